This is an optimization exercise on Yosys and OpenROAD, whose aim is small area, a short achievable clock period and few clock cycles per item, not a production implementation.
Where RTL was checked, it was by simulation tests only, not by an equivalence proof against the original.
The runs stand in the order in which they began. Some may have run side by side, so a run need not build on the results above it, and the first need not be the original design.
Some runs may be left out. An edit can pass the tests and still lose a function that they never use.
The RTL of runs 6 to 8, 10, 11, 13, 14, 18, 19, 25, 28 and 29 was laid out without a check of its function.

==> flow/design.v <==
package alu_pkg;
    localparam int DATA_W = 16;
    localparam int FRAC_W = 10;
    typedef logic signed [DATA_W-1:0]   fx_t;
    typedef logic signed [2*DATA_W-1:0] prod_t;   
    typedef logic [4:0]                 cnt_t;    
    typedef enum logic [3:0] {
        OP_FXADD = 4'd0,
        OP_FXSUB = 4'd1,
        OP_FXMUL = 4'd2,
        OP_FXMAC = 4'd3,
        OP_CLZ   = 4'd5,
        OP_LRCW  = 4'd6,
        OP_LFSR  = 4'd7
    } op_e;
    typedef struct packed {
        op_e op;
        fx_t a;
        fx_t b;
    } alu_req_t;
    typedef enum logic [1:0] {
        ST_IDLE = 2'd0,
        ST_CALC = 2'd1,
        ST_ACK  = 2'd2
    } ctrl_state_e;
    localparam fx_t FX_MAX = 16'sh7FFF;
    localparam fx_t FX_MIN = 16'sh8000;
endpackage
`timescale 1ns/10ps
module fx_arith (
    input  alu_pkg::alu_req_t i_cmd,
    input  alu_pkg::fx_t      i_acc,
    output alu_pkg::fx_t      o_res
);
    localparam logic signed [31:0] PROD_MAX = (32'sh00007FFF <<< alu_pkg::FRAC_W) + 32'sd1023;
    localparam logic signed [31:0] PROD_MIN = 32'shFFFF8000 <<< alu_pkg::FRAC_W;
    logic signed [alu_pkg::DATA_W:0] sum;
    logic signed [alu_pkg::DATA_W:0] diff;
    logic signed [31:0]              prod;
    logic signed [31:0]              mac;
    logic signed [31:0]              acc_ext;
    function automatic [15:0] sat17(input logic signed [16:0] v);
        if (v > 17'sh07FFF) begin
            sat17 = 16'h7FFF;
        end else if (v < 17'sh18000) begin
            sat17 = 16'h8000;
        end else begin
            sat17 = v[15:0];
        end
    endfunction
    function automatic [15:0] round_sat(input logic signed [31:0] p);
        logic signed [16:0] r;
        r = {p[25], p[25:10]} + {16'd0, p[9]};
        if (p > PROD_MAX) begin
            round_sat = 16'h7FFF;
        end else if (p < PROD_MIN) begin
            round_sat = 16'h8000;
        end else begin
            round_sat = sat17(r);   
        end
    endfunction
    assign sum  = {i_cmd.a[15], i_cmd.a} + {i_cmd.b[15], i_cmd.b};
    assign diff = {i_cmd.a[15], i_cmd.a} - {i_cmd.b[15], i_cmd.b};
    assign prod    = $signed(i_cmd.a) * $signed(i_cmd.b);
    assign acc_ext = {{6{i_acc[15]}}, i_acc, 10'd0};
    assign mac     = prod + acc_ext;
    always_comb begin
        case (i_cmd.op)
            alu_pkg::OP_FXADD: o_res = sat17(sum);
            alu_pkg::OP_FXSUB: o_res = sat17(diff);
            alu_pkg::OP_FXMUL: o_res = round_sat(prod);
            alu_pkg::OP_FXMAC: o_res = round_sat(mac);
            default:           o_res = '0;   
        endcase
    end
endmodule
`timescale 1ns/10ps
module bit_ops #(
    parameter int LFSR_MAX_STEPS = 8
) (
    input  alu_pkg::alu_req_t i_cmd,
    output alu_pkg::fx_t      o_res
);
    function automatic [4:0] clz16(input logic [15:0] v);
        logic [4:0] n;
        logic       hit;
        n   = '0;
        hit = 1'b0;
        for (int i = 15; i >= 0; i--) begin
            if (v[i]) begin
                hit = 1'b1;
            end else if (!hit) begin
                n = n + 1'b1;
            end
        end
        clz16 = n;
    endfunction
    function automatic [4:0] popcount(input logic [15:0] v);
        logic [4:0] n;
        n = '0;
        for (int i = 0; i < 16; i++) begin
            n = n + {4'd0, v[i]};
        end
        popcount = n;
    endfunction
    function automatic [15:0] lrcw(input logic [15:0] a, input logic [15:0] b);
        logic [15:0] nb;
        logic [4:0]  n;
        n    = popcount(a);
        nb   = ~b;
        lrcw = (b << n) | (nb >> (5'd16 - n));
    endfunction
    function automatic [15:0] lfsr_adv(input logic [15:0] seed, input logic [15:0] steps);
        logic [15:0] r;
        r = seed;
        for (int i = 0; i < LFSR_MAX_STEPS; i++) begin
            if (i < steps) begin
                r = {r[14:0], r[15] ^ r[13] ^ r[12] ^ r[10]};   
            end
        end
        if (steps > LFSR_MAX_STEPS) begin
            r = '0;
        end
        lfsr_adv = r;
    endfunction
    always_comb begin
        case (i_cmd.op)
            alu_pkg::OP_CLZ:  o_res = {11'd0, clz16(i_cmd.a)};
            alu_pkg::OP_LRCW: o_res = lrcw(i_cmd.a, i_cmd.b);
            alu_pkg::OP_LFSR: o_res = lfsr_adv(i_cmd.a, i_cmd.b);   
            default:          o_res = '0;
        endcase
    end
endmodule
`timescale 1ns/10ps
module alu_ctrl (
    input  logic     i_clk,
    input  logic     i_rst_n,
    input  logic     i_req,
    input  alu_pkg::alu_req_t i_cmd,
    input  alu_pkg::fx_t      i_arith_res,
    input  alu_pkg::fx_t      i_bits_res,
    output alu_pkg::alu_req_t o_cmd_q,
    output alu_pkg::fx_t      o_acc_q,
    output logic     o_ack,
    output alu_pkg::fx_t      o_result
);
    alu_pkg::ctrl_state_e state_q;
    alu_pkg::ctrl_state_e state_d;
    alu_pkg::alu_req_t    cmd_q;
    alu_pkg::fx_t         result_q;   
    alu_pkg::fx_t         sel_res;
    logic        accept;
    assign accept = (state_q == alu_pkg::ST_IDLE) && i_req;
    always_comb begin
        state_d = state_q;
        case (state_q)
            alu_pkg::ST_IDLE: begin
                if (i_req) begin
                    state_d = alu_pkg::ST_CALC;
                end
            end
            alu_pkg::ST_CALC: begin
                state_d = alu_pkg::ST_ACK;   
            end
            alu_pkg::ST_ACK: begin
                if (!i_req) begin
                    state_d = alu_pkg::ST_IDLE;
                end
            end
            default: begin
                state_d = alu_pkg::ST_IDLE;
            end
        endcase
    end
    always_ff @(posedge i_clk or negedge i_rst_n) begin
        if (!i_rst_n) begin
            state_q <= alu_pkg::ST_IDLE;
        end else begin
            state_q <= state_d;
        end
    end
    always_ff @(posedge i_clk) begin
        if (accept) begin
            cmd_q <= i_cmd;
        end
    end
    always_comb begin
        case (cmd_q.op)
            alu_pkg::OP_FXADD, alu_pkg::OP_FXSUB, alu_pkg::OP_FXMUL, alu_pkg::OP_FXMAC: begin
                sel_res = i_arith_res;
            end
            alu_pkg::OP_CLZ, alu_pkg::OP_LRCW, alu_pkg::OP_LFSR: begin
                sel_res = i_bits_res;
            end
            default: begin
                sel_res = '0;   
            end
        endcase
    end
    always_ff @(posedge i_clk or negedge i_rst_n) begin
        if (!i_rst_n) begin
            result_q <= '0;
        end else if (state_q == alu_pkg::ST_CALC) begin
            result_q <= sel_res;
        end
    end
    assign o_cmd_q  = cmd_q;
    assign o_acc_q  = result_q;
    assign o_result = result_q;   
    assign o_ack    = (state_q == alu_pkg::ST_ACK);
endmodule
`timescale 1ns/10ps
module alu_top #(
    parameter int LFSR_MAX_STEPS = 8
) (
    input  logic     i_clk,
    input  logic     i_rst_n,
    input  logic     i_req,
    input  alu_pkg::alu_req_t i_cmd,
    output logic     o_ack,
    output alu_pkg::fx_t      o_result
);
    alu_pkg::alu_req_t cmd_q;
    alu_pkg::fx_t      acc_q;
    alu_pkg::fx_t      arith_res;
    alu_pkg::fx_t      bits_res;
    alu_ctrl u_ctrl (
        .i_clk       (i_clk),
        .i_rst_n     (i_rst_n),
        .i_req       (i_req),
        .i_cmd       (i_cmd),
        .i_arith_res (arith_res),
        .i_bits_res  (bits_res),
        .o_cmd_q     (cmd_q),
        .o_acc_q     (acc_q),
        .o_ack       (o_ack),
        .o_result    (o_result)
    );
    fx_arith u_fx_arith (
        .i_cmd (cmd_q),
        .i_acc (acc_q),
        .o_res (arith_res)
    );
    bit_ops #(
        .LFSR_MAX_STEPS (LFSR_MAX_STEPS)
    ) u_bit_ops (
        .i_cmd (cmd_q),
        .o_res (bits_res)
    );
endmodule
==> flow/run.sh <==
#!/bin/bash
# synth_recipe.tcl (not shown) runs the flow's synth.tcl, then flattens the netlist and writes it again
# the make line also repeats each setting of config.mk as NAME=value (left out here)
make -C /OpenROAD-flow-scripts/flow DESIGN_CONFIG=/design/flow/config.mk WORK_HOME=/design/flow/orfs CLKGATE_MAP_FILE= SYNTH_SCRIPT=/design/flow/synth_recipe.tcl finish
==> flow/config.mk <==
export PLATFORM = sky130hd
export DESIGN_NAME = alu_top
export DESIGN_NICKNAME = alu_top
export VERILOG_FILES = /design/flow/design.v
export SDC_FILE = /design/flow/constraint.sdc
export NUM_CORES = 4
export LEC_CHECK = 0
export CAP_MARGIN = 20
export CORE_MARGIN = 2
export CORE_UTILIZATION = 40
export SLEW_MARGIN = 20
==> flow/constraint.sdc <==
create_clock -name core_clock -period 9.5 [get_ports {i_clk}]
set_input_delay 1.9000 -clock core_clock [delete_from_list [all_inputs] [get_ports {i_clk}]]
set_output_delay 1.9000 -clock core_clock [all_outputs]
set_load 0.01 [all_outputs]
==> results of run 1 <==
==> worst reg2reg max path: cells and delay by family (launching register included) <==
| kind | cells | cell delay (ns) |
|---|---|---|
| AO/OA/AOI/OAI | 9 | 2.11 |
| AND/OR/NAND/NOR | 8 | 1.59 |
| XOR/XNOR | 1 | 0.14 |
| flip-flops | 1 | 0.63 |
| buffers and inverters | 7 | 0.98 |
| adder cells (fa/ha/maj) | 8 | 3.55 |
==> flip-flops by register name, indices dropped and copies added (netlist names) <==
| signal | count |
|---|---|
| u_ctrl.cmd_q | 36 |
| u_ctrl.result_q | 16 |
| u_ctrl.state_q | 2 |
==> layer usage <==
metal  up-vias  wire length (um)  global-route usage
li1       9250                 -                   -
met1     10105             35400               0.411
met3       162              6290              0.0484
met5         -                 0                   0
met4         0              3400               0.111
met2       877             37700               0.498
==> layout make-up <==
cell class | count | area, um^2 | share of cell area
timing repair buffer | 263 | 2190 | 0.0914
tap | 688 | 861 | 0.0360
clock buffer | 5 | 125 | 0.00523
multi-input combinational | 2087 | 17800 | 0.743
clock inverter | 3 | 23.8 | 0.000993
inverter | 375 | 1420 | 0.0592
sequential | 54 | 1530 | 0.0640
==> through the flow <==
| step | hold slack [ns] | setup WS, ns | cell area (um^2) | util | std cells |
|---|---|---|---|---|---|
| final | 0.527 | 0.404 | 23900 | 0.457 | 3475 |
| after global routing | 0.564 | -0.00874 | 23900 | 0.457 | 3475 |
| after CTS | 0.531 | 0.0302 | 23600 | 0.450 | 3451 |
| after detailed placement | 0.515 | -0.149 | 23400 | 0.447 | 3438 |
| after global placement | 0.499 | -0.139 | 23400 | 0.447 | 3438 |
| after floorplan | 0.458 | 0.0735 | 21100 | - | 2656 |
==> timing repair <==
action	in CTS	in global routing
hold endpoints to repair	0	0
pin swaps	0	5
endpoints found under the setup margin	10	16
setup buffers	5	24
gates resized for setup	1	38
==> logic make-up after synthesis <==
family | after synthesis | share of synthesized area
AO/OA/AOI/OAI | 627 | 0.200
XOR/XNOR | 121 | 0.0526
adder cells (fa/ha/maj) | 435 | 0.355
buffers and inverters | 515 | 0.0929
flip-flops | 54 | 0.0725
multiplexers | 53 | 0.0303
AND/OR/NAND/NOR | 851 | 0.196
==> synth_stat cells, drive strengths merged (18+ instances only) <==
master	instances
nor2b	28
xor2	45
nor2	232
buf	22
o22ai	22
ha	159
and3	24
a31oi	32
a211oi	18
clkbuf	118
nand2b	35
nand2	274
a21o	25
nor3	43
dfrtp	18
fa	275
xnor2	73
or3	20
o21ai	155
inv	368
mux2i	37
o211ai	31
edfxtp	36
and2	59
a21oi	151
nand3	41
o21a	22
==> final timing paths <==
path | endpoint | slack, ns | cells past startpoint
hold / removal | u_ctrl.state_q[0] | 0.53 | 1
min in group asynchronous | u_ctrl.state_q[0] | 2.09 | 1
hold reg to reg | u_ctrl.state_q[0] | 0.53 | 1
max in group asynchronous | u_ctrl.result_q[8] | 6.81 | 1
setup reg to reg | u_ctrl.result_q[1] | 0.40 | 33
setup / recovery | u_ctrl.result_q[1] | 0.40 | 33
==> cells in the final DEF (no fill, tap or decap), types with 20 or more instances in the layout <==
cell type	Yosys	final
a21o_1	25	25
a21oi_1	150	145
a31oi_1	32	32
and2_1	59	59
and3_1	24	24
buf_4	0	202
clkdlybuf4s50_1	0	55
edfxtp_1	36	36
fa_1	275	273
ha_1	159	156
inv_1	364	362
mux2i_1	37	36
nand2_1	271	271
nand2b_1	35	35
nand3_1	41	41
nor2_1	229	228
nor2b_1	28	26
nor3_1	42	42
o211ai_1	27	27
o21a_1	22	21
o21ai_0	136	134
o22ai_1	22	22
or3_1	20	20
xnor2_1	72	68
xor2_1	45	43
==> results.yml, run 1 <==
drt:
  drc: 0
  drt-total-wl_um: 82800
  first_iter_violations: 2013
  ant_nets: 0
  vias_per_cell: 5.87
  num_vias: 20394
  wl_per_cell_um: 23.8
  first_pass_iters: 6
synthesis:
  ys_seq_area_frac: 0.0725
  yosysTopAreaCell: "fa_1"
  syn_avg_cell_area_um2: 7.95
  netlist_area_mm2: 0.0211
  synth-seq-cells: 54
  synth.net_count: 3129
  ys.flop_type: "edfxtp_1"
  synth_warnings: 3
  netlist_top_cells_area: "fa_1 (26%), ha_1 (9.4%), inv_1 (6.5%)"
  syn_inst: 2656
  ys_types: 108
  synth_top_area_share: 0.261
  synthArstFlopShare: 0.333
  synth-edff-count: 36
worst_setup_path:
  worst_path_max_delay_cell: "edfxtp_1"
  startpoint_type: "flip-flop"
  cp_max_fo: 16
  path_class: "reg2reg"
  cp_common_cell: "fa_1"
  r2r-start: "u_ctrl.cmd_q[1]"
  crit_arrival_ns: 9.35
  max_stage_delay_ns: 0.63
  endpoint_kind: "flip-flop"
  worstPathRequired_ns: 9.75
  path_delay_family: "adder cells"
  path_buf_inv: 7
  startpoint: "u_ctrl.cmd_q[1]"
sta:
  slew_viol_final: 0
  fin_setup_tns_ns: 0
  finalHoldViolCount: 0
  skew_ns: 0.0107
  period_minus_slack_ns: 9.10
  worstMarginPinSlew_ns: 1.07
  setup_viol: 0
  fin_crit_sh: 0.957
  slew_headroom: 0.283
  max_freq_mhz: 110
clock_tree:
  clockBufferDepth: 2
  h-tree-depth: 2
  clockRootBuffer: "clkbuf_16"
  insertion_delay_ns: 0.35
  cts_buffers: 5
  hold_buffers: 0
  clk_pin_slew_ns: 0.09
  cts_tree: "built"
  cts.sinks: 54
finish:
  nFillCells: 5192
  drive_gt1_frac: 0.119
  num-nets-final: 3259
  n_antenna_cell: 0
  area_growth_pct: 13.4
outcome:
  status: "no timing/DRC/antenna violations"
min_path:
  hp-class: "reg2reg"
  min_from: "u_ctrl.state_q[1]"
place:
  hpwl_um: 67600
  gp_congestion: 0.994
  numPortBuffers: 55
die:
  top_level_ports: 56
  die_h_um: 234
  die_x_um: 234
  rows: 84
  core-area_mm2: 0.0523
  dieArea_mm2: 0.0546
  start_util: 0.403
grt:
  grt_usage: 0.306
  grt_max_degree: 50
  antenna_found_initial: 2
  grt_overflow: 0
  grt_pass1_wl_um: 125000
  grt_pass1_vias: 20421
job:
  drv_cap: 0
Testbench counts, summed over its fixed seeds: cycles 14,400, ops 4,800.
Power of run 1 is left out: the tool's default activity adds up to more than one toggle a clock period on the data nets, which glitch-free logic cannot reach.
==> run 2: changes to the inputs <==
==> flow/design.v (replaced) <==
package alu_pkg;
    localparam int DATA_W = 16;
    localparam int FRAC_W = 10;
    typedef logic signed [DATA_W-1:0]   fx_t;
    typedef logic [4:0]                 cnt_t;    
    typedef enum logic [3:0] {
        OP_FXADD = 4'd0,
        OP_FXSUB = 4'd1,
        OP_FXMUL = 4'd2,
        OP_FXMAC = 4'd3,
        OP_CLZ   = 4'd5,
        OP_LRCW  = 4'd6,
        OP_LFSR  = 4'd7
    } op_e;
    typedef struct packed {
        op_e op;
        fx_t a;
        fx_t b;
    } alu_req_t;
    localparam int MUL_STEPS = 4;
endpackage
`timescale 1ns/10ps
module fx_arith (
    input  logic        i_clk,
    input  logic        i_idle,
    input  logic [2:0]  i_cnt,
    input  logic [3:0]  i_op,
    input  logic [15:0] i_a,
    input  logic [15:0] i_b,
    input  logic [3:0]  i_b_in,    
    input  logic [15:0] i_acc,
    output logic [15:0] o_res
);
    function automatic [15:0] sat22(input logic [21:0] v);
        if (!v[21] && (|v[20:15])) begin
            sat22 = 16'h7FFF;
        end else if (v[21] && !(&v[20:15])) begin
            sat22 = 16'h8000;
        end else begin
            sat22 = v[15:0];
        end
    endfunction
    function automatic [2:0] booth_enc(input logic [2:0] w);
        booth_enc[0] = w[1] ^ w[0];
        booth_enc[1] = (w[2] & ~w[1] & ~w[0]) | (~w[2] & w[1] & w[0]);
        booth_enc[2] = w[2];
    endfunction
    function automatic [16:0] booth_pp(input logic [2:0] e, input logic [15:0] a);
        logic [16:0] m;
        m = ({17{e[0]}} & {a[15], a}) | ({17{e[1]}} & {a, 1'b0});
        booth_pp = m ^ {17{e[2]}};
    endfunction
    logic        sub;
    logic [17:0] as_sum;
    logic [16:0] as_res;
    assign sub    = (i_op == alu_pkg::OP_FXSUB);
    assign as_sum = {i_a[15], i_a[15], i_a, 1'b1}
                  + {i_b[15] ^ sub, i_b[15] ^ sub, i_b ^ {16{sub}}, sub};
    assign as_res = as_sum[17:1];
    logic [4:0]  win;
    logic [5:0]  enc_q;
    logic [15:0] h_q;       
    logic [7:0]  lo_q;      
    logic [19:0] x;
    logic [19:0] y;
    logic [19:0] hx;
    logic [19:0] cs_s;
    logic [19:0] cs_c;
    logic [20:0] step_sum;
    logic [19:0] step;
    logic [16:0] pp0;
    logic [16:0] pp1;
    always_comb begin
        if (i_idle) begin
            win = {i_b_in, 1'b0};
        end else begin
            case (i_cnt[1:0])
                2'd0:    win = i_b[7:3];
                2'd1:    win = i_b[11:7];
                default: win = i_b[15:11];
            endcase
        end
    end
    always_ff @(posedge i_clk) begin
        enc_q <= {booth_enc(win[4:2]), booth_enc(win[2:0])};
    end
    assign pp0  = booth_pp(enc_q[2:0], i_a);
    assign pp1  = booth_pp(enc_q[5:3], i_a);
    assign hx   = {{4{h_q[15]}}, h_q};
    assign x    = {{3{pp0[16]}}, pp0};
    assign y    = {pp1[16], pp1, enc_q[5], enc_q[5]};
    assign cs_s = hx ^ x ^ y;
    assign cs_c = (hx & x) | (hx & y) | (x & y);
    assign step_sum = {cs_s, 1'b1} + {cs_c[18:0], enc_q[5], enc_q[2]};
    assign step     = step_sum[20:1];
    always_ff @(posedge i_clk) begin
        if (i_idle) begin
            h_q <= '0;
        end else begin
            h_q <= step[19:4];
        end
        lo_q <= {step[3:0], lo_q[7:4]};
    end
    logic        mac;
    logic [21:0] fin_sum_a;
    logic [21:0] fin_sum_b;
    logic [22:0] fin_sum;
    logic [21:0] fin;
    assign mac       = (i_op == alu_pkg::OP_FXMAC);
    assign fin_sum_a = {h_q, lo_q[7:2]};
    assign fin_sum_b = mac ? {{6{i_acc[15]}}, i_acc} : 22'd0;
    assign fin_sum   = {fin_sum_a, 1'b1} + {fin_sum_b, lo_q[1]};
    assign fin       = fin_sum[22:1];
    always_comb begin
        case (i_op)
            alu_pkg::OP_FXADD, alu_pkg::OP_FXSUB: o_res = sat22({{5{as_res[16]}}, as_res});
            alu_pkg::OP_FXMUL, alu_pkg::OP_FXMAC: o_res = sat22(fin);
            default:                              o_res = '0;
        endcase
    end
endmodule
`timescale 1ns/10ps
module bit_ops #(
    parameter int LFSR_MAX_STEPS = 8
) (
    input  logic [3:0]  i_op,
    input  logic [15:0] i_a,
    input  logic [15:0] i_b,
    input  logic [4:0]  i_pcnt,    
    output logic [4:0]  o_pcnt,
    output logic [15:0] o_res
);
    function automatic [4:0] clz16(input logic [15:0] v);
        logic [4:0] n;
        n = 5'd16;
        for (int i = 0; i < 16; i++) begin
            if (v[i]) begin
                n = 5'(15 - i);
            end
        end
        clz16 = n;
    endfunction
    function automatic [4:0] popcount(input logic [15:0] v);
        logic [4:0] n;
        n = '0;
        for (int i = 0; i < 16; i++) begin
            n = n + {4'd0, v[i]};
        end
        popcount = n;
    endfunction
    function automatic [15:0] lrcw(input logic [15:0] b, input logic [4:0] n);
        logic [15:0] x;
        x = b;
        if (n[0]) x = {x[14:0], ~x[15]};
        if (n[1]) x = {x[13:0], ~x[15:14]};
        if (n[2]) x = {x[11:0], ~x[15:12]};
        if (n[3]) x = {x[7:0],  ~x[15:8]};
        if (n[4]) x = ~x;
        lrcw = x;
    endfunction
    function automatic [15:0] lfsr_adv(input logic [15:0] a, input logic [15:0] b);
        logic [23:0] ext;
        logic [23:0] sh;
        for (int j = 1; j <= 8; j++) begin
            ext[8-j] = a[16-j] ^ a[14-j] ^ a[13-j] ^ a[11-j];
        end
        ext[23:8] = a;
        sh = ext;
        if (b[0]) sh = {sh[22:0], 1'b0};
        if (b[1]) sh = {sh[21:0], 2'b0};
        if (b[2]) sh = {sh[19:0], 4'b0};
        if (b[3]) sh = {sh[15:0], 8'b0};
        if ((|b[15:4]) || (b[3] && (|b[2:0]))) begin
            sh = '0;
        end
        lfsr_adv = sh[23:8];
    endfunction
    assign o_pcnt = popcount(i_a);
    always_comb begin
        case (i_op)
            alu_pkg::OP_CLZ:  o_res = {11'd0, clz16(i_a)};
            alu_pkg::OP_LRCW: o_res = lrcw(i_b, i_pcnt);
            alu_pkg::OP_LFSR: o_res = lfsr_adv(i_a, i_b);   
            default:          o_res = '0;
        endcase
    end
endmodule
`timescale 1ns/10ps
module alu_ctrl (
    input  logic        i_clk,
    input  logic        i_rst_n,
    input  logic        i_req,
    input  logic [3:0]  i_op,
    input  logic [15:0] i_arith_res,
    input  logic [15:0] i_bits_res,
    output logic        o_idle,
    output logic [2:0]  o_cnt,
    output logic [15:0] o_acc,
    output logic        o_ack,
    output logic [15:0] o_result
);
    logic        busy_q;
    logic        ack_q;
    logic [2:0]  cnt_q;
    logic [15:0] result_q;   
    logic        is_mul;
    logic        is_lrcw;
    logic        done;
    logic [15:0] sel_res;
    assign is_mul  = (i_op == alu_pkg::OP_FXMUL) || (i_op == alu_pkg::OP_FXMAC);
    assign is_lrcw = (i_op == alu_pkg::OP_LRCW);
    always_comb begin
        if (is_mul) begin
            done = busy_q && (cnt_q == alu_pkg::MUL_STEPS);
        end else if (is_lrcw) begin
            done = busy_q && (cnt_q == 3'd1);
        end else begin
            done = busy_q;
        end
    end
    always_ff @(posedge i_clk or negedge i_rst_n) begin
        if (!i_rst_n) begin
            busy_q <= 1'b0;
            ack_q  <= 1'b0;
            cnt_q  <= 3'd0;
        end else begin
            if (done) begin
                busy_q <= 1'b0;
                ack_q  <= 1'b1;
            end else if (!busy_q && !ack_q && i_req) begin
                busy_q <= 1'b1;
            end else if (ack_q && !i_req) begin
                ack_q  <= 1'b0;
            end
            if (busy_q) begin
                cnt_q <= cnt_q + 3'd1;
            end else begin
                cnt_q <= 3'd0;
            end
        end
    end
    always_comb begin
        case (i_op)
            alu_pkg::OP_FXADD, alu_pkg::OP_FXSUB, alu_pkg::OP_FXMUL, alu_pkg::OP_FXMAC: begin
                sel_res = i_arith_res;
            end
            alu_pkg::OP_CLZ, alu_pkg::OP_LRCW, alu_pkg::OP_LFSR: begin
                sel_res = i_bits_res;
            end
            default: begin
                sel_res = '0;   
            end
        endcase
    end
    always_ff @(posedge i_clk or negedge i_rst_n) begin
        if (!i_rst_n) begin
            result_q <= '0;
        end else if (done) begin
            result_q <= sel_res;
        end
    end
    assign o_idle   = !busy_q;
    assign o_cnt    = cnt_q;
    assign o_acc    = result_q;
    assign o_result = result_q;
    assign o_ack    = ack_q;
endmodule
`timescale 1ns/10ps
module alu_top #(
    parameter int LFSR_MAX_STEPS = 8
) (
    input  logic     i_clk,
    input  logic     i_rst_n,
    input  logic     i_req,
    input  alu_pkg::alu_req_t i_cmd,
    output logic     o_ack,
    output alu_pkg::fx_t      o_result
);
    logic [3:0]  op_q;
    logic [15:0] a_q;
    logic [15:0] b_q;
    logic        idle;
    logic [2:0]  cnt;
    logic [15:0] acc;
    logic [15:0] arith_res;
    logic [15:0] bits_res;
    logic [4:0]  pcnt_q;
    logic [4:0]  pcnt;
    always_ff @(posedge i_clk) begin
        op_q <= i_cmd.op;
        a_q  <= i_cmd.a;
        b_q  <= i_cmd.b;
    end
    alu_ctrl u_ctrl (
        .i_clk       (i_clk),
        .i_rst_n     (i_rst_n),
        .i_req       (i_req),
        .i_op        (op_q),
        .i_arith_res (arith_res),
        .i_bits_res  (bits_res),
        .o_idle      (idle),
        .o_cnt       (cnt),
        .o_acc       (acc),
        .o_ack       (o_ack),
        .o_result    (o_result)
    );
    fx_arith u_fx_arith (
        .i_clk   (i_clk),
        .i_idle  (idle),
        .i_cnt   (cnt),
        .i_op    (op_q),
        .i_a     (a_q),
        .i_b     (b_q),
        .i_b_in  (i_cmd.b[3:0]),
        .i_acc   (acc),
        .o_res   (arith_res)
    );
    always_ff @(posedge i_clk) begin
        pcnt_q <= pcnt;
    end
    bit_ops #(
        .LFSR_MAX_STEPS (LFSR_MAX_STEPS)
    ) u_bit_ops (
        .i_op    (op_q),
        .i_a     (a_q),
        .i_b     (b_q),
        .i_pcnt  (pcnt_q),
        .o_pcnt  (pcnt),
        .o_res   (bits_res)
    );
endmodule
==> results.yml, run 2 <==
outcome:
  status: "no timing/DRC/antenna violations"
worst_setup_path:
  path_cells: "buf_4 -> nor4b_4 -> buf_4 -> xnor2_1 -> ha_1 -> a31oi_1 -> nor2b_1 -> nor4_1 -> o31ai_1 -> a21oi_1 -> o21bai_1 -> mux2i_1 -> and2_1 -> o21ai_0 -> a22oi_1"
  crit_arrival_ns: 4.70
  max_stage_delay_ns: 0.71
  path_class: "reg2reg"
  cp_common_cell: "buf_4"
  worstPathRequired_ns: 9.76
  startpoint_type: "flip-flop"
  r2r_cells: 15
  worst_path_max_delay_cell: "mux2i_1"
  endpoint_kind: "flip-flop"
  cp_max_fo: 20
place:
  gp_congestion: 0.944
  hpwl_um: 23100
  numPortBuffers: 55
finish:
  nFillCells: 2381
  final_cell_mix: "a21oi_1 (95), nand2_1 (94), xnor2_1 (87), nor2_1 (78), dfxtp_1 (69)"
  n_antenna_cell: 0
  multi_input_area_mm2: 0.00733
  layout_commonest_cell: "a21oi_1"
  drive_gt1_frac: 0.0607
  num-nets-final: 1302
  area_growth_pct: 11.5
  ff_latch_area_mm2: 0.00193
die:
  die_h_um: 160
  dieArea_mm2: 0.0255
  die_x_um: 160
  start_util: 0.411
  top_level_ports: 56
  core-area_mm2: 0.0236
  rows: 56
synthesis:
  synth-seq-cells: 91
  netlist_top_cells_area: "dfxtp_1 (14%), ha_1 (8.8%), xnor2_1 (7.9%)"
  ys_seq_area_frac: 0.199
  ys.flop_type: "dfxtp_1"
  synth_top_area_share: 0.144
  synthArstFlopShare: 0.231
  yosysMostFrequentCell: "a21oi_1"
  syn_inst: 1154
  synth-edff-count: 0
  synth_warnings: 4
  netlist_area_mm2: 0.00970
  syn_avg_cell_area_um2: 8.40
  synth_common_cells: "a21oi_1 (95), nand2_1 (94), xnor2_1 (87)"
  ys_types: 79
  yosysTopAreaCell: "dfxtp_1"
  synth.net_count: 1291
drt:
  first_iter_violations: 735
  ant_nets: 0
  drt-total-wl_um: 29600
  first_pass_iters: 5
  wl_per_cell_um: 19.9
  drc: 0
  num_vias: 8648
  vias_per_cell: 5.81
grt:
  antenna_found_initial: 1
  grt_max_degree: 42
  grt_pass1_wl_um: 46800
  grt_overflow: 0
  grt_usage: 0.234
  grt_pass1_vias: 8436
clock_tree:
  cts_setup_buffers: 0
  clk_pin_slew_ns: 0.07
  cts_tree: "built"
  h-tree-depth: 3
  cts.sinks: 91
  clockBufferDepth: 2
  insertion_delay_ns: 0.36
  post_cts_resized: 0
  cts_buffers: 9
  clockRootBuffer: "clkbuf_16"
  hold_buffers: 0
min_path:
  hold_depth: 0
  hp-class: "reg2reg"
sta:
  rsz0062_at_grt: "no"
  fin_setup_tns_ns: 0
  slew_headroom: 0.247
  skew_ns: 0.00854
  period_minus_slack_ns: 4.44
  slew_viol_final: 0
  finalHoldViolCount: 0
  worstMarginPinSlew_ns: 1.13
  fin_crit_sh: 0.467
  max_freq_mhz: 225
  setup_viol: 0
job:
  drv_cap: 0
## run 2: cell types whose count changed in the layout (fill, tap and decap cells not counted), moves of 28 or more
cell      change
dfxtp_1      +69
ha_1         -88
mux2i_1      +28
a21oi_1      -50
buf_4       -188
fa_1        -243
edfxtp_1     -36
nand2_1     -177
nor2_1      -150
inv_1       -317
o21ai_0      -82
nand3_1      -32
## run 2: final timing paths
check	slack, ns	end	start
max	5.06	u_ctrl.result_q[13]	op_q[1]
min	0.37	u_fx_arith.lo_q[1]	u_fx_arith.lo_q[5]
max reg2reg	5.06	u_ctrl.result_q[13]	op_q[1]
min reg2reg	0.37	u_fx_arith.lo_q[1]	u_fx_arith.lo_q[5]
max in group asynchronous	7.63	u_ctrl.cnt_q[0]	i_rst_n
min in group asynchronous	1.51	u_ctrl.result_q[1]	i_rst_n
## run 2: routing by layer
layer  track usage  up-vias  part of all wire
met5             0        -                 0
met4        0.0674        0             0.022
met3        0.0564       50             0.070
met2         0.371      281              0.45
met1         0.315     4151              0.45
li1              -     4166                 -
## run 2: stage by stage
step	cells	setup slack, ns	hold WS, ns	utilization	cell area [um^2]
after floorplan	1154	5.43	0.334	-	9700
after global placement	1473	5.08	0.356	0.444	10500
after detailed placement	1473	5.14	0.361	0.444	10500
after CTS	1489	5.08	0.371	0.458	10800
after global routing	1489	4.71	0.381	0.458	10800
final	1489	5.06	0.372	0.458	10800
## run 2: cell families (layout without fill, tap and decap cells)
| group | after synthesis | in the layout | share of synthesized area |
|---|---|---|---|
| XOR/XNOR | 140 | 140 | 0.126 |
| multiplexers | 83 | 83 | 0.104 |
| flip-flops | 91 | 91 | 0.199 |
| adder cells (fa/ha/maj) | 98 | 98 | 0.150 |
| AND/OR/NAND/NOR | 307 | 307 | 0.156 |
| buffers and inverters | 116 | 132 | 0.0464 |
| AO/OA/AOI/OAI | 319 | 319 | 0.218 |
## run 2: area by class of cell
class                      count  area share
clock inverter                 4     0.00336
clock buffer                  12      0.0267
tap                          319      0.0369
inverter                      47      0.0163
timing repair buffer          69      0.0602
multi-input combinational    947       0.678
sequential                    91       0.178
## run 2: critical path: cells and delay by family, from the launching register on
kind	cells	cell delay, ns
XOR/XNOR	1	0.11
multiplexers	1	0.71
AO/OA/AOI/OAI	6	1.38
AND/OR/NAND/NOR	4	0.92
adder cells (fa/ha/maj)	1	0.42
buffers and inverters	2	0.51
flip-flops	1	0.30
Testbench counts for the RTL of run 2, summed over its fixed seeds: cycles 22,221, ops 4,800.
Power of run 2 is not shown: the default activity estimate is doubtful for this run.
==> run 3: changes to the inputs <==
--- a/flow/config.mk
+++ b/flow/config.mk
@@ -5,7 +5,9 @@
 export SDC_FILE = /design/flow/constraint.sdc
 export NUM_CORES = 4
 export LEC_CHECK = 0
+export ABC_CLOCK_PERIOD_IN_PS = 2700
 export CAP_MARGIN = 20
 export CORE_MARGIN = 2
 export CORE_UTILIZATION = 40
+export SETUP_SLACK_MARGIN = 5
 export SLEW_MARGIN = 20
==> results.yml, run 3 <==
outcome:
  status: "no timing/DRC/antenna violations"
sta:
  slew_headroom: 0.244
  setup_viol: 0
  slew_viol_final: 0
  rsz0062_at_grt: "yes"
  finalHoldViolCount: 0
  period_minus_slack_ns: 4.30
  timing.final.ws_setup_ns: 5.20
  worstMarginPinSlew_ns: 1.13
  fin_crit_sh: 0.453
  fin_setup_tns_ns: 0
  skew_ns: 0.0112
  max_freq_mhz: 232
drt:
  ant_nets: 0
  first_iter_violations: 736
  drc: 0
  wl_per_cell_um: 19.9
  num_vias: 8655
  first_pass_iters: 5
  drt-total-wl_um: 29700
  vias_per_cell: 5.81
die:
  die_x_um: 160
  die_h_um: 160
  dieArea_mm2: 0.0255
  top_level_ports: 56
  start_util: 0.411
  rows: 56
  core-area_mm2: 0.0236
worst_setup_path:
  path_class: "reg2reg"
  crit_arrival_ns: 4.57
  max_stage_delay_ns: 0.56
  worst_path_max_delay_cell: "mux2i_2"
  r2r_cells: 14
  path_buf_inv: 1
  worstPathRequired_ns: 9.76
  reg2reg_to: "u_ctrl.result_q[13]"
  r2r_slack_ns: 5.20
  path_cells: "nor4b_4 -> buf_4 -> xnor2_1 -> ha_1 -> a31oi_1 -> nor2b_1 -> nor4_1 -> o31ai_1 -> a21oi_1 -> o21bai_1 -> mux2i_2 -> and2_1 -> o21ai_0 -> a22oi_1"
  r2r-start: "op_q[0]"
  path_delay_family: "compound AO/OA/AOI/OAI gates"
  endpoint_kind: "flip-flop"
  cp_max_fo: 20
  startpoint_type: "flip-flop"
grt:
  grt_overflow: 0
  antenna_found_initial: 1
  grt_pass1_vias: 8436
  grt_max_degree: 42
  grt_usage: 0.234
  grt_pass1_wl_um: 46800
synthesis:
  yosysTopAreaCell: "dfxtp_1"
  synth-edff-count: 0
  syn_inst: 1154
  netlist_top_cells_area: "dfxtp_1 (14%), ha_1 (8.8%), xnor2_1 (7.9%)"
  synth_warnings: 4
  ys_seq_area_frac: 0.199
  ys.flop_type: "dfxtp_1"
  synthArstFlopShare: 0.231
  synth_common_cells: "a21oi_1 (95), nand2_1 (94), xnor2_1 (87)"
  synth_top_area_share: 0.144
  synth-seq-cells: 91
  netlist_area_mm2: 0.00970
  syn_avg_cell_area_um2: 8.40
  yosysMostFrequentCell: "a21oi_1"
  synth.net_count: 1291
  ys_types: 79
finish:
  layout_commonest_cell: "a21oi_1"
  finalNonFillerCells: 1489
  n_antenna_cell: 0
  num-nets-final: 1302
  stdcell_area_mm2: 0.0108
  final_cell_mix: "a21oi_1 (95), nand2_1 (93), xnor2_1 (87), nor2_1 (78), dfxtp_1 (69)"
  area_growth_pct: 11.7
  drive_gt1_frac: 0.0641
  multi_input_area_mm2: 0.00735
  ff_latch_area_mm2: 0.00193
  nFillCells: 2382
job:
  drv_cap: 0
clock_tree:
  cts.sinks: 91
  clockBufferDepth: 2
  clk_pin_slew_ns: 0.07
  clockRootBuffer: "clkbuf_16"
  cts_buffers: 9
  insertion_delay_ns: 0.36
  h-tree-depth: 3
  cts_tree: "built"
min_path:
  min_from: "u_fx_arith.lo_q[5]"
  hold_depth: 0
  min_to: "u_fx_arith.lo_q[1]"
  hp-class: "reg2reg"
place:
  hpwl_um: 23100
  numPortBuffers: 55
  pre_cts_ws_ns: 5.14
  dp.cells: 1473
  gp_congestion: 0.944
  place_area_mm2: 0.0105
## run 3: cell counts after synthesis
Identical to the previous run, type by type.
## run 3: per-stage QoR
stage | utilization | hold WS, ns
2_1_floorplan | - | 0.334
3_3_place_gp | 0.444 | 0.356
3_5_place_dp | 0.444 | 0.361
4_1_cts | 0.458 | 0.371
5_1_grt | 0.459 | 0.381
6_report | 0.459 | 0.372
## run 3: cell type report
class                           count  share of cell area
Clock buffer                       12              0.0267
Tap cell                          319              0.0368
Multi-Input combinational cell    947               0.679
Sequential cell                    91               0.178
Clock inverter                      4             0.00335
Timing Repair Buffer               69              0.0601
Inverter                           47              0.0163
## run 3: worst max-delay path by stage
stage,depth (start not counted),slack [ns],to,start
floorplan,13,5.43,pcnt_q[4],a_q[0]
global placement,15,5.08,u_ctrl.result_q[13],op_q[1]
detailed placement,13,5.14,u_ctrl.result_q[0],op_q[3]
CTS,15,5.08,u_ctrl.result_q[13],op_q[1]
global route,15,4.93,u_ctrl.result_q[13],op_q[1]
finish,14,5.20,u_ctrl.result_q[13],op_q[0]
## run 3: cell families after synthesis
| family | synth area share |
|---|---|
| compound gates | 0.218 |
| simple gates | 0.156 |
| xor+xnor | 0.126 |
| buf+inv | 0.0464 |
| fa+ha+maj | 0.150 |
| flops | 0.199 |
| mux | 0.104 |
## run 3: repair_timing
| item | in CTS | in global routing |
|---|---|---|
| setup buffers | 0 | 0 |
| setup endpoints to repair | 0 | 15 |
| hold buffers | 0 | 0 |
| endpoints found under the hold margin | 0 | 0 |
| gates resized for setup | 0 | 5 |
## run 3: routing by layer
layer	track usage	part of all wire
met5	0	0
met4	0.0674	0.023
met3	0.0564	0.073
met2	0.371	0.45
met1	0.315	0.45
Power of run 3 is not shown: the default activity estimate is doubtful for this run.
==> run 4: changes to the inputs <==
==> flow/design.v (replaced) <==
package alu_pkg;
    localparam int DATA_W = 16;
    localparam int FRAC_W = 10;
    typedef logic signed [DATA_W-1:0]   fx_t;
    typedef logic [4:0]                 cnt_t;    
    typedef enum logic [3:0] {
        OP_FXADD = 4'd0,
        OP_FXSUB = 4'd1,
        OP_FXMUL = 4'd2,
        OP_FXMAC = 4'd3,
        OP_CLZ   = 4'd5,
        OP_LRCW  = 4'd6,
        OP_LFSR  = 4'd7
    } op_e;
    typedef struct packed {
        op_e op;
        fx_t a;
        fx_t b;
    } alu_req_t;
    localparam int MUL_STEPS = 4;
endpackage
`timescale 1ns/10ps
module fx_arith (
    input  logic        i_clk,
    input  logic        i_first,   
    input  logic [1:0]  i_step,    
    input  logic        i_addsub,
    input  logic        i_sub,
    input  logic        i_mul,
    input  logic        i_mac,
    input  logic [15:0] i_a,
    input  logic [15:0] i_b,       
    input  logic [3:0]  i_b_in,    
    input  logic [15:0] i_acc,
    output logic [15:0] o_res      
);
    function automatic [15:0] sat22(input logic [21:0] v);
        if (!v[21] && (|v[20:15])) begin
            sat22 = 16'h7FFF;
        end else if (v[21] && !(&v[20:15])) begin
            sat22 = 16'h8000;
        end else begin
            sat22 = v[15:0];
        end
    endfunction
    function automatic [15:0] sat17(input logic [16:0] v);
        if (v[16] != v[15]) begin
            sat17 = {v[16], {15{v[15]}}};
        end else begin
            sat17 = v[15:0];
        end
    endfunction
    function automatic [2:0] booth_enc(input logic [2:0] w);
        booth_enc[0] = w[1] ^ w[0];
        booth_enc[1] = (w[2] & ~w[1] & ~w[0]) | (~w[2] & w[1] & w[0]);
        booth_enc[2] = w[2];
    endfunction
    function automatic [16:0] booth_pp(input logic [2:0] e, input logic [15:0] a);
        logic [16:0] m;
        m = ({17{e[0]}} & {a[15], a}) | ({17{e[1]}} & {a, 1'b0});
        booth_pp = m ^ {17{e[2]}};
    endfunction
    logic [17:0] as_sum;
    logic [16:0] as_res;
    assign as_sum = {i_a[15], i_a[15], i_a, 1'b1} + {i_b[15], i_b[15], i_b, i_sub};
    assign as_res = as_sum[17:1];
    logic [4:0]  win;
    logic [5:0]  enc_q;
    logic [15:0] h_q;       
    logic [7:0]  lo_q;      
    logic [19:0] x;
    logic [19:0] y;
    logic [19:0] hx;
    logic [19:0] cs_s;
    logic [19:0] cs_c;
    logic [20:0] step_sum;
    logic [19:0] sum;
    logic [16:0] pp0;
    logic [16:0] pp1;
    always_comb begin
        if (i_first) begin
            win = {i_b_in, 1'b0};
        end else begin
            case (i_step)
                2'd0:    win = i_b[7:3];
                2'd1:    win = i_b[11:7];
                default: win = i_b[15:11];
            endcase
        end
    end
    always_ff @(posedge i_clk) begin
        enc_q <= {booth_enc(win[4:2]), booth_enc(win[2:0])};
    end
    assign pp0  = booth_pp(enc_q[2:0], i_a);
    assign pp1  = booth_pp(enc_q[5:3], i_a);
    assign hx   = {{4{h_q[15]}}, h_q};
    assign x    = {{3{pp0[16]}}, pp0};
    assign y    = {pp1[16], pp1, enc_q[5], enc_q[5]};
    assign cs_s = hx ^ x ^ y;
    assign cs_c = (hx & x) | (hx & y) | (x & y);
    assign step_sum = {cs_s, 1'b1} + {cs_c[18:0], enc_q[5], enc_q[2]};
    assign sum      = step_sum[20:1];
    always_ff @(posedge i_clk) begin
        if (i_first) begin
            h_q <= '0;
        end else begin
            h_q <= sum[19:4];
        end
        lo_q <= {sum[3:0], lo_q[7:4]};
    end
    logic [21:0] fin_b;
    logic [22:0] fin_sum;
    logic [21:0] fin;
    assign fin_b   = {{6{i_acc[15] & i_mac}}, i_acc & {16{i_mac}}};
    assign fin_sum = {h_q, lo_q[7:2], 1'b1} + {fin_b, lo_q[1]};
    assign fin     = fin_sum[22:1];
    assign o_res = ({16{i_addsub}} & sat17(as_res))
                 | ({16{i_mul}}    & sat22(fin));
endmodule
`timescale 1ns/10ps
module bit_ops #(
    parameter int LFSR_MAX_STEPS = 8
) (
    input  logic        i_clk,
    input  logic        i_clz,
    input  logic        i_lrcw,
    input  logic        i_lfsr,
    input  logic [15:0] i_a,
    input  logic [15:0] i_b,
    output logic [15:0] o_res     
);
    function automatic [4:0] clz16(input logic [15:0] v);
        logic [4:0] n;
        n = 5'd16;
        for (int i = 0; i < 16; i++) begin
            if (v[i]) begin
                n = 5'(15 - i);
            end
        end
        clz16 = n;
    endfunction
    function automatic [2:0] pop4(input logic [3:0] v);
        pop4 = {2'd0, v[0]} + {2'd0, v[1]} + {2'd0, v[2]} + {2'd0, v[3]};
    endfunction
    function automatic [4:0] popcount(input logic [15:0] v);
        logic [3:0] lo;
        logic [3:0] hi;
        lo = {1'b0, pop4(v[3:0])} + {1'b0, pop4(v[7:4])};
        hi = {1'b0, pop4(v[11:8])} + {1'b0, pop4(v[15:12])};
        popcount = {1'b0, lo} + {1'b0, hi};
    endfunction
    function automatic [15:0] lrcw(input logic [15:0] b, input logic [4:0] n);
        logic [15:0] x;
        x = b;
        if (n[4]) x = ~x;
        if (n[3]) x = {x[7:0],  ~x[15:8]};
        if (n[2]) x = {x[11:0], ~x[15:12]};
        if (n[1]) x = {x[13:0], ~x[15:14]};
        if (n[0]) x = {x[14:0], ~x[15]};
        lrcw = x;
    endfunction
    function automatic [15:0] lfsr_adv(input logic [15:0] a, input logic [15:0] b);
        logic [23:0] ext;
        logic [23:0] sh;
        for (int j = 1; j <= 8; j++) begin
            ext[8-j] = a[16-j] ^ a[14-j] ^ a[13-j] ^ a[11-j];
        end
        ext[23:8] = a;
        sh = ext;
        if (b[3]) sh = {sh[15:0], 8'b0};
        if (b[2]) sh = {sh[19:0], 4'b0};
        if (b[1]) sh = {sh[21:0], 2'b0};
        if (b[0]) sh = {sh[22:0], 1'b0};
        if ((|b[15:4]) || (b[3] && (|b[2:0]))) begin
            sh = '0;
        end
        lfsr_adv = sh[23:8];
    endfunction
    logic [4:0] pcnt_q;
    always_ff @(posedge i_clk) begin
        pcnt_q <= popcount(i_a);
    end
    assign o_res = ({16{i_clz}}  & {11'd0, clz16(i_a)})
                 | ({16{i_lrcw}} & lrcw(i_b, pcnt_q))
                 | ({16{i_lfsr}} & lfsr_adv(i_a, i_b));
endmodule
`timescale 1ns/10ps
module alu_ctrl (
    input  logic        i_clk,
    input  logic        i_rst_n,
    input  logic        i_req,
    input  logic [3:0]  i_op,         
    input  logic        i_mul,        
    input  logic        i_lrcw,       
    input  logic [15:0] i_arith_res,  
    input  logic [15:0] i_bits_res,   
    output logic        o_first,      
    output logic [1:0]  o_step,       
    output logic [15:0] o_acc,
    output logic        o_ack,
    output logic [15:0] o_result
);
    logic        busy_q;
    logic        last_q;     
    logic        ack_q;
    logic [1:0]  step_q;
    logic [15:0] result_q;   
    logic        one_cycle;
    assign one_cycle = !((i_op == alu_pkg::OP_FXMUL) || (i_op == alu_pkg::OP_FXMAC)
                         || (i_op == alu_pkg::OP_LRCW));
    always_ff @(posedge i_clk or negedge i_rst_n) begin
        if (!i_rst_n) begin
            busy_q <= 1'b0;
            last_q <= 1'b0;
            ack_q  <= 1'b0;
            step_q <= 2'd0;
        end else begin
            if (!busy_q) begin
                step_q <= 2'd0;
                if (!ack_q && i_req) begin
                    busy_q <= 1'b1;
                    last_q <= one_cycle;
                end else if (ack_q && !i_req) begin
                    ack_q  <= 1'b0;
                end
            end else if (last_q) begin
                busy_q <= 1'b0;
                last_q <= 1'b0;
                ack_q  <= 1'b1;
            end else begin
                step_q <= step_q + 2'd1;
                last_q <= i_lrcw || (step_q == 2'd3);
            end
        end
    end
    always_ff @(posedge i_clk or negedge i_rst_n) begin
        if (!i_rst_n) begin
            result_q <= '0;
        end else if (busy_q && last_q) begin
            result_q <= i_arith_res | i_bits_res;
        end
    end
    assign o_first  = !busy_q;
    assign o_step   = step_q;
    assign o_acc    = result_q;
    assign o_result = result_q;
    assign o_ack    = ack_q;
endmodule
`timescale 1ns/10ps
module alu_top #(
    parameter int LFSR_MAX_STEPS = 8
) (
    input  logic     i_clk,
    input  logic     i_rst_n,
    input  logic     i_req,
    input  alu_pkg::alu_req_t i_cmd,
    output logic     o_ack,
    output alu_pkg::fx_t      o_result
);
    logic        f_add, f_sub, f_mul, f_mac, f_clz, f_lrcw, f_lfsr;
    logic [15:0] a_q;
    logic [15:0] bx_q;      
    logic        first;
    logic [1:0]  step;
    logic [15:0] acc;
    logic [15:0] arith_res;
    logic [15:0] bits_res;
    always_ff @(posedge i_clk) begin
        f_add  <= (i_cmd.op == alu_pkg::OP_FXADD);
        f_sub  <= (i_cmd.op == alu_pkg::OP_FXSUB);
        f_mul  <= (i_cmd.op == alu_pkg::OP_FXMUL);
        f_mac  <= (i_cmd.op == alu_pkg::OP_FXMAC);
        f_clz  <= (i_cmd.op == alu_pkg::OP_CLZ);
        f_lrcw <= (i_cmd.op == alu_pkg::OP_LRCW);
        f_lfsr <= (i_cmd.op == alu_pkg::OP_LFSR);
        a_q    <= i_cmd.a;
        bx_q   <= i_cmd.b ^ {16{i_cmd.op == alu_pkg::OP_FXSUB}};
    end
    alu_ctrl u_ctrl (
        .i_clk       (i_clk),
        .i_rst_n     (i_rst_n),
        .i_req       (i_req),
        .i_op        (i_cmd.op),
        .i_mul       (f_mul | f_mac),
        .i_lrcw      (f_lrcw),
        .i_arith_res (arith_res),
        .i_bits_res  (bits_res),
        .o_first     (first),
        .o_step      (step),
        .o_acc       (acc),
        .o_ack       (o_ack),
        .o_result    (o_result)
    );
    fx_arith u_fx_arith (
        .i_clk   (i_clk),
        .i_first (first),
        .i_step  (step),
        .i_addsub(f_add | f_sub),
        .i_sub   (f_sub),
        .i_mul   (f_mul | f_mac),
        .i_mac   (f_mac),
        .i_a     (a_q),
        .i_b     (bx_q),
        .i_b_in  (i_cmd.b[3:0]),
        .i_acc   (acc),
        .o_res   (arith_res)
    );
    bit_ops #(
        .LFSR_MAX_STEPS (LFSR_MAX_STEPS)
    ) u_bit_ops (
        .i_clk   (i_clk),
        .i_clz   (f_clz),
        .i_lrcw  (f_lrcw),
        .i_lfsr  (f_lfsr),
        .i_a     (a_q),
        .i_b     (bx_q),
        .o_res   (bits_res)
    );
endmodule
--- a/flow/config.mk
+++ b/flow/config.mk
@@ -5,7 +5,6 @@
 export SDC_FILE = /design/flow/constraint.sdc
 export NUM_CORES = 4
 export LEC_CHECK = 0
-export ABC_CLOCK_PERIOD_IN_PS = 2700
 export CAP_MARGIN = 20
 export CORE_MARGIN = 2
 export CORE_UTILIZATION = 40
==> results.yml, run 4 <==
outcome:
  status: "no timing/DRC/antenna violations"
grt:
  grt_max_degree: 28
  grt_usage: 0.228
  met2_usage: 0.344
  busiest_layer: "met2"
  grt_pass1_wl_um: 47200
  grt_overflow: 0
  antenna_found_initial: 0
  use_met3: 0.0389
  grt_pass1_vias: 8496
  use_met1: 0.331
sta:
  finalHoldViolCount: 0
  worstMarginPinSlew_ns: 1.04
  slew_headroom: 0.307
  skew_ns: 0.0136
  rsz0062_at_grt: "no"
  max_freq_mhz: 236
  period_minus_slack_ns: 4.23
  fin_setup_tns_ns: 0
  slew_viol_final: 0
  fin_crit_sh: 0.446
  setup_viol: 0
die:
  start_util: 0.406
  die_x_um: 164
  dieArea_mm2: 0.0268
  rows: 58
  die_h_um: 164
  top_level_ports: 56
  core-area_mm2: 0.0251
synthesis:
  synthArstFlopShare: 0.223
  syn_inst: 1180
  ys_seq_area_frac: 0.195
  yosysTopAreaCell: "dfxtp_1"
  netlist_area_mm2: 0.0102
  synth.net_count: 1326
  synth-seq-cells: 94
  synth_warnings: 4
  synth_top_area_share: 0.143
  synth-edff-count: 0
  ys_types: 82
  synth_common_cells: "nor2_1 (104), xnor2_1 (79), ha_1 (76)"
  yosysMostFrequentCell: "nor2_1"
  syn_avg_cell_area_um2: 8.63
  ys.flop_type: "dfxtp_1"
  netlist_top_cells_area: "dfxtp_1 (14%), ha_1 (9.3%), xnor2_1 (6.8%)"
clock_tree:
  cts.sinks: 94
  clockRootBuffer: "clkbuf_16"
  cts_buffers: 9
  hold_buffers: 0
  h-tree-depth: 3
  insertion_delay_ns: 0.37
  clk_pin_slew_ns: 0.08
  clockBufferDepth: 2
  cts_tree: "built"
finish:
  layout_commonest_cell: "nor2_1"
  area_growth_pct: 10.7
  final_cell_mix: "nor2_1 (102), xnor2_1 (79), ha_1 (76), inv_1 (69), a21oi_1 (69)"
  utilization: 0.449
  drive_gt1_frac: 0.0849
  n_antenna_cell: 0
  num-nets-final: 1331
place:
  numPortBuffers: 55
  hpwl_um: 23700
  gp_congestion: 0.925
drt:
  vias_per_cell: 5.94
  drt-total-wl_um: 30400
  first_iter_violations: 812
  wl_per_cell_um: 20.0
  drc: 0
  first_pass_iters: 5
  ant_nets: 0
  num_vias: 9026
min_path:
  hold_depth: 0
  hp-class: "reg2reg"
worst_setup_path:
  r2r_cells: 15
  crit_arrival_ns: 4.47
  cp_max_fo: 11
  worstPathRequired_ns: 9.73
  startpoint_type: "flip-flop"
  endpoint_kind: "flip-flop"
  path_class: "reg2reg"
job:
  drv_cap: 0
run 4: cell types whose count changed in the layout (fill, tap and decap cells not counted), sizes merged, moves of 11 or more:
cell    before  now
nor2b       13    2
o211ai      12   23
nand2       94   63
nor2        78  104
mux2i       64   40
mux4        14   30
nand3        9   20
inv         49   73
a21oi       96   70
run 4: final timing paths:
| kind | endpoint | slack, ns | startpoint |
|---|---|---|---|
| worst max-delay path | u_ctrl.result_q[7] | 5.27 | a_q[1] |
| worst min-delay path | u_fx_arith.lo_q[3] | 0.37 | u_fx_arith.lo_q[7] |
| worst max register to register | u_ctrl.result_q[7] | 5.27 | a_q[1] |
| worst min register to register | u_fx_arith.lo_q[3] | 0.37 | u_fx_arith.lo_q[7] |
| max in group asynchronous | u_ctrl.result_q[14] | 7.57 | i_rst_n |
| min in group asynchronous | u_ctrl.step_q[0] | 1.51 | i_rst_n |
run 4: layout make-up:
cell class / instances / area [um^2]
tap: 330 / 413
timing repair buffer: 65 / 633
sequential: 94 / 1990
inverter: 70 / 263
fill: 2526 / 13800
clock buffer: 9 / 225
multi-input combinational: 945 / 7660
clock inverter: 7 / 86.3
run 4: cell families after synthesis:
group                    synth area share
adder cells (fa/ha/maj)             0.154
multiplexers                        0.114
AO/OA/AOI/OAI                       0.230
buffers and inverters              0.0563
flip-flops                          0.195
XOR/XNOR                            0.106
AND/OR/NAND/NOR                     0.144
run 4: metal layers:
layer / routed length [um] / part of all wire
met5: 0 / 0
met4: 792 / 0.026
met3: 2020 / 0.067
met2: 13200 / 0.43
met1: 14400 / 0.47
run 4: through the flow:
step	std cells	setup slack (ns)	hold WS, ns	area [um^2]
after floorplan	1180	5.64	0.337	10200
after global placement	1502	4.98	0.359	10900
final	1520	5.27	0.375	11300
after CTS	1518	5.02	0.374	11200
after global routing	1520	4.99	0.382	11300
after detailed placement	1502	4.85	0.364	10900
run 4: repair_timing:
| action | CTS | global route |
|---|---|---|
| endpoints found under the setup margin | 3 | 13 |
| setup buffers | 0 | 2 |
| pin swaps | 0 | 1 |
| resized for setup | 3 | 7 |
run 4: worst max-delay path, stage by stage, from the launching register on:
cell	delay, ns
dfxtp_1	0.67
ha_1	0.33
o21a_1	0.20
a21oi_1	0.11
o21ai_0	0.29
nand3_1	0.14
nand2_1	0.13
o41ai_2	0.09
o21a_1	0.18
mux2_2	0.28
ha_1	0.46
inv_1	0.19
a21oi_1	0.29
a211oi_1	0.12
a2111oi_2	0.45
a31oi_1	0.14
Testbench counts for the RTL of run 4, summed over its fixed seeds: cycles 22,221, ops 4,800.
Power of run 4 is not shown: the default activity estimate is doubtful for this run.
==> run 5: changes to the inputs <==
==> flow/flow/run.sh (new file) <==
#!/bin/bash
# Standard layout, with the timing repair aiming further below the clock period.
set -euo pipefail
bash standard.sh SETUP_SLACK_MARGIN=6.4 finish > standard_flow.log 2>&1
==> flow/standard.sh (new file) <==
#!/bin/bash
# synth_recipe.tcl (not shown) runs the flow's synth.tcl, then flattens the netlist and writes it again
# the make line also repeats each setting of config.mk as NAME=value (left out here)
make -C /OpenROAD-flow-scripts/flow DESIGN_CONFIG=/design/flow/config.mk WORK_HOME=/design/flow/orfs CLKGATE_MAP_FILE= SYNTH_SCRIPT=/design/flow/synth_recipe.tcl "${@:-finish}"
--- a/flow/config.mk
+++ b/flow/config.mk
@@ -8,5 +8,4 @@
 export CAP_MARGIN = 20
 export CORE_MARGIN = 2
 export CORE_UTILIZATION = 40
-export SETUP_SLACK_MARGIN = 5
 export SLEW_MARGIN = 20
removed: flow/run.sh
==> results.yml, run 5 <==
sta:
  fin_crit_sh: 0.348
  max_freq_mhz: 302
  period_minus_slack_ns: 3.31
  slew_viol_final: 0
  rsz0062_at_grt: "yes"
  finalHoldViolCount: 0
  skew_ns: 0.0190
  slew_headroom: 0.333
  fin_setup_tns_ns: 0
  worstMarginPinSlew_ns: 0.999
  setup_viol: 0
worst_setup_path:
  worst_path_max_delay_cell: "o41ai_2"
  endpoint_kind: "flip-flop"
  worstPathRequired_ns: 9.77
  r2r-start: "f_mac"
  path_cells: "buf_6 -> and2_4 -> ha_4 -> o21ai_1 -> o21a_1 -> o21bai_4 -> a211oi_2 -> o41ai_2 -> nand3_1 -> o41ai_4 -> buf_6 -> buf_12 -> nand3_1 -> a41oi_2"
  startpoint_type: "flip-flop"
  reg2reg_to: "u_ctrl.result_q[5]"
  path_delay_family: "compound AO/OA/AOI/OAI gates"
  r2r_cells: 14
  r2r_slack_ns: 6.19
  startpoint: "f_mac"
  cp_max_fo: 8
  max_stage_delay_ns: 0.46
  crit_arrival_ns: 3.58
  path_class: "reg2reg"
  path_buf_inv: 3
finish:
  layout_commonest_cell: "buf_4"
  multi_input_area_mm2: 0.00882
  stdcell_area_mm2: 0.0138
  ff_latch_area_mm2: 0.00209
  final_cell_mix: "buf_4 (105), nor2_1 (98), xnor2_1 (73), inv_1 (59), nand2_1 (59)"
  area_growth_pct: 35.3
  num-nets-final: 1459
  n_antenna_cell: 0
  nFillCells: 2211
  drive_gt1_frac: 0.313
synthesis:
  synth-seq-cells: 94
  synth_top_area_share: 0.143
  yosysMostFrequentCell: "nor2_1"
  synth_warnings: 4
  ys.flop_type: "dfxtp_1"
  synth.net_count: 1326
  netlist_top_cells_area: "dfxtp_1 (14%), ha_1 (9.3%), xnor2_1 (6.8%)"
  syn_avg_cell_area_um2: 8.63
  ys_types: 82
  synth_common_cells: "nor2_1 (104), xnor2_1 (79), ha_1 (76)"
  synth-edff-count: 0
  syn_inst: 1180
  netlist_area_mm2: 0.0102
  ys_seq_area_frac: 0.195
  synthArstFlopShare: 0.223
  yosysTopAreaCell: "dfxtp_1"
drt:
  drt-total-wl_um: 35400
  ant_nets: 0
  wl_per_cell_um: 21.5
  first_iter_violations: 937
  first_pass_iters: 7
  vias_per_cell: 6.06
  num_vias: 9987
  drc: 0
die:
  die_x_um: 164
  core-area_mm2: 0.0251
  start_util: 0.406
  rows: 58
  top_level_ports: 56
  dieArea_mm2: 0.0268
  die_h_um: 164
place:
  hpwl_um: 23600
  place_area_mm2: 0.0109
  numPortBuffers: 55
  gp_congestion: 0.940
clock_tree:
  cts_tree: "built"
  hold_buffers: 0
  h-tree-depth: 3
  clockBufferDepth: 2
  cts.sinks: 94
  cts_buffers: 9
  clk_pin_slew_ns: 0.07
  insertion_delay_ns: 0.37
  clockRootBuffer: "clkbuf_16"
job:
  drv_cap: 0
min_path:
  min_to: "u_fx_arith.lo_q[3]"
  hold_depth: 0
  min_from: "u_fx_arith.lo_q[7]"
  hp-class: "reg2reg"
grt:
  grt_pass1_wl_um: 54100
  grt_overflow: 0
  grt_max_degree: 28
  grt_pass1_vias: 9770
  antenna_found_initial: 2
  grt_usage: 0.261
outcome:
  status: "no timing/DRC/antenna violations"
[run 5: metal layers]
metal	global-route usage	vias up	part of all wire
met4	0.0969	0	0.035
met2	0.406	487	0.45
met3	0.0632	88	0.093
li1	-	4577	-
met1	0.352	4835	0.42
met5	0	-	0
[run 5: worst register-to-register path, cell delays in order, from the launching register on]
cell and delay, ns:
dfxtp_4 0.37, buf_6 0.14, and2_4 0.15, ha_4 0.30, o21ai_1 0.10, o21a_1 0.23, o21bai_4 0.18, a211oi_2 0.10
o41ai_2 0.46, nand3_1 0.20, o41ai_4 0.33, buf_6 0.18, buf_12 0.14, nand3_1 0.11, a41oi_2 0.22
[run 5: how the worst max path moves through the flow]
stage	end	cells after the start
floorplan	u_fx_arith.h_q[13]	15
global placement	u_ctrl.result_q[7]	15
detailed placement	u_ctrl.result_q[7]	15
CTS	u_fx_arith.h_q[13]	14
global route	u_ctrl.result_q[5]	14
finish	u_ctrl.result_q[5]	14
[run 5: cell families (layout without fill, tap and decap cells)]
kind of cell               after synthesis  in the layout  share of synthesized area
muxes                                   78             78                      0.114
adders and majority gates              107            107                      0.154
DFF                                     94             94                      0.195
buffers and inverters                  141            278                     0.0563
and+or+nand+nor                        306            307                      0.144
xor gates and xnor gates               123            123                      0.106
AOI/OAI and AO/OA                      331            331                      0.230
[run 5: timing repair]
item	CTS	global route
pin swaps	78	69
endpoints found under the setup margin	67	29
gates resized for setup	230	93
cloned	6	0
setup buffers	108	18
[run 5: final cells by class]
type | instances | area share
clock buffers | 9 | 0.0163
clock inverters | 7 | 0.00672
inverters | 70 | 0.0194
multi-input cells | 946 | 0.640
flip-flops and latches | 94 | 0.152
well taps | 330 | 0.0300
repair buffers | 192 | 0.136
[run 5: metrics by stage]
stage	utilization	hold WS, ns	std cells	worst slack (ns)
after floorplan	-	0.337	1180	6.33
after global placement	0.435	0.359	1500	5.22
after detailed placement	0.435	0.363	1500	5.01
after CTS	0.524	0.375	1630	6.22
after global routing	0.549	0.409	1648	6.03
final	0.549	0.408	1648	6.19
Power of run 5 is not shown: the default activity estimate is doubtful for this run.
==> run 6: changes to the inputs <==
--- a/flow/design.v
+++ b/flow/design.v
@@ -122,12 +122,14 @@
     parameter int LFSR_MAX_STEPS = 8
 ) (
     input  logic        i_clk,
+    input  logic        i_first,   
+    input  logic [3:0]  i_b_in,    
     input  logic        i_clz,
     input  logic        i_lrcw,
-    input  logic        i_lfsr,
+    input  logic        i_lfsr,    
     input  logic [15:0] i_a,
-    input  logic [15:0] i_b,
-    output logic [15:0] o_res     
+    input  logic [15:0] i_hi,      
+    output logic [15:0] o_res      
 );
     function automatic [4:0] clz16(input logic [15:0] v);
         logic [4:0] n;
@@ -149,40 +151,34 @@
         hi = {1'b0, pop4(v[11:8])} + {1'b0, pop4(v[15:12])};
         popcount = {1'b0, lo} + {1'b0, hi};
     endfunction
-    function automatic [15:0] lrcw(input logic [15:0] b, input logic [4:0] n);
-        logic [15:0] x;
-        x = b;
-        if (n[4]) x = ~x;
-        if (n[3]) x = {x[7:0],  ~x[15:8]};
-        if (n[2]) x = {x[11:0], ~x[15:12]};
-        if (n[1]) x = {x[13:0], ~x[15:14]};
-        if (n[0]) x = {x[14:0], ~x[15]};
-        lrcw = x;
-    endfunction
-    function automatic [15:0] lfsr_adv(input logic [15:0] a, input logic [15:0] b);
-        logic [23:0] ext;
-        logic [23:0] sh;
-        for (int j = 1; j <= 8; j++) begin
-            ext[8-j] = a[16-j] ^ a[14-j] ^ a[13-j] ^ a[11-j];
+    logic [4:0] n_q;
+    always_ff @(posedge i_clk) begin
+        if (i_first) begin
+            n_q <= {1'b0, i_b_in};
+        end else begin
+            n_q <= popcount(i_a);
         end
-        ext[23:8] = a;
-        sh = ext;
-        if (b[3]) sh = {sh[15:0], 8'b0};
-        if (b[2]) sh = {sh[19:0], 4'b0};
-        if (b[1]) sh = {sh[21:0], 2'b0};
-        if (b[0]) sh = {sh[22:0], 1'b0};
-        if ((|b[15:4]) || (b[3] && (|b[2:0]))) begin
-            sh = '0;
+    end
+    logic [7:0]  fb;
+    logic [15:0] lo;
+    logic [15:0] hi;
+    logic [30:0] x;
+    always_comb begin
+        for (int j = 1; j <= 8; j++) begin
+            fb[8-j] = i_hi[16-j] ^ i_hi[14-j] ^ i_hi[13-j] ^ i_hi[11-j];
         end
-        lfsr_adv = sh[23:8];
-    endfunction
-    logic [4:0] pcnt_q;
-    always_ff @(posedge i_clk) begin
-        pcnt_q <= popcount(i_a);
     end
-    assign o_res = ({16{i_clz}}  & {11'd0, clz16(i_a)})
-                 | ({16{i_lrcw}} & lrcw(i_b, pcnt_q))
-                 | ({16{i_lfsr}} & lfsr_adv(i_a, i_b));
+    assign lo = i_lrcw ? ~i_hi : {fb, 8'd0};
+    assign hi = n_q[4] ? lo : i_hi;
+    always_comb begin
+        x = {hi, lo[15:1]};
+        if (n_q[3]) x = {x[22:0], 8'd0};
+        if (n_q[2]) x = {x[26:0], 4'd0};
+        if (n_q[1]) x = {x[28:0], 2'd0};
+        if (n_q[0]) x = {x[29:0], 1'd0};
+    end
+    assign o_res = ({16{i_clz}} & {11'd0, clz16(i_a)})
+                 | ({16{i_lrcw | i_lfsr}} & x[30:15]);
 endmodule
 `timescale 1ns/10ps
 module alu_ctrl (
@@ -272,9 +268,13 @@
         f_mac  <= (i_cmd.op == alu_pkg::OP_FXMAC);
         f_clz  <= (i_cmd.op == alu_pkg::OP_CLZ);
         f_lrcw <= (i_cmd.op == alu_pkg::OP_LRCW);
-        f_lfsr <= (i_cmd.op == alu_pkg::OP_LFSR);
+        f_lfsr <= (i_cmd.op == alu_pkg::OP_LFSR) && !((|i_cmd.b[15:4]) || (i_cmd.b[3] && (|i_cmd.b[2:0])));
         a_q    <= i_cmd.a;
-        bx_q   <= i_cmd.b ^ {16{i_cmd.op == alu_pkg::OP_FXSUB}};
+        if (i_cmd.op == alu_pkg::OP_LFSR) begin
+            bx_q <= i_cmd.a;
+        end else begin
+            bx_q <= i_cmd.b ^ {16{i_cmd.op == alu_pkg::OP_FXSUB}};
+        end
     end
     alu_ctrl u_ctrl (
         .i_clk       (i_clk),
@@ -309,11 +309,13 @@
         .LFSR_MAX_STEPS (LFSR_MAX_STEPS)
     ) u_bit_ops (
         .i_clk   (i_clk),
+        .i_first (first),
+        .i_b_in  (i_cmd.b[3:0]),
         .i_clz   (f_clz),
         .i_lrcw  (f_lrcw),
         .i_lfsr  (f_lfsr),
         .i_a     (a_q),
-        .i_b     (bx_q),
+        .i_hi    (bx_q),
         .o_res   (bits_res)
     );
 endmodule
==> flow/flow/run.sh (replaced) <==
#!/bin/bash
# Standard layout, with the timing repair aiming further below the clock
# period and small port buffers.
set -euo pipefail
bash standard.sh SETUP_SLACK_MARGIN=6.4 "BUFFER_PORTS_ARGS=-buffer_cell sky130_fd_sc_hd__buf_1" finish > standard_flow.log 2>&1
--- a/flow/config.mk
+++ b/flow/config.mk
@@ -7,5 +7,5 @@
 export LEC_CHECK = 0
 export CAP_MARGIN = 20
 export CORE_MARGIN = 2
-export CORE_UTILIZATION = 40
+export CORE_UTILIZATION = 65
 export SLEW_MARGIN = 20
==> results.yml, run 6 <==
clock_tree:
  clockRootBuffer: "clkbuf_16"
  hold_buffers: 0
  cts_tree: "built"
  h-tree-depth: 3
  cts.sinks: 94
  clk_pin_slew_ns: 0.07
  insertion_delay_ns: 0.36
  cts_buffers: 9
  clockBufferDepth: 2
sta:
  fin_setup_tns_ns: 0
  max_freq_mhz: 292
  finalHoldViolCount: 0
  slew_viol_final: 0
  setup_viol: 0
  rsz0062_at_grt: "yes"
  fin_crit_sh: 0.361
  timing.final.ws_setup_ns: 6.07
  period_minus_slack_ns: 3.43
  slew_headroom: 0.396
  skew_ns: 0.00619
  worstMarginPinSlew_ns: 0.905
finish:
  num-nets-final: 1398
  n_antenna_cell: 0
  layout_commonest_cell: "nor2_1"
  final_cell_mix: "nor2_1 (89), xnor2_1 (73), buf_4 (73), a21oi_1 (71), nand2_1 (62)"
  drive_gt1_frac: 0.296
  nFillCells: 834
  area_growth_pct: 25.6
grt:
  antenna_found_initial: 0
  grt_max_degree: 34
  grt_pass1_wl_um: 49700
  grt_pass1_vias: 9225
  grt_usage: 0.396
  grt_overflow: 0
min_path:
  hp-class: "reg2reg"
synthesis:
  synth_common_cells: "nor2_1 (92), a21oi_1 (88), xnor2_1 (86)"
  synth-edff-count: 0
  yosysTopAreaCell: "dfxtp_1"
  synth-seq-cells: 94
  yosysMostFrequentCell: "nor2_1"
  syn_inst: 1152
  netlist_top_cells_area: "dfxtp_1 (15%), ha_1 (9.7%), xnor2_1 (7.7%)"
  syn_avg_cell_area_um2: 8.47
  ys_seq_area_frac: 0.204
  synth_warnings: 4
  ys.flop_type: "dfxtp_1"
  ys_types: 89
  netlist_area_mm2: 0.00976
  synth_top_area_share: 0.150
  synth.net_count: 1298
  synthArstFlopShare: 0.223
die:
  die_x_um: 127
  rows: 44
  dieArea_mm2: 0.0160
  start_util: 0.669
  core-area_mm2: 0.0146
  die_h_um: 127
  top_level_ports: 56
job:
  drv_cap: 0
worst_setup_path:
  r2r_slack_ns: 6.07
  worst_path_max_delay_cell: "fa_1"
  path_class: "reg2reg"
  cp_max_fo: 4
  crit_arrival_ns: 3.73
  max_stage_delay_ns: 0.48
  startpoint_type: "flip-flop"
  worstPathRequired_ns: 9.80
  path_cells: "buf_6 -> a22oi_2 -> xnor2_2 -> fa_1 -> ha_4 -> buf_4 -> nor4_4 -> o21a_1 -> o21ai_2 -> a41oi_2 -> nor2_2 -> o31ai_4 -> nand2_1 -> a21oi_2"
  endpoint_kind: "flip-flop"
place:
  numPortBuffers: 55
  pre_cts_ws_ns: 5.44
  hpwl_um: 21700
  gp_congestion: 0.943
drt:
  first_iter_violations: 1032
  drc: 0
  num_vias: 9653
  first_pass_iters: 6
  drt-total-wl_um: 33100
  vias_per_cell: 6.70
  wl_per_cell_um: 23.0
  ant_nets: 0
outcome:
  status: "no timing/DRC/antenna violations"
## run 6: cell types whose count changed in the layout (fill, tap and decap cells not counted), moves of 13 or more
cell / delta
buf_1: +55
clkdlybuf4s50_1: -38
buf_4: -32
mux4_2: -27
xor2_1: -24
a21oi_1: +20
dlygate4sd2_1: -17
and2_1: +16
nor3_1: -14
inv_1: -13
nand2b_1: +13
## run 6: final cells by class
type,count,area (um^2),share of cell area
tap,184,230,0.0188
clock buffer,10,250,0.0204
sequential,94,2080,0.170
timing repair buffer,151,1020,0.0835
multi-input combinational,938,8370,0.683
clock inverter,6,73.8,0.00603
inverter,58,218,0.0178
## run 6: worst paths after layout
kind                                          from                 end  depth (start not counted)
worst max register to register              a_q[4]  u_fx_arith.h_q[13]                         14
worst min register to register  u_fx_arith.lo_q[5]  u_fx_arith.lo_q[1]                          0
worst max-delay path                        a_q[4]  u_fx_arith.h_q[13]                         14
min in group asynchronous                  i_rst_n  u_ctrl.result_q[0]                          2
max in group asynchronous                  i_rst_n        u_ctrl.ack_q                          2
worst min-delay path            u_fx_arith.lo_q[5]  u_fx_arith.lo_q[1]                          0
## run 6: cell families (layout without fill, tap and decap cells)
| group | count (synthesis) | in the layout | share of synthesized area |
|---|---|---|---|
| compound gates | 351 | 352 | 0.254 |
| simple gates | 312 | 314 | 0.159 |
| buf+inv | 123 | 225 | 0.0507 |
| xor+xnor | 114 | 114 | 0.114 |
| fa+ha+maj | 107 | 107 | 0.161 |
| flops | 94 | 94 | 0.204 |
| mux | 51 | 51 | 0.0577 |
## run 6: through the flow
step | hold slack [ns] | util | std cells | cell area [um^2]
final | 0.376 | 0.840 | 1441 | 12300
after global routing | 0.390 | 0.840 | 1441 | 12300
after CTS | 0.371 | 0.805 | 1421 | 11700
after detailed placement | 0.358 | 0.698 | 1331 | 10200
after global placement | 0.360 | 0.698 | 1331 | 10200
after floorplan | 0.337 | - | 1152 | 10000
## run 6: critical path, delay by kind of cell (launching register included)
kind                       cells  cell delay (ns)
AOI/OAI and AO/OA              6             1.33
DFF                            1             0.38
buffers and inverters          2             0.29
xor gates and xnor gates       1             0.15
and+or+nand+nor                3             0.55
adders and majority gates      2             0.67
## run 6: per-layer routing
layer / part of all wire / up-vias / global-route usage
met5: 0 / - / 0
met4: 0.059 / 0 / 0.189
met3: 0.085 / 144 / 0.0553
met2: 0.46 / 554 / 0.652
met1: 0.39 / 4595 / 0.515
li1: - / 4360 / -
## run 6: repair_timing
| item | CTS | global route |
|---|---|---|
| setup buffers | 71 | 20 |
| pin swaps | 80 | 67 |
| gates resized for setup | 158 | 76 |
| gates cloned | 3 | 0 |
| endpoints found under the setup margin | 36 | 32 |
| hold endpoints to repair | 0 | 0 |
Power of run 6 is left out: the tool's default activity adds up to more than one toggle a clock period on the data nets, which glitch-free logic cannot reach.
==> run 7: changes to the inputs <==
==> flow/flow/run.sh (replaced) <==
#!/bin/bash
# Standard layout, with the timing repair aiming further below the clock
# period and small port buffers.
set -euo pipefail
bash standard.sh SETUP_SLACK_MARGIN=5.8 "BUFFER_PORTS_ARGS=-buffer_cell sky130_fd_sc_hd__buf_1" finish > standard_flow.log 2>&1
==> results.yml, run 7 <==
synthesis:
  ys.flop_type: "dfxtp_1"
  yosysTopAreaCell: "dfxtp_1"
  synth-seq-cells: 94
  netlist_area_mm2: 0.00976
  synth_top_area_share: 0.150
  netlist_top_cells_area: "dfxtp_1 (15%), ha_1 (9.7%), xnor2_1 (7.7%)"
  yosysMostFrequentCell: "nor2_1"
  synth-edff-count: 0
  syn_inst: 1152
  syn_avg_cell_area_um2: 8.47
  ys_types: 89
  synth_common_cells: "nor2_1 (92), a21oi_1 (88), xnor2_1 (86)"
  synth.net_count: 1298
  synth_warnings: 4
  ys_seq_area_frac: 0.204
  synthArstFlopShare: 0.223
drt:
  topRoutingLayerUsed: "met4"
  dr_wl_met3_um: 1920
  drc: 0
  wl_met1_um: 12200
  wl_met2_um: 11600
  first_iter_violations: 727
  drt-total-wl_um: 26800
  vias_per_cell: 6.45
  num_vias: 8725
  wl_per_cell_um: 19.8
  ant_nets: 0
  first_pass_iters: 6
grt:
  grt_usage: 0.335
  grt_pass1_wl_um: 42400
  grt_overflow: 0
  grt_pass1_vias: 7910
  antenna_found_initial: 0
  grt_max_degree: 43
sta:
  fin_setup_tns_ns: 0
  setup_viol: 0
  finalHoldViolCount: 0
  slew_viol_final: 0
  slew_headroom: 0.404
  fin_crit_sh: 0.384
  rsz0062_at_grt: "yes"
  skew_ns: 0.00813
  max_freq_mhz: 274
  worstMarginPinSlew_ns: 0.894
  period_minus_slack_ns: 3.65
die:
  start_util: 0.669
  dieArea_mm2: 0.0160
  rows: 44
  core-area_mm2: 0.0146
  die_h_um: 127
  top_level_ports: 56
  die_x_um: 127
worst_setup_path:
  startpoint_type: "flip-flop"
  endpoint_kind: "flip-flop"
  path_class: "reg2reg"
  crit_arrival_ns: 3.93
  cp_max_fo: 7
  worstPathRequired_ns: 9.77
finish:
  num-nets-final: 1310
  n_antenna_cell: 0
  area_growth_pct: 7.85
  layout_commonest_cell: "nor2_1"
  drive_gt1_frac: 0.127
  final_cell_mix: "nor2_1 (91), xnor2_1 (85), a21oi_1 (85), ha_1 (70), nand2_1 (65)"
place:
  hpwl_um: 20700
  gp_congestion: 0.908
  numPortBuffers: 55
clock_tree:
  clk_pin_slew_ns: 0.07
  clockRootBuffer: "clkbuf_16"
  hold_buffers: 0
  cts.sinks: 94
  clockBufferDepth: 2
  h-tree-depth: 3
  cts_tree: "built"
  insertion_delay_ns: 0.36
  cts_buffers: 9
outcome:
  status: "no timing/DRC/antenna violations"
job:
  drv_cap: 0
min_path:
  hp-class: "reg2reg"
==> run 7: cell counts after synthesis <==
Identical to the previous run, type by type.
==> run 7: logic make-up (layout without fill, tap and decap cells) <==
logic type	count (synthesis)	count (layout)	share of synthesized area
AOI/OAI and AO/OA	351	351	0.254
and+or+nand+nor	312	313	0.159
buffers and inverters	123	139	0.0507
xor gates and xnor gates	114	114	0.114
adders and majority gates	107	107	0.161
DFF	94	94	0.204
muxes	51	51	0.0577
==> run 7: worst max-delay path, stage by stage, from the launching register on <==
cell	delay (ns)
dfxtp_2	0.36
fa_2	0.43
a21oi_4	0.16
o21ai_2	0.09
o21ba_2	0.20
o211ai_1	0.30
o21ai_2	0.11
and2_1	0.19
nor2_2	0.14
xnor2_2	0.17
ha_4	0.27
nor4b_1	0.15
a311oi_1	0.38
and3_4	0.31
o21ai_0	0.12
a41oi_1	0.20
==> run 7: through the flow <==
| step | setup WS [ns] | instance area, um^2 | cells | hold WS, ns | utilization |
|---|---|---|---|---|---|
| after global routing | 5.71 | 10500 | 1353 | 0.432 | 0.721 |
| after detailed placement | 5.22 | 9950 | 1330 | 0.419 | 0.682 |
| after CTS | 5.79 | 10300 | 1347 | 0.423 | 0.705 |
| after floorplan | 5.81 | 9760 | 1152 | 0.337 | - |
| final | 5.85 | 10500 | 1353 | 0.426 | 0.721 |
| after global placement | 5.32 | 9950 | 1330 | 0.416 | 0.682 |
==> run 7: cell type report <==
class / count / area, um^2
well taps: 184 / 230
multi-input cells: 936 / 7450
inverters: 58 / 218
clock inverters: 5 / 32.5
clock buffers: 11 / 243
flip-flops and latches: 94 / 2060
repair buffers: 65 / 292
fillers: 1214 / 4070
==> run 7: layer usage <==
| metal | track usage | vias to the layer above |
|---|---|---|
| met1 | 0.486 | 4122 |
| li1 | - | 4185 |
| met5 | 0 | - |
| met3 | 0.0515 | 62 |
| met4 | 0.147 | 0 |
| met2 | 0.495 | 356 |
==> run 7: worst paths after layout <==
kind / start / cells past startpoint / slack (ns) / to
max: f_sub / 15 / 5.85 / u_ctrl.result_q[3]
min: u_fx_arith.lo_q[7] / 0 / 0.43 / u_fx_arith.lo_q[3]
max reg2reg: f_sub / 15 / 5.85 / u_ctrl.result_q[3]
min reg2reg: u_fx_arith.lo_q[7] / 0 / 0.43 / u_fx_arith.lo_q[3]
max in group asynchronous: i_rst_n / 2 / 7.71 / u_ctrl.busy_q
min in group asynchronous: i_rst_n / 2 / 1.53 / u_ctrl.result_q[0]
==> run 7: repair_timing <==
action	in CTS	in global routing
gates cloned	0	1
pin swaps	1	8
setup endpoints to repair	24	22
setup buffers	1	5
resized for setup	21	67
Power of run 7 is not shown: the default activity estimate is doubtful for this run.
==> run 8: changes to the inputs <==
--- a/flow/design.v
+++ b/flow/design.v
@@ -169,7 +169,7 @@
         end
     end
     assign lo = i_lrcw ? ~i_hi : {fb, 8'd0};
-    assign hi = n_q[4] ? lo : i_hi;
+    assign hi = i_hi ^ {16{n_q[4]}};
     always_comb begin
         x = {hi, lo[15:1]};
         if (n_q[3]) x = {x[22:0], 8'd0};
@@ -192,6 +192,7 @@
     input  logic [15:0] i_bits_res,   
     output logic        o_first,      
     output logic [1:0]  o_step,       
+    output logic        o_acc_ok,     
     output logic [15:0] o_acc,
     output logic        o_ack,
     output logic [15:0] o_result
@@ -201,6 +202,7 @@
     logic        ack_q;
     logic [1:0]  step_q;
     logic [15:0] result_q;   
+    logic        acc_ok_q;   
     logic        one_cycle;
     assign one_cycle = !((i_op == alu_pkg::OP_FXMUL) || (i_op == alu_pkg::OP_FXMAC)
                          || (i_op == alu_pkg::OP_LRCW));
@@ -229,15 +231,21 @@
             end
         end
     end
+    always_ff @(posedge i_clk) begin
+        if (busy_q && last_q) begin
+            result_q <= i_arith_res | i_bits_res;
+        end
+    end
     always_ff @(posedge i_clk or negedge i_rst_n) begin
         if (!i_rst_n) begin
-            result_q <= '0;
+            acc_ok_q <= 1'b0;
         end else if (busy_q && last_q) begin
-            result_q <= i_arith_res | i_bits_res;
+            acc_ok_q <= 1'b1;
         end
     end
     assign o_first  = !busy_q;
     assign o_step   = step_q;
+    assign o_acc_ok = acc_ok_q;
     assign o_acc    = result_q;
     assign o_result = result_q;
     assign o_ack    = ack_q;
@@ -259,6 +267,8 @@
     logic        first;
     logic [1:0]  step;
     logic [15:0] acc;
+    logic        acc_ok;
+    logic        f_macc;    
     logic [15:0] arith_res;
     logic [15:0] bits_res;
     always_ff @(posedge i_clk) begin
@@ -266,6 +276,7 @@
         f_sub  <= (i_cmd.op == alu_pkg::OP_FXSUB);
         f_mul  <= (i_cmd.op == alu_pkg::OP_FXMUL);
         f_mac  <= (i_cmd.op == alu_pkg::OP_FXMAC);
+        f_macc <= (i_cmd.op == alu_pkg::OP_FXMAC) && acc_ok;
         f_clz  <= (i_cmd.op == alu_pkg::OP_CLZ);
         f_lrcw <= (i_cmd.op == alu_pkg::OP_LRCW);
         f_lfsr <= (i_cmd.op == alu_pkg::OP_LFSR) && !((|i_cmd.b[15:4]) || (i_cmd.b[3] && (|i_cmd.b[2:0])));
@@ -287,6 +298,7 @@
         .i_bits_res  (bits_res),
         .o_first     (first),
         .o_step      (step),
+        .o_acc_ok    (acc_ok),
         .o_acc       (acc),
         .o_ack       (o_ack),
         .o_result    (o_result)
@@ -298,7 +310,7 @@
         .i_addsub(f_add | f_sub),
         .i_sub   (f_sub),
         .i_mul   (f_mul | f_mac),
-        .i_mac   (f_mac),
+        .i_mac   (f_macc),
         .i_a     (a_q),
         .i_b     (bx_q),
         .i_b_in  (i_cmd.b[3:0]),
==> flow/flow/run.sh (replaced) <==
#!/bin/bash
# Standard layout, with the timing repair aiming further below the clock
# period and small port buffers.
set -euo pipefail
bash standard.sh SETUP_SLACK_MARGIN=6.4 "BUFFER_PORTS_ARGS=-buffer_cell sky130_fd_sc_hd__buf_1" finish > standard_flow.log 2>&1
==> results.yml, run 8 <==
die:
  core-area_mm2: 0.0139
  die_h_um: 123
  rows: 43
  dieArea_mm2: 0.0153
  start_util: 0.666
  top_level_ports: 56
  die_x_um: 123
worst_setup_path:
  crit_arrival_ns: 3.93
  startpoint_type: "flip-flop"
  cp_max_fo: 4
  path_class: "reg2reg"
  startpoint: "a_q[0]"
  worstPathRequired_ns: 9.81
  r2r-start: "a_q[0]"
  max_stage_delay_ns: 0.42
  endpoint_kind: "flip-flop"
  worst_path_max_delay_cell: "mux2i_2"
  cp_common_cell: "buf_4"
  path_cells: "buf_4 -> buf_4 -> nand2_1 -> xnor2_2 -> buf_4 -> ha_1 -> mux2i_2 -> o21bai_1 -> a21o_1 -> a2111oi_4 -> o31ai_2 -> o211ai_1 -> nand2_1 -> a2111o_1 -> nand4_1"
finish:
  multi_input_area_mm2: 0.00785
  final_cell_mix: "nor2_1 (84), xnor2_1 (78), a21oi_1 (63), buf_4 (61), nand2_1 (57)"
  nFillCells: 816
  ff_latch_area_mm2: 0.00220
  area_growth_pct: 25.3
  layout_commonest_cell: "nor2_1"
  drive_gt1_frac: 0.263
  stdcell_area_mm2: 0.0116
  n_antenna_cell: 0
  num-nets-final: 1300
synthesis:
  ys_types: 77
  netlist_area_mm2: 0.00928
  synthArstFlopShare: 0.0625
  synth.net_count: 1214
  synth-seq-cells: 96
  synth_common_cells: "xnor2_1 (95), nor2_1 (88), a21oi_1 (77)"
  synth_warnings: 4
  synth-edff-count: 16
  yosysMostFrequentCell: "xnor2_1"
  syn_avg_cell_area_um2: 8.69
  yosysTopAreaCell: "dfxtp_1"
  synth_top_area_share: 0.160
  netlist_top_cells_area: "dfxtp_1 (16%), ha_1 (10%), xnor2_1 (9.0%)"
  ys.flop_type: "dfxtp_1"
  syn_inst: 1068
  ys_seq_area_frac: 0.228
sta:
  worstMarginPinSlew_ns: 0.956
  rsz0062_at_grt: "yes"
  timing.final.ws_setup_ns: 5.88
  fin_setup_tns_ns: 0
  fin_crit_sh: 0.381
  finalHoldViolCount: 0
  setup_viol: 0
  skew_ns: 0.00751
  slew_headroom: 0.362
  period_minus_slack_ns: 3.62
  slew_viol_final: 0
  max_freq_mhz: 276
clock_tree:
  clockBufferDepth: 2
  cts_tree: "built"
  h-tree-depth: 3
  insertion_delay_ns: 0.36
  cts.sinks: 96
  cts_buffers: 9
  clk_pin_slew_ns: 0.07
  clockRootBuffer: "clkbuf_16"
drt:
  drc: 0
  vias_per_cell: 6.75
  ant_nets: 0
  wl_per_cell_um: 23.5
  first_iter_violations: 1018
  num_vias: 9044
  drt-total-wl_um: 31500
  first_pass_iters: 5
grt:
  met2_usage: 0.604
  grt_usage: 0.373
  grt_overflow: 0
  use_met1: 0.485
  grt_max_degree: 44
  grt_pass1_vias: 8074
  grt_pass1_wl_um: 43000
  use_met3: 0.0655
  busiest_layer: "met2"
  antenna_found_initial: 0
place:
  gp_congestion: 0.988
  place_area_mm2: 0.00968
  pre_cts_ws_ns: 5.65
  numPortBuffers: 55
  hpwl_um: 19700
outcome:
  status: "no timing/DRC/antenna violations"
min_path:
  hp-class: "reg2reg"
  min_from: "u_fx_arith.lo_q[6]"
job:
  drv_cap: 0
run 8: changes by cell type in the layout (fill, tap and decap cells not counted), moves of 16 or more:
| cell | delta |
|---|---|
| buf_4 | +53 |
| a21oi_1 | -22 |
| ha_4 | +25 |
| o21ai_0 | -30 |
| edfxtp_1 | +16 |
| ha_1 | -26 |
run 8: cell type report:
class	count	area share
Multi-Input combinational cell	860	0.675
Sequential cell	96	0.189
Timing Repair Buffer	129	0.0707
Clock buffer	9	0.0194
Tap cell	180	0.0194
Inverter	58	0.0187
Clock inverter	7	0.00743
run 8: worst max-delay path: cells and delay by family (launching register included):
kind                     cells  cell delay (ns)
AO/OA/AOI/OAI                6             1.54
XOR/XNOR                     1             0.15
adder cells (fa/ha/maj)      1             0.33
buffers and inverters        3             0.39
flip-flops                   1             0.39
multiplexers                 1             0.42
AND/OR/NAND/NOR              3             0.33
run 8: final timing paths:
kind                                       to  slack, ns  cells after the start
max reg2reg                u_fx_arith.h_q[13]       5.88                     15
max in group asynchronous     u_ctrl.acc_ok_q       7.85                      1
min in group asynchronous        u_ctrl.ack_q       1.40                      1
min reg2reg                u_fx_arith.lo_q[2]       0.39                      0
min                        u_fx_arith.lo_q[2]       0.39                      0
max                        u_fx_arith.h_q[13]       5.88                     15
run 8: cell families after synthesis:
| family | Yosys count | synth area share |
|---|---|---|
| simple gates | 272 | 0.143 |
| mux | 45 | 0.0559 |
| buf+inv | 113 | 0.0473 |
| compound gates | 302 | 0.219 |
| fa+ha+maj | 107 | 0.169 |
| xor+xnor | 133 | 0.138 |
| flops | 96 | 0.228 |
run 8: what timing repair did:
| item | 4_1_cts | 5_1_grt |
|---|---|---|
| pin swaps | 50 | 74 |
| hold endpoints to repair | 0 | 0 |
| setup endpoints to repair | 34 | 30 |
| gates cloned | 1 | 0 |
| hold buffers | 0 | 0 |
| setup buffers | 43 | 28 |
| gates resized for setup | 128 | 100 |
run 8: metrics by stage:
step	util	std cells	hold WS (ns)
4_1_cts	0.781	1311	0.380
2_1_floorplan	-	1068	0.337
5_1_grt	0.834	1339	0.385
3_5_place_dp	0.694	1251	0.371
3_3_place_gp	0.694	1251	0.367
6_report	0.834	1339	0.386
run 8: per-layer routing:
| layer | vias to the layer above | wire length (um) |
|---|---|---|
| met2 | 626 | 14100 |
| met3 | 166 | 3130 |
| met5 | - | 0 |
| met4 | 0 | 1960 |
| li1 | 4015 | - |
| met1 | 4237 | 12300 |
Power of run 8 is left out: the tool's default activity adds up to more than one toggle a clock period on the data nets, which glitch-free logic cannot reach.
==> run 9: changes to the inputs <==
--- a/flow/design.v
+++ b/flow/design.v
@@ -124,7 +124,8 @@
     input  logic        i_clk,
     input  logic        i_first,   
     input  logic [3:0]  i_b_in,    
-    input  logic        i_clz,
+    input  logic [15:0] i_a_in,    
+    output logic [4:0]  o_clz_in,  
     input  logic        i_lrcw,
     input  logic        i_lfsr,    
     input  logic [15:0] i_a,
@@ -177,8 +178,8 @@
         if (n_q[1]) x = {x[28:0], 2'd0};
         if (n_q[0]) x = {x[29:0], 1'd0};
     end
-    assign o_res = ({16{i_clz}} & {11'd0, clz16(i_a)})
-                 | ({16{i_lrcw | i_lfsr}} & x[30:15]);
+    assign o_clz_in = clz16(i_a_in);
+    assign o_res    = {16{i_lrcw | i_lfsr}} & x[30:15];
 endmodule
 `timescale 1ns/10ps
 module alu_ctrl (
@@ -190,6 +191,7 @@
     input  logic        i_lrcw,       
     input  logic [15:0] i_arith_res,  
     input  logic [15:0] i_bits_res,   
+    input  logic [4:0]  i_clz_in,     
     output logic        o_first,      
     output logic [1:0]  o_step,       
     output logic        o_acc_ok,     
@@ -204,8 +206,16 @@
     logic [15:0] result_q;   
     logic        acc_ok_q;   
     logic        one_cycle;
+    logic        is_clz;
+    logic        at_once;    
+    logic        take_now;
     assign one_cycle = !((i_op == alu_pkg::OP_FXMUL) || (i_op == alu_pkg::OP_FXMAC)
                          || (i_op == alu_pkg::OP_LRCW));
+    assign is_clz    = (i_op == alu_pkg::OP_CLZ);
+    assign at_once   = !((i_op == alu_pkg::OP_FXADD) || (i_op == alu_pkg::OP_FXSUB)
+                         || (i_op == alu_pkg::OP_FXMUL) || (i_op == alu_pkg::OP_FXMAC)
+                         || (i_op == alu_pkg::OP_LRCW) || (i_op == alu_pkg::OP_LFSR));
+    assign take_now  = !busy_q && !ack_q && i_req && at_once;
     always_ff @(posedge i_clk or negedge i_rst_n) begin
         if (!i_rst_n) begin
             busy_q <= 1'b0;
@@ -215,7 +225,9 @@
         end else begin
             if (!busy_q) begin
                 step_q <= 2'd0;
-                if (!ack_q && i_req) begin
+                if (!ack_q && i_req && at_once) begin
+                    ack_q  <= 1'b1;
+                end else if (!ack_q && i_req) begin
                     busy_q <= 1'b1;
                     last_q <= one_cycle;
                 end else if (ack_q && !i_req) begin
@@ -234,12 +246,14 @@
     always_ff @(posedge i_clk) begin
         if (busy_q && last_q) begin
             result_q <= i_arith_res | i_bits_res;
+        end else if (take_now) begin
+            result_q <= {11'd0, i_clz_in & {5{is_clz}}};
         end
     end
     always_ff @(posedge i_clk or negedge i_rst_n) begin
         if (!i_rst_n) begin
             acc_ok_q <= 1'b0;
-        end else if (busy_q && last_q) begin
+        end else if ((busy_q && last_q) || take_now) begin
             acc_ok_q <= 1'b1;
         end
     end
@@ -261,7 +275,7 @@
     output logic     o_ack,
     output alu_pkg::fx_t      o_result
 );
-    logic        f_add, f_sub, f_mul, f_mac, f_clz, f_lrcw, f_lfsr;
+    logic        f_add, f_sub, f_mul, f_mac, f_lrcw, f_lfsr;
     logic [15:0] a_q;
     logic [15:0] bx_q;      
     logic        first;
@@ -271,13 +285,13 @@
     logic        f_macc;    
     logic [15:0] arith_res;
     logic [15:0] bits_res;
+    logic [4:0]  clz_in;
     always_ff @(posedge i_clk) begin
         f_add  <= (i_cmd.op == alu_pkg::OP_FXADD);
         f_sub  <= (i_cmd.op == alu_pkg::OP_FXSUB);
         f_mul  <= (i_cmd.op == alu_pkg::OP_FXMUL);
         f_mac  <= (i_cmd.op == alu_pkg::OP_FXMAC);
         f_macc <= (i_cmd.op == alu_pkg::OP_FXMAC) && acc_ok;
-        f_clz  <= (i_cmd.op == alu_pkg::OP_CLZ);
         f_lrcw <= (i_cmd.op == alu_pkg::OP_LRCW);
         f_lfsr <= (i_cmd.op == alu_pkg::OP_LFSR) && !((|i_cmd.b[15:4]) || (i_cmd.b[3] && (|i_cmd.b[2:0])));
         a_q    <= i_cmd.a;
@@ -296,6 +310,7 @@
         .i_lrcw      (f_lrcw),
         .i_arith_res (arith_res),
         .i_bits_res  (bits_res),
+        .i_clz_in    (clz_in),
         .o_first     (first),
         .o_step      (step),
         .o_acc_ok    (acc_ok),
@@ -323,7 +338,8 @@
         .i_clk   (i_clk),
         .i_first (first),
         .i_b_in  (i_cmd.b[3:0]),
-        .i_clz   (f_clz),
+        .i_a_in  (i_cmd.a),
+        .o_clz_in(clz_in),
         .i_lrcw  (f_lrcw),
         .i_lfsr  (f_lfsr),
         .i_a     (a_q),
==> flow/flow/run.sh (replaced) <==
#!/bin/bash
# Standard layout, with the timing repair aiming further below the clock
# period and small port buffers.
set -euo pipefail
bash standard.sh SETUP_SLACK_MARGIN=6.1 "BUFFER_PORTS_ARGS=-buffer_cell sky130_fd_sc_hd__buf_1" finish > standard_flow.log 2>&1
==> results.yml, run 9 <==
outcome:
  status: "no timing/DRC/antenna violations"
finish:
  nFillCells: 935
  area_growth_pct: 19.7
  utilization: 0.805
  final_cell_mix: "nor2_1 (85), xnor2_1 (79), a21oi_1 (73), nand2_1 (61)"
  layout_commonest_cell: "nor2_1"
  drive_gt1_frac: 0.228
  num-nets-final: 1307
  n_antenna_cell: 0
clock_tree:
  hold_buffers: 0
  h-tree-depth: 3
  clockRootBuffer: "clkbuf_16"
  insertion_delay_ns: 0.36
  cts.sinks: 95
  clk_pin_slew_ns: 0.07
  cts_tree: "built"
  clockBufferDepth: 2
  cts_buffers: 9
synthesis:
  ys.flop_type: "dfxtp_1"
  ys_types: 79
  synth-edff-count: 16
  synth.net_count: 1230
  ys_seq_area_frac: 0.222
  netlist_area_mm2: 0.00941
  synth_common_cells: "nor2_1 (89), xnor2_1 (84), a21oi_1 (78)"
  netlist_top_cells_area: "dfxtp_1 (16%), ha_1 (9.8%), xnor2_1 (7.8%)"
  synth_warnings: 4
  synth-seq-cells: 95
  yosysTopAreaCell: "dfxtp_1"
  syn_avg_cell_area_um2: 8.66
  synthArstFlopShare: 0.0632
  yosysMostFrequentCell: "nor2_1"
  syn_inst: 1086
  synth_top_area_share: 0.155
sta:
  fin_setup_tns_ns: 0
  finalHoldViolCount: 0
  worstMarginPinSlew_ns: 0.937
  period_minus_slack_ns: 3.43
  slew_headroom: 0.374
  setup_viol: 0
  fin_crit_sh: 0.361
  max_freq_mhz: 292
  skew_ns: 0.00706
  slew_viol_final: 0
  rsz0062_at_grt: "yes"
die:
  core-area_mm2: 0.0140
  start_util: 0.672
  die_x_um: 124
  dieArea_mm2: 0.0154
  die_h_um: 124
  top_level_ports: 56
  rows: 43
worst_setup_path:
  worst_path_max_delay_cell: "fa_1"
  startpoint_type: "flip-flop"
  crit_arrival_ns: 3.67
  path_cells: "ha_4 -> fa_2 -> ha_4 -> fa_1 -> fa_1 -> ha_2 -> inv_1 -> fa_2 -> xnor2_1 -> mux2_4"
  worstPathRequired_ns: 9.74
  cp_max_fo: 6
  path_delay_family: "adder cells"
  path_class: "reg2reg"
  max_stage_delay_ns: 0.51
  endpoint_kind: "flip-flop"
  path_buf_inv: 1
drt:
  ant_nets: 0
  first_iter_violations: 799
  num_vias: 8754
  first_pass_iters: 6
  drc: 0
  drt-total-wl_um: 28100
  vias_per_cell: 6.49
  wl_per_cell_um: 20.8
job:
  drv_cap: 0
min_path:
  hp-class: "reg2reg"
grt:
  grt_usage: 0.350
  antenna_found_initial: 0
  grt_overflow: 0
  grt_pass1_vias: 8185
  grt_max_degree: 34
  grt_pass1_wl_um: 43000
place:
  gp_congestion: 0.936
  hpwl_um: 20100
  numPortBuffers: 55
==> run 9: metrics by stage <==
| stage | instances | hold slack, ns | worst slack (ns) | instance area (um^2) |
|---|---|---|---|---|
| 2_1_floorplan | 1086 | 0.337 | 6.11 | 9500 |
| 3_3_place_gp | 1275 | 0.368 | 5.32 | 9740 |
| 3_5_place_dp | 1275 | 0.367 | 5.15 | 9740 |
| 4_1_cts | 1322 | 0.383 | 6.11 | 10700 |
| 5_1_grt | 1348 | 0.399 | 5.98 | 11300 |
| 6_report | 1348 | 0.390 | 6.07 | 11300 |
==> run 9: area by class of cell <==
cell class                      instances  area (um^2)  share of cell area
Clock inverter                          4         30.0             0.00267
Timing Repair Buffer                  117          693              0.0616
Sequential cell                        95         2180               0.193
Clock buffer                           12          246              0.0219
Inverter                               62          233              0.0207
Multi-Input combinational cell        878         7650               0.680
Tap cell                              180          225              0.0200
==> run 9: worst paths after layout <==
kind / from / endpoint / slack (ns) / depth (start not counted)
max in group asynchronous: i_rst_n / u_ctrl.acc_ok_q / 7.81 / 1
setup reg to reg: a_q[4] / u_bit_ops.n_q[3] / 6.07 / 10
setup / recovery: a_q[4] / u_bit_ops.n_q[3] / 6.07 / 10
hold reg to reg: u_fx_arith.lo_q[7] / u_fx_arith.lo_q[3] / 0.39 / 0
min in group asynchronous: i_rst_n / u_ctrl.step_q[1] / 1.42 / 1
hold / removal: u_fx_arith.lo_q[7] / u_fx_arith.lo_q[3] / 0.39 / 0
==> run 9: cells by family after synthesis <==
kind of cell	Yosys count	share of synthesized area
simple gates	272	0.140
buf+inv	113	0.0466
flops	95	0.222
fa+ha+maj	105	0.164
xor+xnor	124	0.128
mux	44	0.0523
compound gates	333	0.246
==> run 9: routing by layer <==
metal  GRT usage  part of all wire
met1       0.455              0.41
met2       0.568              0.46
met3      0.0614             0.080
met4       0.160             0.046
met5           0                 0
==> run 9: worst reg2reg max path, cell delays in order, from the launching register on <==
cell     delay [ns]
dfxtp_4        0.45
ha_4           0.24
fa_2           0.41
ha_4           0.23
fa_1           0.49
fa_1           0.51
ha_2           0.19
inv_1          0.05
fa_2           0.33
xnor2_1        0.13
mux2_4         0.27
==> run 9: timing repair <==
item / in CTS / in global routing
pin swaps: 32 / 55
gates resized for setup: 111 / 84
setup endpoints to repair: 32 / 23
setup buffers: 31 / 26
Testbench counts for the RTL of run 9, summed over its fixed seeds: cycles 21,608, ops 4,800.
Power of run 9 is not shown: the default activity estimate is doubtful for this run.
==> run 10: changes to the inputs <==
--- a/flow/design.v
+++ b/flow/design.v
@@ -27,7 +27,7 @@
     input  logic        i_addsub,
     input  logic        i_sub,
     input  logic        i_mul,
-    input  logic        i_mac,
+    input  logic        i_mac_in,  
     input  logic [15:0] i_a,
     input  logic [15:0] i_b,       
     input  logic [3:0]  i_b_in,    
@@ -66,17 +66,17 @@
     assign as_res = as_sum[17:1];
     logic [4:0]  win;
     logic [5:0]  enc_q;
-    logic [15:0] h_q;       
+    logic [26:0] h_q;       
     logic [7:0]  lo_q;      
-    logic [19:0] x;
-    logic [19:0] y;
-    logic [19:0] hx;
-    logic [19:0] cs_s;
-    logic [19:0] cs_c;
-    logic [20:0] step_sum;
-    logic [19:0] sum;
+    logic [26:0] x;
+    logic [26:0] y;
+    logic [26:0] cs_s;
+    logic [26:0] cs_c;
+    logic [27:0] step_sum;
+    logic [26:0] sum;
     logic [16:0] pp0;
     logic [16:0] pp1;
+    logic [15:0] acc_in;
     always_comb begin
         if (i_first) begin
             win = {i_b_in, 1'b0};
@@ -93,29 +93,23 @@
     end
     assign pp0  = booth_pp(enc_q[2:0], i_a);
     assign pp1  = booth_pp(enc_q[5:3], i_a);
-    assign hx   = {{4{h_q[15]}}, h_q};
-    assign x    = {{3{pp0[16]}}, pp0};
-    assign y    = {pp1[16], pp1, enc_q[5], enc_q[5]};
-    assign cs_s = hx ^ x ^ y;
-    assign cs_c = (hx & x) | (hx & y) | (x & y);
-    assign step_sum = {cs_s, 1'b1} + {cs_c[18:0], enc_q[5], enc_q[2]};
-    assign sum      = step_sum[20:1];
+    assign x    = {{10{pp0[16]}}, pp0};
+    assign y    = {{8{pp1[16]}}, pp1, enc_q[5], enc_q[5]};
+    assign cs_s = h_q ^ x ^ y;
+    assign cs_c = (h_q & x) | (h_q & y) | (x & y);
+    assign step_sum = {cs_s, 1'b1} + {cs_c[25:0], enc_q[5], enc_q[2]};
+    assign sum      = step_sum[27:1];
+    assign acc_in = i_acc & {16{i_mac_in}};
     always_ff @(posedge i_clk) begin
         if (i_first) begin
-            h_q <= '0;
+            h_q <= {{1{acc_in[15]}}, acc_in, 1'b1, 9'd0};
         end else begin
-            h_q <= sum[19:4];
+            h_q <= {{4{sum[26]}}, sum[26:4]};
         end
         lo_q <= {sum[3:0], lo_q[7:4]};
     end
-    logic [21:0] fin_b;
-    logic [22:0] fin_sum;
-    logic [21:0] fin;
-    assign fin_b   = {{6{i_acc[15] & i_mac}}, i_acc & {16{i_mac}}};
-    assign fin_sum = {h_q, lo_q[7:2], 1'b1} + {fin_b, lo_q[1]};
-    assign fin     = fin_sum[22:1];
     assign o_res = ({16{i_addsub}} & sat17(as_res))
-                 | ({16{i_mul}}    & sat22(fin));
+                 | ({16{i_mul}}    & sat22({h_q[15:0], lo_q[7:2]}));
 endmodule
 `timescale 1ns/10ps
 module bit_ops #(
@@ -142,15 +136,26 @@
         end
         clz16 = n;
     endfunction
-    function automatic [2:0] pop4(input logic [3:0] v);
-        pop4 = {2'd0, v[0]} + {2'd0, v[1]} + {2'd0, v[2]} + {2'd0, v[3]};
+    function automatic [1:0] fa(input logic x, input logic y, input logic z);
+        fa = {(x & y) | (x & z) | (y & z), x ^ y ^ z};
     endfunction
     function automatic [4:0] popcount(input logic [15:0] v);
-        logic [3:0] lo;
-        logic [3:0] hi;
-        lo = {1'b0, pop4(v[3:0])} + {1'b0, pop4(v[7:4])};
-        hi = {1'b0, pop4(v[11:8])} + {1'b0, pop4(v[15:12])};
-        popcount = {1'b0, lo} + {1'b0, hi};
+        logic [1:0] a1, a2, a3, a4, a5, b6, b7, b8, b9, c10, c11, c12, c13, c14;
+        a1  = fa(v[0], v[1], v[2]);
+        a2  = fa(v[3], v[4], v[5]);
+        a3  = fa(v[6], v[7], v[8]);
+        a4  = fa(v[9], v[10], v[11]);
+        a5  = fa(v[12], v[13], v[14]);
+        b6  = fa(a1[0], a2[0], a3[0]);            
+        b7  = fa(a4[0], a5[0], v[15]);            
+        b8  = fa(a1[1], a2[1], a3[1]);            
+        b9  = fa(a4[1], a5[1], 1'b0);             
+        c10 = fa(b6[0], b7[0], 1'b0);             
+        c11 = fa(b6[1], b7[1], b8[0]);            
+        c12 = fa(b8[1], b9[1], c11[1]);           
+        c13 = fa(b9[0], c10[1], c11[0]);          
+        c14 = fa(c12[0], c13[1], 1'b0);           
+        popcount = {c12[1] & c14[1], c12[1] ^ c14[1], c14[0], c13[0], c10[0]};
     endfunction
     logic [4:0] n_q;
     always_ff @(posedge i_clk) begin
@@ -282,7 +287,6 @@
     logic [1:0]  step;
     logic [15:0] acc;
     logic        acc_ok;
-    logic        f_macc;    
     logic [15:0] arith_res;
     logic [15:0] bits_res;
     logic [4:0]  clz_in;
@@ -291,7 +295,6 @@
         f_sub  <= (i_cmd.op == alu_pkg::OP_FXSUB);
         f_mul  <= (i_cmd.op == alu_pkg::OP_FXMUL);
         f_mac  <= (i_cmd.op == alu_pkg::OP_FXMAC);
-        f_macc <= (i_cmd.op == alu_pkg::OP_FXMAC) && acc_ok;
         f_lrcw <= (i_cmd.op == alu_pkg::OP_LRCW);
         f_lfsr <= (i_cmd.op == alu_pkg::OP_LFSR) && !((|i_cmd.b[15:4]) || (i_cmd.b[3] && (|i_cmd.b[2:0])));
         a_q    <= i_cmd.a;
@@ -325,7 +328,7 @@
         .i_addsub(f_add | f_sub),
         .i_sub   (f_sub),
         .i_mul   (f_mul | f_mac),
-        .i_mac   (f_macc),
+        .i_mac_in((i_cmd.op == alu_pkg::OP_FXMAC) && acc_ok),
         .i_a     (a_q),
         .i_b     (bx_q),
         .i_b_in  (i_cmd.b[3:0]),
==> flow/flow/run.sh (replaced) <==
#!/bin/bash
# Standard layout, with the timing repair aiming further below the clock
# period and small port buffers.
set -euo pipefail
bash standard.sh SETUP_SLACK_MARGIN=5.8 "BUFFER_PORTS_ARGS=-buffer_cell sky130_fd_sc_hd__buf_1" finish > standard_flow.log 2>&1
==> results.yml, run 10 <==
outcome:
  status: "no timing/DRC/antenna violations"
clock_tree:
  h-tree-depth: 3
  clk_pin_slew_ns: 0.08
  cts_tree: "built"
  cts.sinks: 103
  insertion_delay_ns: 0.37
  clockBufferDepth: 2
  cts_buffers: 9
  clockRootBuffer: "clkbuf_16"
worst_setup_path:
  startpoint_type: "flip-flop"
  reg2reg_to: "u_fx_arith.h_q[25]"
  cp_max_fo: 5
  worstPathRequired_ns: 9.81
  startpoint: "u_fx_arith.enc_q[1]"
  r2r_slack_ns: 5.74
  r2r_cells: 16
  endpoint_kind: "flip-flop"
  crit_arrival_ns: 4.07
  path_class: "reg2reg"
  r2r-start: "u_fx_arith.enc_q[1]"
die:
  top_level_ports: 56
  core-area_mm2: 0.0132
  die_x_um: 120
  start_util: 0.665
  dieArea_mm2: 0.0145
  die_h_um: 120
  rows: 42
synthesis:
  ys_seq_area_frac: 0.256
  synth.net_count: 1172
  synth_common_cells: "nor2_1 (87), xnor2_1 (87), dfxtp_1 (81)"
  synth_warnings: 4
  netlist_area_mm2: 0.00881
  syn_inst: 1045
  synth_top_area_share: 0.184
  ys.flop_type: "dfxtp_1"
  ys_types: 70
  synth-seq-cells: 103
  netlist_top_cells_area: "dfxtp_1 (18%), xnor2_1 (8.6%), fa_1 (8.2%)"
  synth-edff-count: 16
  synthArstFlopShare: 0.0583
  syn_avg_cell_area_um2: 8.43
  yosysTopAreaCell: "dfxtp_1"
finish:
  area_growth_pct: 15.3
  layout_commonest_cell: "nor2_1"
  final_cell_mix: "nor2_1 (86), xnor2_1 (80), a21oi_1 (72), nand2_1 (71)"
  num-nets-final: 1227
  n_antenna_cell: 0
  largest_register_ffs: 26
  top_register: "u_fx_arith.h_q"
  drive_gt1_frac: 0.143
drt:
  first_pass_iters: 7
  drc: 0
  ant_nets: 0
  num_vias: 8048
  wl_per_cell_um: 20.6
  first_iter_violations: 873
  drt-total-wl_um: 26400
  vias_per_cell: 6.28
grt:
  grt_pass1_vias: 7466
  grt_overflow: 0
  antenna_found_initial: 0
  grt_max_degree: 36
  grt_pass1_wl_um: 40200
  grt_usage: 0.360
place:
  gp_congestion: 0.942
  numPortBuffers: 55
  hpwl_um: 18800
min_path:
  hp-class: "reg2reg"
  min_from: "u_fx_arith.lo_q[7]"
  hold_depth: 0
  min_to: "u_fx_arith.lo_q[3]"
sta:
  fin_crit_sh: 0.395
  slew_headroom: 0.270
  period_minus_slack_ns: 3.76
  skew_ns: 0.00792
  setup_viol: 0
  worstMarginPinSlew_ns: 1.09
  max_freq_mhz: 266
  rsz0062_at_grt: "yes"
  fin_setup_tns_ns: 0
  slew_viol_final: 0
  finalHoldViolCount: 0
job:
  drv_cap: 0
==> run 10: cell count changes in the layout (fill, tap and decap cells not counted), moves of 11 or more <==
cell and change:
buf_4 -18, dfxtp_1 +17, dfxtp_4 -11, ha_4 -20, inv_1 +11, nor3_1 -14
o21ai_0 +26
==> run 10: area by class of cell <==
cell class                 instances  area (um^2)
clock buffer                      10          250
multi-input combinational        812         6460
timing repair buffer             100          577
clock inverter                     6         72.6
inverter                          74          282
tap                              176          220
sequential                       103         2300
fill                             946         3080
==> run 10: metal layers <==
layer  vias up  part of all wire  GRT usage
li1       3796                 -          -
met1      3785              0.42      0.487
met2       384              0.47      0.574
met3        83             0.071     0.0604
met4         0             0.042      0.145
met5         -                 0          0
==> run 10: what timing repair did <==
action                                  CTS  global route
setup buffers                            22            17
gates cloned                              0             0
gates resized for setup                  64            47
endpoints found under the hold margin     0             0
endpoints found under the setup margin   34            25
pin swaps                                22            35
hold buffers                              0             0
==> run 10: worst max-delay path by stage <==
| stage | slack (ns) | to | depth (start not counted) |
|---|---|---|---|
| 6_report | 5.74 | u_fx_arith.h_q[25] | 16 |
| 5_1_grt | 5.62 | u_fx_arith.h_q[21] | 15 |
| 4_1_cts | 5.80 | u_fx_arith.h_q[21] | 13 |
| 3_5_place_dp | 4.85 | u_fx_arith.h_q[21] | 15 |
| 3_3_place_gp | 4.99 | u_fx_arith.h_q[21] | 15 |
| 2_1_floorplan | 5.81 | u_fx_arith.h_q[21] | 17 |
==> run 10: cell families (layout without fill, tap and decap cells) <==
| kind of cell | count (synthesis) | in the layout | share of synthesized area |
|---|---|---|---|
| muxes | 26 | 26 | 0.0331 |
| buffers and inverters | 130 | 190 | 0.0564 |
| xor gates and xnor gates | 133 | 133 | 0.136 |
| adders and majority gates | 88 | 88 | 0.156 |
| AOI/OAI and AO/OA | 316 | 316 | 0.233 |
| and+or+nand+nor | 249 | 249 | 0.131 |
| DFF | 103 | 103 | 0.256 |
==> run 10: worst max-delay path: stages, from the launching register on <==
cell	delay, ns
dfxtp_4	0.38
buf_12	0.13
buf_4	0.13
a22oi_2	0.13
xor2_1	0.12
fa_1	0.49
inv_1	0.05
ha_1	0.22
a21o_1	0.24
a2111oi_4	0.34
nor3_2	0.09
a221o_1	0.36
a21oi_4	0.23
a21oi_2	0.09
or3_4	0.38
a21oi_4	0.17
a21o_1	0.13
==> run 10: through the flow <==
step | std cells | setup WS, ns | hold WS [ns] | instance area (um^2) | utilization
2_1_floorplan | 1045 | 5.81 | 0.326 | 8900 | -
3_3_place_gp | 1225 | 4.99 | 0.347 | 9130 | 0.689
3_5_place_dp | 1225 | 4.85 | 0.349 | 9130 | 0.689
4_1_cts | 1263 | 5.80 | 0.365 | 9830 | 0.742
5_1_grt | 1281 | 5.62 | 0.372 | 10200 | 0.767
6_report | 1281 | 5.74 | 0.367 | 10200 | 0.767
Power of run 10 is left out: the tool's default activity adds up to more than one toggle a clock period on the data nets, which glitch-free logic cannot reach.
==> run 11: changes to the inputs <==
==> flow/flow/run.sh (replaced) <==
#!/bin/bash
# Standard layout, with the timing repair aiming further below the clock
# period and small port buffers.
set -euo pipefail
bash standard.sh SETUP_SLACK_MARGIN=6.1 "BUFFER_PORTS_ARGS=-buffer_cell sky130_fd_sc_hd__buf_1" finish > standard_flow.log 2>&1
==> results.yml, run 11 <==
finish:
  drive_gt1_frac: 0.208
  top_register: "u_fx_arith.h_q"
  nFillCells: 877
  num-nets-final: 1253
  largest_register_ffs: 26
  n_antenna_cell: 0
  utilization: 0.804
  area_growth_pct: 20.9
  layout_commonest_cell: "nor2_1"
  final_cell_mix: "nor2_1 (86), xnor2_1 (80), nand2_1 (70), inv_1 (66), a21oi_1 (63)"
  stdcell_area_mm2: 0.0107
worst_setup_path:
  worstPathRequired_ns: 9.80
  max_stage_delay_ns: 0.44
  cp_common_cell: "a21oi_4"
  endpoint_kind: "flip-flop"
  crit_arrival_ns: 4.04
  cp_max_fo: 7
  worst_path_max_delay_cell: "fa_1"
  path_delay_family: "compound AO/OA/AOI/OAI gates"
  path_buf_inv: 1
  startpoint_type: "flip-flop"
  path_class: "reg2reg"
  path_cells: "a22oi_2 -> xor2_2 -> fa_1 -> inv_2 -> ha_4 -> a21oi_4 -> o21ai_2 -> a2111oi_4 -> nor3_2 -> a221o_1 -> a21oi_4 -> a21oi_2 -> or3_4 -> a21oi_4 -> a21o_1"
die:
  top_level_ports: 56
  rows: 42
  start_util: 0.665
  dieArea_mm2: 0.0145
  die_x_um: 120
  core-area_mm2: 0.0132
  die_h_um: 120
sta:
  slew_viol_final: 0
  fin_setup_tns_ns: 0
  fin_crit_sh: 0.394
  finalHoldViolCount: 0
  skew_ns: 0.0127
  slew_headroom: 0.286
  max_freq_mhz: 267
  period_minus_slack_ns: 3.74
  rsz0062_at_grt: "yes"
  setup_viol: 0
  worstMarginPinSlew_ns: 1.07
place:
  hpwl_um: 19100
  numPortBuffers: 55
  gp_congestion: 0.958
  place_area_mm2: 0.00927
clock_tree:
  cts_tree: "built"
  clockRootBuffer: "clkbuf_16"
  cts_buffers: 9
  clockBufferDepth: 2
  h-tree-depth: 3
  cts.sinks: 103
  clk_pin_slew_ns: 0.08
  insertion_delay_ns: 0.36
synthesis:
  synthArstFlopShare: 0.0583
  synth_common_cells: "nor2_1 (87), xnor2_1 (87), dfxtp_1 (81)"
  syn_avg_cell_area_um2: 8.43
  ys_seq_area_frac: 0.256
  ys_types: 70
  synth-seq-cells: 103
  ys.flop_type: "dfxtp_1"
  synth-edff-count: 16
  synth_warnings: 4
  synth.net_count: 1172
  syn_inst: 1045
  yosysTopAreaCell: "dfxtp_1"
  synth_top_area_share: 0.184
  netlist_area_mm2: 0.00881
  netlist_top_cells_area: "dfxtp_1 (18%), xnor2_1 (8.6%), fa_1 (8.2%)"
min_path:
  hp-class: "reg2reg"
grt:
  grt_overflow: 0
  grt_pass1_vias: 7748
  grt_usage: 0.373
  grt_max_degree: 36
  grt_pass1_wl_um: 41700
  antenna_found_initial: 0
outcome:
  status: "no timing/DRC/antenna violations"
drt:
  num_vias: 8451
  wl_per_cell_um: 21.6
  first_iter_violations: 929
  ant_nets: 0
  first_pass_iters: 6
  drt-total-wl_um: 28200
  drc: 0
  vias_per_cell: 6.47
job:
  drv_cap: 0
==> run 11: worst reg2reg max path: cells and delay by family (launching register included) <==
| family | cells | cell delay, ns |
|---|---|---|
| AO/OA/AOI/OAI | 9 | 1.91 |
| adder cells (fa/ha/maj) | 2 | 0.65 |
| AND/OR/NAND/NOR | 2 | 0.47 |
| flip-flops | 1 | 0.38 |
| XOR/XNOR | 1 | 0.18 |
| buffers and inverters | 1 | 0.08 |
==> run 11: through the flow <==
step	setup WS, ns	hold WS [ns]	std cells
2_1_floorplan	5.98	0.326	1045
3_3_place_gp	5.33	0.369	1224
3_5_place_dp	5.27	0.364	1224
4_1_cts	5.87	0.366	1286
5_1_grt	5.60	0.377	1307
6_report	5.76	0.366	1307
==> run 11: final timing paths <==
kind,cells after the start,start,endpoint,slack [ns]
worst max-delay path,15,u_fx_arith.enc_q[0],u_fx_arith.h_q[25],5.76
worst min-delay path,0,u_fx_arith.lo_q[6],u_fx_arith.lo_q[2],0.37
worst max register to register,15,u_fx_arith.enc_q[0],u_fx_arith.h_q[25],5.76
worst min register to register,0,u_fx_arith.lo_q[6],u_fx_arith.lo_q[2],0.37
max in group asynchronous,1,i_rst_n,u_ctrl.ack_q,7.85
min in group asynchronous,1,i_rst_n,u_ctrl.step_q[1],1.41
==> run 11: area by class of cell <==
type                    count  area, um^2  area share
well taps                 176         220      0.0207
clock buffers              11         233      0.0218
flip-flops and latches    103        2300       0.216
inverters                  74         290      0.0273
multi-input cells         812        6770       0.635
repair buffers            126         800      0.0751
clock inverters             5        37.5     0.00352
==> run 11: timing repair <==
item | 4_1_cts | 5_1_grt
endpoints found under the hold margin | 0 | 0
endpoints found under the setup margin | 35 | 32
gates cloned | 0 | 0
pin swaps | 38 | 47
setup buffers | 46 | 20
hold buffers | 0 | 0
resized for setup | 81 | 89
==> run 11: routing by layer <==
metal / part of all wire / vias up / track usage
met4: 0.043 / 0 / 0.128
met3: 0.087 / 108 / 0.0769
met2: 0.46 / 478 / 0.593
met1: 0.40 / 4014 / 0.506
met5: 0 / - / 0
li1: - / 3851 / -
==> run 11: logic make-up (layout without fill, tap and decap cells) <==
logic type               count (synthesis)  after routing  synth area share
AO/OA/AOI/OAI                          316            316             0.233
AND/OR/NAND/NOR                        249            249             0.131
flip-flops                             103            103             0.256
XOR/XNOR                               133            133             0.136
buffers and inverters                  130            216            0.0564
adder cells (fa/ha/maj)                 88             88             0.156
multiplexers                            26             26            0.0331
Power of run 11 is left out for the same reason.
==> run 12: changes to the inputs <==
==> flow/design.v: back to that of run 9 <==
==> flow/flow/run.sh (replaced) <==
#!/bin/bash
# Standard layout, with the timing repair aiming further below the clock
# period and small port buffers.
set -euo pipefail
bash standard.sh SETUP_SLACK_MARGIN=5.8 "BUFFER_PORTS_ARGS=-buffer_cell sky130_fd_sc_hd__buf_1" finish > standard_flow.log 2>&1
==> results.yml, run 12 <==
worst_setup_path:
  crit_arrival_ns: 3.88
  startpoint_type: "flip-flop"
  path_delay_family: "compound AO/OA/AOI/OAI gates"
  endpoint_kind: "flip-flop"
  path_buf_inv: 0
  worstPathRequired_ns: 9.78
  cp_max_fo: 6
  worst_path_max_delay_cell: "fa_1"
  path_class: "reg2reg"
  max_stage_delay_ns: 0.49
  path_cells: "a22oi_1 -> xnor2_1 -> fa_1 -> ha_4 -> and3_1 -> or3b_2 -> o211ai_1 -> a31oi_2 -> o21bai_1 -> a21o_1 -> a31oi_4 -> o311ai_1"
drt:
  wl_per_cell_um: 20.5
  first_iter_violations: 712
  num_vias: 8460
  first_pass_iters: 7
  drt-total-wl_um: 26800
  vias_per_cell: 6.45
  drc: 0
  ant_nets: 0
clock_tree:
  clockRootBuffer: "clkbuf_16"
  clk_pin_slew_ns: 0.08
  cts_tree: "built"
  clockBufferDepth: 2
  hold_buffers: 0
  h-tree-depth: 3
  cts_buffers: 9
  insertion_delay_ns: 0.36
  cts.sinks: 95
synthesis:
  ys_types: 79
  ys_seq_area_frac: 0.222
  synth_top_area_share: 0.155
  netlist_area_mm2: 0.00941
  synth_common_cells: "nor2_1 (89), xnor2_1 (84), a21oi_1 (78)"
  ys.flop_type: "dfxtp_1"
  synth-edff-count: 16
  synthArstFlopShare: 0.0632
  synth_warnings: 4
  synth-seq-cells: 95
  yosysTopAreaCell: "dfxtp_1"
  syn_inst: 1086
  synth.net_count: 1230
  netlist_top_cells_area: "dfxtp_1 (16%), ha_1 (9.8%), xnor2_1 (7.8%)"
  yosysMostFrequentCell: "nor2_1"
  syn_avg_cell_area_um2: 8.66
place:
  hpwl_um: 20400
  numPortBuffers: 55
  gp_congestion: 0.967
die:
  rows: 43
  core-area_mm2: 0.0140
  die_h_um: 124
  top_level_ports: 56
  die_x_um: 124
  start_util: 0.672
  dieArea_mm2: 0.0154
sta:
  rsz0062_at_grt: "yes"
  slew_viol_final: 0
  slew_headroom: 0.344
  period_minus_slack_ns: 3.60
  setup_viol: 0
  fin_crit_sh: 0.379
  max_freq_mhz: 278
  fin_setup_tns_ns: 0
  skew_ns: 0.0152
  worstMarginPinSlew_ns: 0.983
  finalHoldViolCount: 0
finish:
  n_antenna_cell: 0
  layout_commonest_cell: "nor2_1"
  area_growth_pct: 11.0
  final_cell_mix: "nor2_1 (89), xnor2_1 (83), a21oi_1 (77), ha_1 (63), nand2_1 (61)"
  utilization: 0.746
  num-nets-final: 1270
  drive_gt1_frac: 0.127
min_path:
  hp-class: "reg2reg"
grt:
  grt_overflow: 0
  antenna_found_initial: 0
  grt_max_degree: 34
  grt_usage: 0.338
  grt_pass1_vias: 7860
  grt_pass1_wl_um: 41400
job:
  drv_cap: 0
outcome:
  status: "no timing/DRC/antenna violations"
## run 12: routing by layer
metal / GRT usage / routed length (um)
met1: 0.460 / 11600
met2: 0.538 / 12200
met3: 0.0468 / 1990
met4: 0.147 / 1110
met5: 0 / 0
## run 12: path summary, 6_finish.rpt
kind | start | endpoint | slack, ns | cells after the start
worst max-delay path | a_q[6] | u_fx_arith.h_q[15] | 5.90 | 12
worst min-delay path | u_fx_arith.lo_q[5] | u_fx_arith.lo_q[1] | 0.36 | 0
worst max register to register | a_q[6] | u_fx_arith.h_q[15] | 5.90 | 12
worst min register to register | u_fx_arith.lo_q[5] | u_fx_arith.lo_q[1] | 0.36 | 0
max in group asynchronous | i_rst_n | u_ctrl.step_q[1] | 7.83 | 1
min in group asynchronous | i_rst_n | u_ctrl.ack_q | 1.41 | 1
## run 12: what timing repair did
action,4_1_cts,5_1_grt
setup endpoints to repair,21,21
cloned,0,0
setup buffers,4,15
resized for setup,28,59
pin swaps,2,16
## run 12: cell type report
type	instances	area (um^2)
fill	1091	3550
timing repair buffer	80	409
multi-input combinational	878	7150
tap	180	225
clock inverter	5	42.5
sequential	95	2150
inverter	62	233
clock buffer	11	233
## run 12: logic make-up (layout without fill, tap and decap cells)
group / count (synthesis) / after routing / synth area share
compound gates: 333 / 333 / 0.246
simple gates: 272 / 272 / 0.140
xor+xnor: 124 / 124 / 0.128
buf+inv: 113 / 158 / 0.0466
fa+ha+maj: 105 / 105 / 0.164
flops: 95 / 95 / 0.222
mux: 44 / 44 / 0.0523
## run 12: through the flow
stage / cell area [um^2] / setup slack (ns) / hold WS, ns / instances
global route: 10400 / 5.72 / 0.366 / 1311
floorplan: 9420 / 5.82 / 0.337 / 1086
finish: 10400 / 5.90 / 0.356 / 1311
CTS: 10100 / 5.81 / 0.361 / 1296
global placement: 9700 / 5.29 / 0.346 / 1276
detailed placement: 9700 / 5.14 / 0.351 / 1276
Testbench counts for the RTL of run 12, summed over its fixed seeds: cycles 21,608, ops 4,800.
Power of run 12 is not shown: the default activity estimate is doubtful for this run.
==> run 13: changes to the inputs <==
==> flow/design.v: back to that of run 10 <==
--- a/flow/config.mk
+++ b/flow/config.mk
@@ -7,5 +7,5 @@
 export LEC_CHECK = 0
 export CAP_MARGIN = 20
 export CORE_MARGIN = 2
-export CORE_UTILIZATION = 65
+export CORE_UTILIZATION = 80
 export SLEW_MARGIN = 20
==> results.yml, run 13 <==
outcome:
  status: "stopped before the end"
  stop_stage: "global routing (5_1_grt)"
  error: "[ERROR GRT-0232] Routing congestion too high. Check the congestion heatmap in the GUI."
synthesis:
  synth-edff-count: 16
  synth.net_count: 1172
  synthArstFlopShare: 0.0583
  synth_top_area_share: 0.184
  netlist_area_mm2: 0.00881
  syn_avg_cell_area_um2: 8.43
  netlist_top_cells_area: "dfxtp_1 (18%), xnor2_1 (8.6%), fa_1 (8.2%)"
  ys_seq_area_frac: 0.256
  ys_types: 70
  synth_warnings: 4
  syn_inst: 1045
  synth-seq-cells: 103
  synth_common_cells: "nor2_1 (87), xnor2_1 (87), dfxtp_1 (81)"
  yosysTopAreaCell: "dfxtp_1"
  ys.flop_type: "dfxtp_1"
die:
  start_util: 0.816
  die_h_um: 109
  die_x_um: 109
  top_level_ports: 56
  rows: 38
place:
  gp_congestion: 0.978
  dp.cells: 1189
  hpwl_um: 19100
  numPortBuffers: 55
clock_tree:
  clockBufferDepth: 2
  clockRootBuffer: "clkbuf_8"
  h-tree-depth: 3
  cts_buffers: 9
  cts.sinks: 103
grt:
  grt_usage: 0.965
  grt_overflow: 984
  grt_max_degree: 36
sta:
  worst_endpoint_kind: "sequential cell input"
  crit_endpoint: "u_fx_arith.h_q[21]$_DFF_P_/D"
[run 13: timing repair]
item | in CTS
pin swaps | 30
gates cloned | 0
setup endpoints to repair | 36
setup buffers | 39
hold buffers | 0
gates resized for setup | 77
[run 13: kinds of logic after synthesis]
kind of cell / after synthesis / synth area share
flip-flops: 103 / 0.256
adder cells (fa/ha/maj): 88 / 0.156
AND/OR/NAND/NOR: 249 / 0.131
XOR/XNOR: 133 / 0.136
buffers and inverters: 130 / 0.0564
AO/OA/AOI/OAI: 316 / 0.233
multiplexers: 26 / 0.0331
[run 13: worst min-delay path by stage]
stage	start	to	slack (ns)	cells past startpoint
after CTS	u_fx_arith.lo_q[7]	u_fx_arith.lo_q[3]	0.36	0
after global placement	u_fx_arith.lo_q[7]	u_fx_arith.lo_q[3]	0.35	0
after floorplan	u_fx_arith.lo_q[6]	u_fx_arith.lo_q[2]	0.33	0
after detailed placement	u_fx_arith.lo_q[6]	u_fx_arith.lo_q[2]	0.34	0
[run 13: per-layer routing]
layer  overflow  GRT usage
met5          1      0.196
met4        235       1.15
met3         10      0.693
met2        730       1.30
met1          8      0.838
[run 13: per-stage QoR]
| step | cell area, um^2 | setup slack [ns] | hold WS (ns) |
|---|---|---|---|
| after floorplan | 8900 | 5.81 | 0.326 |
| after global placement | 9080 | 5.03 | 0.345 |
| after detailed placement | 9080 | 4.80 | 0.341 |
| after CTS | 9910 | 5.78 | 0.361 |
==> run 14: changes to the inputs <==
--- a/flow/design.v
+++ b/flow/design.v
@@ -24,14 +24,16 @@
     input  logic        i_clk,
     input  logic        i_first,   
     input  logic [1:0]  i_step,    
-    input  logic        i_addsub,
-    input  logic        i_sub,
+    input  logic [15:0] i_a_in,    
+    input  logic [15:0] i_bx_in,   
+    input  logic        i_sub_in,  
     input  logic        i_mul,
     input  logic        i_mac_in,  
     input  logic [15:0] i_a,
     input  logic [15:0] i_b,       
     input  logic [3:0]  i_b_in,    
     input  logic [15:0] i_acc,
+    output logic [15:0] o_as_res,  
     output logic [15:0] o_res      
 );
     function automatic [15:0] sat22(input logic [21:0] v);
@@ -62,7 +64,8 @@
     endfunction
     logic [17:0] as_sum;
     logic [16:0] as_res;
-    assign as_sum = {i_a[15], i_a[15], i_a, 1'b1} + {i_b[15], i_b[15], i_b, i_sub};
+    assign as_sum = {i_a_in[15], i_a_in[15], i_a_in, 1'b1}
+                  + {i_bx_in[15], i_bx_in[15], i_bx_in, i_sub_in};
     assign as_res = as_sum[17:1];
     logic [4:0]  win;
     logic [5:0]  enc_q;
@@ -108,8 +111,8 @@
         end
         lo_q <= {sum[3:0], lo_q[7:4]};
     end
-    assign o_res = ({16{i_addsub}} & sat17(as_res))
-                 | ({16{i_mul}}    & sat22({h_q[15:0], lo_q[7:2]}));
+    assign o_as_res = sat17(as_res);
+    assign o_res    = {16{i_mul}} & sat22({h_q[15:0], lo_q[7:2]});
 endmodule
 `timescale 1ns/10ps
 module bit_ops #(
@@ -197,6 +200,7 @@
     input  logic [15:0] i_arith_res,  
     input  logic [15:0] i_bits_res,   
     input  logic [4:0]  i_clz_in,     
+    input  logic [15:0] i_as_in,      
     output logic        o_first,      
     output logic [1:0]  o_step,       
     output logic        o_acc_ok,     
@@ -212,13 +216,14 @@
     logic        acc_ok_q;   
     logic        one_cycle;
     logic        is_clz;
+    logic        is_as;
     logic        at_once;    
     logic        take_now;
     assign one_cycle = !((i_op == alu_pkg::OP_FXMUL) || (i_op == alu_pkg::OP_FXMAC)
                          || (i_op == alu_pkg::OP_LRCW));
     assign is_clz    = (i_op == alu_pkg::OP_CLZ);
-    assign at_once   = !((i_op == alu_pkg::OP_FXADD) || (i_op == alu_pkg::OP_FXSUB)
-                         || (i_op == alu_pkg::OP_FXMUL) || (i_op == alu_pkg::OP_FXMAC)
+    assign is_as     = (i_op == alu_pkg::OP_FXADD) || (i_op == alu_pkg::OP_FXSUB);
+    assign at_once   = !((i_op == alu_pkg::OP_FXMUL) || (i_op == alu_pkg::OP_FXMAC)
                          || (i_op == alu_pkg::OP_LRCW) || (i_op == alu_pkg::OP_LFSR));
     assign take_now  = !busy_q && !ack_q && i_req && at_once;
     always_ff @(posedge i_clk or negedge i_rst_n) begin
@@ -252,7 +257,7 @@
         if (busy_q && last_q) begin
             result_q <= i_arith_res | i_bits_res;
         end else if (take_now) begin
-            result_q <= {11'd0, i_clz_in & {5{is_clz}}};
+            result_q <= {11'd0, i_clz_in & {5{is_clz}}} | (i_as_in & {16{is_as}});
         end
     end
     always_ff @(posedge i_clk or negedge i_rst_n) begin
@@ -280,9 +285,11 @@
     output logic     o_ack,
     output alu_pkg::fx_t      o_result
 );
-    logic        f_add, f_sub, f_mul, f_mac, f_lrcw, f_lfsr;
+    logic        f_mul, f_mac, f_lrcw, f_lfsr;
     logic [15:0] a_q;
     logic [15:0] bx_q;      
+    logic        sub_in;
+    logic [15:0] as_res;
     logic        first;
     logic [1:0]  step;
     logic [15:0] acc;
@@ -290,9 +297,8 @@
     logic [15:0] arith_res;
     logic [15:0] bits_res;
     logic [4:0]  clz_in;
+    assign sub_in = (i_cmd.op == alu_pkg::OP_FXSUB);
     always_ff @(posedge i_clk) begin
-        f_add  <= (i_cmd.op == alu_pkg::OP_FXADD);
-        f_sub  <= (i_cmd.op == alu_pkg::OP_FXSUB);
         f_mul  <= (i_cmd.op == alu_pkg::OP_FXMUL);
         f_mac  <= (i_cmd.op == alu_pkg::OP_FXMAC);
         f_lrcw <= (i_cmd.op == alu_pkg::OP_LRCW);
@@ -301,7 +307,7 @@
         if (i_cmd.op == alu_pkg::OP_LFSR) begin
             bx_q <= i_cmd.a;
         end else begin
-            bx_q <= i_cmd.b ^ {16{i_cmd.op == alu_pkg::OP_FXSUB}};
+            bx_q <= i_cmd.b;
         end
     end
     alu_ctrl u_ctrl (
@@ -314,6 +320,7 @@
         .i_arith_res (arith_res),
         .i_bits_res  (bits_res),
         .i_clz_in    (clz_in),
+        .i_as_in     (as_res),
         .o_first     (first),
         .o_step      (step),
         .o_acc_ok    (acc_ok),
@@ -325,14 +332,16 @@
         .i_clk   (i_clk),
         .i_first (first),
         .i_step  (step),
-        .i_addsub(f_add | f_sub),
-        .i_sub   (f_sub),
+        .i_a_in  (i_cmd.a),
+        .i_bx_in (i_cmd.b ^ {16{sub_in}}),
+        .i_sub_in(sub_in),
         .i_mul   (f_mul | f_mac),
         .i_mac_in((i_cmd.op == alu_pkg::OP_FXMAC) && acc_ok),
         .i_a     (a_q),
         .i_b     (bx_q),
         .i_b_in  (i_cmd.b[3:0]),
         .i_acc   (acc),
+        .o_as_res(as_res),
         .o_res   (arith_res)
     );
     bit_ops #(
--- a/flow/config.mk
+++ b/flow/config.mk
@@ -7,5 +7,5 @@
 export LEC_CHECK = 0
 export CAP_MARGIN = 20
 export CORE_MARGIN = 2
-export CORE_UTILIZATION = 80
+export CORE_UTILIZATION = 65
 export SLEW_MARGIN = 20
==> results.yml, run 14 <==
clock_tree:
  hold_buffers: 0
  clk_pin_slew_ns: 0.08
  h-tree-depth: 3
  insertion_delay_ns: 0.36
  cts.sinks: 101
  cts_tree: "built"
  clockRootBuffer: "clkbuf_16"
  clockBufferDepth: 2
  cts_buffers: 9
finish:
  n_antenna_cell: 0
  num-nets-final: 1249
  area_growth_pct: 13.5
  layout_commonest_cell: "nor2_1"
  largest_register_ffs: 26
  drive_gt1_frac: 0.138
  final_cell_mix: "nor2_1 (83), nand2_1 (79), dfxtp_1 (73), inv_1 (69), o21ai_0 (55)"
  utilization: 0.753
  top_register: "u_fx_arith.h_q"
die:
  core-area_mm2: 0.0138
  rows: 43
  top_level_ports: 56
  die_x_um: 123
  dieArea_mm2: 0.0151
  start_util: 0.663
  die_h_um: 123
min_path:
  min_from: "u_fx_arith.lo_q[7]"
  hp-class: "reg2reg"
  hold_depth: 0
  min_to: "u_fx_arith.lo_q[3]"
grt:
  grt_pass1_vias: 7933
  grt_usage: 0.374
  grt_max_degree: 31
  antenna_found_initial: 0
  grt_pass1_wl_um: 42500
  grt_overflow: 0
worst_setup_path:
  endpoint_kind: "flip-flop"
  worstPathRequired_ns: 9.58
  crit_arrival_ns: 5.45
  r2r_slack_ns: 6.00
  path_class: "in2reg"
  r2r_cells: 12
  cp_max_fo: 6
  startpoint_type: "primary input"
  reg2reg_to: "u_fx_arith.h_q[22]"
  r2r-start: "u_fx_arith.enc_q[4]"
place:
  gp_congestion: 0.978
  hpwl_um: 20100
  numPortBuffers: 55
drt:
  num_vias: 8565
  first_iter_violations: 916
  wl_per_cell_um: 21.3
  vias_per_cell: 6.56
  ant_nets: 0
  drc: 0
  first_pass_iters: 5
  drt-total-wl_um: 27800
synthesis:
  synth-edff-count: 16
  netlist_top_cells_area: "dfxtp_1 (17%), fa_1 (8.1%), ha_1 (7.2%)"
  syn_inst: 1064
  netlist_area_mm2: 0.00917
  synth-seq-cells: 101
  synthArstFlopShare: 0.0594
  yosysMostFrequentCell: "nor2_1"
  ys_types: 73
  synth.net_count: 1193
  yosysTopAreaCell: "dfxtp_1"
  ys_seq_area_frac: 0.241
  synth_warnings: 4
  syn_avg_cell_area_um2: 8.62
  synth_top_area_share: 0.173
  ys.flop_type: "dfxtp_1"
  synth_common_cells: "nor2_1 (85), nand2_1 (80), dfxtp_1 (79)"
sta:
  worstMarginPinSlew_ns: 1.07
  fin_crit_sh: 0.565
  fin_setup_tns_ns: 0
  slew_viol_final: 0
  setup_viol: 0
  max_freq_mhz: 186
  finalHoldViolCount: 0
  skew_ns: 0.0117
  rsz0062_at_grt: "yes"
  slew_headroom: 0.278
  holdWs_ns: 0.404
  period_minus_slack_ns: 5.37
job:
  drv_cap: 0
outcome:
  status: "no timing/DRC/antenna violations"
run 14: changes by cell type after synthesis, moves of 6 or more:
cell / change
xnor2_1: -31
a21oi_1: -28
o211ai_1: +19
mux2_2: +18
o21ai_0: -17
nor3_1: +14
a21o_1: -12
nand2_1: +9
or3_1: +9
clkbuf_1: -8
xor2_1: -7
xor3_1: +7
o21a_1: +6
run 14: per-stage QoR:
stage | worst slack (ns) | instances | cell area, um^2
2_1_floorplan | 4.01 | 1064 | 9200
3_3_place_gp | 3.11 | 1254 | 9470
3_5_place_dp | 3.05 | 1254 | 9470
4_1_cts | 4.19 | 1294 | 10200
5_1_grt | 3.99 | 1305 | 10400
6_report | 4.13 | 1305 | 10400
run 14: worst max path at each step:
| stage | cells past startpoint | from | slack (ns) | to |
|---|---|---|---|---|
| global route | 17 | i_cmd[35] | 3.99 | u_ctrl.result_q[12] |
| detailed placement | 17 | i_cmd[33] | 3.05 | u_ctrl.result_q[7] |
| finish | 16 | i_cmd[33] | 4.13 | u_ctrl.result_q[12] |
| global placement | 17 | i_cmd[33] | 3.11 | u_ctrl.result_q[8] |
| floorplan | 15 | i_cmd[33] | 4.01 | u_ctrl.result_q[12] |
| CTS | 16 | i_cmd[33] | 4.19 | u_ctrl.result_q[12] |
run 14: timing repair:
action / CTS / global route
resized for setup: 49 / 38
endpoints found under the setup margin: 33 / 26
cloned: 1 / 0
pin swaps: 18 / 17
setup buffers: 23 / 11
run 14: per-layer routing:
layer  GRT usage  part of all wire  up-vias  wire length (um)
met2       0.613              0.47      443             13100
met1       0.489              0.40     4051             11200
met5           0                 0        -                 0
li1            -                 -     3979                 -
met4       0.172             0.049        0              1360
met3      0.0534             0.077       92              2130
run 14: layout make-up:
cell class                 count  area, um^2
timing repair buffer          96         588
multi-input combinational    836        6770
clock inverter                 7        76.3
tap                          180         225
clock buffer                   9         225
sequential                   101        2230
inverter                      76         290
fill                        1020        3420
run 14: kinds of logic (layout without fill, tap and decap cells):
kind of cell,Yosys count,in the layout,share of synthesized area
simple gates,288,289,0.151
buf+inv,128,188,0.0536
fa+ha+maj,90,90,0.153
flops,101,101,0.241
mux,47,47,0.0599
compound gates,309,309,0.231
xor+xnor,101,101,0.110
run 14: worst max-delay path: stages:
cell and delay, ns:
buf_8 0.10, nor4b_4 0.29, buf_6 0.18, xor2_1 0.16, ha_1 0.30, buf_4 0.16, a311o_1 0.35, a2111oi_4 0.36
o21ai_2 0.10, and2_4 0.17, xor2_4 0.16, ha_4 0.26, or4_1 0.38, or3_1 0.35, o311ai_2 0.11, o22ai_1 0.12
Power of run 14 is not shown: default switching activity piles up to over one toggle a cycle in this logic, so the estimate is an artifact.
==> run 15: changes to the inputs <==
==> flow/design.v: back to that of run 9 <==
--- a/flow/config.mk
+++ b/flow/config.mk
@@ -7,5 +7,5 @@
 export LEC_CHECK = 0
 export CAP_MARGIN = 20
 export CORE_MARGIN = 2
-export CORE_UTILIZATION = 65
+export CORE_UTILIZATION = 72
 export SLEW_MARGIN = 20
==> results.yml, run 15 <==
outcome:
  status: "no timing/DRC/antenna violations"
synthesis:
  netlist_top_cells_area: "dfxtp_1 (16%), ha_1 (9.8%), xnor2_1 (7.8%)"
  synth.net_count: 1230
  netlist_area_mm2: 0.00941
  synthArstFlopShare: 0.0632
  syn_avg_cell_area_um2: 8.66
  synth_top_area_share: 0.155
  yosysTopAreaCell: "dfxtp_1"
  syn_inst: 1086
  yosysMostFrequentCell: "nor2_1"
  synth-edff-count: 16
  synth_common_cells: "nor2_1 (89), xnor2_1 (84), a21oi_1 (78)"
  ys_seq_area_frac: 0.222
  ys.flop_type: "dfxtp_1"
  ys_types: 79
  synth-seq-cells: 95
  synth_warnings: 4
worst_setup_path:
  path_class: "reg2reg"
  r2r-start: "a_q[4]"
  startpoint: "a_q[4]"
  endpoint: "u_fx_arith.h_q[15]"
  cp_max_fo: 6
  worstPathRequired_ns: 9.78
  startpoint_type: "flip-flop"
  r2r_cells: 12
  endpoint_kind: "flip-flop"
  reg2reg_to: "u_fx_arith.h_q[15]"
  crit_arrival_ns: 3.97
  r2r_slack_ns: 5.81
clock_tree:
  clk_pin_slew_ns: 0.08
  clockRootBuffer: "clkbuf_16"
  cts_tree: "built"
  insertion_delay_ns: 0.37
  hold_buffers: 0
  clockBufferDepth: 2
  h-tree-depth: 3
  cts.sinks: 95
  cts_buffers: 9
finish:
  nFillCells: 833
  drive_gt1_frac: 0.128
  area_growth_pct: 10.6
  layout_commonest_cell: "nor2_1"
  final_cell_mix: "nor2_1 (89), xnor2_1 (83), a21oi_1 (77), ha_1 (64), nand2_1 (61)"
  num-nets-final: 1262
  n_antenna_cell: 0
sta:
  setup_viol: 0
  fin_setup_tns_ns: 0
  period_minus_slack_ns: 3.69
  finalHoldViolCount: 0
  max_freq_mhz: 271
  slew_viol_final: 0
  worstMarginPinSlew_ns: 0.957
  skew_ns: 0.0110
  rsz0062_at_grt: "yes"
  slew_headroom: 0.361
  fin_crit_sh: 0.389
grt:
  grt_usage: 0.386
  grt_max_degree: 34
  grt_overflow: 0
  grt_pass1_wl_um: 42400
  antenna_found_initial: 0
  grt_pass1_vias: 7953
die:
  rows: 41
  dieArea_mm2: 0.0140
  core-area_mm2: 0.0127
  start_util: 0.742
  die_x_um: 118
  die_h_um: 118
  top_level_ports: 56
drt:
  vias_per_cell: 6.72
  wl_per_cell_um: 21.1
  first_pass_iters: 6
  ant_nets: 0
  drt-total-wl_um: 27300
  first_iter_violations: 979
  drc: 0
  num_vias: 8704
place:
  gp_congestion: 0.983
  numPortBuffers: 55
  hpwl_um: 20000
job:
  drv_cap: 0
min_path:
  hp-class: "reg2reg"
[run 15: cell count changes after synthesis, sizes merged, moves of 13 or more]
cell	delta
a21oi	+29
xnor2	+28
ha	+21
a21o	+20
nand2	-19
and2	+17
o211ai	-13
[run 15: critical path: stages, from the launching register on]
cell,delay (ns)
dfxtp_2,0.38
a22oi_1,0.27
xnor2_1,0.18
fa_1,0.49
ha_4,0.32
and3_1,0.21
or3b_2,0.48
o211ai_1,0.25
a31oi_1,0.15
o21bai_1,0.24
a21o_1,0.23
a31oi_4,0.12
o311ai_1,0.27
[run 15: repair_timing]
action                                  in CTS  in global routing
gates resized for setup                     30                 62
pin swaps                                    2                 12
endpoints found under the setup margin      24                 20
setup buffers                                4                 10
[run 15: worst min-delay path by stage]
stage | startpoint | endpoint | slack, ns | depth (start not counted)
floorplan | u_fx_arith.lo_q[5] | u_fx_arith.lo_q[1] | 0.34 | 0
global placement | u_fx_arith.lo_q[5] | u_fx_arith.lo_q[1] | 0.38 | 0
detailed placement | u_fx_arith.lo_q[5] | u_fx_arith.lo_q[1] | 0.37 | 0
CTS | u_fx_arith.lo_q[5] | u_fx_arith.lo_q[1] | 0.38 | 0
global route | u_fx_arith.lo_q[5] | u_fx_arith.lo_q[1] | 0.39 | 0
finish | u_fx_arith.lo_q[5] | u_fx_arith.lo_q[1] | 0.39 | 0
[run 15: cell type report]
| class | instances | area, um^2 | share of cell area |
|---|---|---|---|
| tap | 172 | 215 | 0.0207 |
| clock buffer | 10 | 250 | 0.0240 |
| sequential | 95 | 2150 | 0.206 |
| multi-input combinational | 878 | 7160 | 0.688 |
| inverter | 62 | 233 | 0.0224 |
| clock inverter | 6 | 70.1 | 0.00673 |
| timing repair buffer | 72 | 334 | 0.0321 |
[run 15: logic make-up (layout without fill, tap and decap cells)]
logic type      count (synthesis)  count (layout)  share of synthesized area
compound gates                333             333                      0.246
simple gates                  272             272                      0.140
xor+xnor                      124             124                      0.128
buf+inv                       113             150                     0.0466
fa+ha+maj                     105             105                      0.164
flops                          95              95                      0.222
mux                            44              44                     0.0523
[run 15: through the flow]
step | utilization | setup WS, ns | cells | area [um^2] | hold slack, ns
after floorplan | - | 5.82 | 1086 | 9420 | 0.337
after global placement | 0.763 | 5.28 | 1265 | 9670 | 0.379
after detailed placement | 0.763 | 5.18 | 1265 | 9670 | 0.368
after CTS | 0.796 | 5.81 | 1285 | 10100 | 0.384
after global routing | 0.821 | 5.63 | 1295 | 10400 | 0.394
final | 0.821 | 5.81 | 1295 | 10400 | 0.389
[run 15: layer usage]
metal,track usage,wire length [um],vias up,part of all wire
met2,0.615,12400,547,0.45
met3,0.0642,2550,111,0.093
met5,0,0,-,0
li1,-,-,4010,-
met1,0.511,10900,4036,0.40
met4,0.183,1450,0,0.053
Testbench counts for the RTL of run 15, summed over its fixed seeds: cycles 21,608, ops 4,800.
Power of run 15 is not shown: the default activity estimate is doubtful for this run.
==> run 16: changes to the inputs <==
--- a/flow/design.v
+++ b/flow/design.v
@@ -142,15 +142,26 @@
         end
         clz16 = n;
     endfunction
-    function automatic [2:0] pop4(input logic [3:0] v);
-        pop4 = {2'd0, v[0]} + {2'd0, v[1]} + {2'd0, v[2]} + {2'd0, v[3]};
+    function automatic [1:0] fa(input logic x, input logic y, input logic z);
+        fa = {(x & y) | (x & z) | (y & z), x ^ y ^ z};
     endfunction
     function automatic [4:0] popcount(input logic [15:0] v);
-        logic [3:0] lo;
-        logic [3:0] hi;
-        lo = {1'b0, pop4(v[3:0])} + {1'b0, pop4(v[7:4])};
-        hi = {1'b0, pop4(v[11:8])} + {1'b0, pop4(v[15:12])};
-        popcount = {1'b0, lo} + {1'b0, hi};
+        logic [1:0] a1, a2, a3, a4, a5, b6, b7, b8, b9, c10, c11, c12, c13, c14;
+        a1  = fa(v[0], v[1], v[2]);
+        a2  = fa(v[3], v[4], v[5]);
+        a3  = fa(v[6], v[7], v[8]);
+        a4  = fa(v[9], v[10], v[11]);
+        a5  = fa(v[12], v[13], v[14]);
+        b6  = fa(a1[0], a2[0], a3[0]);            
+        b7  = fa(a4[0], a5[0], v[15]);            
+        b8  = fa(a1[1], a2[1], a3[1]);            
+        b9  = fa(a4[1], a5[1], 1'b0);             
+        c10 = fa(b6[0], b7[0], 1'b0);             
+        c11 = fa(b6[1], b7[1], b8[0]);            
+        c12 = fa(b8[1], b9[1], c11[1]);           
+        c13 = fa(b9[0], c10[1], c11[0]);          
+        c14 = fa(c12[0], c13[1], 1'b0);           
+        popcount = {c12[1] & c14[1], c12[1] ^ c14[1], c14[0], c13[0], c10[0]};
     endfunction
     logic [4:0] n_q;
     always_ff @(posedge i_clk) begin
==> flow/flow/run.sh (replaced) <==
#!/bin/bash
# Standard layout, with the timing repair aiming further below the clock
# period and small port buffers.
set -euo pipefail
bash standard.sh SETUP_SLACK_MARGIN=6.0 "BUFFER_PORTS_ARGS=-buffer_cell sky130_fd_sc_hd__buf_1" finish > standard_flow.log 2>&1
--- a/flow/config.mk
+++ b/flow/config.mk
@@ -7,5 +7,5 @@
 export LEC_CHECK = 0
 export CAP_MARGIN = 20
 export CORE_MARGIN = 2
-export CORE_UTILIZATION = 72
+export CORE_UTILIZATION = 65
 export SLEW_MARGIN = 20
==> results.yml, run 16 <==
outcome:
  status: "no timing/DRC/antenna violations"
finish:
  finalNonFillerCells: 1344
  ff_latch_area_mm2: 0.00215
  n_antenna_cell: 0
  layout_commonest_cell: "nor2_1"
  final_cell_mix: "nor2_1 (90), xnor2_1 (78), nand2_1 (72), a21oi_1 (70), ha_1 (60)"
  nFillCells: 1134
  area_growth_pct: 12.6
  drive_gt1_frac: 0.134
  utilization: 0.742
  num-nets-final: 1294
  multi_input_area_mm2: 0.00728
die:
  start_util: 0.659
  top_level_ports: 56
  rows: 44
  core-area_mm2: 0.0144
  die_h_um: 125
  dieArea_mm2: 0.0156
  die_x_um: 125
sta:
  setup_viol: 0
  period_minus_slack_ns: 3.56
  fin_crit_sh: 0.375
  holdWs_ns: 0.365
  max_freq_mhz: 281
  rsz0062_at_grt: "yes"
  fin_setup_tns_ns: 0
  finalHoldViolCount: 0
  skew_ns: 0.0134
  slew_headroom: 0.288
  slew_viol_final: 0
  worstMarginPinSlew_ns: 1.07
worst_setup_path:
  worstPathRequired_ns: 9.69
  startpoint_type: "flip-flop"
  cp_max_fo: 5
  path_buf_inv: 0
  endpoint_kind: "flip-flop"
  worst_path_max_delay_cell: "a2111o_1"
  max_stage_delay_ns: 0.44
  path_class: "reg2reg"
  crit_arrival_ns: 3.75
  path_delay_family: "compound AO/OA/AOI/OAI gates"
  path_cells: "ha_4 -> o21a_1 -> a2111o_1 -> a21oi_2 -> o211ai_1 -> a21o_1 -> a21oi_2 -> nor2b_2 -> nor3_2 -> mux2_4 -> ha_4 -> or3_4 -> o32ai_4 -> nor4_2 -> o2111ai_1"
synthesis:
  ys_seq_area_frac: 0.221
  ys.flop_type: "dfxtp_1"
  synthSimpleGateAreaFrac: 0.159
  synth_compound_area_frac: 0.228
  muxShareOfSynthArea: 0.0525
  netlist_top_cells_area: "dfxtp_1 (15%), ha_1 (8.7%), xnor2_1 (7.3%)"
  syn_avg_cell_area_um2: 8.55
  synth_top_area_share: 0.154
  synth.net_count: 1245
  yosysTopAreaCell: "dfxtp_1"
  syn_inst: 1108
  synth-adder-area-share: 0.155
  synth-seq-cells: 95
  synth_warnings: 4
  synth-edff-count: 16
  synth_common_cells: "nor2_1 (93), xnor2_1 (79), a21oi_1 (75)"
  netlist_area_mm2: 0.00947
  ys_types: 80
  synth_comb_area_leader: "compound AO/OA/AOI/OAI gates"
  synthArstFlopShare: 0.0632
  yosysMostFrequentCell: "nor2_1"
  synth_xor_area_frac: 0.139
grt:
  antenna_found_initial: 0
  grt_max_degree: 43
  grt_pass1_wl_um: 43300
  grt_usage: 0.353
  grt_overflow: 0
  grt_pass1_vias: 8069
place:
  hpwl_um: 20600
  gp_congestion: 1.00
  numPortBuffers: 55
  dp.cells: 1298
drt:
  first_iter_violations: 839
  wl_per_cell_um: 20.8
  ant_nets: 0
  drt-total-wl_um: 27900
  vias_per_cell: 6.55
  drc: 0
  first_pass_iters: 5
  num_vias: 8809
clock_tree:
  cts_buffers: 9
  cts_tree: "built"
  cts.sinks: 95
  insertion_delay_ns: 0.36
  clockBufferDepth: 2
  hold_buffers: 0
  clk_pin_slew_ns: 0.06
  h-tree-depth: 3
  clockRootBuffer: "clkbuf_16"
min_path:
  hp-class: "reg2reg"
job:
  drv_cap: 0
run 16: cell types whose count changed after synthesis, sizes merged, moves of 8 or more:
cell    before  now
inv         61   50
ha          74   66
buf          9   20
xor2        32   50
nand2b       7   17
nand2       61   72
a21o        34   20
run 16: per-stage QoR:
step           worst slack (ns)  area (um^2)
2_1_floorplan              6.02         9510
3_3_place_gp               5.65         9770
3_5_place_dp               5.57         9770
4_1_cts                    5.91        10400
5_1_grt                    5.87        10700
6_report                   5.94        10700
run 16: cells by family (layout without fill, tap and decap cells):
group | Yosys count | count (layout)
buffers and inverters | 106 | 156
adder cells (fa/ha/maj) | 98 | 98
flip-flops | 95 | 95
multiplexers | 47 | 47
XOR/XNOR | 137 | 137
AO/OA/AOI/OAI | 316 | 317
AND/OR/NAND/NOR | 309 | 310
run 16: what timing repair did:
item	4_1_cts	5_1_grt
pin swaps	19	29
setup endpoints to repair	28	28
setup buffers	20	9
resized for setup	36	65
gates cloned	1	1
run 16: routing by layer:
layer | GRT usage | share of wire | up-vias
met2 | 0.548 | 0.46 | 449
met3 | 0.0494 | 0.085 | 65
met1 | 0.498 | 0.42 | 4190
met4 | 0.135 | 0.035 | 0
met5 | 0 | 0 | -
li1 | - | - | 4105
run 16: final timing paths:
path,startpoint,slack [ns],end,cells past startpoint
max,bx_q[1],5.94,u_ctrl.result_q[3],15
min,u_fx_arith.lo_q[5],0.37,u_fx_arith.lo_q[1],0
max reg2reg,bx_q[1],5.94,u_ctrl.result_q[3],15
min reg2reg,u_fx_arith.lo_q[5],0.37,u_fx_arith.lo_q[1],0
max in group asynchronous,i_rst_n,7.78,u_ctrl.ack_q,1
min in group asynchronous,i_rst_n,1.44,u_ctrl.last_q,1
run 16: cell type report:
cell class / instances / share of cell area
clock buffers: 10 / 0.0215
flip-flops and latches: 95 / 0.202
multi-input cells: 909 / 0.683
repair buffers: 91 / 0.0494
inverters: 51 / 0.0180
well taps: 184 / 0.0216
clock inverters: 4 / 0.00458
Testbench counts for the RTL of run 16, summed over its fixed seeds: cycles 21,608, ops 4,800.
Power of run 16 is not shown: the default activity estimate is doubtful for this run.
==> run 17: changes to the inputs <==
==> flow/flow/run.sh (replaced) <==
#!/bin/bash
# Standard layout, with the timing repair aiming further below the clock
# period and small port buffers.
set -euo pipefail
bash standard.sh SETUP_SLACK_MARGIN=5.6 "BUFFER_PORTS_ARGS=-buffer_cell sky130_fd_sc_hd__buf_1" finish > standard_flow.log 2>&1
==> results.yml, run 17 <==
sta:
  fin_setup_tns_ns: 0
  period_minus_slack_ns: 3.78
  setup_viol: 0
  worstMarginPinSlew_ns: 1.04
  slew_headroom: 0.305
  fin_crit_sh: 0.398
  holdWs_ns: 0.358
  finalHoldViolCount: 0
  skew_ns: 0.00849
  rsz0062_at_grt: "no"
  slew_viol_final: 0
  max_freq_mhz: 265
finish:
  layout_commonest_cell: "nor2_1"
  finalNonFillerCells: 1320
  multi_input_area_mm2: 0.00704
  n_antenna_cell: 0
  area_growth_pct: 7.52
  final_cell_mix: "nor2_1 (93), xnor2_1 (79), a21oi_1 (73), nand2_1 (72), ha_1 (64)"
  drive_gt1_frac: 0.0757
  stdcell_area_mm2: 0.0102
  nFillCells: 1187
  num-nets-final: 1268
  ff_latch_area_mm2: 0.00211
place:
  gp_congestion: 0.949
  numPortBuffers: 55
  hpwl_um: 20700
  dp.cells: 1300
  place_area_mm2: 0.00975
worst_setup_path:
  reg2reg_to: "u_ctrl.result_q[3]"
  r2r-start: "bx_q[9]"
  cp_max_fo: 16
  max_stage_delay_ns: 0.63
  worst_path_max_delay_cell: "dfxtp_1"
  path_class: "reg2reg"
  crit_arrival_ns: 3.98
  worstPathRequired_ns: 9.70
  path_buf_inv: 0
  endpoint_kind: "flip-flop"
  r2r_cells: 15
  path_delay_family: "simple AND/OR/NAND/NOR gates"
  startpoint_type: "flip-flop"
  path_cells: "ha_1 -> and4_1 -> and3_1 -> a21oi_1 -> o211ai_1 -> a21o_1 -> a21oi_2 -> nor2b_1 -> nor3_2 -> mux2_4 -> ha_4 -> or3_4 -> o32ai_2 -> nor4_1 -> o2111ai_1"
  r2r_slack_ns: 5.72
die:
  rows: 44
  start_util: 0.659
  top_level_ports: 56
  die_x_um: 125
  dieArea_mm2: 0.0156
  die_h_um: 125
  core-area_mm2: 0.0144
synthesis:
  ys_seq_area_frac: 0.221
  netlist_area_mm2: 0.00947
  netlist_top_cells_area: "dfxtp_1 (15%), ha_1 (8.7%), xnor2_1 (7.3%)"
  syn_avg_cell_area_um2: 8.55
  yosysTopAreaCell: "dfxtp_1"
  synthSimpleGateAreaFrac: 0.159
  synth-edff-count: 16
  synth_top_area_share: 0.154
  muxShareOfSynthArea: 0.0525
  synth_comb_area_leader: "compound AO/OA/AOI/OAI gates"
  synth_compound_area_frac: 0.228
  yosysMostFrequentCell: "nor2_1"
  synthArstFlopShare: 0.0632
  synth_warnings: 4
  synth-adder-area-share: 0.155
  synth_common_cells: "nor2_1 (93), xnor2_1 (79), a21oi_1 (75)"
  syn_inst: 1108
  synth.net_count: 1245
  ys_types: 80
  synth-seq-cells: 95
  ys.flop_type: "dfxtp_1"
  synth_xor_area_frac: 0.139
clock_tree:
  hold_buffers: 0
  cts.sinks: 95
  cts_tree: "built"
  clockBufferDepth: 2
  h-tree-depth: 3
  insertion_delay_ns: 0.36
  clockRootBuffer: "clkbuf_16"
  clk_pin_slew_ns: 0.07
  cts_buffers: 9
drt:
  first_pass_iters: 5
  wl_per_cell_um: 20.1
  wl_met1_um: 11700
  first_iter_violations: 747
  ant_nets: 0
  topRoutingLayerUsed: "met5"
  wl_met2_um: 12100
  drt-total-wl_um: 26600
  num_vias: 8462
  vias_per_cell: 6.41
  dr_wl_met3_um: 2050
  drc: 0
grt:
  grt_max_degree: 43
  grt_usage: 0.344
  grt_pass1_vias: 7923
  grt_pass1_wl_um: 42400
  antenna_found_initial: 1
  grt_overflow: 0
outcome:
  status: "no timing/DRC/antenna violations"
min_path:
  min_from: "u_fx_arith.lo_q[6]"
  hold_depth: 0
  min_to: "u_fx_arith.lo_q[2]"
  hp-class: "reg2reg"
job:
  drv_cap: 0
-- run 17: logic make-up (layout without fill, tap and decap cells) --
group,count (synthesis),in the layout
muxes,47,47
AOI/OAI and AO/OA,316,316
xor gates and xnor gates,137,137
DFF,95,95
adders and majority gates,98,98
buffers and inverters,106,134
and+or+nand+nor,309,309
-- run 17: metrics by stage --
step	setup WS, ns	util
finish	5.72	0.709
global route	5.56	0.709
CTS	5.62	0.702
detailed placement	5.25	0.678
global placement	5.37	0.678
floorplan	5.85	-
-- run 17: layer usage --
layer  vias up  global-route usage
li1       4070                   -
met1      3973               0.483
met2       370               0.550
met3        47              0.0451
met4         2               0.117
met5         -                   0
-- run 17: cell type report --
| type | instances | share of cell area |
|---|---|---|
| multi-input cells | 907 | 0.692 |
| clock inverters | 7 | 0.00614 |
| flip-flops and latches | 95 | 0.207 |
| repair buffers | 67 | 0.0316 |
| well taps | 184 | 0.0226 |
| clock buffers | 9 | 0.0221 |
| inverters | 51 | 0.0188 |
-- run 17: worst max path at each step --
stage	startpoint	to	slack, ns	depth (start not counted)
floorplan	a_q[0]	u_ctrl.result_q[3]	5.85	15
global placement	a_q[0]	u_ctrl.result_q[0]	5.37	15
detailed placement	a_q[0]	u_ctrl.result_q[9]	5.25	15
CTS	f_macc	u_ctrl.result_q[10]	5.62	11
global route	a_q[0]	u_ctrl.result_q[3]	5.56	15
finish	bx_q[9]	u_ctrl.result_q[3]	5.72	15
-- run 17: worst reg2reg max path, stage by stage (launching register included) --
cell       delay, ns
dfxtp_1         0.63
ha_1            0.37
and4_1          0.23
and3_1          0.18
a21oi_1         0.11
o211ai_1        0.16
a21o_1          0.22
a21oi_2         0.17
nor2b_1         0.07
nor3_2          0.17
mux2_4          0.19
ha_4            0.25
or3_4           0.41
o32ai_2         0.26
nor4_1          0.10
o2111ai_1       0.10
-- run 17: what timing repair did --
| action | in CTS | in global routing |
|---|---|---|
| pin swaps | 0 | 6 |
| cloned | 0 | 0 |
| setup buffers | 0 | 4 |
| endpoints found under the setup margin | 15 | 25 |
| resized for setup | 12 | 13 |
Power of run 17 is not shown: the default activity estimate is doubtful for this run.
==> run 18: changes to the inputs <==
--- a/flow/design.v
+++ b/flow/design.v
@@ -17,7 +17,7 @@
         fx_t a;
         fx_t b;
     } alu_req_t;
-    localparam int MUL_STEPS = 4;
+    localparam int MUL_STEPS = 3;
 endpackage
 `timescale 1ns/10ps
 module fx_arith (
@@ -30,17 +30,18 @@
     input  logic        i_mac,
     input  logic [15:0] i_a,
     input  logic [15:0] i_b,       
-    input  logic [3:0]  i_b_in,    
+    input  logic [5:0]  i_b_in,    
+    input  logic [15:0] i_a_in,    
     input  logic [15:0] i_acc,
     output logic [15:0] o_res      
 );
-    function automatic [15:0] sat22(input logic [21:0] v);
-        if (!v[21] && (|v[20:15])) begin
-            sat22 = 16'h7FFF;
-        end else if (v[21] && !(&v[20:15])) begin
-            sat22 = 16'h8000;
+    function automatic [15:0] sat24(input logic [23:0] v);
+        if (!v[23] && (|v[22:15])) begin
+            sat24 = 16'h7FFF;
+        end else if (v[23] && !(&v[22:15])) begin
+            sat24 = 16'h8000;
         end else begin
-            sat22 = v[15:0];
+            sat24 = v[15:0];
         end
     endfunction
     function automatic [15:0] sat17(input logic [16:0] v);
@@ -50,72 +51,83 @@
             sat17 = v[15:0];
         end
     endfunction
-    function automatic [2:0] booth_enc(input logic [2:0] w);
-        booth_enc[0] = w[1] ^ w[0];
-        booth_enc[1] = (w[2] & ~w[1] & ~w[0]) | (~w[2] & w[1] & w[0]);
-        booth_enc[2] = w[2];
+    function automatic [4:0] booth_enc(input logic [3:0] w);
+        logic [2:0] t;
+        t = w[2:0] ^ {3{w[3]}};
+        booth_enc[0] = ~t[2] & (t[1] ^ t[0]);
+        booth_enc[1] = (~t[2] & t[1] & t[0]) | (t[2] & ~t[1] & ~t[0]);
+        booth_enc[2] = t[2] & (t[1] ^ t[0]);
+        booth_enc[3] = t[2] & t[1] & t[0];
+        booth_enc[4] = w[3];
     endfunction
-    function automatic [16:0] booth_pp(input logic [2:0] e, input logic [15:0] a);
-        logic [16:0] m;
-        m = ({17{e[0]}} & {a[15], a}) | ({17{e[1]}} & {a, 1'b0});
-        booth_pp = m ^ {17{e[2]}};
+    function automatic [18:0] booth_pp(input logic [4:0] e, input logic [15:0] a,
+                                       input logic [17:0] a3);
+        logic [18:0] m;
+        m = ({19{e[0]}} & {{3{a[15]}}, a})
+          | ({19{e[1]}} & {{2{a[15]}}, a, 1'b0})
+          | ({19{e[2]}} & {a3[17], a3})
+          | ({19{e[3]}} & {a[15], a, 2'b0});
+        booth_pp = m ^ {19{e[4]}};
     endfunction
     logic [17:0] as_sum;
     logic [16:0] as_res;
     assign as_sum = {i_a[15], i_a[15], i_a, 1'b1} + {i_b[15], i_b[15], i_b, i_sub};
     assign as_res = as_sum[17:1];
-    logic [4:0]  win;
-    logic [5:0]  enc_q;
+    logic [17:0] a3_q;
+    always_ff @(posedge i_clk) begin
+        a3_q <= {i_a_in[15], i_a_in[15], i_a_in} + {i_a_in[15], i_a_in, 1'b0};
+    end
+    logic [6:0]  win;
+    logic [9:0]  enc_q;
     logic [15:0] h_q;       
-    logic [7:0]  lo_q;      
-    logic [19:0] x;
-    logic [19:0] y;
-    logic [19:0] hx;
-    logic [19:0] cs_s;
-    logic [19:0] cs_c;
-    logic [20:0] step_sum;
-    logic [19:0] sum;
-    logic [16:0] pp0;
-    logic [16:0] pp1;
+    logic [11:0] lo_q;      
+    logic [21:0] x;
+    logic [21:0] y;
+    logic [21:0] hx;
+    logic [21:0] cs_s;
+    logic [21:0] cs_c;
+    logic [22:0] step_sum;
+    logic [21:0] sum;
+    logic [18:0] pp0;
+    logic [18:0] pp1;
     always_comb begin
         if (i_first) begin
             win = {i_b_in, 1'b0};
         end else begin
             case (i_step)
-                2'd0:    win = i_b[7:3];
-                2'd1:    win = i_b[11:7];
-                default: win = i_b[15:11];
+                2'd0:    win = i_b[11:5];
+                default: win = {{3{i_b[15]}}, i_b[14:11]};
             endcase
         end
     end
     always_ff @(posedge i_clk) begin
-        enc_q <= {booth_enc(win[4:2]), booth_enc(win[2:0])};
+        enc_q <= {booth_enc(win[6:3]), booth_enc(win[3:0])};
     end
-    assign pp0  = booth_pp(enc_q[2:0], i_a);
-    assign pp1  = booth_pp(enc_q[5:3], i_a);
-    assign hx   = {{4{h_q[15]}}, h_q};
-    assign x    = {{3{pp0[16]}}, pp0};
-    assign y    = {pp1[16], pp1, enc_q[5], enc_q[5]};
+    assign pp0  = booth_pp(enc_q[4:0], i_a, a3_q);
+    assign pp1  = booth_pp(enc_q[9:5], i_a, a3_q);
+    assign hx   = {{6{h_q[15]}}, h_q};
+    assign x    = {{3{pp0[18]}}, pp0};
+    assign y    = {pp1, {3{enc_q[9]}}};
     assign cs_s = hx ^ x ^ y;
     assign cs_c = (hx & x) | (hx & y) | (x & y);
-    assign step_sum = {cs_s, 1'b1} + {cs_c[18:0], enc_q[5], enc_q[2]};
-    assign sum      = step_sum[20:1];
+    assign step_sum = {cs_s, 1'b1} + {cs_c[20:0], enc_q[9], enc_q[4]};
+    assign sum      = step_sum[22:1];
     always_ff @(posedge i_clk) begin
         if (i_first) begin
             h_q <= '0;
         end else begin
-            h_q <= sum[19:4];
+            h_q <= sum[21:6];
         end
-        lo_q <= {sum[3:0], lo_q[7:4]};
+        lo_q <= {sum[5:0], lo_q[11:6]};
     end
-    logic [21:0] fin_b;
-    logic [22:0] fin_sum;
-    logic [21:0] fin;
-    assign fin_b   = {{6{i_acc[15] & i_mac}}, i_acc & {16{i_mac}}};
-    assign fin_sum = {h_q, lo_q[7:2], 1'b1} + {fin_b, lo_q[1]};
-    assign fin     = fin_sum[22:1];
+    logic [23:0] fin_b;
+    logic [24:0] fin_sum;
+    logic [23:0] fin;
+    assign fin_b   = {{8{i_acc[15] & i_mac}}, i_acc & {16{i_mac}}};
+    assign fin_sum = {h_q, lo_q[11:4], 1'b1} + {fin_b, lo_q[3]};
+    assign fin     = fin_sum[24:1];
     assign o_res = ({16{i_addsub}} & sat17(as_res))
-                 | ({16{i_mul}}    & sat22(fin));
+                 | ({16{i_mul}}    & sat24(fin));
 endmodule
 `timescale 1ns/10ps
 module bit_ops #(
@@ -250,7 +262,7 @@
                 ack_q  <= 1'b1;
             end else begin
                 step_q <= step_q + 2'd1;
-                last_q <= i_lrcw || (step_q == 2'd3);
+                last_q <= i_lrcw || (step_q == 2'd2);
             end
         end
     end
@@ -339,7 +351,8 @@
         .i_mac   (f_macc),
         .i_a     (a_q),
         .i_b     (bx_q),
-        .i_b_in  (i_cmd.b[3:0]),
+        .i_b_in  (i_cmd.b[5:0]),
+        .i_a_in  (i_cmd.a),
         .i_acc   (acc),
         .o_res   (arith_res)
     );
==> flow/flow/run.sh (replaced) <==
#!/bin/bash
# Standard layout, with the timing repair aiming further below the clock
# period and small port buffers.
set -euo pipefail
bash standard.sh SETUP_SLACK_MARGIN=5.8 "BUFFER_PORTS_ARGS=-buffer_cell sky130_fd_sc_hd__buf_1" finish > standard_flow.log 2>&1
==> results.yml, run 18 <==
outcome:
  status: "no timing/DRC/antenna violations"
sta:
  finalHoldViolCount: 0
  fin_crit_sh: 0.399
  worstMarginPinSlew_ns: 0.894
  skew_ns: 0.0163
  max_freq_mhz: 264
  slew_headroom: 0.404
  fin_setup_tns_ns: 0
  period_minus_slack_ns: 3.79
  rsz0062_at_grt: "yes"
  setup_viol: 0
  slew_viol_final: 0
grt:
  antenna_found_initial: 1
  grt_overflow: 0
  grt_usage: 0.361
  grt_pass1_vias: 9826
  grt_pass1_wl_um: 51800
  grt_max_degree: 44
worst_setup_path:
  startpoint_type: "flip-flop"
  r2r_slack_ns: 5.71
  crit_arrival_ns: 4.09
  endpoint_kind: "flip-flop"
  path_delay_family: "compound AO/OA/AOI/OAI gates"
  path_buf_inv: 0
  worstPathRequired_ns: 9.80
  path_class: "reg2reg"
  path_cells: "a222oi_1 -> xnor2_1 -> fa_1 -> ha_1 -> o21a_1 -> o21ai_0 -> nand2b_1 -> a41oi_2 -> o21ai_2 -> a311oi_2 -> nor2_1 -> a2111oi_2 -> nor3b_1"
  cp_max_fo: 18
  worst_path_max_delay_cell: "a222oi_1"
  max_stage_delay_ns: 0.51
finish:
  drive_gt1_frac: 0.173
  stdcell_area_mm2: 0.0134
  final_cell_mix: "xnor2_1 (104), nand2_1 (89), nor2_1 (87), a21oi_1 (73), ha_1 (71)"
  layout_commonest_cell: "xnor2_1"
  area_growth_pct: 16.8
  largest_register_ffs: 18
  top_register: "u_fx_arith.a3_q"
  num-nets-final: 1567
  n_antenna_cell: 0
synthesis:
  ys_types: 83
  synth_top_area_share: 0.166
  syn_inst: 1346
  syn_avg_cell_area_um2: 8.50
  netlist_top_cells_area: "dfxtp_1 (17%), ha_1 (9.4%), xnor2_1 (8.0%)"
  synth_warnings: 4
  ys_seq_area_frac: 0.221
  synth_common_cells: "xnor2_1 (105), dfxtp_1 (95), nand2_1 (89)"
  ys.flop_type: "dfxtp_1"
  synth-edff-count: 16
  synth.net_count: 1506
  synth-seq-cells: 117
  yosysMostFrequentCell: "xnor2_1"
  netlist_area_mm2: 0.0114
  synthArstFlopShare: 0.0513
  yosysTopAreaCell: "dfxtp_1"
clock_tree:
  insertion_delay_ns: 0.43
  h-tree-depth: 4
  cts.sinks: 117
  clk_pin_slew_ns: 0.06
  cts_tree: "built"
  clockRootBuffer: "clkbuf_16"
  clockBufferDepth: 2
  hold_buffers: 0
  cts_buffers: 17
job:
  drv_cap: 0
place:
  place_area_mm2: 0.0118
  hpwl_um: 25300
  numPortBuffers: 55
  gp_congestion: 0.925
die:
  die_h_um: 137
  core-area_mm2: 0.0172
  dieArea_mm2: 0.0187
  die_x_um: 137
  rows: 48
  top_level_ports: 56
  start_util: 0.664
drt:
  ant_nets: 0
  first_pass_iters: 6
  num_vias: 10828
  wl_per_cell_um: 21.5
  drc: 0
  first_iter_violations: 1284
  drt-total-wl_um: 35300
  vias_per_cell: 6.58
min_path:
  hp-class: "reg2reg"
## run 18: changes by cell type after synthesis, moves of 17 or more
cell      previous run  this run
a221oi_1             2        31
a22oi_1             35         3
xnor2_1             79       105
ha_1                66        86
inv_1               50        68
o21ai_0             54        84
a22o_1               0        31
clkbuf_1            34        57
xor2_1              50        22
dfxtp_1             73        95
nand2_1             72        89
## run 18: stage by stage
step	hold WS [ns]	cells	utilization	worst slack, ns
6_report	0.378	1645	0.775	5.71
5_1_grt	0.372	1645	0.775	5.51
4_1_cts	0.375	1608	0.736	5.80
3_5_place_dp	0.378	1564	0.683	4.84
3_3_place_gp	0.385	1564	0.683	4.95
2_1_floorplan	0.334	1346	-	5.79
## run 18: timing repair
action | in CTS | in global routing
setup buffers | 12 | 35
pin swaps | 18 | 47
gates cloned | 0 | 1
resized for setup | 66 | 91
endpoints found under the setup margin | 32 | 27
## run 18: layout make-up
class / instances / area [um^2]
fill: 1213 / 3880
multi-input combinational: 1096 / 8990
inverter: 69 / 262
clock inverter: 12 / 119
clock buffer: 20 / 478
tap: 225 / 282
timing repair buffer: 106 / 627
sequential: 117 / 2600
## run 18: worst register-to-register path, cell delays in order, from the launching register on
cell and delay [ns]:
dfxtp_4 0.41, a222oi_1 0.51, xnor2_1 0.20, fa_1 0.45, ha_1 0.35, o21a_1 0.12, o21ai_0 0.16, nand2b_1 0.13
a41oi_2 0.27, o21ai_2 0.12, a311oi_2 0.44, nor2_1 0.12, a2111oi_2 0.28, nor3b_1 0.09
## run 18: path summary, 6_finish.rpt
| kind | start | to | depth (start not counted) |
|---|---|---|---|
| min in group asynchronous | i_rst_n | u_ctrl.step_q[1] | 1 |
| min | u_fx_arith.lo_q[10] | u_fx_arith.lo_q[4] | 0 |
| max reg2reg | u_fx_arith.enc_q[5] | u_fx_arith.h_q[12] | 13 |
| max | u_fx_arith.enc_q[5] | u_fx_arith.h_q[12] | 13 |
| max in group asynchronous | i_rst_n | u_ctrl.acc_ok_q | 1 |
| min reg2reg | u_fx_arith.lo_q[10] | u_fx_arith.lo_q[4] | 0 |
## run 18: cells by family after synthesis
logic type | Yosys count | synth area share
buffers and inverters | 134 | 0.0443
adder cells (fa/ha/maj) | 121 | 0.155
AO/OA/AOI/OAI | 423 | 0.258
AND/OR/NAND/NOR | 366 | 0.161
flip-flops | 117 | 0.221
XOR/XNOR | 135 | 0.113
multiplexers | 50 | 0.0466
## run 18: per-layer routing
layer,vias up,GRT usage,routed length (um)
met5,-,0,13
li1,5072,-,-
met1,5140,0.483,15200
met4,2,0.144,1500
met3,107,0.0785,2630
met2,507,0.566,16000
Power of run 18 is not shown: the default activity estimate is doubtful for this run.
==> run 19: changes to the inputs <==
==> flow/flow/run.sh (replaced) <==
#!/bin/bash
# Standard layout, with the timing repair aiming further below the clock
# period and small port buffers.
set -euo pipefail
bash standard.sh SETUP_SLACK_MARGIN=6.0 "BUFFER_PORTS_ARGS=-buffer_cell sky130_fd_sc_hd__buf_1" finish > standard_flow.log 2>&1
==> results.yml, run 19 <==
drt:
  drt-total-wl_um: 36900
  wl_per_cell_um: 22.0
  ant_nets: 0
  first_iter_violations: 1181
  vias_per_cell: 6.67
  drc: 0
  num_vias: 11215
  first_pass_iters: 8
sta:
  holdWs_ns: 0.421
  fin_crit_sh: 0.384
  worstMarginPinSlew_ns: 1.07
  skew_ns: 0.0111
  finalHoldViolCount: 0
  period_minus_slack_ns: 3.65
  max_freq_mhz: 274
  fin_setup_tns_ns: 0
  slew_headroom: 0.277
  rsz0062_at_grt: "yes"
  setup_viol: 0
  slew_viol_final: 0
clock_tree:
  cts_buffers: 17
  clockBufferDepth: 2
  clockRootBuffer: "clkbuf_16"
  h-tree-depth: 4
  insertion_delay_ns: 0.42
  clk_pin_slew_ns: 0.06
  cts.sinks: 117
  cts_tree: "built"
worst_setup_path:
  worstPathRequired_ns: 9.84
  cp_max_fo: 4
  r2r_slack_ns: 5.85
  crit_arrival_ns: 3.99
  endpoint_kind: "flip-flop"
  r2r_cells: 14
  path_class: "in2reg"
  startpoint_type: "primary input"
synthesis:
  synth-edff-count: 16
  synth-seq-cells: 117
  synth_common_cells: "xnor2_1 (105), dfxtp_1 (95), nand2_1 (89)"
  netlist_area_mm2: 0.0114
  netlist_top_cells_area: "dfxtp_1 (17%), ha_1 (9.4%), xnor2_1 (8.0%)"
  synth.net_count: 1506
  syn_inst: 1346
  yosysMostFrequentCell: "xnor2_1"
  synth_warnings: 4
  ys_seq_area_frac: 0.221
  synth_top_area_share: 0.166
  synthArstFlopShare: 0.0513
  syn_avg_cell_area_um2: 8.50
  yosysTopAreaCell: "dfxtp_1"
  ys.flop_type: "dfxtp_1"
  ys_types: 83
place:
  numPortBuffers: 55
  dp.cells: 1565
  gp_congestion: 0.978
  hpwl_um: 24700
min_path:
  hold_depth: 0
  hp-class: "reg2reg"
finish:
  nFillCells: 1037
  drive_gt1_frac: 0.252
  layout_commonest_cell: "xnor2_1"
  top_register: "u_fx_arith.a3_q"
  n_antenna_cell: 0
  final_cell_mix: "xnor2_1 (103), nor2_1 (85), nand2_1 (84), buf_4 (79), a21oi_1 (68)"
  area_growth_pct: 24.9
  largest_register_ffs: 18
  finalNonFillerCells: 1681
  num-nets-final: 1603
grt:
  grt_pass1_wl_um: 53000
  grt_usage: 0.370
  grt_pass1_vias: 9993
  grt_overflow: 0
  antenna_found_initial: 1
  grt_max_degree: 44
die:
  start_util: 0.664
  rows: 48
  die_x_um: 137
  core-area_mm2: 0.0172
  top_level_ports: 56
  die_h_um: 137
  dieArea_mm2: 0.0187
outcome:
  status: "no timing/DRC/antenna violations"
job:
  drv_cap: 0
[run 19: metal layers]
metal / global-route usage / up-vias / routed length (um)
met2: 0.574 / 586 / 16500
met3: 0.0878 / 125 / 3280
met1: 0.494 / 5346 / 15300
li1: - / 5158 / -
met5: 0 / - / 0
met4: 0.157 / 0 / 1840
[run 19: critical path, stage by stage]
cell and delay (ns):
buf_6 0.09, ha_4 0.13, inv_2 0.03, fa_2 0.36, nor2b_2 0.15, o21ai_1 0.10
a21boi_2 0.18, o21ai_2 0.09, a21boi_2 0.16, o21ai_1 0.12, a21o_1 0.20, a2111o_1 0.37
o211ai_1 0.10
[run 19: cell type report]
class | count | area (um^2) | share of cell area
clock inverter | 14 | 150 | 0.0105
sequential | 117 | 2620 | 0.183
multi-input combinational | 1096 | 9600 | 0.672
clock buffer | 18 | 450 | 0.0315
timing repair buffer | 142 | 926 | 0.0648
tap | 225 | 282 | 0.0197
inverter | 69 | 264 | 0.0185
[run 19: stage by stage]
stage	worst slack [ns]	area (um^2)	utilization
2_1_floorplan	5.79	11600	-
3_3_place_gp	5.15	11800	0.686
3_5_place_dp	5.05	11800	0.686
4_1_cts	5.90	13500	0.781
5_1_grt	5.76	14300	0.829
6_report	5.85	14300	0.829
[run 19: timing repair]
action                     CTS  global route
cloned                       1             0
pin swaps                   47            66
hold buffers                 0             0
resized for setup          158           131
setup endpoints to repair   36            31
setup buffers               48            34
[run 19: logic make-up after synthesis]
group                      after synthesis  synth area share
buffers and inverters                  134            0.0443
muxes                                   50            0.0466
DFF                                    117             0.221
AOI/OAI and AO/OA                      423             0.258
xor gates and xnor gates               135             0.113
adders and majority gates              121             0.155
and+or+nand+nor                        366             0.161
[run 19: worst paths after layout]
check	to	startpoint
setup / recovery	u_fx_arith.a3_q[15]	i_cmd[16]
hold / removal	u_fx_arith.lo_q[5]	u_fx_arith.lo_q[11]
setup reg to reg	u_ctrl.result_q[3]	f_macc
hold reg to reg	u_fx_arith.lo_q[5]	u_fx_arith.lo_q[11]
max in group asynchronous	u_ctrl.busy_q	i_rst_n
min in group asynchronous	u_ctrl.last_q	i_rst_n
Power of run 19 is not shown: the default activity estimate is doubtful for this run.
==> run 20: changes to the inputs <==
==> flow/design.v: back to that of run 16 <==
==> flow/flow/run.sh (replaced) <==
#!/bin/bash
# Standard layout, with the timing repair aiming further below the clock
# period and small port buffers.
set -euo pipefail
bash standard.sh SETUP_SLACK_MARGIN=5.8 "BUFFER_PORTS_ARGS=-buffer_cell sky130_fd_sc_hd__buf_1" finish > standard_flow.log 2>&1
==> results.yml, run 20 <==
die:
  die_x_um: 125
  rows: 44
  die_h_um: 125
  dieArea_mm2: 0.0156
  core-area_mm2: 0.0144
  top_level_ports: 56
  start_util: 0.659
synthesis:
  synth-edff-count: 16
  synth_common_cells: "nor2_1 (93), xnor2_1 (79), a21oi_1 (75)"
  synth-seq-cells: 95
  synth_warnings: 4
  synthArstFlopShare: 0.0632
  synth.net_count: 1245
  syn_avg_cell_area_um2: 8.55
  synth_top_area_share: 0.154
  yosysTopAreaCell: "dfxtp_1"
  syn_inst: 1108
  ys_types: 80
  netlist_top_cells_area: "dfxtp_1 (15%), ha_1 (8.7%), xnor2_1 (7.3%)"
  ys_seq_area_frac: 0.221
  netlist_area_mm2: 0.00947
  ys.flop_type: "dfxtp_1"
  yosysMostFrequentCell: "nor2_1"
job:
  drv_cap: 0
outcome:
  status: "no timing/DRC/antenna violations"
clock_tree:
  cts.sinks: 95
  cts_buffers: 9
  cts_tree: "built"
  insertion_delay_ns: 0.36
  clk_pin_slew_ns: 0.08
  hold_buffers: 0
  clockRootBuffer: "clkbuf_16"
  h-tree-depth: 3
  clockBufferDepth: 2
worst_setup_path:
  path_class: "reg2reg"
  r2r-start: "a_q[0]"
  path_delay_family: "compound AO/OA/AOI/OAI gates"
  reg2reg_to: "u_ctrl.result_q[2]"
  worstPathRequired_ns: 9.70
  path_buf_inv: 0
  startpoint_type: "flip-flop"
  startpoint: "a_q[0]"
  cp_max_fo: 4
  crit_arrival_ns: 3.78
  endpoint_kind: "flip-flop"
  worst_path_max_delay_cell: "a2111o_1"
  max_stage_delay_ns: 0.41
  r2r_slack_ns: 5.91
  path_cells: "ha_4 -> a211o_1 -> a2111o_1 -> a21oi_2 -> o211ai_1 -> a21o_1 -> a21oi_2 -> nor2b_1 -> nor3_2 -> mux2_4 -> ha_4 -> or3_4 -> o221ai_2 -> a31oi_1 -> o2111ai_1"
  r2r_cells: 15
min_path:
  min_from: "u_fx_arith.lo_q[6]"
  hp-class: "reg2reg"
  min_to: "u_fx_arith.lo_q[2]"
  hold_depth: 0
sta:
  rsz0062_at_grt: "yes"
  fin_crit_sh: 0.377
  max_freq_mhz: 279
  setup_viol: 0
  fin_setup_tns_ns: 0
  period_minus_slack_ns: 3.59
  slew_headroom: 0.310
  slew_viol_final: 0
  finalHoldViolCount: 0
  skew_ns: 0.00955
  worstMarginPinSlew_ns: 1.03
grt:
  grt_max_degree: 43
  grt_overflow: 0
  grt_usage: 0.347
  grt_pass1_wl_um: 42700
  antenna_found_initial: 1
  grt_pass1_vias: 7989
drt:
  num_vias: 8520
  drc: 0
  first_iter_violations: 744
  drt-total-wl_um: 26700
  vias_per_cell: 6.43
  first_pass_iters: 5
  ant_nets: 0
  wl_per_cell_um: 20.1
place:
  numPortBuffers: 55
  hpwl_um: 20700
  gp_congestion: 0.949
  place_area_mm2: 0.00975
finish:
  num-nets-final: 1274
  area_growth_pct: 8.73
  layout_commonest_cell: "nor2_1"
  stdcell_area_mm2: 0.0103
  drive_gt1_frac: 0.0876
  final_cell_mix: "nor2_1 (93), xnor2_1 (79), a21oi_1 (72), nand2_1 (72), ha_1 (62)"
  n_antenna_cell: 0
==> run 20: cell types whose count changed in the layout (fill, tap and decap cells not counted), moves of 20 or more <==
cell     delta
ha_4       -20
xor2_1     +28
a22o_1     -31
a22oi_1    +32
xnor2_1    -24
buf_4      -63
==> run 20: metal layers <==
layer / routed length, um / part of all wire / vias to the layer above / GRT usage
met2: 12200 / 0.46 / 349 / 0.558
met1: 11700 / 0.44 / 4037 / 0.481
met5: 11 / 0.00041 / - / 0
met3: 2110 / 0.079 / 55 / 0.0520
li1: - / - / 4077 / -
met4: 751 / 0.028 / 2 / 0.118
==> run 20: final cells by class <==
cell class	instances	area [um^2]
sequential	95	2120
clock buffer	9	225
timing repair buffer	73	367
tap	184	230
multi-input combinational	907	7100
fill	1176	4070
clock inverter	7	62.6
inverter	51	191
==> run 20: timing repair <==
action / 4_1_cts / 5_1_grt
pin swaps: 9 / 8
endpoints found under the setup margin: 22 / 25
setup buffers: 5 / 5
resized for setup: 20 / 19
gates cloned: 0 / 0
==> run 20: worst max-delay path by stage <==
stage                         end  slack [ns]  cells after the start
2_1_floorplan  u_ctrl.result_q[3]        5.85                     15
3_3_place_gp   u_ctrl.result_q[0]        5.37                     15
3_5_place_dp   u_ctrl.result_q[9]        5.25                     15
4_1_cts        u_ctrl.result_q[3]        5.82                     15
5_1_grt        u_fx_arith.h_q[15]        5.78                     13
6_report       u_ctrl.result_q[2]        5.91                     15
==> run 20: metrics by stage <==
stage	instances	util	setup WS, ns	hold slack, ns
final	1326	0.717	5.91	0.358
after global routing	1326	0.717	5.78	0.377
after CTS	1321	0.709	5.82	0.358
after detailed placement	1300	0.678	5.25	0.343
after global placement	1300	0.678	5.37	0.345
after floorplan	1108	-	5.85	0.334
==> run 20: cell families after synthesis <==
logic type                 Yosys count  share of synthesized area
DFF                                 95                      0.221
xor gates and xnor gates           137                      0.139
muxes                               47                     0.0525
and+or+nand+nor                    309                      0.159
buffers and inverters              106                     0.0462
adders and majority gates           98                      0.155
AOI/OAI and AO/OA                  316                      0.228
Testbench counts for the RTL of run 20, summed over its fixed seeds: cycles 21,608, ops 4,800.
Power of run 20 is not shown: the default activity estimate is doubtful for this run.
==> run 21: changes to the inputs <==
--- a/flow/config.mk
+++ b/flow/config.mk
@@ -5,6 +5,7 @@
 export SDC_FILE = /design/flow/constraint.sdc
 export NUM_CORES = 4
 export LEC_CHECK = 0
+export ABC_AREA = 1
 export CAP_MARGIN = 20
 export CORE_MARGIN = 2
 export CORE_UTILIZATION = 65
==> results.yml, run 21 <==
outcome:
  status: "no timing/DRC/antenna violations"
clock_tree:
  cts.sinks: 95
  insertion_delay_ns: 0.36
  clk_pin_slew_ns: 0.08
  hold_buffers: 0
  h-tree-depth: 3
  cts_buffers: 9
  clockRootBuffer: "clkbuf_16"
  clockBufferDepth: 2
  cts_tree: "built"
synthesis:
  yosysMostFrequentCell: "nand2_1"
  ys_types: 54
  synth.net_count: 1669
  ys.flop_type: "dfxtp_1"
  syn_avg_cell_area_um2: 6.51
  synthArstFlopShare: 0.0632
  netlist_area_mm2: 0.00997
  synth_warnings: 4
  synth_common_cells: "nand2_1 (339), inv_1 (219), nand3_1 (172)"
  yosysTopAreaCell: "dfxtp_1"
  syn_inst: 1532
  synth-seq-cells: 95
  netlist_top_cells_area: "dfxtp_1 (15%), nand2_1 (13%), nand3_1 (8.6%)"
  ys_seq_area_frac: 0.210
  synth_top_area_share: 0.147
  synth-edff-count: 16
sta:
  setup_viol: 0
  finalHoldViolCount: 0
  worstMarginPinSlew_ns: 0.872
  rsz0062_at_grt: "yes"
  holdWs_ns: 0.402
  fin_setup_tns_ns: 0
  max_freq_mhz: 287
  fin_crit_sh: 0.367
  slew_viol_final: 0
  slew_headroom: 0.417
  skew_ns: 0.0144
  period_minus_slack_ns: 3.48
worst_setup_path:
  path_cells: "inv_1 -> o22ai_1 -> xor2_1 -> fa_1 -> inv_1 -> ha_1 -> a21oi_1 -> nor2_1 -> nor2_1 -> o21ai_0 -> a21oi_1 -> inv_1 -> a21oi_1 -> o21ai_1 -> nand2_1 -> nand2_1 -> nand2_1 -> a21oi_1"
  worstPathRequired_ns: 9.72
  path_delay_family: "compound AO/OA/AOI/OAI gates"
  startpoint_type: "flip-flop"
  path_buf_inv: 3
  worst_path_max_delay_cell: "dfxtp_1"
  reg2reg_to: "u_fx_arith.h_q[14]"
  crit_arrival_ns: 3.70
  r2r_cells: 18
  max_stage_delay_ns: 0.49
  r2r_slack_ns: 6.02
  cp_common_cell: "a21oi_1"
  endpoint_kind: "flip-flop"
  path_class: "reg2reg"
  cp_max_fo: 6
  r2r-start: "a_q[0]"
die:
  rows: 45
  top_level_ports: 56
  core-area_mm2: 0.0151
  start_util: 0.661
  die_h_um: 128
  die_x_um: 128
  dieArea_mm2: 0.0163
place:
  place_area_mm2: 0.0102
  numPortBuffers: 55
  hpwl_um: 23800
  gp_congestion: 0.984
finish:
  num-nets-final: 1688
  area_growth_pct: 5.00
  multi_input_area_mm2: 0.00679
  ff_latch_area_mm2: 0.00210
  utilization: 0.694
  stdcell_area_mm2: 0.0105
  layout_commonest_cell: "nand2_1"
  nFillCells: 1372
  final_cell_mix: "nand2_1 (339), inv_1 (218), nand3_1 (172), nor2_1 (139), a21oi_1 (99)"
  n_antenna_cell: 0
  drive_gt1_frac: 0.0296
min_path:
  hp-class: "reg2reg"
  min_from: "u_fx_arith.lo_q[7]"
  hold_depth: 0
  min_to: "u_fx_arith.lo_q[3]"
grt:
  grt_max_degree: 34
  grt_pass1_wl_um: 46900
  grt_usage: 0.366
  grt_pass1_vias: 9227
  antenna_found_initial: 0
  grt_overflow: 0
job:
  drv_cap: 0
drt:
  first_iter_violations: 1050
  drt-total-wl_um: 29100
  first_pass_iters: 6
  ant_nets: 0
  drc: 0
  num_vias: 10086
  wl_per_cell_um: 16.7
  vias_per_cell: 5.79
-- run 21: layout make-up --
type	instances	share of cell area
Clock buffer	9	0.0215
Clock inverter	6	0.00490
Inverter	222	0.0800
Multi-Input combinational cell	1165	0.649
Sequential cell	95	0.201
Tap cell	188	0.0225
Timing Repair Buffer	58	0.0219
-- run 21: what timing repair did --
item                                    4_1_cts  5_1_grt
cloned                                        0        0
endpoints found under the setup margin        3       16
gates resized for setup                       1        6
setup buffers                                 0        1
-- run 21: cells by family (layout without fill, tap and decap cells) --
kind of cell	after synthesis	after routing	synth area share
and+or+nand+nor	709	709	0.304
buffers and inverters	272	295	0.109
AOI/OAI and AO/OA	266	266	0.148
adders and majority gates	98	98	0.147
DFF	95	95	0.210
xor gates and xnor gates	91	91	0.0807
muxes	1	1	0.00113
-- run 21: how the worst max path moves through the flow --
stage	from	end	slack (ns)	depth (start not counted)
after floorplan	u_fx_arith.enc_q[2]	u_fx_arith.h_q[11]	6.36	15
after global placement	i_cmd[32]	u_ctrl.result_q[4]	5.83	9
after detailed placement	u_fx_arith.enc_q[2]	u_fx_arith.h_q[14]	5.79	17
after CTS	u_fx_arith.enc_q[5]	u_fx_arith.h_q[14]	5.85	16
after global routing	a_q[0]	u_fx_arith.h_q[14]	5.80	18
final	a_q[0]	u_fx_arith.h_q[14]	6.02	18
-- run 21: metal layers --
| metal | global-route usage | wire, um | vias to the layer above |
|---|---|---|---|
| met5 | 0 | 0 | - |
| met4 | 0.189 | 1550 | 0 |
| met3 | 0.0388 | 1730 | 91 |
| met2 | 0.581 | 12900 | 414 |
| met1 | 0.497 | 12900 | 4525 |
| li1 | - | - | 5056 |
-- run 21: metrics by stage --
stage	instances	setup slack [ns]
after floorplan	1532	6.36
after global placement	1727	5.83
final	1743	6.02
after detailed placement	1727	5.79
after CTS	1742	5.85
after global routing	1743	5.80
Power of run 21 is not shown: the default activity estimate is doubtful for this run.
==> run 22: changes to the inputs <==
--- a/flow/config.mk
+++ b/flow/config.mk
@@ -5,8 +5,8 @@
 export SDC_FILE = /design/flow/constraint.sdc
 export NUM_CORES = 4
 export LEC_CHECK = 0
-export ABC_AREA = 1
 export CAP_MARGIN = 20
 export CORE_MARGIN = 2
 export CORE_UTILIZATION = 65
+export PLACE_DENSITY = 0.72
 export SLEW_MARGIN = 20
==> results.yml, run 22 <==
worst_setup_path:
  path_delay_family: "compound AO/OA/AOI/OAI gates"
  r2r_slack_ns: 5.91
  path_cells: "ha_4 -> a211o_1 -> a2111o_1 -> a21oi_2 -> o211ai_1 -> a21o_1 -> a21oi_2 -> nor2b_1 -> nor3_2 -> mux2_4 -> ha_4 -> or3_4 -> o221ai_2 -> a31oi_1 -> o2111ai_1"
  path_class: "reg2reg"
  worstPathRequired_ns: 9.70
  max_stage_delay_ns: 0.41
  crit_arrival_ns: 3.78
  path_buf_inv: 0
  cp_max_fo: 4
  worst_path_max_delay_cell: "a2111o_1"
  endpoint_kind: "flip-flop"
  startpoint_type: "flip-flop"
grt:
  grt_max_degree: 43
  grt_overflow: 0
  grt_usage: 0.347
  grt_pass1_vias: 7989
  grt_pass1_wl_um: 42700
  antenna_found_initial: 1
drt:
  num_vias: 8520
  first_pass_iters: 5
  ant_nets: 0
  drt-total-wl_um: 26700
  wl_per_cell_um: 20.1
  vias_per_cell: 6.43
  first_iter_violations: 744
  drc: 0
synthesis:
  synth_top_area_share: 0.154
  synth.net_count: 1245
  synthArstFlopShare: 0.0632
  synth_common_cells: "nor2_1 (93), xnor2_1 (79), a21oi_1 (75)"
  yosysMostFrequentCell: "nor2_1"
  synth-seq-cells: 95
  ys_types: 80
  synth_warnings: 4
  yosysTopAreaCell: "dfxtp_1"
  netlist_top_cells_area: "dfxtp_1 (15%), ha_1 (8.7%), xnor2_1 (7.3%)"
  ys_seq_area_frac: 0.221
  ys.flop_type: "dfxtp_1"
  netlist_area_mm2: 0.00947
  synth-edff-count: 16
  syn_inst: 1108
  syn_avg_cell_area_um2: 8.55
sta:
  period_minus_slack_ns: 3.59
  fin_crit_sh: 0.377
  fin_setup_tns_ns: 0
  slew_viol_final: 0
  max_freq_mhz: 279
  slew_headroom: 0.310
  skew_ns: 0.00955
  rsz0062_at_grt: "yes"
  worstMarginPinSlew_ns: 1.03
  finalHoldViolCount: 0
  setup_viol: 0
clock_tree:
  cts_tree: "built"
  insertion_delay_ns: 0.36
  cts.sinks: 95
  cts_buffers: 9
  clockRootBuffer: "clkbuf_16"
  clockBufferDepth: 2
  clk_pin_slew_ns: 0.08
  h-tree-depth: 3
die:
  rows: 44
  die_h_um: 125
  die_x_um: 125
  start_util: 0.659
  core-area_mm2: 0.0144
  dieArea_mm2: 0.0156
  top_level_ports: 56
min_path:
  hp-class: "reg2reg"
finish:
  layout_commonest_cell: "nor2_1"
  area_growth_pct: 8.73
  drive_gt1_frac: 0.0876
  final_cell_mix: "nor2_1 (93), xnor2_1 (79), a21oi_1 (72), nand2_1 (72), ha_1 (62)"
  ff_latch_area_mm2: 0.00212
  n_antenna_cell: 0
  nFillCells: 1176
  multi_input_area_mm2: 0.00710
  num-nets-final: 1274
place:
  numPortBuffers: 55
  gp_congestion: 0.949
  hpwl_um: 20700
job:
  drv_cap: 0
outcome:
  status: "no timing/DRC/antenna violations"
==> run 22: changes by cell type in the layout (fill, tap and decap cells not counted), sizes merged, moves of 19 or more <==
cell,change
o21ai,-36
mux2i,+35
nor2,-46
nand3,-155
inv,-170
xnor2,+57
a22oi,+35
a21oi,-25
o22ai,-26
nand2,-273
xor2,-19
==> run 22: cell families (layout without fill, tap and decap cells) <==
group | Yosys count | count (layout) | synth area share
simple gates | 309 | 309 | 0.159
flops | 95 | 95 | 0.221
mux | 47 | 47 | 0.0525
buf+inv | 106 | 140 | 0.0462
fa+ha+maj | 98 | 98 | 0.155
xor+xnor | 137 | 137 | 0.139
compound gates | 316 | 316 | 0.228
==> run 22: timing repair <==
action / CTS / global route
setup buffers: 5 / 5
endpoints found under the setup margin: 22 / 25
resized for setup: 20 / 19
hold buffers: 0 / 0
pin swaps: 9 / 8
==> run 22: worst paths after layout <==
check | depth (start not counted) | startpoint | to
min in group asynchronous | 1 | i_rst_n | u_ctrl.step_q[1]
min reg2reg | 0 | u_fx_arith.lo_q[6] | u_fx_arith.lo_q[2]
max reg2reg | 15 | a_q[0] | u_ctrl.result_q[2]
min | 0 | u_fx_arith.lo_q[6] | u_fx_arith.lo_q[2]
max | 15 | a_q[0] | u_ctrl.result_q[2]
max in group asynchronous | 1 | i_rst_n | u_ctrl.last_q
==> run 22: through the flow <==
| stage | utilization | std cells | setup WS, ns | hold slack [ns] | instance area (um^2) |
|---|---|---|---|---|---|
| 2_1_floorplan | - | 1108 | 5.85 | 0.334 | 9480 |
| 3_3_place_gp | 0.678 | 1300 | 5.37 | 0.345 | 9750 |
| 3_5_place_dp | 0.678 | 1300 | 5.25 | 0.343 | 9750 |
| 4_1_cts | 0.709 | 1321 | 5.82 | 0.358 | 10200 |
| 5_1_grt | 0.717 | 1326 | 5.78 | 0.377 | 10300 |
| 6_report | 0.717 | 1326 | 5.91 | 0.358 | 10300 |
==> run 22: routing by layer <==
metal / global-route usage / wire length [um]
met5: 0 / 11
met4: 0.118 / 751
met3: 0.0520 / 2110
met2: 0.558 / 12200
met1: 0.481 / 11700
==> run 22: cell type report <==
class / count / share of cell area
clock buffers: 9 / 0.0219
clock inverters: 7 / 0.00608
inverters: 51 / 0.0186
multi-input cells: 907 / 0.690
flip-flops and latches: 95 / 0.206
well taps: 184 / 0.0224
repair buffers: 73 / 0.0356
==> run 22: worst register-to-register path, cell delays in order, from the launching register on <==
cell,delay [ns]
dfxtp_4,0.37
ha_4,0.24
a211o_1,0.27
a2111o_1,0.41
a21oi_2,0.18
o211ai_1,0.15
a21o_1,0.22
a21oi_2,0.17
nor2b_1,0.07
nor3_2,0.11
mux2_4,0.19
ha_4,0.22
or3_4,0.42
o221ai_2,0.20
a31oi_1,0.06
o2111ai_1,0.14
Power of run 22 is not shown: the default activity estimate is doubtful for this run.
==> run 23: changes to the inputs <==
==> flow/flow/run.sh (replaced) <==
#!/bin/bash
# Standard layout, with the timing repair aiming further below the clock
# period and small port buffers.
set -euo pipefail
bash standard.sh SETUP_SLACK_MARGIN=6.0 "BUFFER_PORTS_ARGS=-buffer_cell sky130_fd_sc_hd__buf_1" finish > standard_flow.log 2>&1
--- a/flow/config.mk
+++ b/flow/config.mk
@@ -5,8 +5,8 @@
 export SDC_FILE = /design/flow/constraint.sdc
 export NUM_CORES = 4
 export LEC_CHECK = 0
+export ABC_AREA = 1
 export CAP_MARGIN = 20
 export CORE_MARGIN = 2
 export CORE_UTILIZATION = 65
-export PLACE_DENSITY = 0.72
 export SLEW_MARGIN = 20
==> results.yml, run 23 <==
finish:
  area_growth_pct: 5.99
  nFillCells: 1363
  n_antenna_cell: 0
  drive_gt1_frac: 0.0430
  final_cell_mix: "nand2_1 (339), inv_1 (214), nand3_1 (172), nor2_1 (138), a21oi_1 (97)"
  stdcell_area_mm2: 0.0106
  num-nets-final: 1692
  layout_commonest_cell: "nand2_1"
die:
  top_level_ports: 56
  core-area_mm2: 0.0151
  dieArea_mm2: 0.0163
  rows: 45
  die_x_um: 128
  start_util: 0.661
  die_h_um: 128
synthesis:
  synth-seq-cells: 95
  yosysTopAreaCell: "dfxtp_1"
  synth_common_cells: "nand2_1 (339), inv_1 (219), nand3_1 (172)"
  synth-edff-count: 16
  syn_inst: 1532
  synth_comb_area_leader: "simple AND/OR/NAND/NOR gates"
  syn_avg_cell_area_um2: 6.51
  synth_compound_area_frac: 0.148
  synth_xor_area_frac: 0.0807
  muxShareOfSynthArea: 0.00113
  netlist_area_mm2: 0.00997
  ys_types: 54
  ys.flop_type: "dfxtp_1"
  yosysMostFrequentCell: "nand2_1"
  synth_warnings: 4
  synthSimpleGateAreaFrac: 0.304
  synth_top_area_share: 0.147
  ys_seq_area_frac: 0.210
  synth.net_count: 1669
  synth-adder-area-share: 0.147
  synthArstFlopShare: 0.0632
  netlist_top_cells_area: "dfxtp_1 (15%), nand2_1 (13%), nand3_1 (8.6%)"
grt:
  antenna_found_initial: 0
  met2_usage: 0.581
  busiest_layer: "met2"
  grt_usage: 0.366
  grt_max_degree: 34
  grt_pass1_wl_um: 46900
  grt_overflow: 0
  use_met3: 0.0388
  grt_pass1_vias: 9227
  use_met1: 0.497
min_path:
  min_from: "u_fx_arith.lo_q[6]"
  hp-class: "reg2reg"
worst_setup_path:
  r2r-start: "bx_q[7]"
  path_buf_inv: 0
  path_class: "reg2reg"
  startpoint_type: "flip-flop"
  path_delay_family: "compound AO/OA/AOI/OAI gates"
  path_cells: "ha_1 -> a21oi_1 -> o21ai_0 -> a21oi_1 -> nand2_1 -> nand2_1 -> a22o_1 -> ha_2 -> nor2_1 -> nor2_1 -> nand2_1 -> o21a_1 -> nand2_1 -> nand2_1 -> nand2_1"
  worstPathRequired_ns: 9.60
  endpoint_kind: "flip-flop"
  crit_arrival_ns: 3.40
  max_stage_delay_ns: 0.61
  cp_max_fo: 6
  worst_path_max_delay_cell: "dfxtp_1"
  cp_common_cell: "nand2_1"
  startpoint: "bx_q[7]"
drt:
  ant_nets: 0
  first_pass_iters: 6
  wl_per_cell_um: 16.8
  drt-total-wl_um: 29400
  drc: 0
  vias_per_cell: 5.79
  num_vias: 10107
  first_iter_violations: 1105
sta:
  max_freq_mhz: 303
  finalHoldViolCount: 0
  setup_viol: 0
  slew_headroom: 0.423
  skew_ns: 0.0133
  rsz0062_at_grt: "no"
  timing.final.ws_setup_ns: 6.20
  fin_setup_tns_ns: 0
  slew_viol_final: 0
  period_minus_slack_ns: 3.30
  worstMarginPinSlew_ns: 0.858
  fin_crit_sh: 0.348
place:
  hpwl_um: 23800
  gp_congestion: 0.984
  place_area_mm2: 0.0102
  numPortBuffers: 55
  pre_cts_ws_ns: 5.79
clock_tree:
  cts_tree: "built"
  clk_pin_slew_ns: 0.08
  cts_buffers: 9
  clockBufferDepth: 2
  clockRootBuffer: "clkbuf_16"
  cts.sinks: 95
  insertion_delay_ns: 0.35
  h-tree-depth: 3
job:
  drv_cap: 0
outcome:
  status: "no timing/DRC/antenna violations"
==> run 23: path summary, 6_finish.rpt <==
check | slack [ns] | cells after the start | to
min in group asynchronous | 1.41 | 1 | u_ctrl.ack_q
max in group asynchronous | 7.86 | 1 | u_ctrl.step_q[1]
hold / removal | 0.40 | 0 | u_fx_arith.lo_q[2]
hold reg to reg | 0.40 | 0 | u_fx_arith.lo_q[2]
setup reg to reg | 6.20 | 15 | u_ctrl.result_q[0]
setup / recovery | 6.20 | 15 | u_ctrl.result_q[0]
==> run 23: stage by stage <==
stage | std cells | hold WS, ns | utilization
floorplan | 1532 | 0.334 | -
detailed placement | 1727 | 0.396 | 0.674
finish | 1747 | 0.398 | 0.700
global placement | 1727 | 0.401 | 0.674
CTS | 1742 | 0.401 | 0.693
global route | 1747 | 0.397 | 0.700
==> run 23: kinds of logic after synthesis <==
logic type | Yosys count
compound gates | 266
xor+xnor | 91
fa+ha+maj | 98
buf+inv | 272
flops | 95
mux | 1
simple gates | 709
==> run 23: worst reg2reg max path: stages (launching register included) <==
cell     delay [ns]
dfxtp_1        0.61
ha_1           0.40
a21oi_1        0.31
o21ai_0        0.20
a21oi_1        0.22
nand2_1        0.09
nand2_1        0.06
a22o_1         0.15
ha_2           0.35
nor2_1         0.13
nor2_1         0.05
nand2_1        0.14
o21a_1         0.14
nand2_1        0.05
nand2_1        0.05
nand2_1        0.08
==> run 23: repair_timing <==
action / CTS / global route
pin swaps: 0 / 1
gates cloned: 0 / 1
endpoints found under the hold margin: 0 / 0
setup buffers: 0 / 4
hold buffers: 0 / 0
resized for setup: 2 / 26
endpoints found under the setup margin: 7 / 22
==> run 23: metal layers <==
layer,vias up,part of all wire
met3,86,0.066
met5,-,0
met1,4530,0.44
met4,0,0.054
li1,5063,-
met2,428,0.44
==> run 23: area by class of cell <==
class / instances / area [um^2] / area share
clock buffers: 9 / 225 / 0.0213
clock inverters: 6 / 51.3 / 0.00486
inverters: 222 / 852 / 0.0806
multi-input cells: 1165 / 6830 / 0.647
flip-flops and latches: 95 / 2110 / 0.200
well taps: 188 / 235 / 0.0223
repair buffers: 61 / 251 / 0.0238
repair inverters: 1 / 7.51 / 0.000711
Power of run 23 is not shown: the default activity estimate is doubtful for this run.
==> run 24: changes to the inputs <==
==> flow/flow/run.sh (replaced) <==
#!/bin/bash
# Standard layout, with the timing repair aiming further below the clock
# period and small port buffers.
set -euo pipefail
bash standard.sh SETUP_SLACK_MARGIN=6.5 "BUFFER_PORTS_ARGS=-buffer_cell sky130_fd_sc_hd__buf_1" finish > standard_flow.log 2>&1
==> results.yml, run 24 <==
outcome:
  status: "no timing/DRC/antenna violations"
die:
  dieArea_mm2: 0.0163
  die_h_um: 128
  start_util: 0.661
  core-area_mm2: 0.0151
  rows: 45
  top_level_ports: 56
  die_x_um: 128
place:
  hpwl_um: 23900
  numPortBuffers: 55
  gp_congestion: 0.951
synthesis:
  syn_avg_cell_area_um2: 6.51
  synth_comb_area_leader: "simple AND/OR/NAND/NOR gates"
  synth_common_cells: "nand2_1 (339), inv_1 (219), nand3_1 (172)"
  synthArstFlopShare: 0.0632
  synth_top_area_share: 0.147
  synth_xor_area_frac: 0.0807
  synth_warnings: 4
  netlist_area_mm2: 0.00997
  muxShareOfSynthArea: 0.00113
  synth-adder-area-share: 0.147
  syn_inst: 1532
  synth-seq-cells: 95
  synth.net_count: 1669
  yosysTopAreaCell: "dfxtp_1"
  synth-edff-count: 16
  yosysMostFrequentCell: "nand2_1"
  ys_types: 54
  synthSimpleGateAreaFrac: 0.304
  ys_seq_area_frac: 0.210
  ys.flop_type: "dfxtp_1"
  synth_compound_area_frac: 0.148
  netlist_top_cells_area: "dfxtp_1 (15%), nand2_1 (13%), nand3_1 (8.6%)"
worst_setup_path:
  path_class: "reg2reg"
  crit_arrival_ns: 3.49
  max_stage_delay_ns: 0.43
  worst_path_max_delay_cell: "fa_1"
  cp_max_fo: 5
  worstPathRequired_ns: 9.75
  path_cells: "buf_4 -> o21ai_0 -> xor2_2 -> buf_4 -> fa_1 -> ha_1 -> inv_1 -> o21bai_1 -> a21oi_1 -> nor2_1 -> a211oi_1 -> nand3_1 -> o21ai_0 -> a21oi_1"
  endpoint_kind: "flip-flop"
  startpoint_type: "flip-flop"
sta:
  skew_ns: 0.0127
  fin_crit_sh: 0.341
  rsz0062_at_grt: "yes"
  max_freq_mhz: 309
  slew_headroom: 0.439
  worstMarginPinSlew_ns: 0.833
  fin_setup_tns_ns: 0
  finalHoldViolCount: 0
  setup_viol: 0
  slew_viol_final: 0
  period_minus_slack_ns: 3.24
job:
  drv_cap: 0
drt:
  num_vias: 10929
  drc: 0
  first_iter_violations: 1356
  drt-total-wl_um: 33100
  vias_per_cell: 6.12
  ant_nets: 0
  first_pass_iters: 6
  wl_per_cell_um: 18.6
grt:
  grt_usage: 0.381
  antenna_found_initial: 0
  grt_overflow: 0
  grt_max_degree: 34
  grt_pass1_vias: 9624
  grt_pass1_wl_um: 48700
finish:
  nFillCells: 1141
  layout_commonest_cell: "nand2_1"
  final_cell_mix: "nand2_1 (320), inv_1 (204), nand3_1 (165), nor2_1 (129), o21ai_0 (76)"
  num-nets-final: 1729
  drive_gt1_frac: 0.167
  area_growth_pct: 17.9
  n_antenna_cell: 0
clock_tree:
  cts_tree: "built"
  cts.sinks: 95
  insertion_delay_ns: 0.37
  clockRootBuffer: "clkbuf_16"
  clockBufferDepth: 2
  hold_buffers: 0
  h-tree-depth: 3
  clk_pin_slew_ns: 0.08
  cts_buffers: 9
min_path:
  hp-class: "reg2reg"
run 24: cell counts after synthesis:
No cell type changed its count.
run 24: per-layer routing:
layer,wire length [um],share of wire,track usage,vias up
met5,0,0,0,-
met4,2210,0.067,0.213,0
met3,2700,0.081,0.0547,151
met2,15200,0.46,0.611,604
met1,13100,0.39,0.496,5032
li1,-,-,-,5142
run 24: kinds of logic (layout without fill, tap and decap cells):
family	count (synthesis)	in the layout
compound gates	266	266
xor+xnor	91	91
fa+ha+maj	98	98
buf+inv	272	334
flops	95	95
mux	1	1
simple gates	709	712
run 24: path summary, 6_finish.rpt:
path	slack (ns)	startpoint	to	cells past startpoint
worst max-delay path	6.26	u_fx_arith.enc_q[0]	u_fx_arith.h_q[15]	14
worst min-delay path	0.41	u_fx_arith.lo_q[7]	u_fx_arith.lo_q[3]	0
worst max register to register	6.26	u_fx_arith.enc_q[0]	u_fx_arith.h_q[15]	14
worst min register to register	0.41	u_fx_arith.lo_q[7]	u_fx_arith.lo_q[3]	0
max in group asynchronous	7.88	i_rst_n	u_ctrl.acc_ok_q	1
min in group asynchronous	1.39	i_rst_n	u_ctrl.step_q[0]	1
run 24: final cells by class:
| type | count | area [um^2] | area share |
|---|---|---|---|
| clock inverter | 7 | 81.3 | 0.00692 |
| timing repair buffer | 95 | 537 | 0.0457 |
| clock buffer | 9 | 225 | 0.0192 |
| multi-input combinational | 1168 | 7640 | 0.650 |
| tap | 188 | 235 | 0.0200 |
| sequential | 95 | 2160 | 0.184 |
| timing repair inverter | 1 | 6.26 | 0.000532 |
| inverter | 222 | 867 | 0.0738 |
run 24: critical path, delay by kind of cell (launching register included):
family	cells	cell delay [ns]
XOR/XNOR	1	0.18
adder cells (fa/ha/maj)	2	0.81
flip-flops	1	0.34
buffers and inverters	3	0.44
AND/OR/NAND/NOR	2	0.19
AO/OA/AOI/OAI	6	1.15
run 24: metrics by stage:
step | setup slack (ns) | util | area, um^2 | hold WS (ns) | instances
2_1_floorplan | 6.49 | - | 9980 | 0.334 | 1532
3_3_place_gp | 5.79 | 0.674 | 10200 | 0.392 | 1726
3_5_place_dp | 5.68 | 0.674 | 10200 | 0.392 | 1726
4_1_cts | 6.44 | 0.723 | 10900 | 0.402 | 1756
5_1_grt | 6.14 | 0.779 | 11800 | 0.401 | 1785
6_report | 6.26 | 0.779 | 11800 | 0.408 | 1785
run 24: what timing repair did:
item / in CTS / in global routing
cloned: 0 / 4
resized for setup: 92 / 158
setup endpoints to repair: 62 / 31
setup buffers: 14 / 25
pin swaps: 21 / 51
Power of run 24 is not shown: the default activity estimate is doubtful for this run.
==> run 25: changes to the inputs <==
--- a/flow/design.v
+++ b/flow/design.v
@@ -43,13 +43,6 @@
             sat22 = v[15:0];
         end
     endfunction
-    function automatic [15:0] sat17(input logic [16:0] v);
-        if (v[16] != v[15]) begin
-            sat17 = {v[16], {15{v[15]}}};
-        end else begin
-            sat17 = v[15:0];
-        end
-    endfunction
     function automatic [2:0] booth_enc(input logic [2:0] w);
         booth_enc[0] = w[1] ^ w[0];
         booth_enc[1] = (w[2] & ~w[1] & ~w[0]) | (~w[2] & w[1] & w[0]);
@@ -60,10 +53,12 @@
         m = ({17{e[0]}} & {a[15], a}) | ({17{e[1]}} & {a, 1'b0});
         booth_pp = m ^ {17{e[2]}};
     endfunction
-    logic [17:0] as_sum;
-    logic [16:0] as_res;
-    assign as_sum = {i_a[15], i_a[15], i_a, 1'b1} + {i_b[15], i_b[15], i_b, i_sub};
-    assign as_res = as_sum[17:1];
+    logic [16:0] as_sum;
+    logic [15:0] as_res;
+    logic        as_ovf;
+    assign as_sum = {i_a, 1'b1} + {i_b, i_sub};
+    assign as_ovf = (i_a[15] == i_b[15]) && (as_sum[16] != i_a[15]);
+    assign as_res = as_ovf ? {i_a[15], {15{~i_a[15]}}} : as_sum[16:1];
     logic [4:0]  win;
     logic [5:0]  enc_q;
     logic [15:0] h_q;       
@@ -114,7 +109,7 @@
     assign fin_b   = {{6{i_acc[15] & i_mac}}, i_acc & {16{i_mac}}};
     assign fin_sum = {h_q, lo_q[7:2], 1'b1} + {fin_b, lo_q[1]};
     assign fin     = fin_sum[22:1];
-    assign o_res = ({16{i_addsub}} & sat17(as_res))
+    assign o_res = ({16{i_addsub}} & as_res)
                  | ({16{i_mul}}    & sat22(fin));
 endmodule
 `timescale 1ns/10ps
==> flow/flow/run.sh (replaced) <==
#!/bin/bash
# Standard layout, with the timing repair aiming further below the clock
# period and small port buffers.
set -euo pipefail
bash standard.sh SETUP_SLACK_MARGIN=6.2 "BUFFER_PORTS_ARGS=-buffer_cell sky130_fd_sc_hd__buf_1" finish > standard_flow.log 2>&1
==> results.yml, run 25 <==
place:
  gp_congestion: 0.993
  hpwl_um: 23100
  numPortBuffers: 55
die:
  die_h_um: 127
  die_x_um: 127
  start_util: 0.671
  dieArea_mm2: 0.0161
  core-area_mm2: 0.0146
  rows: 44
  top_level_ports: 56
sta:
  slew_viol_final: 0
  finalHoldViolCount: 0
  max_freq_mhz: 299
  worstMarginPinSlew_ns: 0.894
  skew_ns: 0.0137
  period_minus_slack_ns: 3.35
  rsz0062_at_grt: "yes"
  fin_setup_tns_ns: 0
  fin_crit_sh: 0.352
  setup_viol: 0
  slew_headroom: 0.398
job:
  drv_cap: 0
finish:
  drive_gt1_frac: 0.0838
  n_antenna_cell: 0
  area_growth_pct: 8.81
  layout_commonest_cell: "nand2_1"
  num-nets-final: 1645
  final_cell_mix: "nand2_1 (306), inv_1 (208), nand3_1 (132), nor2_1 (109), o21ai_0 (103)"
clock_tree:
  h-tree-depth: 3
  clockRootBuffer: "clkbuf_16"
  cts_buffers: 9
  clockBufferDepth: 2
  cts_tree: "built"
  cts.sinks: 95
  clk_pin_slew_ns: 0.09
  insertion_delay_ns: 0.37
  hold_buffers: 0
synthesis:
  yosysMostFrequentCell: "nand2_1"
  yosysTopAreaCell: "dfxtp_1"
  netlist_area_mm2: 0.00983
  synth-seq-cells: 95
  ys_seq_area_frac: 0.213
  synth_common_cells: "nand2_1 (308), inv_1 (213), nand3_1 (133)"
  synth-edff-count: 16
  ys_types: 53
  synth.net_count: 1611
  netlist_top_cells_area: "dfxtp_1 (15%), nand2_1 (12%), inv_1 (8.1%)"
  syn_avg_cell_area_um2: 6.65
  synth_warnings: 4
  ys.flop_type: "dfxtp_1"
  synth_top_area_share: 0.149
  syn_inst: 1477
  synthArstFlopShare: 0.0632
drt:
  drt-total-wl_um: 29400
  vias_per_cell: 5.85
  ant_nets: 0
  wl_per_cell_um: 17.3
  drc: 0
  num_vias: 9939
  first_pass_iters: 5
  first_iter_violations: 880
grt:
  busiest_layer: "met2"
  antenna_found_initial: 0
  met2_usage: 0.594
  grt_pass1_wl_um: 45700
  grt_pass1_vias: 8916
  grt_max_degree: 34
  use_met3: 0.0418
  grt_usage: 0.360
  grt_overflow: 0
  use_met1: 0.476
worst_setup_path:
  worstPathRequired_ns: 9.80
  endpoint_kind: "flip-flop"
  path_class: "reg2reg"
  startpoint_type: "flip-flop"
  crit_arrival_ns: 3.65
  r2r-start: "u_fx_arith.enc_q[1]"
  cp_max_fo: 5
  startpoint: "u_fx_arith.enc_q[1]"
min_path:
  hp-class: "reg2reg"
  min_from: "u_fx_arith.lo_q[6]"
outcome:
  status: "no timing/DRC/antenna violations"
==> run 25: changes by cell type in the layout (fill, tap and decap cells not counted), sizes merged, moves of 3 or more <==
cell    previous run  this run
nand2            348       324
clkbuf            14         9
nand3            172       136
o21bai             4         7
nand4             13        16
o21ai             93       109
nor2             141       121
ha                66        63
buf               90        69
o211ai            13        18
==> run 25: cells by family after synthesis <==
group           count (synthesis)  share of synthesized area
fa+ha+maj                      95                      0.145
flops                          95                      0.213
xor+xnor                       95                     0.0854
mux                             2                    0.00216
compound gates                287                      0.164
simple gates                  633                      0.282
buf+inv                       270                      0.108
==> run 25: path summary, 6_finish.rpt <==
| kind | endpoint | slack [ns] | depth (start not counted) |
|---|---|---|---|
| worst max-delay path | u_fx_arith.h_q[12] | 6.15 | 17 |
| worst min-delay path | u_fx_arith.lo_q[2] | 0.40 | 0 |
| worst max register to register | u_fx_arith.h_q[12] | 6.15 | 17 |
| worst min register to register | u_fx_arith.lo_q[2] | 0.40 | 0 |
| max in group asynchronous | u_ctrl.step_q[0] | 7.83 | 1 |
| min in group asynchronous | u_ctrl.last_q | 1.41 | 1 |
==> run 25: what timing repair did <==
action	4_1_cts	5_1_grt
endpoints found under the setup margin	12	34
gates resized for setup	7	49
setup buffers	3	9
endpoints found under the hold margin	0	0
gates cloned	0	1
pin swaps	0	7
==> run 25: final cells by class <==
class	instances	area [um^2]
Sequential cell	95	2120
Clock buffer	9	225
Fill cell	1269	3950
Inverter	223	856
Timing Repair Buffer	69	312
Multi-Input combinational cell	1112	6870
Timing Repair inverter	1	7.51
Tap cell	184	230
Clock inverter	7	72.6
==> run 25: through the flow <==
step	util	cells	instance area, um^2	setup WS (ns)	hold slack [ns]
5_1_grt	0.730	1700	10700	5.95	0.397
3_5_place_dp	0.686	1671	10000	5.83	0.402
4_1_cts	0.709	1690	10400	6.21	0.403
3_3_place_gp	0.686	1671	10000	5.97	0.396
6_report	0.730	1700	10700	6.15	0.401
2_1_floorplan	-	1477	9830	6.41	0.334
==> run 25: worst max-delay path, cell delays in order, from the launching register on <==
cell,delay [ns]
dfxtp_2,0.42
clkinvlp_4,0.19
o22ai_1,0.26
xor2_1,0.27
fa_1,0.52
ha_4,0.32
nand2_1,0.07
nor2_1,0.09
inv_1,0.06
nor3_1,0.17
nor2_1,0.10
o21bai_1,0.23
nand2_1,0.09
nand2_2,0.10
nand3_1,0.07
nand2_1,0.08
o21ai_0,0.10
a21oi_1,0.15
==> run 25: metal layers <==
metal | wire length, um | vias up
met1 | 12400 | 4553
met2 | 13600 | 395
met4 | 1460 | 0
met5 | 0 | -
met3 | 1930 | 83
li1 | - | 4908
Power of run 25 is not shown: the default activity estimate is doubtful for this run.
==> run 26: changes to the inputs <==
--- a/flow/design.v
+++ b/flow/design.v
@@ -43,6 +43,13 @@
             sat22 = v[15:0];
         end
     endfunction
+    function automatic [15:0] sat17(input logic [16:0] v);
+        if (v[16] != v[15]) begin
+            sat17 = {v[16], {15{v[15]}}};
+        end else begin
+            sat17 = v[15:0];
+        end
+    endfunction
     function automatic [2:0] booth_enc(input logic [2:0] w);
         booth_enc[0] = w[1] ^ w[0];
         booth_enc[1] = (w[2] & ~w[1] & ~w[0]) | (~w[2] & w[1] & w[0]);
@@ -53,12 +60,10 @@
         m = ({17{e[0]}} & {a[15], a}) | ({17{e[1]}} & {a, 1'b0});
         booth_pp = m ^ {17{e[2]}};
     endfunction
-    logic [16:0] as_sum;
-    logic [15:0] as_res;
-    logic        as_ovf;
-    assign as_sum = {i_a, 1'b1} + {i_b, i_sub};
-    assign as_ovf = (i_a[15] == i_b[15]) && (as_sum[16] != i_a[15]);
-    assign as_res = as_ovf ? {i_a[15], {15{~i_a[15]}}} : as_sum[16:1];
+    logic [17:0] as_sum;
+    logic [16:0] as_res;
+    assign as_sum = {i_a[15], i_a[15], i_a, 1'b1} + {i_b[15], i_b[15], i_b, i_sub};
+    assign as_res = as_sum[17:1];
     logic [4:0]  win;
     logic [5:0]  enc_q;
     logic [15:0] h_q;       
@@ -109,7 +114,7 @@
     assign fin_b   = {{6{i_acc[15] & i_mac}}, i_acc & {16{i_mac}}};
     assign fin_sum = {h_q, lo_q[7:2], 1'b1} + {fin_b, lo_q[1]};
     assign fin     = fin_sum[22:1];
-    assign o_res = ({16{i_addsub}} & as_res)
+    assign o_res = ({16{i_addsub}} & sat17(as_res))
                  | ({16{i_mul}}    & sat22(fin));
 endmodule
 `timescale 1ns/10ps
==> results.yml, run 26 <==
worst_setup_path:
  endpoint_kind: "flip-flop"
  worstPathRequired_ns: 9.79
  r2r-start: "u_fx_arith.enc_q[3]"
  reg2reg_to: "u_fx_arith.h_q[15]"
  startpoint_type: "flip-flop"
  startpoint: "u_fx_arith.enc_q[3]"
  crit_arrival_ns: 3.49
  path_class: "reg2reg"
  r2r_cells: 12
  cp_max_fo: 9
  r2r_slack_ns: 6.30
clock_tree:
  clockRootBuffer: "clkbuf_16"
  h-tree-depth: 3
  clk_pin_slew_ns: 0.08
  clockBufferDepth: 2
  insertion_delay_ns: 0.35
  cts_tree: "built"
  cts.sinks: 95
  cts_buffers: 9
  hold_buffers: 0
finish:
  nFillCells: 1316
  num-nets-final: 1698
  ff_latch_area_mm2: 0.00212
  drive_gt1_frac: 0.0722
  n_antenna_cell: 0
  layout_commonest_cell: "nand2_1"
  final_cell_mix: "nand2_1 (339), inv_1 (211), nand3_1 (171), nor2_1 (137), a21oi_1 (91)"
  area_growth_pct: 8.70
  multi_input_area_mm2: 0.00702
sta:
  rsz0062_at_grt: "yes"
  skew_ns: 0.0137
  timing.final.ws_setup_ns: 6.30
  slew_viol_final: 0
  max_freq_mhz: 313
  fin_setup_tns_ns: 0
  slew_headroom: 0.420
  period_minus_slack_ns: 3.20
  fin_crit_sh: 0.337
  setup_viol: 0
  holdWs_ns: 0.404
  worstMarginPinSlew_ns: 0.862
  finalHoldViolCount: 0
grt:
  use_met3: 0.0388
  grt_pass1_wl_um: 46900
  grt_max_degree: 34
  use_met1: 0.497
  grt_overflow: 0
  antenna_found_initial: 0
  busiest_layer: "met2"
  grt_usage: 0.367
  grt_pass1_vias: 9228
  met2_usage: 0.581
die:
  top_level_ports: 56
  start_util: 0.661
  dieArea_mm2: 0.0163
  die_x_um: 128
  rows: 45
  die_h_um: 128
  core-area_mm2: 0.0151
drt:
  vias_per_cell: 5.79
  first_pass_iters: 5
  wl_per_cell_um: 17.1
  drc: 0
  num_vias: 10158
  first_iter_violations: 1102
  drt-total-wl_um: 29900
  ant_nets: 0
place:
  numPortBuffers: 55
  gp_congestion: 0.984
  pre_cts_ws_ns: 5.79
  hpwl_um: 23800
synthesis:
  netlist_area_mm2: 0.00997
  synth.net_count: 1669
  yosysTopAreaCell: "dfxtp_1"
  syn_inst: 1532
  synthArstFlopShare: 0.0632
  ys_seq_area_frac: 0.210
  ys_types: 54
  syn_avg_cell_area_um2: 6.51
  yosysMostFrequentCell: "nand2_1"
  synth-edff-count: 16
  synth_common_cells: "nand2_1 (339), inv_1 (219), nand3_1 (172)"
  synth-seq-cells: 95
  synth_warnings: 4
  netlist_top_cells_area: "dfxtp_1 (15%), nand2_1 (13%), nand3_1 (8.6%)"
  synth_top_area_share: 0.147
  ys.flop_type: "dfxtp_1"
outcome:
  status: "no timing/DRC/antenna violations"
min_path:
  min_to: "u_fx_arith.lo_q[2]"
  hp-class: "reg2reg"
  hold_depth: 0
  min_from: "u_fx_arith.lo_q[6]"
job:
  drv_cap: 0
[run 26: routing by layer]
| metal | wire length (um) | vias to the layer above |
|---|---|---|
| met5 | 0 | - |
| met4 | 1650 | 0 |
| met3 | 1900 | 93 |
| met2 | 13400 | 427 |
| met1 | 13000 | 4563 |
| li1 | - | 5075 |
[run 26: kinds of logic (layout without fill, tap and decap cells)]
group                    Yosys count  in the layout  synth area share
flip-flops                        95             95             0.210
adder cells (fa/ha/maj)           98             98             0.147
XOR/XNOR                          91             91            0.0807
buffers and inverters            272            305             0.109
AND/OR/NAND/NOR                  709            709             0.304
multiplexers                       1              1           0.00113
AO/OA/AOI/OAI                    266            266             0.148
[run 26: cell type report]
type | count | share of cell area
inverter | 222 | 0.0793
clock buffer | 9 | 0.0208
multi-input combinational | 1165 | 0.648
sequential | 95 | 0.196
tap | 188 | 0.0217
clock inverter | 6 | 0.00473
timing repair inverter | 2 | 0.00139
timing repair buffer | 66 | 0.0278
[run 26: worst max path at each step]
stage,to,depth (start not counted),slack [ns]
detailed placement,u_fx_arith.h_q[14],17,5.79
global route,u_fx_arith.h_q[14],18,6.10
global placement,u_ctrl.result_q[4],9,5.83
floorplan,u_fx_arith.h_q[11],15,6.36
CTS,u_fx_arith.h_q[14],18,6.16
finish,u_fx_arith.h_q[15],12,6.30
[run 26: worst max-delay path: stages (launching register included)]
cell and delay (ns):
dfxtp_2 0.37, clkinvlp_4 0.16, buf_4 0.21, o22ai_1 0.23, xor2_1 0.23, fa_1 0.45, ha_2 0.42, nand2_1 0.14
nor4_1 0.49, nand3_1 0.13, nand3_1 0.12, o21ai_0 0.07, a21oi_1 0.12
[run 26: what timing repair did]
item | 4_1_cts | 5_1_grt
hold endpoints to repair | 0 | 0
resized for setup | 11 | 64
cloned | 0 | 2
setup endpoints to repair | 25 | 31
pin swaps | 0 | 9
setup buffers | 0 | 9
[run 26: metrics by stage]
stage               area [um^2]   util  cells
floorplan                  9970      -   1532
global placement          10200  0.674   1727
detailed placement        10200  0.674   1727
CTS                       10500  0.694   1742
global route              10800  0.718   1753
finish                    10800  0.718   1753
Testbench counts for the RTL of run 26, summed over its fixed seeds: cycles 21,608, ops 4,800.
Power of run 26 is not shown: the default activity estimate is doubtful for this run.
==> run 27: changes to the inputs <==
==> flow/flow/run.sh (replaced) <==
#!/bin/bash
# Standard layout, with the timing repair aiming further below the clock
# period and small port buffers.
set -euo pipefail
bash standard.sh SETUP_SLACK_MARGIN=6.3 "BUFFER_PORTS_ARGS=-buffer_cell sky130_fd_sc_hd__buf_1" finish > standard_flow.log 2>&1
==> results.yml, run 27 <==
synthesis:
  ys_seq_area_frac: 0.210
  syn_inst: 1532
  syn_avg_cell_area_um2: 6.51
  yosysMostFrequentCell: "nand2_1"
  synth_warnings: 4
  netlist_area_mm2: 0.00997
  synth-edff-count: 16
  ys.flop_type: "dfxtp_1"
  synth_top_area_share: 0.147
  synth_common_cells: "nand2_1 (339), inv_1 (219), nand3_1 (172)"
  synthArstFlopShare: 0.0632
  netlist_top_cells_area: "dfxtp_1 (15%), nand2_1 (13%), nand3_1 (8.6%)"
  synth.net_count: 1669
  yosysTopAreaCell: "dfxtp_1"
  ys_types: 54
  synth-seq-cells: 95
sta:
  max_freq_mhz: 310
  setup_viol: 0
  fin_crit_sh: 0.339
  slew_viol_final: 0
  skew_ns: 0.0158
  finalHoldViolCount: 0
  slew_headroom: 0.443
  worstMarginPinSlew_ns: 0.835
  period_minus_slack_ns: 3.22
  rsz0062_at_grt: "yes"
  fin_setup_tns_ns: 0
die:
  top_level_ports: 56
  core-area_mm2: 0.0151
  rows: 45
  start_util: 0.661
  die_h_um: 128
  die_x_um: 128
  dieArea_mm2: 0.0163
place:
  gp_congestion: 0.984
  hpwl_um: 23800
  numPortBuffers: 55
drt:
  drt-total-wl_um: 30500
  ant_nets: 0
  drc: 0
  first_pass_iters: 6
  num_vias: 10372
  wl_per_cell_um: 17.3
  vias_per_cell: 5.90
  first_iter_violations: 1202
finish:
  layout_commonest_cell: "nand2_1"
  nFillCells: 1261
  drive_gt1_frac: 0.0923
  num-nets-final: 1704
  multi_input_area_mm2: 0.00721
  area_growth_pct: 11.0
  final_cell_mix: "nand2_1 (336), inv_1 (211), nand3_1 (169), nor2_1 (136), a21oi_1 (91)"
  ff_latch_area_mm2: 0.00213
  n_antenna_cell: 0
clock_tree:
  hold_buffers: 0
  cts_buffers: 9
  cts_tree: "built"
  h-tree-depth: 3
  insertion_delay_ns: 0.36
  clockBufferDepth: 2
  clockRootBuffer: "clkbuf_16"
  cts.sinks: 95
  clk_pin_slew_ns: 0.08
grt:
  grt_pass1_wl_um: 47200
  grt_overflow: 0
  grt_pass1_vias: 9320
  grt_usage: 0.369
  grt_max_degree: 34
  antenna_found_initial: 0
worst_setup_path:
  cp_max_fo: 8
  worst_path_max_delay_cell: "fa_1"
  path_class: "reg2reg"
  path_cells: "clkinvlp_4 -> o22ai_1 -> xor2_1 -> fa_1 -> ha_4 -> nand2_1 -> nor2_1 -> inv_1 -> nor2_1 -> a21oi_1 -> inv_1 -> a21oi_2 -> o21ai_2 -> nand2_1 -> nand2_1 -> nand2_1 -> a21oi_1"
  startpoint_type: "flip-flop"
  max_stage_delay_ns: 0.49
  path_delay_family: "adder cells"
  r2r-start: "u_fx_arith.enc_q[4]"
  r2r_slack_ns: 6.28
  cp_common_cell: "nand2_1"
  r2r_cells: 17
  endpoint_kind: "flip-flop"
  path_buf_inv: 3
  reg2reg_to: "u_fx_arith.h_q[14]"
  crit_arrival_ns: 3.51
  worstPathRequired_ns: 9.79
outcome:
  status: "no timing/DRC/antenna violations"
min_path:
  hold_depth: 0
  hp-class: "reg2reg"
  min_from: "u_fx_arith.lo_q[6]"
  min_to: "u_fx_arith.lo_q[2]"
job:
  drv_cap: 0
==> run 27: layout make-up <==
| cell class | instances | share of cell area |
|---|---|---|
| clock buffer | 9 | 0.0203 |
| clock inverter | 6 | 0.00463 |
| inverter | 222 | 0.0775 |
| multi-input combinational | 1165 | 0.651 |
| sequential | 95 | 0.192 |
| tap | 188 | 0.0213 |
| timing repair buffer | 72 | 0.0314 |
| timing repair inverter | 2 | 0.00136 |
==> run 27: how the worst max path moves through the flow <==
stage,start,endpoint,slack [ns],cells after the start
2_1_floorplan,u_fx_arith.enc_q[2],u_fx_arith.h_q[11],6.36,15
3_3_place_gp,i_cmd[32],u_ctrl.result_q[4],5.83,9
3_5_place_dp,u_fx_arith.enc_q[2],u_fx_arith.h_q[14],5.79,17
4_1_cts,u_fx_arith.enc_q[0],u_fx_arith.h_q[14],6.27,18
5_1_grt,a_q[3],u_fx_arith.h_q[14],6.05,17
6_report,u_fx_arith.enc_q[4],u_fx_arith.h_q[14],6.28,17
==> run 27: worst register-to-register path: stages (launching register included) <==
cell        delay (ns)
dfxtp_1           0.39
clkinvlp_4        0.20
o22ai_1           0.21
xor2_1            0.28
fa_1              0.49
ha_4              0.32
nand2_1           0.09
nor2_1            0.17
inv_1             0.09
nor2_1            0.17
a21oi_1           0.09
inv_1             0.11
a21oi_2           0.08
o21ai_2           0.15
nand2_1           0.08
nand2_1           0.06
nand2_1           0.05
a21oi_1           0.11
==> run 27: kinds of logic after synthesis <==
kind of cell / after synthesis / share of synthesized area
adder cells (fa/ha/maj): 98 / 0.147
multiplexers: 1 / 0.00113
AND/OR/NAND/NOR: 709 / 0.304
AO/OA/AOI/OAI: 266 / 0.148
flip-flops: 95 / 0.210
buffers and inverters: 272 / 0.109
XOR/XNOR: 91 / 0.0807
==> run 27: repair_timing <==
action / in CTS / in global routing
gates cloned: 0 / 2
pin swaps: 1 / 24
endpoints found under the setup margin: 30 / 56
gates resized for setup: 24 / 91
setup buffers: 4 / 11
==> run 27: routing by layer <==
layer	up-vias	GRT usage	wire (um)
met4	0	0.201	1710
met3	101	0.0384	1960
li1	5081	-	-
met5	-	0	0
met2	465	0.580	13700
met1	4725	0.500	13100
==> run 27: metrics by stage <==
stage / setup slack [ns] / util / area (um^2) / instances / hold WS (ns)
after CTS: 6.27 / 0.698 / 10500 / 1746 / 0.401
after detailed placement: 5.79 / 0.674 / 10200 / 1727 / 0.396
after global placement: 5.83 / 0.674 / 10200 / 1727 / 0.401
after floorplan: 6.36 / - / 9970 / 1532 / 0.334
after global routing: 6.05 / 0.733 / 11100 / 1759 / 0.397
final: 6.28 / 0.733 / 11100 / 1759 / 0.401
Power of run 27 is not shown: the default activity estimate is doubtful for this run.
==> run 28: changes to the inputs <==
==> flow/design.v: back to that of run 10 <==
==> flow/flow/run.sh (replaced) <==
#!/bin/bash
# Standard layout, with the timing repair aiming further below the clock
# period and small port buffers.
set -euo pipefail
bash standard.sh SETUP_SLACK_MARGIN=6.0 "BUFFER_PORTS_ARGS=-buffer_cell sky130_fd_sc_hd__buf_1" finish > standard_flow.log 2>&1
==> results.yml, run 28 <==
worst_setup_path:
  reg2reg_to: "u_fx_arith.h_q[22]"
  worstPathRequired_ns: 9.75
  path_class: "reg2reg"
  cp_max_fo: 6
  worst_path_max_delay_cell: "fa_1"
  crit_arrival_ns: 3.69
  max_stage_delay_ns: 0.45
  cp_common_cell: "nand2_1"
  r2r-start: "u_fx_arith.enc_q[0]"
  path_buf_inv: 2
  startpoint_type: "flip-flop"
  endpoint_kind: "flip-flop"
  startpoint: "u_fx_arith.enc_q[0]"
  r2r_cells: 16
  path_cells: "clkinvlp_2 -> o22ai_1 -> xor2_1 -> fa_1 -> ha_1 -> nand2_1 -> nor2_1 -> inv_1 -> nor3_1 -> nand3_1 -> nand4_1 -> nand2_1 -> nand3_1 -> nand2_1 -> nand3_1 -> nand2_1"
  path_delay_family: "simple AND/OR/NAND/NOR gates"
  r2r_slack_ns: 6.07
place:
  dp.cells: 1594
  numPortBuffers: 55
  hpwl_um: 21600
  gp_congestion: 0.992
  pre_cts_ws_ns: 5.78
die:
  dieArea_mm2: 0.0155
  die_h_um: 124
  top_level_ports: 56
  die_x_um: 124
  rows: 44
  start_util: 0.656
  core-area_mm2: 0.0144
finish:
  top_register: "u_fx_arith.h_q"
  area_growth_pct: 7.84
  largest_register_ffs: 26
  layout_commonest_cell: "nand2_1"
  drive_gt1_frac: 0.0625
  num-nets-final: 1561
  nFillCells: 1281
  final_cell_mix: "nand2_1 (256), inv_1 (197), nand3_1 (179), nor2_1 (114), o21ai_0 (100)"
  finalNonFillerCells: 1623
  n_antenna_cell: 0
sta:
  timing.final.ws_setup_ns: 6.07
  fin_crit_sh: 0.362
  slew_headroom: 0.411
  setup_viol: 0
  rsz0062_at_grt: "yes"
  skew_ns: 0.00866
  fin_setup_tns_ns: 0
  worstMarginPinSlew_ns: 0.874
  slew_viol_final: 0
  finalHoldViolCount: 0
  max_freq_mhz: 291
  period_minus_slack_ns: 3.43
clock_tree:
  clk_pin_slew_ns: 0.08
  insertion_delay_ns: 0.36
  hold_buffers: 0
  cts_tree: "built"
  clockBufferDepth: 2
  cts_buffers: 9
  cts.sinks: 103
  clockRootBuffer: "clkbuf_16"
  h-tree-depth: 3
min_path:
  hold_depth: 0
  min_from: "u_fx_arith.lo_q[7]"
  min_to: "u_fx_arith.lo_q[3]"
  hp-class: "reg2reg"
synthesis:
  synth_common_cells: "nand2_1 (259), inv_1 (203), nand3_1 (179)"
  ys_seq_area_frac: 0.239
  synthArstFlopShare: 0.0583
  yosysMostFrequentCell: "nand2_1"
  syn_inst: 1398
  synth.net_count: 1525
  synth_warnings: 4
  synth-seq-cells: 103
  synth_top_area_share: 0.172
  yosysTopAreaCell: "dfxtp_1"
  ys_types: 48
  netlist_area_mm2: 0.00943
  synth-edff-count: 16
  netlist_top_cells_area: "dfxtp_1 (17%), nand2_1 (10%), nand3_1 (9.5%)"
  ys.flop_type: "dfxtp_1"
  syn_avg_cell_area_um2: 6.75
grt:
  grt_pass1_wl_um: 43600
  antenna_found_initial: 0
  grt_usage: 0.350
  grt_max_degree: 34
  grt_overflow: 0
  grt_pass1_vias: 8692
outcome:
  status: "no timing/DRC/antenna violations"
drt:
  vias_per_cell: 5.82
  drt-total-wl_um: 27500
  ant_nets: 0
  first_iter_violations: 812
  num_vias: 9451
  first_pass_iters: 5
  drc: 0
  wl_per_cell_um: 17.0
job:
  drv_cap: 0
## run 28: cell types whose count changed after synthesis, moves of 5 or more
cell / change
inv_1: -16
nor2_1: -23
o21ai_0: +13
nand3_1: +7
a21o_1: +5
xnor2_1: -5
nand2_1: -80
a21oi_1: -12
ha_1: -14
xor2_1: -20
dfxtp_1: +8
o211ai_1: -5
buf_1: -6
a21oi_2: +10
## run 28: per-layer routing
metal / global-route usage / routed length [um] / vias to the layer above
met5: 0 / 0 / -
met4: 0.154 / 1380 / 0
met3: 0.0533 / 1750 / 77
met2: 0.566 / 12600 / 399
met1: 0.465 / 11800 / 4285
li1: - / - / 4690
## run 28: area by class of cell
type / count / area, um^2 / area share
flip-flops and latches: 103 / 2260 / 0.222
clock buffers: 11 / 254 / 0.0250
clock inverters: 5 / 48.8 / 0.00480
repair buffers: 66 / 305 / 0.0300
repair inverters: 4 / 27.5 / 0.00271
multi-input cells: 1042 / 6240 / 0.614
well taps: 184 / 230 / 0.0226
inverters: 208 / 803 / 0.0790
## run 28: how the worst max path moves through the flow
stage	end	slack (ns)	cells after the start
after floorplan	u_fx_arith.h_q[20]	6.28	12
after global placement	u_fx_arith.h_q[15]	5.84	14
after detailed placement	u_fx_arith.h_q[15]	5.78	14
after CTS	u_fx_arith.h_q[15]	6.02	15
after global routing	u_fx_arith.h_q[22]	5.89	16
final	u_fx_arith.h_q[22]	6.07	16
## run 28: kinds of logic after synthesis
family          after synthesis  share of synthesized area
buf+inv                     253                      0.105
fa+ha+maj                    88                      0.145
flops                       103                      0.239
compound gates              281                      0.169
mux                           1                    0.00106
simple gates                606                      0.279
xor+xnor                     66                     0.0621
## run 28: per-stage QoR
step | hold slack, ns | area (um^2) | utilization
6_report | 0.407 | 10200 | 0.708
4_1_cts | 0.396 | 9980 | 0.695
3_5_place_dp | 0.375 | 9680 | 0.673
5_1_grt | 0.410 | 10200 | 0.708
2_1_floorplan | 0.326 | 9430 | -
3_3_place_gp | 0.382 | 9680 | 0.673
## run 28: timing repair
| action | in CTS | in global routing |
|---|---|---|
| endpoints found under the hold margin | 0 | 0 |
| cloned | 0 | 4 |
| gates resized for setup | 2 | 36 |
| setup buffers | 0 | 9 |
| setup endpoints to repair | 9 | 41 |
Power of run 28 is left out: the tool's default activity adds up to more than one toggle a clock period on the data nets, which glitch-free logic cannot reach.
==> run 29: changes to the inputs <==
==> flow/flow/run.sh (replaced) <==
#!/bin/bash
# Standard layout, with the timing repair aiming further below the clock
# period and small port buffers.
set -euo pipefail
bash standard.sh SETUP_SLACK_MARGIN=6.2 "BUFFER_PORTS_ARGS=-buffer_cell sky130_fd_sc_hd__buf_1" finish > standard_flow.log 2>&1
==> results.yml, run 29 <==
outcome:
  status: "no timing/DRC/antenna violations"
clock_tree:
  h-tree-depth: 3
  insertion_delay_ns: 0.37
  clk_pin_slew_ns: 0.08
  cts.sinks: 103
  cts_tree: "built"
  clockRootBuffer: "clkbuf_16"
  clockBufferDepth: 2
  cts_buffers: 9
place:
  hpwl_um: 21600
  gp_congestion: 0.992
  numPortBuffers: 55
synthesis:
  yosysMostFrequentCell: "nand2_1"
  synth_warnings: 4
  ys.flop_type: "dfxtp_1"
  syn_inst: 1398
  netlist_area_mm2: 0.00943
  yosysTopAreaCell: "dfxtp_1"
  netlist_top_cells_area: "dfxtp_1 (17%), nand2_1 (10%), nand3_1 (9.5%)"
  synthArstFlopShare: 0.0583
  ys_types: 48
  synth_top_area_share: 0.172
  synth_common_cells: "nand2_1 (259), inv_1 (203), nand3_1 (179)"
  synth-edff-count: 16
  synth.net_count: 1525
  synth-seq-cells: 103
  syn_avg_cell_area_um2: 6.75
  ys_seq_area_frac: 0.239
sta:
  worstMarginPinSlew_ns: 0.854
  slew_headroom: 0.425
  max_freq_mhz: 306
  finalHoldViolCount: 0
  setup_viol: 0
  fin_setup_tns_ns: 0
  holdWs_ns: 0.406
  rsz0062_at_grt: "yes"
  fin_crit_sh: 0.344
  skew_ns: 0.00817
  slew_viol_final: 0
  period_minus_slack_ns: 3.27
finish:
  final_cell_mix: "nand2_1 (251), inv_1 (196), nand3_1 (177), nor2_1 (112), o21ai_0 (95)"
  ff_latch_area_mm2: 0.00228
  layout_commonest_cell: "nand2_1"
  largest_register_ffs: 26
  drive_gt1_frac: 0.112
  nFillCells: 1161
  top_register: "u_fx_arith.h_q"
  num-nets-final: 1571
  utilization: 0.746
  multi_input_area_mm2: 0.00665
  n_antenna_cell: 0
  area_growth_pct: 13.6
job:
  drv_cap: 0
drt:
  ant_nets: 0
  first_pass_iters: 5
  drc: 0
  vias_per_cell: 5.94
  wl_per_cell_um: 17.8
  drt-total-wl_um: 29100
  num_vias: 9699
  first_iter_violations: 1030
worst_setup_path:
  cp_max_fo: 6
  max_stage_delay_ns: 0.50
  path_class: "reg2reg"
  endpoint_kind: "flip-flop"
  worstPathRequired_ns: 9.75
  worst_path_max_delay_cell: "fa_1"
  crit_arrival_ns: 3.52
  path_cells: "clkinvlp_4 -> buf_4 -> o22ai_1 -> xor2_1 -> fa_1 -> inv_1 -> ha_1 -> nand2_1 -> nor2_2 -> inv_1 -> nor2_1 -> nand3_1 -> nand4_1 -> buf_4 -> a21oi_1 -> o21ai_0 -> nand2_1"
  startpoint_type: "flip-flop"
  path_delay_family: "adder cells"
  path_buf_inv: 5
min_path:
  hp-class: "reg2reg"
grt:
  antenna_found_initial: 0
  grt_overflow: 0
  grt_pass1_wl_um: 44200
  grt_usage: 0.355
  grt_max_degree: 34
  grt_pass1_vias: 8811
die:
  dieArea_mm2: 0.0155
  die_x_um: 124
  die_h_um: 124
  start_util: 0.656
  core-area_mm2: 0.0144
  top_level_ports: 56
  rows: 44
-- run 29: cell types whose count changed in the layout (fill, tap and decap cells not counted), moves of 6 or more --
cell     previous run  this run
buf_4               9        18
dfxtp_1            75        69
ha_1               48        32
ha_4                0        14
o22ai_1            33        19
o22ai_2             0        12
-- run 29: layer usage --
layer | global-route usage | wire, um | vias to the layer above
li1 | - | - | 4719
met1 | 0.468 | 12000 | 4393
met2 | 0.566 | 13400 | 495
met3 | 0.0563 | 2130 | 92
met4 | 0.184 | 1650 | 0
met5 | 0 | 0 | -
-- run 29: layout make-up --
class                      count  share of cell area
sequential                   103               0.213
timing repair buffer          78              0.0409
multi-input combinational   1042               0.620
tap                          184              0.0215
clock inverter                 5             0.00455
clock buffer                  11              0.0237
inverter                     208              0.0751
timing repair inverter         2             0.00140
-- run 29: cell families (layout without fill, tap and decap cells) --
kind of cell	after synthesis	after routing	synth area share
xor gates and xnor gates	66	66	0.0621
adders and majority gates	88	88	0.145
buffers and inverters	253	304	0.105
muxes	1	1	0.00106
and+or+nand+nor	606	606	0.279
AOI/OAI and AO/OA	281	281	0.169
DFF	103	103	0.239
-- run 29: worst paths after layout --
kind                                     start                 end  slack [ns]  cells past startpoint
max                        u_fx_arith.enc_q[0]  u_fx_arith.h_q[14]        6.23                     17
min                         u_fx_arith.lo_q[7]  u_fx_arith.lo_q[3]        0.41                      0
max reg2reg                u_fx_arith.enc_q[0]  u_fx_arith.h_q[14]        6.23                     17
min reg2reg                 u_fx_arith.lo_q[7]  u_fx_arith.lo_q[3]        0.41                      0
max in group asynchronous              i_rst_n    u_ctrl.step_q[1]        7.81                      1
min in group asynchronous              i_rst_n     u_ctrl.acc_ok_q        1.42                      1
-- run 29: what timing repair did --
action                     CTS  global route
setup buffers                7            13
setup endpoints to repair   30            52
hold buffers                 0             0
resized for setup           17           105
pin swaps                    1            20
cloned                       2             1
-- run 29: per-stage QoR --
| stage | instance area, um^2 | setup slack, ns | std cells |
|---|---|---|---|
| after floorplan | 9430 | 6.28 | 1398 |
| after global placement | 9680 | 5.84 | 1594 |
| after detailed placement | 9680 | 5.78 | 1594 |
| after CTS | 10100 | 6.19 | 1619 |
| after global routing | 10700 | 6.06 | 1633 |
| final | 10700 | 6.23 | 1633 |
Power of run 29 is left out for the same reason.

-- separate check: timing with driven ports --
The flow's constraints put no driver on any port. The routed layouts listed below were extracted and timed again, unchanged, in two steps. Step 1 (the two cells are an assumption about what drives the block):
set clk [get_ports {i_clk}]
set_driving_cell -lib_cell sky130_fd_sc_hd__clkbuf_16 $clk
set_driving_cell -lib_cell sky130_fd_sc_hd__buf_2 [delete_from_list [all_inputs] $clk]
Step 2, shift: input delay + t, output delay - t, t = (earliest + latest rising clock arrival at the registers) / 2. This alone moves slack from input paths to output paths. Slacks: ideal / step 1 / step 2; pairs: ideal / step 1.
run | t, ns | setup WS [ns] | latest minus earliest clock arrival (ns)
run 1 | 0.393 | 0.404 / 0.404 / 0.404 | 0.011 / 0.010
run 2 | 0.401 | 5.065 / 5.065 / 5.065 | 0.009 / 0.009
run 3 | 0.403 | 5.197 / 5.197 / 5.197 | 0.012 / 0.012
run 4 | 0.406 | 5.266 / 5.266 / 5.266 | 0.015 / 0.014
run 5 | 0.400 | 6.194 / 6.194 / 6.194 | 0.019 / 0.019
run 6 | 0.403 | 6.071 / 6.071 / 6.071 | 0.007 / 0.007
run 7 | 0.402 | 5.848 / 5.848 / 5.848 | 0.008 / 0.008
run 8 | 0.406 | 5.876 / 5.876 / 5.876 | 0.008 / 0.007
run 9 | 0.406 | 6.074 / 6.074 / 5.814 | 0.007 / 0.007
run 10 | 0.406 | 5.743 / 5.743 / 5.536 | 0.008 / 0.008
run 11 | 0.403 | 5.758 / 5.758 / 5.654 | 0.013 / 0.013
run 12 | 0.403 | 5.901 / 5.901 / 5.643 | 0.016 / 0.016
run 14 | 0.403 | 4.133 / 4.138 / 3.735 | 0.011 / 0.011
run 15 | 0.411 | 5.807 / 5.807 / 5.723 | 0.012 / 0.012
run 16 | 0.395 | 5.938 / 5.938 / 5.607 | 0.013 / 0.013
run 17 | 0.401 | 5.723 / 5.723 / 5.606 | 0.009 / 0.009
run 18 | 0.467 | 5.712 / 5.712 / 5.408 | 0.016 / 0.016
run 19 | 0.468 | 5.852 / 5.850 / 5.382 | 0.012 / 0.012
run 20 | 0.400 | 5.914 / 5.914 / 5.633 | 0.010 / 0.010
run 21 | 0.399 | 6.018 / 6.018 / 5.740 | 0.015 / 0.015
run 22 | 0.400 | 5.914 / 5.914 / 5.633 | 0.010 / 0.010
run 23 | 0.395 | 6.198 / 6.198 / 5.984 | 0.014 / 0.014
run 24 | 0.412 | 6.262 / 6.262 / 6.138 | 0.014 / 0.014
run 25 | 0.407 | 6.153 / 6.153 / 6.010 | 0.015 / 0.015
run 26 | 0.394 | 6.303 / 6.303 / 5.996 | 0.014 / 0.014
run 27 | 0.398 | 6.276 / 6.276 / 6.039 | 0.015 / 0.016
run 28 | 0.405 | 6.066 / 6.066 / 5.784 | 0.010 / 0.010
run 29 | 0.407 | 6.232 / 6.232 / 6.031 | 0.012 / 0.011
After both steps setup and hold are still met in every run listed. The setup slack of run 19, which loses most, moves by -0.002 ns with the drivers and by -0.470 ns with both steps.
